This is an optimization exercise on Yosys and OpenROAD, whose aim is small area, not a production implementation.
Function was checked by simulation only, so behaviour that the tests miss may differ from the original.
Runs are listed by start time; runs that overlapped did not see each other's results, and the first one shown may already differ from the original design.
Some runs may be left out. An edit can pass the tests and still lose a function that they never use.
No activity file was given, so power comes from the tool's default toggle rates.

### flow/design.v
`timescale 1ns / 1ps
package tvac_pkg;
  localparam int POS_W  = 24;
  localparam int TIME_W = 16;
  localparam int WIN_W  = 4;
  localparam int CFG_W  = 24;
  localparam logic [POS_W-1:0] POS_RESET = 24'd60000;
  localparam logic [1:0] ACT_TICK  = 2'd0;
  localparam logic [1:0] ACT_OPEN  = 2'd1;
  localparam logic [1:0] ACT_CLOSE = 2'd2;
  localparam logic [1:0] ACT_QUERY = 2'd3;
  localparam logic CFG_FULL_OPEN   = 1'b0;
  localparam logic CFG_RELAY_LEVEL = 1'b1;
  localparam logic [1:0] OP_NONE = 2'd0;
  localparam logic [1:0] OP_TICK = 2'd1;
  localparam logic [1:0] OP_REQ  = 2'd2;
  typedef struct packed {
    logic       capture;
    logic [1:0] op;
    logic       last;
  } ctl_cmd_t;
endpackage
`timescale 1ns / 1ps
module tvac_ctrl #(
  parameter int WINDOW_COUNT = 4,
  parameter int IDX_W        = 2
) (
  input  logic                 clk,
  input  logic                 rst,
  input  logic                 start,
  input  logic [1:0]           action,
  output logic                 busy,
  output tvac_pkg::ctl_cmd_t   cmd,
  output logic [IDX_W-1:0]     idx
);
  localparam logic [1:0] S_IDLE = 2'd0;
  localparam logic [1:0] S_TICK = 2'd1;
  localparam logic [1:0] S_REQ  = 2'd2;
  localparam logic [IDX_W-1:0] IDX_MAX = IDX_W'(WINDOW_COUNT - 1);
  logic [1:0]       state;
  logic [1:0]       state_next;
  logic [IDX_W-1:0] cnt;
  logic [IDX_W-1:0] cnt_next;
  assign busy = (state != S_IDLE);
  assign idx  = cnt;
  always_comb begin
    state_next  = state;
    cnt_next    = cnt;
    cmd.capture = 1'b0;
    cmd.op      = tvac_pkg::OP_NONE;
    cmd.last    = 1'b0;
    case (state)
      S_IDLE: begin
        if (start) begin
          cmd.capture = 1'b1;
          cnt_next    = '0;
          state_next  = (action == tvac_pkg::ACT_TICK) ? S_TICK : S_REQ;
        end
      end
      S_TICK: begin
        cmd.op = tvac_pkg::OP_TICK;
        if (cnt == IDX_MAX) begin
          cmd.last   = 1'b1;
          state_next = S_IDLE;
        end else begin
          cnt_next = cnt + 1'b1;
        end
      end
      S_REQ: begin
        cmd.op     = tvac_pkg::OP_REQ;
        cmd.last   = 1'b1;
        state_next = S_IDLE;
      end
      default: begin
        state_next = S_IDLE;
      end
    endcase
  end
  always_ff @(posedge clk) begin
    if (rst) begin
      state <= S_IDLE;
      cnt   <= '0;
    end else begin
      state <= state_next;
      cnt   <= cnt_next;
    end
  end
endmodule
`timescale 1ns / 1ps
module tvac_datapath #(
  parameter int WINDOW_COUNT = 4,
  parameter int IDX_W        = 2
) (
  input  logic                          clk,
  input  logic                          rst,
  input  tvac_pkg::ctl_cmd_t            cmd,
  input  logic [IDX_W-1:0]              idx,
  input  logic [1:0]                    action,
  input  logic [tvac_pkg::WIN_W-1:0]    window_index,
  input  logic [tvac_pkg::POS_W-1:0]    target_position,
  input  logic [tvac_pkg::TIME_W-1:0]   elapsed_time,
  input  logic                          cfg_write,
  input  logic                          cfg_index,
  input  logic [tvac_pkg::CFG_W-1:0]    cfg_data,
  output logic                          strobe,
  output logic [tvac_pkg::WIN_W-1:0]    window_number,
  output logic                          accepted,
  output logic                          relay_open_drive,
  output logic                          relay_close_drive,
  output logic                          moving,
  output logic                          moving_open,
  output logic                          arrived,
  output logic [tvac_pkg::POS_W-1:0]    position_now,
  output logic                          last
);
  localparam logic [tvac_pkg::WIN_W:0] WIN_LIMIT = (tvac_pkg::WIN_W + 1)'(WINDOW_COUNT);
  logic [tvac_pkg::POS_W-1:0] position    [WINDOW_COUNT];
  logic [tvac_pkg::POS_W-1:0] target      [WINDOW_COUNT];
  logic [tvac_pkg::POS_W-1:0] run_length  [WINDOW_COUNT];
  logic [tvac_pkg::POS_W-1:0] run_elapsed [WINDOW_COUNT];
  logic             dir_open    [WINDOW_COUNT];
  logic             win_busy    [WINDOW_COUNT];
  logic             driving     [WINDOW_COUNT];
  logic [1:0]        in_action;
  logic [tvac_pkg::WIN_W-1:0]  in_window;
  logic [tvac_pkg::POS_W-1:0]  in_target;
  logic [tvac_pkg::TIME_W-1:0] in_elapsed;
  logic              level_on;
  logic [IDX_W-1:0]  rd;
  logic              present;
  logic [tvac_pkg::POS_W:0]    sum;
  logic [tvac_pkg::POS_W-1:0]  sum_sat;
  logic              want_open;
  logic              is_req;
  logic              req_ok;
  logic [tvac_pkg::POS_W-1:0]  hi;
  logic [tvac_pkg::POS_W-1:0]  lo;
  logic              wr;
  logic              arr;
  logic              acc;
  logic [tvac_pkg::POS_W-1:0]  pos_next;
  logic [tvac_pkg::POS_W-1:0]  tgt_next;
  logic [tvac_pkg::POS_W-1:0]  len_next;
  logic [tvac_pkg::POS_W-1:0]  el_next;
  logic              dir_next;
  logic              busy_next;
  logic              drv_next;
  always_ff @(posedge clk) begin
    if (cmd.capture) begin
      in_action  <= action;
      in_window  <= window_index;
      in_target  <= target_position;
      in_elapsed <= elapsed_time;
    end
  end
  always_ff @(posedge clk) begin
    if (rst) begin
      level_on <= 1'b0;
    end else if (cfg_write && cfg_index == tvac_pkg::CFG_RELAY_LEVEL) begin
      level_on <= cfg_data[0];
    end
  end
  assign rd        = (cmd.op == tvac_pkg::OP_TICK) ? idx : in_window[IDX_W-1:0];
  assign present   = (cmd.op == tvac_pkg::OP_TICK) || ({1'b0, in_window} < WIN_LIMIT);
  assign sum       = {1'b0, run_elapsed[rd]} + (tvac_pkg::POS_W + 1)'(in_elapsed);
  assign sum_sat   = sum[tvac_pkg::POS_W] ? {tvac_pkg::POS_W{1'b1}} : sum[tvac_pkg::POS_W-1:0];
  assign want_open = (in_action == tvac_pkg::ACT_OPEN);
  assign is_req    = (in_action == tvac_pkg::ACT_OPEN) || (in_action == tvac_pkg::ACT_CLOSE);
  assign hi        = want_open ? in_target : position[rd];
  assign lo        = want_open ? position[rd] : in_target;
  assign req_ok    = is_req && present && !win_busy[rd] && (hi > lo);
  always_comb begin
    wr        = 1'b0;
    arr       = 1'b0;
    acc       = 1'b0;
    pos_next  = position[rd];
    tgt_next  = target[rd];
    len_next  = run_length[rd];
    el_next   = run_elapsed[rd];
    dir_next  = dir_open[rd];
    busy_next = win_busy[rd];
    drv_next  = driving[rd];
    case (cmd.op)
      tvac_pkg::OP_TICK: begin
        wr = 1'b1;
        if (!win_busy[rd]) begin
          drv_next = 1'b0;
        end else if (sum_sat >= run_length[rd]) begin
          pos_next  = target[rd];
          len_next  = '0;
          el_next   = '0;
          busy_next = 1'b0;
          drv_next  = 1'b0;
          arr       = 1'b1;
        end else begin
          el_next  = sum_sat;
          drv_next = 1'b1;
        end
      end
      tvac_pkg::OP_REQ: begin
        if (req_ok) begin
          wr        = 1'b1;
          acc       = 1'b1;
          len_next  = hi - lo;
          el_next   = '0;
          tgt_next  = in_target;
          dir_next  = want_open;
          busy_next = 1'b1;
        end
      end
      default: begin
        wr = 1'b0;
      end
    endcase
  end
  always_ff @(posedge clk) begin
    if (rst) begin
      for (int i = 0; i < WINDOW_COUNT; i++) begin
        position[i]    <= tvac_pkg::POS_RESET;
        target[i]      <= '0;
        run_length[i]  <= tvac_pkg::POS_RESET;
        run_elapsed[i] <= '0;
        dir_open[i]    <= 1'b0;
        win_busy[i]    <= 1'b1;
        driving[i]     <= 1'b0;
      end
    end else if (wr) begin
      position[rd]    <= pos_next;
      target[rd]      <= tgt_next;
      run_length[rd]  <= len_next;
      run_elapsed[rd] <= el_next;
      dir_open[rd]    <= dir_next;
      win_busy[rd]    <= busy_next;
      driving[rd]     <= drv_next;
    end
  end
  always_ff @(posedge clk) begin
    if (rst) begin
      strobe <= 1'b0;
      last   <= 1'b0;
    end else begin
      strobe <= (cmd.op != tvac_pkg::OP_NONE);
      last   <= cmd.last;
    end
  end
  always_ff @(posedge clk) begin
    if (cmd.op != tvac_pkg::OP_NONE) begin
      window_number     <= (cmd.op == tvac_pkg::OP_TICK) ? tvac_pkg::WIN_W'(idx) : in_window;
      accepted          <= acc;
      arrived           <= arr;
      relay_open_drive  <= (present && drv_next && dir_next) ? level_on : ~level_on;
      relay_close_drive <= (present && drv_next && !dir_next) ? level_on : ~level_on;
      moving            <= present && busy_next;
      moving_open       <= present && busy_next && dir_next;
      position_now      <= present ? pos_next : '0;
    end
  end
endmodule
`timescale 1ns / 1ps
module timed_vent_actuator_control #(
  parameter int WINDOW_COUNT = 8
) (
  input  logic                          clk,
  input  logic                          rst,
  input  logic                          start,
  output logic                          busy,
  input  logic [1:0]                    action,
  input  logic [tvac_pkg::WIN_W-1:0]    window_index,
  input  logic [tvac_pkg::POS_W-1:0]    target_position,
  input  logic [tvac_pkg::TIME_W-1:0]   elapsed_time,
  input  logic                          cfg_valid,
  output logic                          cfg_ready,
  input  logic                          cfg_index,
  input  logic [tvac_pkg::CFG_W-1:0]    cfg_data,
  output logic                          strobe,
  output logic [tvac_pkg::WIN_W-1:0]    window_number,
  output logic                          accepted,
  output logic                          relay_open_drive,
  output logic                          relay_close_drive,
  output logic                          moving,
  output logic                          moving_open,
  output logic                          arrived,
  output logic [tvac_pkg::POS_W-1:0]    position_now,
  output logic                          last
);
  localparam int IDX_W = (WINDOW_COUNT > 1) ? $clog2(WINDOW_COUNT) : 1;
  tvac_pkg::ctl_cmd_t         cmd;
  logic [IDX_W-1:0] idx;
  assign cfg_ready = !busy;
  tvac_ctrl #(
    .WINDOW_COUNT(WINDOW_COUNT),
    .IDX_W       (IDX_W)
  ) u_ctrl (
    .clk   (clk),
    .rst   (rst),
    .start (start),
    .action(action),
    .busy  (busy),
    .cmd   (cmd),
    .idx   (idx)
  );
  tvac_datapath #(
    .WINDOW_COUNT(WINDOW_COUNT),
    .IDX_W       (IDX_W)
  ) u_datapath (
    .clk              (clk),
    .rst              (rst),
    .cmd              (cmd),
    .idx              (idx),
    .action           (action),
    .window_index     (window_index),
    .target_position  (target_position),
    .elapsed_time     (elapsed_time),
    .cfg_write        (cfg_valid && cfg_ready),
    .cfg_index        (cfg_index),
    .cfg_data         (cfg_data),
    .strobe           (strobe),
    .window_number    (window_number),
    .accepted         (accepted),
    .relay_open_drive (relay_open_drive),
    .relay_close_drive(relay_close_drive),
    .moving           (moving),
    .moving_open      (moving_open),
    .arrived          (arrived),
    .position_now     (position_now),
    .last             (last)
  );
endmodule
### flow/run.sh
#!/bin/bash
# synth_recipe.tcl (not shown) runs the flow's synth.tcl, then flattens the netlist and writes it again
# the make line also repeats each setting of config.mk as NAME=value (left out here)
make -C /OpenROAD-flow-scripts/flow DESIGN_CONFIG=/design/flow/config.mk WORK_HOME=/design/flow/orfs CLKGATE_MAP_FILE= SYNTH_SCRIPT=/design/flow/synth_recipe.tcl finish
### flow/config.mk
export PLATFORM = sky130hd
export DESIGN_NAME = timed_vent_actuator_control
export DESIGN_NICKNAME = timed_vent_actuator_control
export VERILOG_FILES = /design/flow/design.v
export SDC_FILE = /design/flow/constraint.sdc
export NUM_CORES = 4
export LEC_CHECK = 0
export CAP_MARGIN = 20
export CORE_MARGIN = 2
export CORE_UTILIZATION = 40
export SLEW_MARGIN = 20
### flow/constraint.sdc
create_clock -name core_clock -period 12.0 [get_ports {clk}]
set_input_delay 2.4000 -clock core_clock [delete_from_list [all_inputs] [get_ports {clk}]]
set_output_delay 2.4000 -clock core_clock [all_outputs]
set_load 0.01 [all_outputs]
==> summary.md, run 1 <==
| Metric | Value |
|---|---|
| Outcome | `no timing/DRC/antenna violations` |
| CP max stage delay | `0.73 ns` |
| RSZ-0062 raised after global routing | `false` |
| Via-to-Cell Ratio | `around 6.0` |
| Post-Syn Area | `between 40,000 and 50,000 um2` |
| Main synth FF type | `edfxtp_1` |
| Most common cell in the netlist | `edfxtp_1` |
| TritonCTS buffer count | `95` |
| Slowest CP cell | `ha_1` |
| H-tree depth | `3` |
| Resized cells post-CTS | `0` |
| Die area | `104,200 um2` |
| Final ANT Viol Nets | `0` |
| Vias in the first global route | `28,185` |
| Tcrit/Tclk final | `0.8382` |
| Syn Inst Count | `3,277` |
| Yosys top cell by area | `edfxtp_1` |
| Final min period | `10.06 ns` |
| Critical Path AT | `about 10 ns` |
| FP Rows | `116` |
| Yosys reg bits | `880` |
| Reg clk slew, reported paths | `0.06 ns` |
| Synth top area cells | `edfxtp_1 64%, nor2_1 5.2%, a22oi_1 3.2%` |
| Critical path required time | `12.40 ns` |
| Drt drc | `0` |
| Clk sinks | `880` |
| Placer Congestion | `0.8531` |
| Setup tns final | `0 ns` |
| Clock Skew | `0.03596 ns` |
| Syn_nets | `3,426` |
| Synth top cells by count | `864 x edfxtp_1, 558 x nor2_1, 203 x a21oi_1` |
| Initial antenna violation count | `0` |
| Die span in y | `322.8 um` |
| Peak supply drop | `115.6 uV` |
| Asr flop ratio synth | `0` |
| Worst Setup End Kind | `flop` |
| Clock root buffer | `clkbuf_16` |
| Port Buffer Count | `approximately 90` |
| Most used cell, CP | `inv_1` |
| Routed wire length | `130,300 um` |
| Final hold violation count | `0` |
| Final Max Tran Viols | `0` |
| EDFF count, synth | `864` |
| Startpoint types | `flop` |
| Sequential-to-total area share from yosys stat | `0.6461` |
| Tightest Pin Transition | `1.226 ns` |
| DR pass1 iterations | `6` |
| WL per Instance | `27.46 um` |
| Clock Latency Late Sink | `0.68 ns` |
| Synth cell types | `89` |
| Core region area | `between 100,000 and 150,000 um2` |
| Yosys warns | `2` |
| Hold-fix buffers, CTS | `0` |
| Via count | `28,703` |
| Wire length of the first global-routing pass | `190,000 um` |
| Fin util | `0.4622` |
| Post-CTS Setup Repair Bufs | `0` |
| CP Max Fanout | `27` |
| Syn_area_per_cell | `12.40 um2` |
| DP Wirelength | `71,180 um` |
| Nets@finish | `3,461` |
| Worst Setup Path Type | `reg2reg` |
| Share of cells above drive strength 1 | `0.1057` |
| Max Cap Viol | `0` |
| Top-area cell type share of the netlist area | `0.6383` |
| Power Dens Cells | `168.4 nW/um2` |
| Deepest clock path buffer count | `3` |
| F_max | `approximately 100 MHz` |
| Final setup fails | `0` |
| P&R area growth vs syn | `14.20%` |
| Overall Global Routing Usage | `0.2478` |
| Largest net degree at the start of global routing | `78` |
| Starting Density | `0.4047` |
| Die width | `322.8 um` |
| Rel. slew slack | `0.1825` |
| P_leak | `15.64 nW` |
| Clock tree from TritonCTS | `done` |
| R2R setup slack | `1.94 ns` |
| Hold WC Path Type | `reg2reg` |
| Initial DRC Count | `3,288` |
| Gr ovfl total | `0` |
| IO Pins | `113` |
[layer usage]
| layer | track usage | up-vias | wire length [um] |
|---|---|---|---|
| met5 | 0 | - | 0 |
| met4 | 0.07266 | 0 | 3642 |
| met3 | 0.04087 | 254 | 11190 |
| met2 | 0.4045 | 1484 | 61610 |
| met1 | 0.3404 | 14464 | 53860 |
| li1 | - | 12501 | - |
[report_power, final]
part / leakage, nW / switching (W) / internal (W)
Combinational: 5.45 / 0.000847 / 0.000411
Clock: 1.57 / 0.00126 / 0.00178
Sequential: 8.62 / 0.0000395 / 0.00348
[kinds of logic (layout without fill, tap and decap cells)]
logic type	after synthesis	count (layout)	synth area share
and+or+nand+nor	1090	1090	0.1187
DFF	880	880	0.6461
AOI/OAI and AO/OA	788	788	0.1394
buffers and inverters	302	412	0.03238
muxes	108	108	0.03269
adders and majority gates	74	74	0.02315
xor gates and xnor gates	35	35	0.007541
other	0	1	0
[registers in the layout, summed over array words and instances (netlist names), 4 cells and up]
signal and cells:
u_datapath.dir_open 8, u_datapath.driving 8, u_datapath.in_elapsed 16, u_datapath.in_target 24, u_datapath.in_window 4, u_datapath.position 192
u_datapath.position_now 24, u_datapath.run_elapsed 192, u_datapath.run_length 192, u_datapath.target 192, u_datapath.win_busy 8, u_datapath.window_number 4
[cell type report]
| cell class | instances | area [um2] |
|---|---|---|
| fill | 9202 | 54010 |
| sequential | 880 | 26270 |
| multi-input combinational | 2095 | 13340 |
| clock buffer | 117 | 2565 |
| tap | 1357 | 1698 |
| timing repair buffer | 158 | 1597 |
| clock inverter | 55 | 644.4 |
| inverter | 82 | 310.3 |
| antenna | 1 | 2.502 |
[critical path: cells and delay by family (launching register included)]
kind / cells / cell delay (ns)
buf+inv: 8 / 1.74
simple gates: 6 / 1.96
fa+ha+maj: 4 / 1.57
mux: 2 / 0.85
compound gates: 11 / 3.24
flops: 1 / 0.34
[through the flow]
| step | power [W] | cells | hold WS, ns | area (um2) | setup slack [ns] |
|---|---|---|---|---|---|
| after floorplan | 0.004370 | 3277 | 0.4692 | 40650 | 4.585 |
| after global placement | 0.004804 | 4572 | 0.4889 | 43210 | 2.157 |
| after detailed placement | 0.004812 | 4572 | 0.4956 | 43210 | 2.079 |
| after CTS | 0.007822 | 4744 | 0.5054 | 46420 | 2.017 |
| after global routing | 0.008058 | 4744 | 0.5180 | 46420 | 1.419 |
| final | 0.007818 | 4745 | 0.5000 | 46420 | 1.941 |
[path summary, 6_finish.rpt]
| kind | from | to | cells past startpoint |
|---|---|---|---|
| setup / recovery | u_ctrl.state[1]$_SDFFE_PP0P_ | u_datapath.position_now[0]$_SDFFCE_PP0P_ | 31 |
| hold / removal | u_ctrl.state[1]$_SDFFE_PP0P_ | u_ctrl.state[1]$_SDFFE_PP0P_ | 2 |
| setup reg to reg | u_ctrl.state[1]$_SDFFE_PP0P_ | u_datapath.position_now[0]$_SDFFCE_PP0P_ | 31 |
| hold reg to reg | u_ctrl.state[1]$_SDFFE_PP0P_ | u_ctrl.state[1]$_SDFFE_PP0P_ | 2 |
[cell usage in the layout (no fill, tap or decap), drive strengths merged, types with 32 or more instances in the layout]
cell | Yosys | final
edfxtp | 864 | 864
nor2 | 558 | 558
a21oi | 212 | 212
nand2 | 192 | 192
a22oi | 172 | 172
clkbuf | 91 | 117
clkdlybuf4s50 | 0 | 89
inv | 81 | 85
nor3 | 80 | 80
nand3 | 80 | 80
ha | 72 | 72
buf | 129 | 69
a22o | 64 | 64
o21ai | 56 | 56
mux2i | 51 | 51
mux2 | 51 | 51
and3 | 48 | 48
o22ai | 44 | 44
o22a | 43 | 43
a221oi | 38 | 38
clkinv | 1 | 37
and2 | 32 | 32
==> run 2, diff against run 1 <==
==> flow/design.v (replaced) <==
`timescale 1ns / 1ps
package tvac_pkg;
  localparam int POS_W  = 24;
  localparam int TIME_W = 16;
  localparam int WIN_W  = 4;
  localparam int CFG_W  = 24;
  localparam logic [POS_W-1:0] POS_RESET = 24'd60000;
  localparam logic [1:0] ACT_TICK  = 2'd0;
  localparam logic [1:0] ACT_OPEN  = 2'd1;
  localparam logic [1:0] ACT_CLOSE = 2'd2;
  localparam logic [1:0] ACT_QUERY = 2'd3;
  localparam logic CFG_FULL_OPEN   = 1'b0;
  localparam logic CFG_RELAY_LEVEL = 1'b1;
endpackage
`timescale 1ns / 1ps
module tvac_ctrl (
  input  logic       clk,
  input  logic       rst,
  input  logic       start,
  input  logic [1:0] action,
  input  logic [3:0] window_index,
  output logic       busy,
  output logic       strobe,
  output logic       last,
  output logic       tick,
  output logic [1:0] act,
  output logic [3:0] wn
);
  logic take;
  assign take = start && !busy;
  assign last = strobe && !busy;
  assign tick = (act == tvac_pkg::ACT_TICK);
  always_ff @(posedge clk) begin
    if (rst) begin
      busy   <= 1'b0;
      strobe <= 1'b0;
    end else if (busy) begin
      if (!strobe) begin
        strobe <= 1'b1;
        busy   <= tick;
      end else begin
        busy   <= (wn[2:0] != 3'd6);
      end
    end else begin
      strobe <= 1'b0;
      busy   <= start;
    end
  end
  always_ff @(posedge clk) begin
    if (take) begin
      act <= action;
      wn  <= (action == tvac_pkg::ACT_TICK) ? 4'd0 : window_index;
    end else if (strobe && busy) begin
      wn  <= wn + 4'd1;
    end
  end
endmodule
`timescale 1ns / 1ps
module tvac_datapath (
  input  logic        clk,
  input  logic        rst,
  input  logic        start,
  input  logic        busy,
  input  logic        strobe,
  input  logic        tick,
  input  logic [1:0]  act,
  input  logic [3:0]  wn,
  input  logic [1:0]  action,
  input  logic [23:0] target_position,
  input  logic [15:0] elapsed_time,
  input  logic        cfg_write,
  input  logic        cfg_index,
  input  logic        cfg_data0,
  output logic        accepted,
  output logic        relay_open_drive,
  output logic        relay_close_drive,
  output logic        moving,
  output logic        moving_open,
  output logic        arrived,
  output logic [23:0] position_now
);
  localparam logic [23:0] REM_RESET = tvac_pkg::POS_RESET - 24'd1;
  logic [23:0] position [8];
  logic [23:0] target   [8];
  logic [23:0] rem      [8];
  logic        dir_open [8];
  logic        driving  [8];
  logic [23:0] data;
  logic        level_on;
  logic        fresh;
  logic [2:0]  rd;
  logic        present;
  logic        open_r;
  logic        close_r;
  logic        is_req;
  logic [23:0] pos_r, tgt_r, rem_r;
  logic        dir_r, drv_r, busy_r;
  logic [24:0] tsum;
  logic        arr;
  logic [24:0] rsum;
  logic        gt;
  logic        acc;
  logic        we;
  logic [23:0] pos_n, rem_n;
  logic        dir_n, drv_n, busy_n;
  always_ff @(posedge clk) begin
    if (start && !busy) begin
      data[23:16] <= target_position[23:16];
      data[15:0]  <= (action == tvac_pkg::ACT_TICK) ? elapsed_time : target_position[15:0];
    end
  end
  always_ff @(posedge clk) begin
    if (rst) begin
      level_on <= 1'b0;
    end else if (cfg_write && cfg_index == tvac_pkg::CFG_RELAY_LEVEL) begin
      level_on <= cfg_data0;
    end
  end
  always_ff @(posedge clk) begin
    if (rst) begin
      fresh <= 1'b1;
    end else if (strobe && tick && wn[2:0] == 3'd7) begin
      fresh <= 1'b0;
    end
  end
  assign rd      = wn[2:0];
  assign present = !wn[3];
  assign open_r  = (act == tvac_pkg::ACT_OPEN);
  assign close_r = (act == tvac_pkg::ACT_CLOSE);
  assign is_req  = open_r || close_r;
  assign pos_r  = fresh ? tvac_pkg::POS_RESET : position[rd];
  assign tgt_r  = fresh ? 24'd0 : target[rd];
  assign rem_r  = fresh ? REM_RESET : rem[rd];
  assign dir_r  = fresh ? 1'b0 : dir_open[rd];
  assign drv_r  = fresh ? 1'b0 : driving[rd];
  assign busy_r = !(&rem_r);
  assign tsum = {1'b0, rem_r} + {9'h1ff, ~data[15:0]} + 25'd1;
  assign arr  = tick && busy_r && tsum[24];
  assign rsum = {1'b0, data} + {1'b0, ~pos_r} + {24'd0, close_r};
  assign gt   = rsum[24] ^ close_r;
  assign acc  = is_req && present && !busy_r && gt;
  assign pos_n  = arr ? tgt_r : pos_r;
  assign rem_n  = tick ? (busy_n ? tsum[23:0] : 24'hffffff) : (rsum[23:0] ^ {24{close_r}});
  assign dir_n  = acc ? open_r : dir_r;
  assign drv_n  = tick ? (busy_r && !arr) : drv_r;
  assign busy_n = tick ? (busy_r && !arr) : (busy_r || acc);
  assign we     = strobe && (tick || acc);
  always_ff @(posedge clk) begin
    if (we) begin
      position[rd] <= pos_n;
      target[rd]   <= tick ? tgt_r : data;
      rem[rd]      <= rem_n;
      dir_open[rd] <= dir_n;
      driving[rd]  <= drv_n;
    end
  end
  assign accepted          = acc;
  assign arrived           = arr;
  assign moving            = present && busy_n;
  assign moving_open       = present && busy_n && dir_n;
  assign relay_open_drive  = (present && drv_n && dir_n) ? level_on : ~level_on;
  assign relay_close_drive = (present && drv_n && !dir_n) ? level_on : ~level_on;
  assign position_now      = present ? pos_n : 24'd0;
endmodule
`timescale 1ns / 1ps
module timed_vent_actuator_control #(
  parameter int WINDOW_COUNT = 8
) (
  input  logic                          clk,
  input  logic                          rst,
  input  logic                          start,
  output logic                          busy,
  input  logic [1:0]                    action,
  input  logic [tvac_pkg::WIN_W-1:0]    window_index,
  input  logic [tvac_pkg::POS_W-1:0]    target_position,
  input  logic [tvac_pkg::TIME_W-1:0]   elapsed_time,
  input  logic                          cfg_valid,
  output logic                          cfg_ready,
  input  logic                          cfg_index,
  input  logic [tvac_pkg::CFG_W-1:0]    cfg_data,
  output logic                          strobe,
  output logic [tvac_pkg::WIN_W-1:0]    window_number,
  output logic                          accepted,
  output logic                          relay_open_drive,
  output logic                          relay_close_drive,
  output logic                          moving,
  output logic                          moving_open,
  output logic                          arrived,
  output logic [tvac_pkg::POS_W-1:0]    position_now,
  output logic                          last
);
  logic       tick;
  logic [1:0] act;
  logic [3:0] wn;
  assign cfg_ready     = !busy;
  assign window_number = wn;
  tvac_ctrl u_ctrl (
    .clk         (clk),
    .rst         (rst),
    .start       (start),
    .action      (action),
    .window_index(window_index),
    .busy        (busy),
    .strobe      (strobe),
    .last        (last),
    .tick        (tick),
    .act         (act),
    .wn          (wn)
  );
  tvac_datapath u_datapath (
    .clk              (clk),
    .rst              (rst),
    .start            (start),
    .busy             (busy),
    .strobe           (strobe),
    .tick             (tick),
    .act              (act),
    .wn               (wn),
    .action           (action),
    .target_position  (target_position),
    .elapsed_time     (elapsed_time),
    .cfg_write        (cfg_valid && !busy),
    .cfg_index        (cfg_index),
    .cfg_data0        (cfg_data[0]),
    .accepted         (accepted),
    .relay_open_drive (relay_open_drive),
    .relay_close_drive(relay_close_drive),
    .moving           (moving),
    .moving_open      (moving_open),
    .arrived          (arrived),
    .position_now     (position_now)
  );
endmodule
==> run 2 against run 1 <==
  * Register-to-register slack better by 2.4 ns
  * Clock-buffer cell count is 36 lower
  * Final area decreased by 31%
  * Sequential power is 29% lower
  * Setup slack better by 0.60 ns
  * Maximum frequency is 6.4% higher
  * Cell count is 44% lower
  * Sequential share of layout area up 2.6 points
  * Worst hold slack gained 0.070 ns
  * First-iteration DRC count down 64%
  * Power down 33%
  * Area after synthesis shrank 32%
  * Critical path type is now reg2out
==> summary.md, run 2 <==
| Metric | Value |
|---|---|
| Outcome | `no timing/DRC/antenna violations` |
| Reg clk slew, reported paths | `0.06 ns` |
| Area after DPL | `29,520 um2` |
| Rel. slew slack | `0.3143` |
| Nets@finish | `1,831` |
| Seq pwr share | `0.477` |
| IO Pins | `around 110` |
| Worst Setup Path Type | `reg2out` |
| Resized cells post-CTS | `0` |
| Top flop regs | `u_datapath.position x192, u_datapath.rem x192, u_datapath.target x192` |
| Startpoint types | `flop` |
| Deepest clock path buffer count | `3` |
| Placer Congestion | `0.8266` |
| Power Dens Cells | `165.4 nW/um2` |
| Critical Path AT | `7.06 ns` |
| Via-to-Cell Ratio | `5.604` |
| Worst R2R End | `u_datapath.driving[0]$_DFFE_PP_` |
| Final setup fails | `0` |
| Final setup margin | `2.543 ns` |
| R2R setup slack | `4.36 ns` |
| DR pass1 iterations | `5` |
| Tcrit/Tclk final | `0.7881` |
| EDFF count, synth | `between 600 and 700` |
| Synth top cells by count | `622 x edfxtp_1, 148 x mux4_2, 98 x nor2_1` |
| P_sw | `0.001218 W` |
| Top-area cell type share of the netlist area | `0.6788` |
| Gr ovfl total | `0` |
| CP max stage delay | `0.76 ns` |
| Initial antenna violation count | `1` |
| Commonest non-fill, non-tap cell in the layout | `edfxtp_1` |
| Asr flop ratio synth | `0` |
| Synth cell types | `67` |
| Drt drc | `0` |
| Initial DRC Count | `1,185` |
| F_max | `around 110 MHz` |
| GR Util met2 | `0.3161` |
| CP Max Fanout | `66` |
| Clock Skew | `0.02169 ns` |
| Main synth FF type | `edfxtp_1` |
| Area fraction in compound gates after synthesis | `0.05015` |
| Core region area | `about 70,000 um2` |
| Final hold violation count | `0` |
| Switching Share | `0.2314` |
| Critical path required time | `roughly 9.6 ns` |
| Adder-cell share of the synthesized area | `0.02237` |
| Syn_area_per_cell | `17.31 um2` |
| Int Pwr | `around 0.0040 W` |
| Die area | `70,910 um2` |
| Worst Setup End Kind | `output pin` |
| Clock power share | `0.409` |
| Via count | `14,811` |
| Post-Syn Area | `about 28,000 um2` |
| Most common cell in the netlist | `edfxtp_1` |
| Clock Latency Late Sink | `0.61 ns` |
| Largest net degree at the start of global routing | `67` |
| DP Wirelength | `41,890 um` |
| Mux cell area share after synthesis | `0.1533` |
| Yosys reg bits | `629` |
| CP cell instances | `buf_12 > mux4_2 > mux2i_1 > nor2_1 > inv_1 > ha_1 > a21oi_1 > fa_1 > nor2b_1 > o31a_1 > o2111ai_1 > a2111oi_0 > buf_4 > o211ai_1 > o311ai_1 > buf_4 > nor4b_1 > clkdlybuf4s50_1` |
| Clock tree from TritonCTS | `done` |
| Slowest CP cell | `dfxtp_4` |
| Clock root buffer | `clkbuf_16` |
| Post-synthesis xor/xnor area fraction | `0.02164` |
| Hold WC Path Type | `reg2reg` |
| P_leak | `10.23 nW` |
| Die span in y | `266.3 um` |
| Die width | `266.3 um` |
| Met3 Usage GRT | `0.02819` |
| Setup tns final | `0 ns` |
| Hold-fix buffers, CTS | `0` |
| Synth top area cells | `edfxtp_1 68%, mux4_2 12%, ha_1 2.1%` |
| Max Cap Viol | `0` |
| Share of cells above drive strength 1 | `0.1976` |
| Main combinational cell family by area after synthesis | `multiplexers` |
| H-tree depth | `3` |
| GR Layer Usage met1 | `0.2694` |
| Most used cell, CP | `buf_4` |
| Yosys warns | `2` |
| Hold_sp | `u_ctrl.busy$_SDFF_PP0_` |
| Final Max Tran Viols | `0` |
| P&R area growth vs syn | `15.63%` |
| Sequential-to-total area share from yosys stat | `0.6839` |
| Clk sinks | `629` |
| Syn_nets | `1,713` |
| GR peak layer | `met2` |
| Tightest Pin Transition | `1.026 ns` |
| Routed wire length | `67,970 um` |
| CP Capture Point | `accepted` |
| Peak supply drop | `86.68 uV` |
| Port Buffer Count | `89` |
| Simple logic cell fraction of the synthesized area | `0.04911` |
| WL per Instance | `between 20 and 30 um` |
| Syn Inst Count | `about 1,600` |
| Finished Cell Area | `31,820 um2` |
| Pre-CTS setup slack | `roughly 3 ns` |
| Wire length of the first global-routing pass | `about 100,000 um` |
| Post-CTS Setup Repair Bufs | `0` |
| Overall Global Routing Usage | `0.1933` |
| Commonest cells after routing, fill and taps aside | `622 x edfxtp_1, 148 x mux4_2, 91 x nor2_1` |
| Worst Reg2Reg Path Length in Cells | `21` |
| Final min period | `9.457 ns` |
| RSZ-0062 raised after global routing | `false` |
| TritonCTS buffer count | `67` |
| Comb power frac | `0.113` |
| Starting Density | `0.4026` |
| Yosys top cell by area | `edfxtp_1` |
| Final ANT Viol Nets | `0` |
| FP Rows | `96` |
| Antenna Cells | `0` |
| Vias in the first global route | `about 15,000` |
run 2: cell types whose count changed after synthesis, sizes merged, moves of 63 or more:
cell | before | now
a22o | 64 | 1
a21oi | 212 | 51
buf | 129 | 41
nand2 | 192 | 64
nor2 | 558 | 99
nand3 | 80 | 11
nor3 | 80 | 11
edfxtp | 864 | 622
a22oi | 172 | 1
mux4 | 6 | 148
run 2: cell families (layout without fill, tap and decap cells):
group                      Yosys count  after routing
DFF                                629            629
and+or+nand+nor                    279            279
muxes                              233            233
AOI/OAI and AO/OA                  208            208
buffers and inverters              125            296
xor gates and xnor gates            68             68
adders and majority gates           48             48
run 2: how the worst min path moves through the flow:
stage / end / slack, ns / depth (start not counted)
detailed placement: u_ctrl.strobe$_SDFF_PP0_ / 0.55 / 2
global route: u_ctrl.strobe$_SDFF_PP0_ / 0.61 / 2
floorplan: u_datapath.level_on$_SDFFE_PP0P_ / 0.52 / 2
finish: u_ctrl.strobe$_SDFF_PP0_ / 0.57 / 2
global placement: u_ctrl.busy$_SDFF_PP0_ / 0.55 / 2
CTS: u_ctrl.strobe$_SDFF_PP0_ / 0.57 / 2
run 2: per-stage QoR:
step	hold WS [ns]	util	instances	power, W
CTS	0.5660	0.4655	2643	0.005320
floorplan	0.5205	-	1590	0.002971
finish	0.5701	0.4655	2643	0.005264
global route	0.6074	0.4655	2643	0.005438
global placement	0.5488	0.4320	2521	0.003153
detailed placement	0.5532	0.4320	2521	0.003164
run 2: cell type report:
cell class | instances | area [um2]
Clock buffer | 81 | 1750
Clock inverter | 41 | 541.8
Inverter | 52 | 200.2
Tap cell | 882 | 1104
Fill cell | 5799 | 36530
Multi-Input combinational cell | 836 | 8237
Sequential cell | 629 | 18830
Timing Repair Buffer | 122 | 1151
run 2: worst max-delay path: cells and delay by family (launching register included):
kind / cells / cell delay, ns
buf+inv: 5 / 1.86
compound gates: 6 / 1.41
simple gates: 3 / 0.86
flops: 1 / 0.76
mux: 2 / 0.75
fa+ha+maj: 2 / 0.69
run 2: power groups by stage:
stage	registers [W]	logic, W	clock network [W]
5_1_grt	0.00252	0.000644	0.00228
2_1_floorplan	0.00252	0.000452	0
6_report	0.00251	0.000597	0.00215
4_1_cts	0.00252	0.000604	0.00220
3_5_place_dp	0.00256	0.000601	0
3_3_place_gp	0.00256	0.000592	0
run 2: routing by layer:
metal / wire, um / up-vias
met4: 1504 / 0
met2: 33180 / 423
met3: 3424 / 81
met1: 29860 / 7757
met5: 0 / -
li1: - / 6550
==> run 3, diff against run 2 <==
--- a/flow/design.v
+++ b/flow/design.v
@@ -81,6 +81,6 @@
 );
-  localparam logic [23:0] REM_RESET = tvac_pkg::POS_RESET - 24'd1;
+  localparam logic [23:0] REMX_RESET = ~(tvac_pkg::POS_RESET - 24'd1);
   logic [23:0] position [8];
   logic [23:0] target   [8];
-  logic [23:0] rem      [8];
+  logic [23:0] remx     [8];
   logic        dir_open [8];
@@ -95,3 +95,7 @@
   logic        is_req;
-  logic [23:0] pos_r, tgt_r, rem_r;
+  logic [7:0]  sel;
+  logic        rst_st;
+  logic [23:0] pos_m, tgt_m, remx_m;
+  logic        dir_m, drv_m;
+  logic [23:0] pos_r, tgt_r, remx_r;
   logic        dir_r, drv_r, busy_r;
@@ -103,3 +107,3 @@
   logic        we;
-  logic [23:0] pos_n, rem_n;
+  logic [23:0] pos_n, remx_n;
   logic        dir_n, drv_n, busy_n;
@@ -130,9 +134,25 @@
   assign is_req  = open_r || close_r;
-  assign pos_r  = fresh ? tvac_pkg::POS_RESET : position[rd];
-  assign tgt_r  = fresh ? 24'd0 : target[rd];
-  assign rem_r  = fresh ? REM_RESET : rem[rd];
-  assign dir_r  = fresh ? 1'b0 : dir_open[rd];
-  assign drv_r  = fresh ? 1'b0 : driving[rd];
-  assign busy_r = !(&rem_r);
-  assign tsum = {1'b0, rem_r} + {9'h1ff, ~data[15:0]} + 25'd1;
+  assign rst_st  = fresh && present;
+  always_comb begin
+    for (int k = 0; k < 8; k++) sel[k] = present && !fresh && (rd == 3'(k));
+    pos_m  = '0;
+    tgt_m  = '0;
+    remx_m = '0;
+    dir_m  = 1'b0;
+    drv_m  = 1'b0;
+    for (int k = 0; k < 8; k++) begin
+      pos_m  = pos_m  | ({24{sel[k]}} & position[k]);
+      tgt_m  = tgt_m  | ({24{sel[k]}} & target[k]);
+      remx_m = remx_m | ({24{sel[k]}} & remx[k]);
+      dir_m  = dir_m  | (sel[k] & dir_open[k]);
+      drv_m  = drv_m  | (sel[k] & driving[k]);
+    end
+  end
+  assign pos_r  = pos_m  | ({24{rst_st}} & tvac_pkg::POS_RESET);
+  assign tgt_r  = tgt_m;
+  assign remx_r = remx_m | ({24{rst_st}} & REMX_RESET);
+  assign dir_r  = dir_m;
+  assign drv_r  = drv_m;
+  assign busy_r = |remx_r;
+  assign tsum = {1'b0, remx_r} + {9'd0, data[15:0]};
   assign arr  = tick && busy_r && tsum[24];
@@ -142,3 +162,3 @@
   assign pos_n  = arr ? tgt_r : pos_r;
-  assign rem_n  = tick ? (busy_n ? tsum[23:0] : 24'hffffff) : (rsum[23:0] ^ {24{close_r}});
+  assign remx_n = tick ? (busy_n ? tsum[23:0] : 24'd0) : (rsum[23:0] ^ {24{open_r}});
   assign dir_n  = acc ? open_r : dir_r;
@@ -151,3 +171,3 @@
       target[rd]   <= tick ? tgt_r : data;
-      rem[rd]      <= rem_n;
+      remx[rd]     <= remx_n;
       dir_open[rd] <= dir_n;
@@ -158,7 +178,7 @@
   assign arrived           = arr;
-  assign moving            = present && busy_n;
-  assign moving_open       = present && busy_n && dir_n;
-  assign relay_open_drive  = (present && drv_n && dir_n) ? level_on : ~level_on;
-  assign relay_close_drive = (present && drv_n && !dir_n) ? level_on : ~level_on;
-  assign position_now      = present ? pos_n : 24'd0;
+  assign moving            = busy_n;
+  assign moving_open       = busy_n && dir_n;
+  assign relay_open_drive  = (drv_n && dir_n) ? level_on : ~level_on;
+  assign relay_close_drive = (drv_n && !dir_n) ? level_on : ~level_on;
+  assign position_now      = pos_n;
 endmodule
--- a/flow/config.mk
+++ b/flow/config.mk
@@ -7,2 +7,3 @@
 export LEC_CHECK = 0
+export ABC_AREA = 1
 export CAP_MARGIN = 20
@@ -10,2 +11,4 @@
 export CORE_UTILIZATION = 40
+export CTS_BUF_LIST = sky130_fd_sc_hd__clkbuf_8
+export CTS_CLUSTER_SIZE = 24
 export SLEW_MARGIN = 20
==> run 3 against run 2 <==
  * Largest cell class unchanged
  * Non-clock buffer count up 3
  * Power down 14%
  * Area after synthesis down 3.6%
  * Still clean
  * Register-to-register slack better by 0.11 ns
  * First-iteration DRC count up 29%
  * Combinational power down 47%
  * Flip-flop and latch count down 3
  * Critical path type unchanged
==> summary.md, run 3 <==
| Metric | Value |
|---|---|
| CP max stage delay | `0.72 ns` |
| Yosys reg bits | `626` |
| EDFF count, synth | `622` |
| Clock root buffer | `clkbuf_8` |
| Setup crit start | `u_ctrl.wn[1]$_DFFE_PP_` |
| Syn_area_per_cell | `around 12 um2` |
| F_max | `103.7 MHz` |
| Power Dens Cells | `149.0 nW/um2` |
| DR pass1 iterations | `5` |
| Initial DRC Count | `1,533` |
| Die width | `261.5 um` |
| Fillers | `5,808` |
| Clock Skew | `0.03748 ns` |
| R2R setup slack | `between 4 and 5 ns` |
| Starting Density | `0.4035` |
| Largest net degree at the start of global routing | `70` |
| Max Cap Viol | `0` |
| Commonest non-fill, non-tap cell in the layout | `nand2_1` |
| Worst Reg2Reg Path Length in Cells | `27` |
| Reg clk slew, reported paths | `0.06 ns` |
| Family with the most delay on the worst path | `buffers and inverters` |
| CP cell instances | `inv_1 > ha_1 > inv_1 > nor2_1 > nand2_2 > inv_2 > buf_4 > nand2_1 > and3_1 > nand3b_1 > ha_1 > a21oi_1 > o21ai_0 > a21oi_1 > nand2_1 > nand3_1 > nor3_2 > nand2_2 > inv_2 > buf_4 > nand2_1 > o21ai_1 > clkdlybuf4s50_1` |
| Critical path required time | `9.60 ns` |
| Final Max Tran Viols | `0` |
| Core region area | `65,750 um2` |
| Final hold violation count | `0` |
| Outcome | `no timing/DRC/antenna violations` |
| CP Capture Point | `position_now[20]` |
| Syn Inst Count | `2,157` |
| Most common cell in the netlist | `nand2_1` |
| IO Pins | `between 100 and 150` |
| Clk sinks | `around 630` |
| Hold slack | `0.5170 ns` |
| Gr ovfl total | `0` |
| RSZ-0062 raised after global routing | `false` |
| Wire length of the first global-routing pass | `105,100 um` |
| TritonCTS buffer count | `between 90 and 100` |
| Initial antenna violation count | `2` |
| Synth top area cells | `edfxtp_1 70%, nand2_1 9.1%, ha_1 2.2%` |
| Share of cells above drive strength 1 | `0.09114` |
| Worst Setup Path Type | `reg2out` |
| Hold_sp | `u_datapath.level_on$_SDFFE_PP0P_` |
| Port Buffer Count | `89` |
| Worst R2R End | `u_datapath.position[2][5]$_DFFE_PP_` |
| Vias in the first global route | `16,813` |
| Synth cell types | `54` |
| Slowest CP cell | `clkdlybuf4s50_1` |
| Via count | `around 17,000` |
| Critical Path AT | `between 7 and 8 ns` |
| Tcrit/Tclk final | `0.8033` |
| FP Rows | `94` |
| WL per Instance | `22.01 um` |
| Syn_nets | `2,282` |
| Routed wire length | `71,440 um` |
| Top flop regs | `u_datapath.position x192, u_datapath.remx x192, u_datapath.target x192` |
| Setup tns final | `0 ns` |
| Resized cells post-CTS | `0` |
| Post-layout power | `approximately 0.0045 W` |
| Yosys top cell by area | `edfxtp_1` |
| Nets@finish | `2,427` |
| Main synth FF type | `edfxtp_1` |
| Hold-fix buffers, CTS | `0` |
| Yosys warns | `2` |
| CP bufs+invs | `7` |
| Clock Latency Late Sink | `about 0.7 ns` |
| Placer Congestion | `~0.94` |
| Asr flop ratio synth | `0` |
| Drt drc | `0` |
| Antenna Cells | `0` |
| Top-area cell type share of the netlist area | `0.7040` |
| Overall Global Routing Usage | `0.2095` |
| Final min period | `just under 10 ns` |
| Register Area | `18,760 um2` |
| Sequential-to-total area share from yosys stat | `0.7070` |
| Peak supply drop | `113.4 uV` |
| Via-to-Cell Ratio | `5.382` |
| RR Startpoint | `u_ctrl.wn[0]$_DFFE_PP_` |
| Die span in y | `approximately 260 um` |
| Rel. slew slack | `0.2140` |
| Synth top cells by count | `640 x nand2_1, 622 x edfxtp_1, 113 x nor2_1` |
| Post-CTS Setup Repair Bufs | `0` |
| Hold WC Path Type | `reg2reg` |
| Startpoint types | `flop` |
| P&R area growth vs syn | `14.35%` |
| Clock tree from TritonCTS | `done` |
| CP Max Fanout | `35` |
| Die area | `68,400 um2` |
| Commonest cells after routing, fill and taps aside | `640 x nand2_1, 622 x edfxtp_1, 128 x inv_1` |
| Most used cell, CP | `nand2_1` |
| Final setup fails | `0` |
| Area taken by multi-input logic gates | `7008 um2` |
| H-tree depth | `3` |
| Crit path depth | `23` |
| Worst Setup End Kind | `output pin` |
| Deepest clock path buffer count | `3` |
| Final ANT Viol Nets | `0` |
| Tightest Pin Transition | `between 1 and 1.5 ns` |
| Post-Syn Area | `26,530 um2` |
| DP Wirelength | `between 40,000 and 50,000 um` |
| P_leak | `10.72 nW` |
run 3: changes by cell type in the layout (fill, tap and decap cells not counted), sizes merged, moves of 27 or more:
cell,before,now
nand2,64,656
mux4,148,0
inv,58,139
nand3,11,92
a221oi,0,66
mux2i,57,0
nor2b,45,0
a21oi,51,87
clkinv,20,51
nand4,11,40
mux2,28,0
o21ai,59,86
xnor2,42,15
run 3: cells by family after synthesis:
group	after synthesis	synth area share
flip-flops	626	0.7070
AO/OA/AOI/OAI	311	0.07602
adder cells (fa/ha/maj)	50	0.02443
XOR/XNOR	45	0.01486
AND/OR/NAND/NOR	928	0.1461
buffers and inverters	197	0.03155
run 3: cell type report:
type	instances	area share
multi-input cells	1334	0.2310
clock inverters	79	0.01633
clock buffers	100	0.04537
inverters	117	0.01464
repair buffers	125	0.03869
flip-flops and latches	626	0.6183
well taps	864	0.03563
run 3: metrics by stage:
stage	cell area, um2	setup slack, ns	util	instances
2_1_floorplan	26530	4.309	-	2157
3_3_place_gp	28460	3.197	0.4330	3066
3_5_place_dp	28460	3.087	0.4330	3066
4_1_cts	30340	2.315	0.4614	3245
5_1_grt	30340	1.804	0.4614	3245
6_report	30340	2.360	0.4614	3245
run 3: report_power, final:
part | switching (W) | internal (W)
clock network | 0.000816 | 0.000907
logic | 0.000218 | 0.0000989
registers | 0.0000177 | 0.00246
total | 0.00105 | 0.00347
run 3: worst min path at each step:
| stage | endpoint | slack (ns) | cells past startpoint |
|---|---|---|---|
| after floorplan | u_datapath.level_on$_SDFFE_PP0P_ | 0.48 | 2 |
| after global placement | u_datapath.level_on$_SDFFE_PP0P_ | 0.51 | 2 |
| after detailed placement | u_datapath.level_on$_SDFFE_PP0P_ | 0.51 | 2 |
| after CTS | u_datapath.level_on$_SDFFE_PP0P_ | 0.52 | 2 |
| after global routing | u_datapath.level_on$_SDFFE_PP0P_ | 0.55 | 2 |
| final | u_datapath.level_on$_SDFFE_PP0P_ | 0.52 | 2 |
run 3: worst min-delay path, stage by stage (launching register included):
cell and delay (ns):
dfxtp_1 0.32, inv_1 0.09, a21oi_1 0.06
run 3: layer usage:
layer  wire length [um]  up-vias  part of all wire  track usage
met5                 11        -           0.00015            0
met4               2347        2             0.033      0.08744
met3               5871      148             0.082      0.04665
met2              33970      705              0.48       0.3439
met1              29240     8546              0.41       0.2691
li1                   -     8064                 -            -
==> run 4, diff against run 3 <==
==> flow/flow/run.sh (new file) <==
#!/bin/bash
# Own layout flow:
#  1. the standard synthesis (standard.sh synth), unchanged;
#  2. its combinational logic re-mapped for area by Yosys/ABC (resynth.tcl, area.abc);
#     the flip-flops are kept as black boxes, so every register keeps its name and cell;
#  3. the rest of the standard layout (standard.sh finish) on that netlist, with the
#     smallest buffer cell for the port buffers (every port still gets one) and a clock
#     tree of clkbuf_8 cells without dummy loads.
# Each tool's output goes to its own log file here.
set -euo pipefail
HERE=$(pwd)
R=$HERE/orfs/results/$FLOW_PLATFORM/timed_vent_actuator_control/base
LIB=$FLOW_HOME/platforms/$FLOW_PLATFORM/lib/sky130_fd_sc_hd__tt_025C_1v80.lib

bash standard.sh synth > synth.log 2>&1
cp $R/1_2_yosys.v $HERE/standard_synth.v

RS_IN=$HERE/standard_synth.v RS_OUT=$HERE/resynth.v RS_LIB=$LIB RS_TOP=$FLOW_TOP \
  RS_SCRIPT=$HERE/flow/area.abc yosys -c $HERE/flow/resynth.tcl > resynth.log 2>&1
cp $HERE/resynth.v $R/1_2_yosys.v
rm -f $R/1_synth.odb $R/1_synth.sdc

CTS="-sink_clustering_enable -repair_clock_nets -dont_use_dummy_load -buf_list sky130_fd_sc_hd__clkbuf_8 -sink_clustering_size 16 -sink_clustering_max_diameter 60"
bash standard.sh finish \
  "BUFFER_PORTS_ARGS=-buffer_cell sky130_fd_sc_hd__buf_1" \
  "CTS_ARGS=$CTS" > layout.log 2>&1
==> flow/flow/area.abc (new file) <==
strash; balance; rewrite; refactor; balance; rewrite -z; rewrite -z; dc2; dch -f; amap; topo
==> flow/flow/resynth.tcl (new file) <==
# Re-map the combinational logic of a synthesized netlist; flip-flops kept as they are.
# env: RS_IN RS_OUT RS_LIB RS_TOP RS_SCRIPT
yosys -import
set lib $::env(RS_LIB)
read_liberty -ignore_miss_func $lib
# sequential cells stay as black boxes, with their instance names
foreach m {dfxtp dfxbp edfxtp edfxbp dfrtp dfrtn dfrbp dfstp dfsbp dfbbp dfbbn sdfxtp sdfxbp sedfxtp sedfxbp dlxtp dlxbn dlxtn dlclkp sdlclkp} {
  catch { blackbox sky130_fd_sc_hd__${m}_* }
}
read_verilog -defer $::env(RS_IN)
hierarchy -top $::env(RS_TOP)
flatten
opt -purge
abc -liberty $lib -dont_use *probe* -dont_use *lpflow* -script $::env(RS_SCRIPT)
opt_clean -purge
hilomap -singleton -hicell sky130_fd_sc_hd__conb_1 HI -locell sky130_fd_sc_hd__conb_1 LO
insbuf -buf sky130_fd_sc_hd__buf_4 A X
opt_clean -purge
tee -o $::env(RS_OUT).stat stat -liberty $lib
write_verilog -noattr -nohex -nodec $::env(RS_OUT)
==> flow/standard.sh (new file) <==
#!/bin/bash
# synth_recipe.tcl (not shown) runs the flow's synth.tcl, then flattens the netlist and writes it again
# the make line also repeats each setting of config.mk as NAME=value (left out here)
make -C /OpenROAD-flow-scripts/flow DESIGN_CONFIG=/design/flow/config.mk WORK_HOME=/design/flow/orfs CLKGATE_MAP_FILE= SYNTH_SCRIPT=/design/flow/synth_recipe.tcl "${@:-finish}"
--- a/flow/config.mk
+++ b/flow/config.mk
@@ -11,4 +11,2 @@
 export CORE_UTILIZATION = 40
-export CTS_BUF_LIST = sky130_fd_sc_hd__clkbuf_8
-export CTS_CLUSTER_SIZE = 24
 export SLEW_MARGIN = 20
removed: flow/run.sh
==> run 4 against run 3 <==
  * Setup slack got worse by 1.6 ns
  * Area after synthesis decreased by 8.9%
  * Clock power decreased by 41%
  * Flip-flop and latch count unchanged
  * Clock skew increased by 0.042 ns
  * Register-to-register slack got worse by 1.9 ns
  * Synthesized cell count decreased by 29%
  * Core utilization decreased by 1.3 points
  * Worst hold slack got worse by 0.017 ns
  * Combinational power decreased by 32%
  * Final area decreased by 11%
  * Critical path depth increased by 19
  * Largest power group unchanged
==> summary.md, run 4 <==
| Metric | Value |
|---|---|
| Clock tree from TritonCTS | `done` |
| Routed wire length | `65,450 um` |
| Starting Density | `0.4027` |
| CP max stage delay | `0.57 ns` |
| Clk sinks | `626` |
| Outcome | `no timing/DRC/antenna violations` |
| Final Max Tran Viols | `0` |
| Die span in y | `249.8 um` |
| H-tree depth | `2` |
| Vias in the first global route | `15,123` |
| Final min period | `between 10 and 15 ns` |
| Gr ovfl total | `0` |
| Initial DRC Count | `1,746` |
| Hold-fix buffers, CTS | `0` |
| TritonCTS buffer count | `50` |
| Switching Share | `0.2220` |
| Metal3 WL | `5142 um` |
| Deepest clock path buffer count | `3` |
| Drt drc | `0` |
| DR top layer | `met4` |
| Clock Latency Late Sink | `0.69 ns` |
| CP Max Fanout | `10` |
| Overall Global Routing Usage | `0.2071` |
| Wire length of the first global-routing pass | `96,610 um` |
| Nets@finish | `around 1,800` |
| Met2 Wirelength | `roughly 31,000 um` |
| Final non-filler cell total | `2,502` |
| F_max | `89.19 MHz` |
| Met1 WL | `roughly 27,000 um` |
| Top flop regs | `u_datapath.position x192, u_datapath.remx x192, u_datapath.target x192` |
| Via count | `~15,000` |
| Setup tns final | `0 ns` |
| Startpoint types | `flop` |
| Antenna Cells | `0` |
| Port Buffer Count | `slightly below 90` |
| WL per Instance | `about 26 um` |
| Clock power share | `0.276` |
| Reg clk slew, reported paths | `0.08 ns` |
| Commonest non-fill, non-tap cell in the layout | `edfxtp_1` |
| Fillers | `5,194` |
| Share of cells above drive strength 1 | `0.08198` |
| Slowest CP cell | `edfxtp_1` |
| Clock Skew | `0.07992 ns` |
| Max Cap Viol | `0` |
| Tightest Pin Transition | `0.8692 ns` |
| FP Rows | `90` |
| Post-layout power | `0.003697 W` |
| Die width | `249.8 um` |
| Hold WC Path Type | `reg2reg` |
| Final ANT Viol Nets | `0` |
| Power Dens Cells | `137.4 nW/um2` |
| Critical Path AT | `8.81 ns` |
| Clock root buffer | `clkbuf_8` |
| Int Pwr | `0.002876 W` |
| Peak supply drop | `around 76 uV` |
| Placer Congestion | `slightly above 0.8` |
| Commonest cells after routing, fill and taps aside | `622 x edfxtp_1, 133 x nor2_1, 121 x nand2_1` |
| Syn_nets | `1,596` |
| P_sw | `0.0008209 W` |
| Syn_area_per_cell | `~16 um2` |
| P&R area growth vs syn | `11.28%` |
| Rel. slew slack | `0.4169` |
| IO Pins | `113` |
| Worst Setup Path Type | `reg2out` |
| Core region area | `60,020 um2` |
| R2R setup slack | `~2.6 ns` |
| P_leak | `7.988 nW` |
| Die area | `62,410 um2` |
| Syn Inst Count | `1,521` |
| Initial antenna violation count | `0` |
| Area taken by multi-input logic gates | `about 5300 um2` |
| Hold slack | `0.4999 ns` |
| Worst Setup End Kind | `output pin` |
| Seq pwr share | `0.665` |
| Comb power frac | `0.059` |
| Final setup fails | `0` |
| Via-to-Cell Ratio | `6.082` |
| Register Area | `18,760 um2` |
| Tcrit/Tclk final | `0.9343` |
| DP Wirelength | `35,380 um` |
| Final hold violation count | `0` |
| RSZ-0062 raised after global routing | `false` |
| Final setup margin | `0.7884 ns` |
| Pre-CTS setup slack | `about 1.1 ns` |
| Largest net degree at the start of global routing | `75` |
| Post-Syn Area | `about 24,000 um2` |
| Yosys warns | `2` |
| Most used cell, CP | `nand2_1` |
| Critical path required time | `9.60 ns` |
| DR pass1 iterations | `8` |
| Inst Count DP | `about 2,400` |
==> run 4: per-layer routing <==
layer | global-route usage | vias up
met3 | 0.03463 | 129
met1 | 0.2785 | 7700
met4 | 0.06799 | 0
li1 | - | 6731
met2 | 0.3437 | 657
met5 | 0 | -
==> run 4: worst paths after layout <==
path,from,end,cells past startpoint
worst min register to register,u_datapath.level_on$_SDFFE_PP0P_,u_datapath.level_on$_SDFFE_PP0P_,2
worst max register to register,u_ctrl.wn[2]$_DFFE_PP_,u_datapath.position[7][9]$_DFFE_PP_,38
worst max-delay path,u_ctrl.wn[2]$_DFFE_PP_,relay_open_drive,42
worst min-delay path,u_datapath.level_on$_SDFFE_PP0P_,u_datapath.level_on$_SDFFE_PP0P_,2
==> run 4: power by group through the flow <==
| stage | Combinational [W] | Clock [W] | Sequential (W) |
|---|---|---|---|
| 3_3_place_gp | 0.000207 | 0 | 0.00251 |
| 3_5_place_dp | 0.000214 | 0 | 0.00251 |
| 6_report | 0.000216 | 0.00102 | 0.00246 |
| 2_1_floorplan | 0.000138 | 0 | 0.00250 |
| 4_1_cts | 0.000215 | 0.00104 | 0.00246 |
| 5_1_grt | 0.000241 | 0.00111 | 0.00246 |
==> run 4: through the flow <==
step	cell area (um2)	utilization
global placement	26060	0.4343
detailed placement	26060	0.4343
floorplan	24170	-
finish	26900	0.4482
CTS	26750	0.4457
global route	26900	0.4482
==> run 4: critical path, delay by kind of cell, from the launching register on <==
family	cells	cell delay (ns)
flip-flops	1	0.57
buffers and inverters	7	1.16
AND/OR/NAND/NOR	17	2.42
XOR/XNOR	1	0.16
AO/OA/AOI/OAI	17	3.83
==> run 4: layout make-up <==
| class | count | area share |
|---|---|---|
| clock buffer | 50 | 0.02558 |
| inverter | 73 | 0.01033 |
| multi-input combinational | 818 | 0.1954 |
| sequential | 626 | 0.6974 |
| tap | 782 | 0.03638 |
| timing repair buffer | 153 | 0.03493 |
==> run 4: timing repair <==
action                     CTS  global route
setup endpoints to repair    0            27
resized for setup            0             7
setup buffers                0            14
==> run 5, diff against run 4 <==
--- a/flow/design.v
+++ b/flow/design.v
@@ -102,2 +102,3 @@
   logic [24:0] tsum;
+  logic [23:0] add_a, add_b;
   logic        arr;
@@ -156,5 +157,7 @@
   assign busy_r = |remx_r;
-  assign tsum = {1'b0, remx_r} + {9'd0, data[15:0]};
+  assign add_a = tick ? remx_r : data;
+  assign add_b = tick ? {8'd0, data[15:0]} : ~pos_r;
+  assign tsum  = {1'b0, add_a} + {1'b0, add_b} + {24'd0, close_r};
+  assign rsum = tsum;
   assign arr  = tick && busy_r && tsum[24];
-  assign rsum = {1'b0, data} + {1'b0, ~pos_r} + {24'd0, close_r};
   assign gt   = rsum[24] ^ close_r;
@@ -168,5 +171,9 @@
   always_ff @(posedge clk) begin
+    if (strobe && (acc || (tick && fresh))) begin
+      target[rd] <= tick ? 24'd0 : data;
+    end
+  end
+  always_ff @(posedge clk) begin
     if (we) begin
       position[rd] <= pos_n;
-      target[rd]   <= tick ? tgt_r : data;
       remx[rd]     <= remx_n;
==> run 5 against run 4 <==
  * Area after synthesis decreased by 2.4%
  * Register-to-register slack got worse by 0.69 ns
  * Sequential share of layout area increased by 0.91 points
  * Non-clock buffer count increased by 21
  * Die area decreased by 2.4%
  * Cell count decreased by 4.8%
  * Largest cell class unchanged
  * Largest power group unchanged
  * Highest routed layer unchanged
==> summary.md, run 5 <==
| Metric | Value |
|---|---|
| Outcome | `no timing/DRC/antenna violations` |
| Final ANT Viol Nets | `0` |
| Comb power frac | `0.075` |
| Final Max Tran Viols | `0` |
| Hold-fix buffers, CTS | `0` |
| Vias in the first global route | `~15,000` |
| Int Pwr | `between 0.002 and 0.003 W` |
| Clock tree from TritonCTS | `done` |
| FP Rows | `89` |
| Overall Global Routing Usage | `0.2119` |
| Commonest non-fill, non-tap cell in the layout | `edfxtp_1` |
| Worst Setup Path Type | `reg2out` |
| CP Max Fanout | `11` |
| Largest net degree at the start of global routing | `65` |
| Fillers | `5,084` |
| Share of cells above drive strength 1 | `0.1125` |
| Clock Latency Late Sink | `0.69 ns` |
| DP Wirelength | `36,740 um` |
| Power Dens Cells | `140.9 nW/um2` |
| P&R area growth vs syn | `12.57%` |
| RR Startpoint | `u_ctrl.wn[2]$_DFFE_PP_` |
| Critical path required time | `9.60 ns` |
| Port Buffer Count | `89` |
| Startpoint types | `flop` |
| Hold slack | `between 0.4 and 0.5 ns` |
| Hold WC Path Type | `reg2reg` |
| Initial antenna violation count | `1` |
| Syn_nets | `between 1,000 and 1,500` |
| Wire length of the first global-routing pass | `roughly 95,000 um` |
| H-tree depth | `2` |
| Worst R2R End | `u_datapath.remx[2][11]$_DFFE_PP_` |
| Core region area | `roughly 59,000 um2` |
| Finished Cell Area | `26,550 um2` |
| Seq pwr share | `0.663` |
| Hold_sp | `u_datapath.level_on$_SDFFE_PP0P_` |
| Clock Skew | `0.07487 ns` |
| Syn Inst Count | `about 1,400` |
| Post-Syn Area | `23,590 um2` |
| Syn_area_per_cell | `around 17 um2` |
| Register Area | `~19,000 um2` |
| Deepest clock path buffer count | `3` |
| Via count | `14,593` |
| Top flop regs | `u_datapath.position x192, u_datapath.remx x192, u_datapath.target x192` |
| Critical Path AT | `9.06 ns` |
| Die area | `about 61,000 um2` |
| Gr ovfl total | `0` |
| Routed wire length | `around 64,000 um` |
| Rel. slew slack | `0.3323` |
| Peak supply drop | `87.40 uV` |
| R2R setup slack | `1.90 ns` |
| Clk sinks | `626` |
| Area after DPL | `25,670 um2` |
| Most used cell, CP | `nand2_1` |
| Fin util | `0.4524` |
| Tcrit/Tclk final | `0.9549` |
| Switching Share | `0.2267` |
| Area taken by multi-input logic gates | `4940 um2` |
| Final min period | `11.46 ns` |
| TritonCTS buffer count | `46` |
| Worst Reg2Reg Path Length in Cells | `38` |
| Clock root buffer | `clkbuf_8` |
| Final hold violation count | `0` |
| P_leak | `8.023 nW` |
| IO Pins | `113` |
| Hold worst-path end | `u_datapath.level_on$_SDFFE_PP0P_` |
| Die span in y | `246.8 um` |
| Tightest Pin Transition | `0.9924 ns` |
| Worst Setup End Kind | `output pin` |
| Initial DRC Count | `1,729` |
| Starting Density | `0.4019` |
| F_max | `87.27 MHz` |
| Clock power share | `0.262` |
| Via-to-Cell Ratio | `6.124` |
| Max Cap Viol | `0` |
| Drt drc | `0` |
| Reg clk slew, reported paths | `0.05 ns` |
| Final setup fails | `0` |
| WL per Instance | `between 20 and 30 um` |
| Placer Congestion | `0.8209` |
| Nets@finish | `1,686` |
| Slowest CP cell | `edfxtp_1` |
| Yosys warns | `2` |
| Commonest cells after routing, fill and taps aside | `622 x edfxtp_1, 113 x a222oi_1, 97 x nand2_1` |
| P_sw | `0.0008481 W` |
| Die width | `246.8 um` |
| Hold Crit Depth | `2` |
| CP max stage delay | `0.46 ns` |
| DR pass1 iterations | `6` |
-- run 5: how the worst max path moves through the flow --
stage,slack (ns),endpoint,start,cells after the start
after CTS,0.01,position_now[13],u_ctrl.wn[0]$_DFFE_PP_,41
after global routing,-0.05,position_now[2],u_ctrl.wn[1]$_DFFE_PP_,42
after global placement,0.82,position_now[9],u_ctrl.wn[0]$_DFFE_PP_,38
after floorplan,0.08,u_datapath.dir_open[0]$_DFFE_PP_,u_ctrl.wn[1]$_DFFE_PP_,36
after detailed placement,0.72,position_now[9],u_ctrl.wn[0]$_DFFE_PP_,38
final,0.54,position_now[15],u_ctrl.wn[2]$_DFFE_PP_,38
-- run 5: power by group through the flow --
| stage | combinational [W] | sequential [W] | clock [W] |
|---|---|---|---|
| floorplan | 0.000164 | 0.00253 | 0 |
| global placement | 0.000259 | 0.00253 | 0 |
| detailed placement | 0.000269 | 0.00253 | 0 |
| CTS | 0.000270 | 0.00248 | 0.00100 |
| global route | 0.000311 | 0.00248 | 0.00108 |
| finish | 0.000279 | 0.00248 | 0.000981 |
-- run 5: per-stage QoR --
step / instances / TNS (ns) / worst slack (ns) / power, W
after global routing: 2383 / -0.2535 / -0.04900 / 0.003869
after floorplan: 1393 / 0 / 0.08274 / 0.002691
final: 2383 / 0 / 0.5414 / 0.003742
after global placement: 2323 / 0 / 0.8249 / 0.002790
after CTS: 2369 / 0 / 0.01181 / 0.003754
after detailed placement: 2323 / 0 / 0.7163 / 0.002801
-- run 5: layout make-up --
type | instances | share of cell area
Multi-Input combinational cell | 722 | 0.1861
Tap cell | 773 | 0.03643
Antenna cell | 1 | 0.00009425
Sequential cell | 626 | 0.7065
Inverter | 41 | 0.005938
Clock buffer | 46 | 0.02385
Timing Repair Buffer | 174 | 0.04114
-- run 5: worst max-delay path: cells and delay by family, from the launching register on --
family	cells	cell delay, ns
and+or+nand+nor	12	2.43
DFF	1	0.46
AOI/OAI and AO/OA	19	4.08
buffers and inverters	7	1.43
-- run 5: timing repair --
action / in CTS / in global routing
gates resized for setup: 1 / 24
setup buffers: 0 / 13
pin swaps: 0 / 4
endpoints found under the setup margin: 1 / 30
-- run 5: metal layers --
metal	wire length, um	track usage	vias to the layer above
met4	1705	0.06414	0
met1	25880	0.2788	7478
met2	31790	0.3630	656
met5	0	0	-
li1	-	-	6338
met3	4762	0.03245	121
==> run 6, diff against run 5 <==
--- a/flow/config.mk
+++ b/flow/config.mk
@@ -8,5 +8,5 @@
 export ABC_AREA = 1
-export CAP_MARGIN = 20
+export CAP_MARGIN = 0
 export CORE_MARGIN = 2
 export CORE_UTILIZATION = 40
-export SLEW_MARGIN = 20
+export SLEW_MARGIN = 0
==> run 6 against run 5 <==
  * Clock skew increased by 0.0013 ns
  * Synthesized cell count is the same
  * Sequential share of layout area about the same
  * Setup slack got worse by 0.014 ns
  * Sequential power hardly changed
  * Register-to-register slack got worse by 0.18 ns
  * Clock-buffer cell count unchanged
  * Non-clock buffer count did not move
  * Die area did not move
  * Wire length about the same
  * Maximum frequency down 0.13%
  * Cell count stayed put
  * Critical endpoint unchanged
  * Highest routed layer unchanged
==> summary.md, run 6 <==
| Metric | Value |
|---|---|
| Outcome | `no timing/DRC/antenna violations` |
| P_leak | `8.023 nW` |
| Syn Inst Count | `1,393` |
| Vias in the first global route | `14,591` |
| Yosys warns | `2` |
| CP Capture Point | `position_now[15]` |
| Overall Global Routing Usage | `0.2119` |
| Via count | `14,575` |
| Comb power frac | `0.075` |
| Rel. slew slack | `0.2064` |
| CP max stage delay | `0.47 ns` |
| Switching Share | `0.2263` |
| Die span in y | `246.8 um` |
| Most used cell, CP | `nand2_1` |
| Int Pwr | `0.002893 W` |
| Top flop regs | `u_datapath.position x192, u_datapath.remx x192, u_datapath.target x192` |
| Inst Count DP | `2,323` |
| Die width | `around 250 um` |
| Syn_area_per_cell | `16.93 um2` |
| Gr ovfl total | `0` |
| Final hold violation count | `0` |
| FP Rows | `89` |
| Setup crit start | `u_ctrl.wn[2]$_DFFE_PP_` |
| Drt drc | `0` |
| DP Wirelength | `36,740 um` |
| WL per Instance | `26.91 um` |
| Core region area | `58,690 um2` |
| Post-Syn Area | `23,590 um2` |
| Initial antenna violation count | `1` |
| Largest net degree at the start of global routing | `65` |
| Commonest non-fill, non-tap cell in the layout | `edfxtp_1` |
| R2R setup slack | `1.72 ns` |
| Reg clk slew, reported paths | `0.05 ns` |
| Max Cap Viol | `0` |
| IO Pins | `113` |
| P&R area growth vs syn | `12.56%` |
| Hold WC Path Type | `reg2reg` |
| Worst Setup End Kind | `output pin` |
| CP Max Fanout | `11` |
| Clock Latency Late Sink | `0.69 ns` |
| RR Startpoint | `u_ctrl.wn[2]$_DFFE_PP_` |
| Initial DRC Count | `1,829` |
| Final min period | `between 10 and 15 ns` |
| Port Buffer Count | `89` |
| Critical Path AT | `9.07 ns` |
| Routed wire length | `about 64,000 um` |
| Syn_nets | `1,468` |
| Worst R2R End | `u_datapath.position[2][11]$_DFFE_PP_` |
| DR pass1 iterations | `8` |
| Final setup fails | `0` |
| Fillers | `5,083` |
| Final non-filler cell total | `2,383` |
| Clock tree from TritonCTS | `done` |
| Clk sinks | `626` |
| Seq pwr share | `0.663` |
| Area taken by multi-input logic gates | `4936 um2` |
| Clock power share | `0.262` |
| Tightest Pin Transition | `about 1.2 ns` |
| Register Area | `18,760 um2` |
| Slowest CP cell | `edfxtp_1` |
| Starting Density | `0.4019` |
| Setup tns final | `0 ns` |
| Wire length of the first global-routing pass | `94,900 um` |
| Via-to-Cell Ratio | `6.116` |
| Placer Congestion | `0.8209` |
| Deepest clock path buffer count | `3` |
| P_sw | `~0.00085 W` |
| Die area | `a little over 60,000 um2` |
| Tcrit/Tclk final | `0.9561` |
| Power Dens Cells | `140.9 nW/um2` |
| Final ANT Viol Nets | `0` |
| Critical path required time | `9.60 ns` |
| F_max | `approximately 87 MHz` |
| TritonCTS buffer count | `46` |
| Nets@finish | `1,686` |
| Startpoint types | `flop` |
| Clock root buffer | `clkbuf_8` |
| Hold-fix buffers, CTS | `0` |
| Commonest cells after routing, fill and taps aside | `622 x edfxtp_1, 113 x a222oi_1, 97 x nand2_1` |
| Worst Reg2Reg Path Length in Cells | `38` |
| Clock Skew | `approximately 0.076 ns` |
| Finished Cell Area | `about 27,000 um2` |
| Share of cells above drive strength 1 | `0.1119` |
| Final Max Tran Viols | `0` |
| Peak supply drop | `87.37 uV` |
| Worst Setup Path Type | `reg2out` |
| Area after DPL | `25,670 um2` |
| H-tree depth | `2` |
run 6: layout make-up:
class                      instances  share of cell area
multi-input combinational        722              0.1859
inverter                          41            0.005939
antenna                            1          0.00009426
tap                              773             0.03643
timing repair buffer             174             0.04115
clock buffer                      46             0.02385
sequential                       626              0.7066
run 6: worst max-delay path: cells and delay by family, from the launching register on:
kind            cells  cell delay [ns]
buf+inv             7             1.42
compound gates     19             4.08
simple gates       12             2.43
flops               1             0.47
run 6: timing repair:
action	in CTS	in global routing
setup endpoints to repair	1	30
pin swaps	0	4
setup buffers	0	13
gates resized for setup	1	24
run 6: per-stage QoR:
stage               worst slack (ns)  total power (W)  hold WS [ns]    util
finish                        0.5269         0.003740        0.4997  0.4524
global route                -0.04898         0.003869        0.5263  0.4524
floorplan                    0.08274         0.002691        0.4601       -
CTS                          0.01181         0.003754        0.5018  0.4484
detailed placement            0.7163         0.002801        0.4939  0.4375
global placement              0.8249         0.002790        0.4806  0.4375
run 6: metal layers:
layer  wire length (um)  track usage
met4               1661      0.06414
met2              31810       0.3630
met3               5109      0.03245
met1              25540       0.2788
met5                  0            0
run 6: power by group through the flow:
stage	Sequential [W]	Clock, W	Combinational, W
after global routing	0.00248	0.00108	0.000310
after CTS	0.00248	0.00100	0.000270
after detailed placement	0.00253	0	0.000269
after global placement	0.00253	0	0.000259
after floorplan	0.00253	0	0.000164
final	0.00248	0.000979	0.000280
run 6: worst min-delay path by stage:
stage / start / to / slack [ns] / cells past startpoint
after floorplan: u_datapath.level_on$_SDFFE_PP0P_ / u_datapath.level_on$_SDFFE_PP0P_ / 0.46 / 2
after global placement: u_datapath.level_on$_SDFFE_PP0P_ / u_datapath.level_on$_SDFFE_PP0P_ / 0.48 / 2
after detailed placement: u_datapath.level_on$_SDFFE_PP0P_ / u_datapath.level_on$_SDFFE_PP0P_ / 0.49 / 2
after CTS: u_datapath.level_on$_SDFFE_PP0P_ / u_datapath.level_on$_SDFFE_PP0P_ / 0.50 / 2
after global routing: u_datapath.level_on$_SDFFE_PP0P_ / u_datapath.level_on$_SDFFE_PP0P_ / 0.53 / 2
final: u_datapath.level_on$_SDFFE_PP0P_ / u_datapath.level_on$_SDFFE_PP0P_ / 0.50 / 2
==> run 7, diff against run 6 <==
--- a/flow/flow/run.sh
+++ b/flow/flow/run.sh
@@ -22,3 +22,3 @@
 
-CTS="-sink_clustering_enable -repair_clock_nets -dont_use_dummy_load -buf_list sky130_fd_sc_hd__clkbuf_8 -sink_clustering_size 16 -sink_clustering_max_diameter 60"
+CTS="-sink_clustering_enable -repair_clock_nets -dont_use_dummy_load -buf_list sky130_fd_sc_hd__clkbuf_4 -sink_clustering_size 10 -sink_clustering_max_diameter 40"
 bash standard.sh finish \
--- a/flow/config.mk
+++ b/flow/config.mk
@@ -8,5 +8,5 @@
 export ABC_AREA = 1
-export CAP_MARGIN = 0
+export CAP_MARGIN = 20
 export CORE_MARGIN = 2
 export CORE_UTILIZATION = 40
-export SLEW_MARGIN = 0
+export SLEW_MARGIN = 20
==> run 7 against run 6 <==
  * Final area decreased by 0.12%
  * Critical endpoint is now position_now[13]
  * Wire length increased by 0.50%
  * Flip-flop and latch count unchanged
  * Largest power group unchanged
  * Clock skew increased by 0.018 ns
  * Clock power decreased by 4.1%
  * Core utilization decreased by 0.053 points
  * Non-clock buffer count increased by 2
==> summary.md, run 7 <==
| Metric | Value |
|---|---|
| Outcome | `no timing/DRC/antenna violations` |
| Max Cap Viol | `0` |
| Comb power frac | `0.076` |
| FP Rows | `89` |
| Setup tns final | `0 ns` |
| CP max stage delay | `0.46 ns` |
| P&R area growth vs syn | `12.42%` |
| Post-layout power | `0.003700 W` |
| Fin util | `0.4518` |
| Rel. slew slack | `0.3873` |
| P_leak | `8.056 nW` |
| Worst R2R End | `u_datapath.remx[2][17]$_DFFE_PP_` |
| Commonest non-fill, non-tap cell in the layout | `edfxtp_1` |
| Drt drc | `0` |
| Slowest CP cell | `edfxtp_1` |
| Die width | `approximately 250 um` |
| Largest net degree at the start of global routing | `65` |
| Most used cell, CP | `nand2_1` |
| Deepest clock path buffer count | `3` |
| Startpoint types | `flop` |
| Gr ovfl total | `0` |
| Starting Density | `0.4019` |
| CP Capture Point | `position_now[13]` |
| H-tree depth | `3` |
| Initial DRC Count | `1,639` |
| Core region area | `58,690 um2` |
| Reg clk slew, reported paths | `0.07 ns` |
| Peak supply drop | `76.08 uV` |
| Hold-fix buffers, CTS | `0` |
| Placer Congestion | `0.8209` |
| Via-to-Cell Ratio | `6.109` |
| Yosys warns | `2` |
| Top flop regs | `u_datapath.position x192, u_datapath.remx x192, u_datapath.target x192` |
| Post-Syn Area | `23,590 um2` |
| Routed wire length | `64,440 um` |
| Syn_area_per_cell | `16.93 um2` |
| Critical path required time | `9.60 ns` |
| Tightest Pin Transition | `0.9191 ns` |
| IO Pins | `113` |
| Commonest cells after routing, fill and taps aside | `622 x edfxtp_1, 113 x a222oi_1, 96 x nand2_1` |
| Clock Skew | `roughly 0.094 ns` |
| Hold WC Path Type | `reg2reg` |
| Clk sinks | `~630` |
| Seq pwr share | `0.671` |
| Tcrit/Tclk final | `0.9529` |
| Final Max Tran Viols | `0` |
| R2R setup slack | `2.04 ns` |
| WL per Instance | `26.67 um` |
| Share of cells above drive strength 1 | `0.1315` |
| Vias in the first global route | `14,882` |
| Final setup margin | `roughly 0.56 ns` |
| Critical Path AT | `9.04 ns` |
| DR pass1 iterations | `8` |
| Syn Inst Count | `1,393` |
| CP Max Fanout | `18` |
| Nets@finish | `1,719` |
| Die area | `60,920 um2` |
| Worst Setup End Kind | `output pin` |
| Wire length of the first global-routing pass | `95,610 um` |
| Via count | `14,759` |
| Final ANT Viol Nets | `0` |
| Overall Global Routing Usage | `0.2140` |
| Pre-CTS setup slack | `0.7163 ns` |
| Port Buffer Count | `89` |
| Power Dens Cells | `around 140 nW/um2` |
| Syn_nets | `1,468` |
| Final hold violation count | `0` |
| DP Wirelength | `36,740 um` |
| P_sw | `0.0008549 W` |
| Clock power share | `0.254` |
| Setup crit start | `u_ctrl.wn[1]$_DFFE_PP_` |
| Worst Setup Path Type | `reg2out` |
| TritonCTS buffer count | `77` |
| Worst Reg2Reg Path Length in Cells | `41` |
| Clock Latency Late Sink | `~0.84 ns` |
| F_max | `between 80 and 90 MHz` |
| Clock tree from TritonCTS | `done` |
| Die span in y | `246.8 um` |
| Switching Share | `0.2310` |
| Int Pwr | `around 0.0028 W` |
| Final setup fails | `0` |
| RR Startpoint | `u_ctrl.wn[1]$_DFFE_PP_` |
| Final min period | `11.44 ns` |
| Initial antenna violation count | `1` |
| Clock root buffer | `clkbuf_4` |
## run 7: power by group through the flow
stage / Clock [W] / Sequential, W / Combinational, W
after global placement: 0 / 0.00253 / 0.000259
after CTS: 0.000963 / 0.00248 / 0.000270
final: 0.000939 / 0.00248 / 0.000280
after floorplan: 0 / 0.00253 / 0.000164
after detailed placement: 0 / 0.00253 / 0.000269
after global routing: 0.00105 / 0.00248 / 0.000311
## run 7: layout make-up
| class | instances | area (um2) |
|---|---|---|
| flip-flops and latches | 626 | 18760 |
| well taps | 773 | 967.2 |
| inverters | 41 | 158.9 |
| diodes | 1 | 2.502 |
| fillers | 5108 | 32170 |
| clock buffers | 77 | 578.1 |
| repair buffers | 176 | 1104 |
| multi-input cells | 722 | 4947 |
## run 7: repair_timing
item                       4_1_cts  5_1_grt
gates cloned                     0        0
pin swaps                        1        5
setup buffers                    3       12
setup endpoints to repair       12       30
gates resized for setup          3       24
## run 7: worst min path at each step
stage                                                  end                             start  cells past startpoint  slack (ns)
after floorplan           u_datapath.level_on$_SDFFE_PP0P_  u_datapath.level_on$_SDFFE_PP0P_                      2        0.46
after global placement    u_datapath.level_on$_SDFFE_PP0P_  u_datapath.level_on$_SDFFE_PP0P_                      2        0.48
final                     u_datapath.level_on$_SDFFE_PP0P_  u_datapath.level_on$_SDFFE_PP0P_                      2        0.50
after CTS                 u_datapath.level_on$_SDFFE_PP0P_  u_datapath.level_on$_SDFFE_PP0P_                      2        0.51
after detailed placement  u_datapath.level_on$_SDFFE_PP0P_  u_datapath.level_on$_SDFFE_PP0P_                      2        0.49
after global routing      u_datapath.level_on$_SDFFE_PP0P_  u_datapath.level_on$_SDFFE_PP0P_                      2        0.53
## run 7: worst max-delay path, delay by kind of cell (launching register included)
family / cells / cell delay (ns)
AND/OR/NAND/NOR: 13 / 2.11
AO/OA/AOI/OAI: 19 / 3.94
buffers and inverters: 10 / 1.72
flip-flops: 1 / 0.46
## run 7: through the flow
stage	cell area [um2]	hold slack, ns	cells
after floorplan	23620	0.4601	1393
final	26520	0.5026	2416
after global routing	26520	0.5298	2416
after detailed placement	25670	0.4939	2323
after global placement	25670	0.4806	2323
after CTS	26290	0.5053	2403
## run 7: metal layers
layer  track usage  share of wire  routed length (um)
met3       0.03267          0.075                4837
met4       0.07920          0.028                1787
met5             0              0                   0
met1        0.2798           0.40               25880
met2        0.3620           0.50               31930
==> run 8, diff against run 7 <==
--- a/flow/flow/run.sh
+++ b/flow/flow/run.sh
@@ -22,3 +22,3 @@
 
-CTS="-sink_clustering_enable -repair_clock_nets -dont_use_dummy_load -buf_list sky130_fd_sc_hd__clkbuf_4 -sink_clustering_size 10 -sink_clustering_max_diameter 40"
+CTS="-sink_clustering_enable -repair_clock_nets -dont_use_dummy_load -buf_list sky130_fd_sc_hd__clkbuf_8 -sink_clustering_size 16 -sink_clustering_max_diameter 60"
 bash standard.sh finish \
--- a/flow/config.mk
+++ b/flow/config.mk
@@ -11,2 +11,3 @@
 export CORE_UTILIZATION = 40
+export PLACE_DENSITY = 0.8
 export SLEW_MARGIN = 20
==> run 8 against run 7 <==
  * Still clean
  * Power increased by 0.47%
  * Worst hold slack improved by 0.017 ns
  * Synthesized cell count unchanged
  * Combinational power about the same
  * Critical path depth decreased by 4
  * Sequential share of layout area increased by 0.12 points
  * Die area unchanged
  * Sequential power about the same
  * Clock skew decreased by 0.042 ns
  * Final area decreased by 0.17%
  * Largest power group unchanged
==> summary.md, run 8 <==
| Metric | Value |
|---|---|
| Peak supply drop | `83.44 uV` |
| Core region area | `58,690 um2` |
| Hold WC Path Type | `reg2reg` |
| Via count | `14,961` |
| DR pass1 iterations | `9` |
| Pre-CTS setup slack | `0.3407 ns` |
| Die area | `60,920 um2` |
| Vias in the first global route | `between 10,000 and 15,000` |
| TritonCTS buffer count | `between 40 and 50` |
| Placer Congestion | `0.8803` |
| Setup tns final | `0 ns` |
| Gr ovfl total | `0` |
| Finished Cell Area | `26,470 um2` |
| RR Startpoint | `u_ctrl.wn[1]$_DFFE_PP_` |
| Final setup margin | `approximately 0.6 ns` |
| Die width | `~250 um` |
| Final Max Tran Viols | `0` |
| IO Pins | `113` |
| Critical path required time | `9.60 ns` |
| Final setup fails | `0` |
| Outcome | `no timing/DRC/antenna violations` |
| Syn_area_per_cell | `16.93 um2` |
| P_leak | `7.988 nW` |
| Clock Skew | `0.05224 ns` |
| Post-Syn Area | `23,590 um2` |
| Hold_sp | `u_datapath.level_on$_SDFFE_PP0P_` |
| Final min period | `11.41 ns` |
| Nets@finish | `1,680` |
| Final hold violation count | `0` |
| P&R area growth vs syn | `12.24%` |
| CP Max Fanout | `39` |
| Hold slack | `0.5192 ns` |
| Slowest CP cell | `o22ai_1` |
| Deepest clock path buffer count | `3` |
| Fin util | `0.4511` |
| CP max stage delay | `0.66 ns` |
| Initial DRC Count | `2,388` |
| Clock root buffer | `clkbuf_8` |
| Syn Inst Count | `1,393` |
| Worst Setup End Kind | `output pin` |
| Family with the most delay on the worst path | `compound AO/OA/AOI/OAI gates` |
| Critical Path AT | `9.01 ns` |
| F_max | `87.66 MHz` |
| Top flop regs | `u_datapath.position x192, u_datapath.remx x192, u_datapath.target x192` |
| CP bufs+invs | `7` |
| WL per Instance | `~26 um` |
| Routed wire length | `62,710 um` |
| Fillers | `4,828` |
| Rel. slew slack | `0.2643` |
| Overall Global Routing Usage | `0.2027` |
| Largest net degree at the start of global routing | `51` |
| Via-to-Cell Ratio | `6.294` |
| Clock Latency Late Sink | `approximately 0.64 ns` |
| Yosys warns | `2` |
| RSZ-0062 raised after global routing | `false` |
| Die span in y | `246.8 um` |
| Most used cell, CP | `nand2_1` |
| Starting Density | `0.4019` |
| Syn_nets | `~1,500` |
| Share of cells above drive strength 1 | `0.1098` |
| Commonest cells after routing, fill and taps aside | `622 x edfxtp_1, 113 x a222oi_1, 97 x nand2_1` |
| Max Cap Viol | `0` |
| FP Rows | `89` |
| Setup crit start | `u_ctrl.wn[1]$_DFFE_PP_` |
| Tightest Pin Transition | `1.101 ns` |
| Commonest non-fill, non-tap cell in the layout | `edfxtp_1` |
| Initial antenna violation count | `1` |
| Port Buffer Count | `89` |
| Tcrit/Tclk final | `0.9506` |
| Hold-fix buffers, CTS | `0` |
| Power Dens Cells | `140.4 nW/um2` |
| Startpoint types | `flop` |
| Clk sinks | `626` |
| Reg clk slew, reported paths | `0.10 ns` |
| DP Wirelength | `37,030 um` |
| Final ANT Viol Nets | `0` |
| Clock tree from TritonCTS | `done` |
| Drt drc | `0` |
| Worst Setup Path Type | `reg2out` |
| Wire length of the first global-routing pass | `92,000 um` |
| H-tree depth | `2` |
| Area after DPL | `25,600 um2` |
## run 8: final timing paths
kind,end,slack (ns),cells past startpoint
max,position_now[6],0.59,38
min,u_datapath.level_on$_SDFFE_PP0P_,0.52,2
max reg2reg,u_datapath.remx[2][22]$_DFFE_PP_,1.63,41
min reg2reg,u_datapath.level_on$_SDFFE_PP0P_,0.52,2
## run 8: worst reg2reg max path: cells and delay by family (launching register included)
family | cells | cell delay, ns
AOI/OAI and AO/OA | 21 | 4.78
buffers and inverters | 7 | 1.36
and+or+nand+nor | 13 | 3.38
DFF | 1 | 0.48
## run 8: metrics by stage
stage,std cells,total power (W)
2_1_floorplan,1393,0.002691
3_3_place_gp,2315,0.002779
3_5_place_dp,2316,0.002795
4_1_cts,2361,0.003708
5_1_grt,2376,0.003819
6_report,2377,0.003718
## run 8: repair_timing
| item | in CTS | in global routing |
|---|---|---|
| endpoints found under the hold margin | 0 | 0 |
| resized for setup | 12 | 13 |
| setup endpoints to repair | 23 | 30 |
| setup buffers | 0 | 15 |
| pin swaps | 0 | 4 |
## run 8: final cells by class
| type | instances | area (um2) | share of cell area |
|---|---|---|---|
| flip-flops and latches | 626 | 18760 | 0.7086 |
| multi-input cells | 722 | 4957 | 0.1873 |
| repair buffers | 169 | 1005 | 0.03795 |
| well taps | 773 | 967.2 | 0.03654 |
| clock buffers | 45 | 619.3 | 0.02340 |
| inverters | 41 | 162.7 | 0.006145 |
| diodes | 1 | 2.502 | 0.00009453 |
## run 8: report_power, final
group	leakage (nW)	total, W	switching [W]	internal, W
clock network	0.324	0.000956	0.000619	0.000337
registers	5.61	0.00248	0.00000991	0.00247
logic	2.05	0.000280	0.000206	0.0000733
total	7.99	0.00372	0.000836	0.00288
## run 8: per-layer routing
layer,share of wire,track usage
met2,0.49,0.3438
met4,0.040,0.08274
met1,0.35,0.2529
met5,0.00018,0
met3,0.12,0.04330
==> run 9, diff against run 8 <==
==> flow/flow/area.abc (replaced) <==
strash; balance; rewrite; refactor; balance; rewrite -z; rewrite -z; dc2; dch -f; amap; topo; stime -c; buffer -c; upsize -c; dnsize -c
--- a/flow/config.mk
+++ b/flow/config.mk
@@ -11,3 +11,2 @@
 export CORE_UTILIZATION = 40
-export PLACE_DENSITY = 0.8
 export SLEW_MARGIN = 20
==> run 9 against run 8 <==
  * Area after synthesis rose by 2.1%
  * Critical path type unchanged
  * Synthesized cell count rose by 6.2%
  * Critical path depth fell by 2
  * Maximum frequency rose by 0.13%
  * Still clean on timing, DRC and antenna
  * Cell count fell by 0.93%
  * First-iteration DRC count fell by 26%
  * Sequential share of layout area rose by 0.39 points
  * Via count fell by 3.6%
  * Power rose by 1.1%
  * Non-clock buffer count fell by 24
  * Final area fell by 0.54%
==> summary.md, run 9 <==
| Metric | Value |
|---|---|
| Clock root buffer | `clkbuf_8` |
| Max Cap Viol | `0` |
| Via count | `between 10,000 and 15,000` |
| Outcome | `no timing/DRC/antenna violations` |
| Final setup fails | `0` |
| Most used cell, CP | `nand2_1` |
| DR pass1 iterations | `7` |
| Syn Inst Count | `1,480` |
| RSZ-0062 raised after global routing | `false` |
| Worst Setup End Kind | `output pin` |
| IO Pins | `roughly 110` |
| F_max | `87.78 MHz` |
| Wire length of the first global-routing pass | `95,210 um` |
| Post-CTS Setup Repair Bufs | `0` |
| Critical path required time | `approximately 9.6 ns` |
| Die width | `249.4 um` |
| Power Dens Cells | `142.8 nW/um2` |
| Antenna Cells | `0` |
| RR Startpoint | `u_ctrl.wn[1]$_DFFE_PP_` |
| Post-Syn Area | `around 24,000 um2` |
| Hold slack | `0.5305 ns` |
| Clock Latency Late Sink | `about 0.67 ns` |
| Slowest CP cell | `nor3_4` |
| Top flop regs | `u_datapath.position x192, u_datapath.remx x192, u_datapath.target x192` |
| Placer Congestion | `about 0.78` |
| Critical Path AT | `8.99 ns` |
| Setup crit start | `u_ctrl.wn[1]$_DFFE_PP_` |
| Starting Density | `0.4066` |
| Family with the most delay on the worst path | `compound AO/OA/AOI/OAI gates` |
| Startpoint types | `flop` |
| Worst Reg2Reg Path Length in Cells | `36` |
| Via-to-Cell Ratio | `6.125` |
| Finished Cell Area | `26,330 um2` |
| CP bufs+invs | `6` |
| Fillers | `5,166` |
| Setup tns final | `0 ns` |
| Commonest cells after routing, fill and taps aside | `622 x edfxtp_1, 113 x a222oi_1, 96 x nand2_1` |
| Hold WC Path Type | `reg2reg` |
| Final Max Tran Viols | `0` |
| Syn_nets | `1,555` |
| Tightest Pin Transition | `0.9633 ns` |
| Initial DRC Count | `roughly 1,800` |
| CP max stage delay | `0.80 ns` |
| P_leak | `around 8.0 nW` |
| Resized cells post-CTS | `0` |
| Syn_area_per_cell | `16.27 um2` |
| Vias in the first global route | `14,307` |
| Peak supply drop | `71.74 uV` |
| CP Max Fanout | `20` |
| Routed wire length | `65,170 um` |
| TritonCTS buffer count | `48` |
| Worst Setup Path Type | `reg2out` |
| Final ANT Viol Nets | `0` |
| Rel. slew slack | `0.3557` |
| Core region area | `between 50,000 and 60,000 um2` |
| Tcrit/Tclk final | `0.9494` |
| Final min period | `11.39 ns` |
| CP Capture Point | `position_now[1]` |
| Largest net degree at the start of global routing | `49` |
| FP Rows | `89` |
| Pre-CTS setup slack | `1.340 ns` |
| Share of cells above drive strength 1 | `0.1049` |
| Hold-fix buffers, CTS | `0` |
| Final hold violation count | `0` |
| R2R setup slack | `2.46 ns` |
| DP Wirelength | `36,360 um` |
| Die area | `62,190 um2` |
| Worst R2R End | `u_datapath.position[1][15]$_DFFE_PP_` |
| Nets@finish | `between 1,500 and 2,000` |
| Commonest non-fill, non-tap cell in the layout | `edfxtp_1` |
| Initial antenna violation count | `0` |
| Deepest clock path buffer count | `3` |
| Die span in y | `249.4 um` |
| Fin util | `0.4444` |
| Final setup margin | `0.6077 ns` |
| Area after DPL | `25,670 um2` |
| P&R area growth vs syn | `9.309%` |
| Clock Skew | `between 0.08 and 0.09 ns` |
| Gr ovfl total | `0` |
| Port Buffer Count | `a little under 90` |
| WL per Instance | `27.67 um` |
| H-tree depth | `2` |
| Crit path depth | `36` |
| Overall Global Routing Usage | `0.2061` |
| Yosys warns | `2` |
| Reg clk slew, reported paths | `0.10 ns` |
| Clock tree from TritonCTS | `done` |
| Drt drc | `0` |
| Clk sinks | `626` |
==> run 9: where the power goes <==
group          switching, W  internal, W  leakage [nW]
clock network      0.000646     0.000358         0.345
logic              0.000199    0.0000730          2.05
registers        0.00000993      0.00247          5.61
==> run 9: layer usage <==
layer  routed length (um)  track usage
met1                26710       0.2753
met4                 1514      0.05611
met3                 4537      0.02639
met5                    0            0
met2                32410       0.3556
==> run 9: worst min-delay path by stage <==
stage / start / to / cells past startpoint
final: u_datapath.level_on$_SDFFE_PP0P_ / u_datapath.level_on$_SDFFE_PP0P_ / 2
after global routing: u_datapath.level_on$_SDFFE_PP0P_ / u_datapath.level_on$_SDFFE_PP0P_ / 2
after CTS: u_datapath.level_on$_SDFFE_PP0P_ / u_datapath.level_on$_SDFFE_PP0P_ / 2
after detailed placement: u_datapath.level_on$_SDFFE_PP0P_ / u_datapath.level_on$_SDFFE_PP0P_ / 2
after global placement: u_datapath.level_on$_SDFFE_PP0P_ / u_datapath.level_on$_SDFFE_PP0P_ / 2
after floorplan: u_datapath.level_on$_SDFFE_PP0P_ / u_datapath.level_on$_SDFFE_PP0P_ / 2
==> run 9: final cells by class <==
type | instances | area (um2) | share of cell area
flip-flops and latches | 626 | 18760 | 0.7125
multi-input cells | 722 | 4961 | 0.1884
well taps | 773 | 967.2 | 0.03674
repair buffers | 145 | 804.5 | 0.03056
clock buffers | 48 | 660.6 | 0.02509
inverters | 41 | 176.4 | 0.006701
==> run 9: worst register-to-register path, delay by kind of cell (launching register included) <==
family / cells / cell delay [ns]
AO/OA/AOI/OAI: 19 / 3.88
AND/OR/NAND/NOR: 13 / 3.73
buffers and inverters: 4 / 0.97
flip-flops: 1 / 0.53
==> run 9: per-stage QoR <==
stage / instances / total power, W
3_5_place_dp: 2307 / 0.002804
6_report: 2355 / 0.003759
2_1_floorplan: 1480 / 0.002704
4_1_cts: 2355 / 0.003778
3_3_place_gp: 2307 / 0.002793
5_1_grt: 2355 / 0.003880
==> run 10, diff against run 9 <==
--- a/flow/flow/run.sh
+++ b/flow/flow/run.sh
@@ -22,3 +22,3 @@
 
-CTS="-sink_clustering_enable -repair_clock_nets -dont_use_dummy_load -buf_list sky130_fd_sc_hd__clkbuf_8 -sink_clustering_size 16 -sink_clustering_max_diameter 60"
+CTS="-sink_clustering_enable -repair_clock_nets -dont_use_dummy_load -buf_list sky130_fd_sc_hd__clkbuf_16 -sink_clustering_size 30 -sink_clustering_max_diameter 60"
 bash standard.sh finish \
==> run 10 against run 9 <==
  * Die area unchanged
  * Wire length is 0.46% lower
  * Non-clock buffer count is the same
  * Clock power up 26%
  * Synthesized cell count stayed put
  * Setup slack better by 0.10 ns
  * Critical path type unchanged
  * Still clean
  * Clock skew shrank 0.032 ns
  * Maximum frequency is 0.89% higher
  * Sequential power hardly changed
==> summary.md, run 10 <==
| Metric | Value |
|---|---|
| Clock root buffer | `clkbuf_16` |
| Tcrit/Tclk final | `0.9410` |
| Final ANT Viol Nets | `0` |
| Gr ovfl total | `0` |
| IO Pins | `113` |
| Core region area | `59,240 um2` |
| Reg clk slew, reported paths | `0.07 ns` |
| Clock tree from TritonCTS | `done` |
| Area after DPL | `between 20,000 and 30,000 um2` |
| Worst Setup Path Type | `reg2out` |
| GR Layer Usage met1 | `0.2775` |
| FP Rows | `between 80 and 90` |
| Die area | `62,190 um2` |
| Clock Latency Late Sink | `between 0.5 and 0.6 ns` |
| Post-Syn Area | `24,090 um2` |
| GR peak layer | `met2` |
| DR pass1 iterations | `6` |
| Largest net degree at the start of global routing | `49` |
| H-tree depth | `2` |
| Outcome | `no timing/DRC/antenna violations` |
| Finished Cell Area | `between 20,000 and 30,000 um2` |
| Syn Inst Count | `about 1,500` |
| F_max | `88.56 MHz` |
| Overall Global Routing Usage | `0.2059` |
| Wire length of the first global-routing pass | `94,980 um` |
| Syn_area_per_cell | `16.27 um2` |
| Startpoint types | `flop` |
| Deepest clock path buffer count | `3` |
| Setup tns final | `0 ns` |
| Starting Density | `0.4066` |
| CP max stage delay | `0.59 ns` |
| Initial antenna violation count | `0` |
| Fillers | `5,122` |
| P&R area growth vs syn | `10.72%` |
| Placer Congestion | `0.7775` |
| Final setup margin | `0.7078 ns` |
| Slowest CP cell | `a41oi_1` |
| Int Pwr | `approximately 0.0031 W` |
| P_leak | `8.160 nW` |
| Power Dens Cells | `150.5 nW/um2` |
| Initial DRC Count | `1,808` |
| Comb power frac | `0.068` |
| Drt drc | `0` |
| Nets@finish | `1,651` |
| Via count | `14,407` |
| Final Max Tran Viols | `0` |
| Top flop regs | `u_datapath.position x192, u_datapath.remx x192, u_datapath.target x192` |
| Resized cells post-CTS | `0` |
| Routed wire length | `64,870 um` |
| GR Util met2 | `0.3529` |
| Clock Skew | `0.05129 ns` |
| Antenna Cells | `0` |
| Worst Setup End Kind | `output pin` |
| Hold slack | `0.5277 ns` |
| Via-to-Cell Ratio | `6.138` |
| Final setup fails | `0` |
| WL per Instance | `27.64 um` |
| TritonCTS buffer count | `40` |
| Critical path required time | `9.60 ns` |
| Vias in the first global route | `14,223` |
| Peak supply drop | `between 100 and 150 uV` |
| Area taken by multi-input logic gates | `around 5000 um2` |
| Pre-CTS setup slack | `1.340 ns` |
| DP Wirelength | `36,360 um` |
| Commonest cells after routing, fill and taps aside | `622 x edfxtp_1, 113 x a222oi_1, 96 x nand2_1` |
| Switching Share | `0.2184` |
| Max Cap Viol | `0` |
| CP Max Fanout | `25` |
| Critical Path AT | `8.89 ns` |
| Rel. slew slack | `0.3537` |
| Die span in y | `249.4 um` |
| RSZ-0062 raised after global routing | `false` |
| Final min period | `11.29 ns` |
| Clk sinks | `626` |
| Final hold violation count | `0` |
| Tightest Pin Transition | `approximately 0.96 ns` |
| Syn_nets | `around 1,600` |
| Die width | `249.4 um` |
| Clock power share | `0.314` |
| Seq pwr share | `0.618` |
| Commonest non-fill, non-tap cell in the layout | `edfxtp_1` |
| Met3 Usage GRT | `0.02826` |
| Post-CTS Setup Repair Bufs | `0` |
| P_sw | `just under 0.0009 W` |
| Hold WC Path Type | `reg2reg` |
| Port Buffer Count | `89` |
| Register Area | `18,760 um2` |
| Yosys warns | `2` |
| Hold-fix buffers, CTS | `0` |
| Share of cells above drive strength 1 | `0.1004` |
[run 10: critical path, delay by kind of cell, from the launching register on]
family / cells / cell delay, ns
DFF: 1 / 0.51
AOI/OAI and AO/OA: 14 / 3.39
and+or+nand+nor: 13 / 2.58
buffers and inverters: 9 / 1.81
[run 10: per-layer routing]
| metal | wire [um] | up-vias |
|---|---|---|
| li1 | - | 6281 |
| met1 | 26690 | 7467 |
| met2 | 32300 | 572 |
| met3 | 4445 | 87 |
| met4 | 1434 | 0 |
| met5 | 0 | - |
[run 10: through the flow]
step	power, W	std cells	utilization
5_1_grt	0.004141	2347	0.4502
3_3_place_gp	0.002793	2307	0.4333
6_report	0.004015	2347	0.4502
3_5_place_dp	0.002804	2307	0.4333
2_1_floorplan	0.002704	1480	-
4_1_cts	0.004036	2347	0.4502
[run 10: power groups by stage]
stage                     Sequential [W]  Clock, W  Combinational, W
final                            0.00248   0.00126          0.000272
after global placement           0.00253         0          0.000261
after global routing             0.00248   0.00135          0.000304
after detailed placement         0.00253         0          0.000272
after floorplan                  0.00253         0          0.000177
after CTS                        0.00248   0.00128          0.000273
[run 10: area by class of cell]
| class | instances | area share |
|---|---|---|
| repair buffers | 145 | 0.03017 |
| inverters | 41 | 0.006615 |
| well taps | 773 | 0.03627 |
| flip-flops and latches | 626 | 0.7034 |
| clock buffers | 40 | 0.03753 |
| multi-input cells | 722 | 0.1860 |
[run 10: final timing paths]
kind,end,start,slack [ns],depth (start not counted)
worst min-delay path,u_datapath.level_on$_SDFFE_PP0P_,u_datapath.level_on$_SDFFE_PP0P_,0.53,2
worst max register to register,u_datapath.position[1][13]$_DFFE_PP_,u_ctrl.wn[0]$_DFFE_PP_,2.50,36
worst max-delay path,position_now[1],u_ctrl.wn[0]$_DFFE_PP_,0.71,36
worst min register to register,u_datapath.level_on$_SDFFE_PP0P_,u_datapath.level_on$_SDFFE_PP0P_,0.53,2
==> run 11, diff against run 10 <==
--- a/flow/flow/run.sh
+++ b/flow/flow/run.sh
@@ -22,5 +22,5 @@
 
-CTS="-sink_clustering_enable -repair_clock_nets -dont_use_dummy_load -buf_list sky130_fd_sc_hd__clkbuf_16 -sink_clustering_size 30 -sink_clustering_max_diameter 60"
+CTS="-sink_clustering_enable -repair_clock_nets -dont_use_dummy_load -buf_list sky130_fd_sc_hd__clkbuf_8 -sink_clustering_size 16 -sink_clustering_max_diameter 60"
 bash standard.sh finish \
   "BUFFER_PORTS_ARGS=-buffer_cell sky130_fd_sc_hd__buf_1" \
-  "CTS_ARGS=$CTS" > layout.log 2>&1
+  "CTS_ARGS=$CTS" RECOVER_POWER=100 > layout.log 2>&1
==> run 11 against run 10 <==
  * The layout now fails its checks (capacitance limit, slew limit)
  * Sequential power about the same
  * Critical path depth unchanged
  * Clock skew up 0.028 ns
  * Final area down 1.9%
  * Critical path type is now reg2reg
  * Area after synthesis unchanged
==> summary.md, run 11 <==
| Metric | Value |
|---|---|
| Clk sinks | `roughly 630` |
| Max Cap Viol | `19` |
| Area after DPL | `~26,000 um2` |
| Initial DRC Count | `1,706` |
| Hold worst-path end | `u_datapath.level_on$_SDFFE_PP0P_` |
| P&R area growth vs syn | `8.566%` |
| Syn_area_per_cell | `16.27 um2` |
| FP Rows | `89` |
| Fillers | `5,204` |
| Port Buffer Count | `89` |
| Final ANT Viol Nets | `0` |
| Area taken by multi-input logic gates | `4868 um2` |
| Register Area | `between 15,000 and 20,000 um2` |
| Worst Setup Path Type | `reg2reg` |
| Die area | `62,190 um2` |
| Drt drc | `0` |
| P_leak | `7.926 nW` |
| Startpoint types | `flop` |
| Deepest clock path buffer count | `3` |
| Clock tree from TritonCTS | `done` |
| Tightest Pin Transition | `3.015 ns` |
| DP Wirelength | `36,360 um` |
| Final setup fails | `0` |
| Clock Skew | `0.07943 ns` |
| Via count | `between 10,000 and 15,000` |
| Clock Latency Late Sink | `0.67 ns` |
| Post-Syn Area | `about 24,000 um2` |
| DR pass1 iterations | `7` |
| IO Pins | `between 100 and 150` |
| Finished Cell Area | `about 26,000 um2` |
| R2R setup slack | `0.62 ns` |
| Commonest non-fill, non-tap cell in the layout | `edfxtp_1` |
| H-tree depth | `2` |
| Final min period | `11.38 ns` |
| Post-CTS Setup Repair Bufs | `0` |
| Largest net degree at the start of global routing | `49` |
| Hold WC Path Type | `reg2reg` |
| Resized cells post-CTS | `0` |
| Share of cells above drive strength 1 | `0.08534` |
| WL per Instance | `27.66 um` |
| Reg clk slew, reported paths | `0.10 ns` |
| Placer Congestion | `~0.78` |
| Top flop regs | `u_datapath.position x192, u_datapath.remx x192, u_datapath.target x192` |
| Die span in y | `249.4 um` |
| Hold-fix buffers, CTS | `0` |
| Final Max Tran Viols | `379` |
| CP Max Fanout | `38` |
| Syn Inst Count | `1,480` |
| Overall Global Routing Usage | `0.2061` |
| Worst Reg2Reg Path Length in Cells | `36` |
| CP max stage delay | `around 1.2 ns` |
| Hold Crit Depth | `2` |
| Power Dens Cells | `143.6 nW/um2` |
| Tcrit/Tclk final | `0.9484` |
| Wire length of the first global-routing pass | `95,210 um` |
| RR Startpoint | `u_ctrl.wn[1]$_DFFE_PP_` |
| TritonCTS buffer count | `between 40 and 50` |
| Worst Setup End Kind | `flop` |
| F_max | `87.86 MHz` |
| Initial antenna violation count | `0` |
| Rel. slew slack | `-1.010` |
| Die width | `249.4 um` |
| Nets@finish | `1,659` |
| Worst R2R End | `u_datapath.position[3][14]$_DFFE_PP_` |
| Antenna Cells | `0` |
| Core region area | `59,240 um2` |
| Peak supply drop | `between 70 and 80 uV` |
| Critical Path AT | `11.62 ns` |
| RSZ-0062 raised after global routing | `false` |
| Setup tns final | `0 ns` |
| Starting Density | `0.4066` |
| Slowest CP cell | `nor2_1` |
| Gr ovfl total | `0` |
| Critical path required time | `12.24 ns` |
| Yosys warns | `2` |
| Outcome | `finished with violations` |
| Via-to-Cell Ratio | `6.103` |
| Final hold violation count | `0` |
| Vias in the first global route | `14,307` |
| Hold_sp | `u_datapath.level_on$_SDFFE_PP0P_` |
| Routed wire length | `65,150 um` |
| Clock root buffer | `clkbuf_8` |
| Commonest cells after routing, fill and taps aside | `622 x edfxtp_1, 113 x a222oi_1, 96 x nand2_1` |
| Syn_nets | `1,555` |
| SO Viols | `capacitance limit, slew limit` |
run 11: routing by layer:
layer,up-vias,track usage,share of wire
met5,-,0,0
met4,0,0.05611,0.023
met3,99,0.02639,0.068
met2,581,0.3556,0.50
met1,7414,0.2753,0.41
li1,6278,-,-
run 11: where the power goes:
part	switching [W]	total (W)	internal, W
registers	0.00000977	0.00248	0.00247
logic	0.000198	0.000269	0.0000711
clock network	0.000647	0.00100	0.000358
run 11: worst max-delay path, delay by kind of cell, from the launching register on:
| kind | cells | cell delay (ns) |
|---|---|---|
| AO/OA/AOI/OAI | 19 | 4.27 |
| buffers and inverters | 4 | 1.76 |
| flip-flops | 1 | 0.53 |
| AND/OR/NAND/NOR | 13 | 4.31 |
run 11: worst max-delay path by stage:
| stage | start | to | cells after the start |
|---|---|---|---|
| after floorplan | u_ctrl.wn[1]$_DFFE_PP_ | u_datapath.dir_open[4]$_DFFE_PP_ | 38 |
| after global placement | u_ctrl.wn[1]$_DFFE_PP_ | position_now[8] | 36 |
| after detailed placement | u_ctrl.wn[1]$_DFFE_PP_ | position_now[1] | 36 |
| after CTS | u_ctrl.wn[1]$_DFFE_PP_ | position_now[1] | 36 |
| after global routing | u_ctrl.wn[1]$_DFFE_PP_ | u_datapath.position[3][14]$_DFFE_PP_ | 36 |
| final | u_ctrl.wn[1]$_DFFE_PP_ | u_datapath.position[3][14]$_DFFE_PP_ | 36 |
run 11: cell type report:
class                      count  area share
tap                          773     0.03699
timing repair buffer         145     0.02747
multi-input combinational    722      0.1862
inverter                      41    0.006747
clock buffer                  48     0.02526
sequential                   626      0.7174
run 11: stage by stage:
step	util	hold slack [ns]	cells	setup slack (ns)	total power, W
after detailed placement	0.4333	0.5176	2307	1.340	0.002804
final	0.4414	0.5306	2355	0.6186	0.003756
after CTS	0.4444	0.5331	2355	0.6244	0.003778
after global routing	0.4414	0.5716	2355	0.08993	0.003877
after global placement	0.4333	0.5054	2307	1.524	0.002793
after floorplan	-	0.4788	1480	2.062	0.002704
==> run 12, diff against run 11 <==
--- a/flow/flow/run.sh
+++ b/flow/flow/run.sh
@@ -22,5 +22,5 @@
 
-CTS="-sink_clustering_enable -repair_clock_nets -dont_use_dummy_load -buf_list sky130_fd_sc_hd__clkbuf_8 -sink_clustering_size 16 -sink_clustering_max_diameter 60"
+CTS="-sink_clustering_enable -repair_clock_nets -dont_use_dummy_load -buf_list sky130_fd_sc_hd__clkbuf_8 -sink_clustering_size 20 -sink_clustering_max_diameter 50"
 bash standard.sh finish \
   "BUFFER_PORTS_ARGS=-buffer_cell sky130_fd_sc_hd__buf_1" \
-  "CTS_ARGS=$CTS" RECOVER_POWER=100 > layout.log 2>&1
+  "CTS_ARGS=$CTS" > layout.log 2>&1
--- a/flow/config.mk
+++ b/flow/config.mk
@@ -8,5 +8,6 @@
 export ABC_AREA = 1
-export CAP_MARGIN = 20
+export CAP_MARGIN = 0
 export CORE_MARGIN = 2
-export CORE_UTILIZATION = 40
-export SLEW_MARGIN = 20
+export CORE_UTILIZATION = 65
+export PLACE_DENSITY = 0.75
+export SLEW_MARGIN = 0
==> run 12 against run 11 <==
  * Now clean on timing, DRC and antenna
  * Wire length decreased by 7.6%
  * Register-to-register slack improved by 1.5 ns
  * Area after synthesis unchanged
  * Maximum frequency decreased by 0.22%
  * Core utilization increased by 27 points
  * Clock power decreased by 5%
  * Critical path type is now reg2out
  * Largest cell class unchanged
  * Highest routed layer unchanged
==> summary.md, run 12 <==
| Metric | Value |
|---|---|
| Syn Inst Count | `1,480` |
| Share of cells above drive strength 1 | `0.1049` |
| FP Rows | `70` |
| Rel. slew slack | `0.3286` |
| Via-to-Cell Ratio | `7.173` |
| Initial DRC Count | `1,918` |
| Commonest non-fill, non-tap cell in the layout | `edfxtp_1` |
| CP bufs+invs | `5` |
| Routed wire length | `60,210 um` |
| Family with the most delay on the worst path | `compound AO/OA/AOI/OAI gates` |
| Final Max Tran Viols | `0` |
| Clock tree from TritonCTS | `done` |
| Peak supply drop | `~130 uV` |
| P_leak | `8.002 nW` |
| Register Area | `18,760 um2` |
| Final min period | `around 11 ns` |
| Die width | `196.5 um` |
| Met2 Wirelength | `29,120 um` |
| Tcrit/Tclk final | `0.9505` |
| Clock Latency Late Sink | `0.67 ns` |
| Worst Setup Path Type | `reg2out` |
| Area taken by multi-input logic gates | `between 4000 and 5000 um2` |
| Largest net degree at the start of global routing | `51` |
| Hold-fix buffers, CTS | `0` |
| Port Buffer Count | `89` |
| Die span in y | `196.5 um` |
| Vias in the first global route | `14,647` |
| Clk sinks | `626` |
| Overall Global Routing Usage | `0.3186` |
| Max Cap Viol | `0` |
| Initial antenna violation count | `0` |
| Metal3 WL | `6681 um` |
| Syn_nets | `1,555` |
| Commonest cells after routing, fill and taps aside | `622 x edfxtp_1, 113 x a222oi_1, 96 x nand2_1` |
| Top flop regs | `u_datapath.position x192, u_datapath.remx x192, u_datapath.target x192` |
| Startpoint types | `flop` |
| Met1 WL | `22,380 um` |
| Via count | `14,704` |
| Final ANT Viol Nets | `0` |
| Post-CTS Setup Repair Bufs | `0` |
| RSZ-0062 raised after global routing | `false` |
| DP Wirelength | `~34,000 um` |
| Clock root buffer | `clkbuf_8` |
| CP Max Fanout | `32` |
| CP max stage delay | `0.83 ns` |
| Outcome | `no timing/DRC/antenna violations` |
| IO Pins | `approximately 110` |
| Fillers | `2,339` |
| Hold slack | `0.5233 ns` |
| Area after DPL | `25,270 um2` |
| Nets@finish | `1,659` |
| Slowest CP cell | `nor2_4` |
| Hold WC Path Type | `reg2reg` |
| Yosys warns | `2` |
| Antenna Cells | `0` |
| DR top layer | `met4` |
| Setup tns final | `0 ns` |
| Die area | `around 39,000 um2` |
| Tightest Pin Transition | `1.005 ns` |
| DR pass1 iterations | `6` |
| H-tree depth | `2` |
| Final hold violation count | `0` |
| Power Dens Cells | `approximately 140 nW/um2` |
| Worst Setup End Kind | `output pin` |
| Drt drc | `0` |
| Starting Density | `0.6595` |
| Resized cells post-CTS | `0` |
| Reg clk slew, reported paths | `0.08 ns` |
| P&R area growth vs syn | `7.491%` |
| WL per Instance | `29.37 um` |
| Most used cell, CP | `nand2_1` |
| Final setup fails | `0` |
| Fin util | `0.7089` |
| Critical Path AT | `~9 ns` |
| TritonCTS buffer count | `45` |
| Gr ovfl total | `0` |
| F_max | `approximately 88 MHz` |
| Deepest clock path buffer count | `3` |
| Clock Skew | `0.07455 ns` |
| Post-Syn Area | `24,090 um2` |
| Placer Congestion | `0.8213` |
| Core region area | `36,520 um2` |
| Finished Cell Area | `~26,000 um2` |
| Wire length of the first global-routing pass | `89,530 um` |
| Critical path required time | `9.60 ns` |
| Syn_area_per_cell | `16.27 um2` |
-- run 12: routing by layer --
metal	GRT usage	vias up
met5	0	-
met4	0.1156	0
met3	0.05561	152
met2	0.5277	978
met1	0.4330	7292
li1	-	6282
-- run 12: per-stage QoR --
stage / setup WS (ns) / instances / total power [W]
after CTS: 0.6827 / 2050 / 0.003712
after global placement: 1.627 / 2005 / 0.002784
final: 0.5938 / 2050 / 0.003706
after floorplan: 2.062 / 1480 / 0.002704
after detailed placement: 1.375 / 2005 / 0.002798
after global routing: 0.03316 / 2050 / 0.003805
-- run 12: path summary, 6_finish.rpt --
check / start / to / slack [ns] / depth (start not counted)
min: u_datapath.level_on$_SDFFE_PP0P_ / u_datapath.level_on$_SDFFE_PP0P_ / 0.52 / 2
max: u_ctrl.wn[1]$_DFFE_PP_ / position_now[2] / 0.59 / 36
max reg2reg: u_ctrl.wn[1]$_DFFE_PP_ / u_datapath.remx[0][15]$_DFFE_PP_ / 2.09 / 36
min reg2reg: u_datapath.level_on$_SDFFE_PP0P_ / u_datapath.level_on$_SDFFE_PP0P_ / 0.52 / 2
-- run 12: tightest hold or removal path: stages (launching register included) --
cell      delay, ns
dfxtp_1        0.33
inv_1          0.09
a211oi_1       0.07
-- run 12: report_power, final --
part | switching [W] | internal [W] | total, W
Sequential | 0.00000888 | 0.00247 | 0.00248
Combinational | 0.000198 | 0.0000743 | 0.000272
Clock | 0.000616 | 0.000337 | 0.000953
Total | 0.000823 | 0.00288 | 0.00371
-- run 12: area by class of cell --
type,count,area share
clock buffer,45,0.02392
multi-input combinational,722,0.1916
timing repair buffer,148,0.03049
tap,468,0.02262
inverter,41,0.006814
sequential,626,0.7245
==> run 13, diff against run 12 <==
--- a/flow/flow/run.sh
+++ b/flow/flow/run.sh
@@ -22,3 +22,3 @@
 
-CTS="-sink_clustering_enable -repair_clock_nets -dont_use_dummy_load -buf_list sky130_fd_sc_hd__clkbuf_8 -sink_clustering_size 20 -sink_clustering_max_diameter 50"
+CTS="-sink_clustering_enable -repair_clock_nets -dont_use_dummy_load -buf_list {sky130_fd_sc_hd__clkbuf_2 sky130_fd_sc_hd__clkbuf_4 sky130_fd_sc_hd__clkbuf_8} -sink_clustering_size 12 -sink_clustering_max_diameter 40"
 bash standard.sh finish \
--- a/flow/config.mk
+++ b/flow/config.mk
@@ -8,3 +8,3 @@
 export ABC_AREA = 1
-export CAP_MARGIN = 0
+export CAP_MARGIN = 20
 export CORE_MARGIN = 2
@@ -12,2 +12,2 @@
 export PLACE_DENSITY = 0.75
-export SLEW_MARGIN = 0
+export SLEW_MARGIN = 20
==> run 13 against run 12 <==
  * Global-route usage rose by 0.48 points
  * First-iteration DRC count fell by 2.5%
  * Combinational power barely moved
  * Flip-flop and latch count did not move
  * Core utilization rose by 0.94 points
  * Critical path type unchanged
  * Final area rose by 1.3%
  * Clock-buffer cell count rose by 25
  * Sequential share of layout area fell by 0.95 points
==> summary.md, run 13 <==
| Metric | Value |
|---|---|
| Final min period | `11.40 ns` |
| CP Max Fanout | `32` |
| Reg clk slew, reported paths | `approximately 0.060 ns` |
| H-tree depth | `3` |
| Worst R2R End | `u_datapath.remx[0][12]$_DFFE_PP_` |
| Critical Path AT | `9.00 ns` |
| Outcome | `no timing/DRC/antenna violations` |
| Port Buffer Count | `89` |
| Syn_area_per_cell | `16.27 um2` |
| Die span in y | `196.5 um` |
| P&R area growth vs syn | `8.919%` |
| Worst Setup End Kind | `output pin` |
| Worst Reg2Reg Path Length in Cells | `36` |
| Top flop regs | `u_datapath.position x192, u_datapath.remx x192, u_datapath.target x192` |
| Pre-CTS setup slack | `1.375 ns` |
| Initial DRC Count | `about 1,900` |
| Tightest Pin Transition | `roughly 1 ns` |
| Clk sinks | `626` |
| Final setup margin | `0.5970 ns` |
| Antenna Cells | `0` |
| Starting Density | `0.6595` |
| Max Cap Viol | `0` |
| Die area | `38,610 um2` |
| Setup tns final | `0 ns` |
| Via count | `14,900` |
| Post-Syn Area | `around 24,000 um2` |
| Placer Congestion | `between 0.8 and 0.9` |
| Clock tree from TritonCTS | `done` |
| Resized cells post-CTS | `0` |
| Vias in the first global route | `14,849` |
| P_leak | `8.182 nW` |
| Deepest clock path buffer count | `3` |
| Syn_nets | `1,555` |
| Startpoint types | `flop` |
| Final setup fails | `0` |
| Setup crit start | `u_ctrl.wn[1]$_DFFE_PP_` |
| Hold-fix buffers, CTS | `0` |
| Hold WC Path Type | `reg2reg` |
| Slowest CP cell | `nor2_4` |
| Most used cell, CP | `nand2_1` |
| Commonest cells after routing, fill and taps aside | `622 x edfxtp_1, 113 x a222oi_1, 96 x nand2_1` |
| Final hold violation count | `0` |
| P_sw | `0.0008701 W` |
| Hold slack | `approximately 0.52 ns` |
| RR Startpoint | `u_ctrl.wn[1]$_DFFE_PP_` |
| DP Wirelength | `33,840 um` |
| RSZ-0062 raised after global routing | `false` |
| CP max stage delay | `0.81 ns` |
| Fillers | `2,305` |
| Share of cells above drive strength 1 | `0.1189` |
| Rel. slew slack | `0.3135` |
| Nets@finish | `1,684` |
| Comb power frac | `0.070` |
| Int Pwr | `0.003067 W` |
| WL per Instance | `29.39 um` |
| Worst Setup Path Type | `reg2out` |
| Commonest non-fill, non-tap cell in the layout | `edfxtp_1` |
| Largest net degree at the start of global routing | `51` |
| Area taken by multi-input logic gates | `4961 um2` |
| Clock root buffer | `clkbuf_8` |
| Overall Global Routing Usage | `0.3234` |
| CP Capture Point | `position_now[2]` |
| Tcrit/Tclk final | `0.9502` |
| Critical path required time | `9.60 ns` |
| Initial antenna violation count | `0` |
| Wire length of the first global-routing pass | `90,840 um` |
| R2R setup slack | `2.13 ns` |
| Register Area | `18,760 um2` |
| DR pass1 iterations | `6` |
| Seq pwr share | `0.631` |
| Final ANT Viol Nets | `0` |
| Gr ovfl total | `0` |
| Core region area | `36,520 um2` |
| FP Rows | `70` |
| Routed wire length | `60,980 um` |
| Via-to-Cell Ratio | `7.181` |
| Final Max Tran Viols | `0` |
| Die width | `196.5 um` |
| Clock power share | `0.300` |
| Switching Share | `0.2210` |
| Power Dens Cells | `150.1 nW/um2` |
| TritonCTS buffer count | `70` |
| Drt drc | `0` |
| IO Pins | `between 100 and 150` |
| Syn Inst Count | `1,480` |
| Clock Skew | `0.03930 ns` |
| Yosys warns | `2` |
| Peak supply drop | `108.1 uV` |
| F_max | `87.70 MHz` |
| Post-CTS Setup Repair Bufs | `0` |
| Clock Latency Late Sink | `0.63 ns` |
-- run 13: stage by stage --
step	total power (W)	instances	instance area [um2]	util
floorplan	0.002704	1480	24090	-
global placement	0.002784	2005	25270	0.6919
detailed placement	0.002798	2005	25270	0.6919
CTS	0.003943	2075	26230	0.7183
global route	0.004048	2075	26230	0.7183
finish	0.003937	2075	26230	0.7183
-- run 13: critical path: cells and delay by family (launching register included) --
family | cells | cell delay (ns)
and+or+nand+nor | 12 | 2.82
AOI/OAI and AO/OA | 19 | 4.22
buffers and inverters | 5 | 0.80
DFF | 1 | 0.52
-- run 13: layer usage --
| layer | vias to the layer above | routed length, um | track usage |
|---|---|---|---|
| met1 | 7377 | 22500 | 0.4384 |
| met2 | 1030 | 29660 | 0.5330 |
| met5 | - | 0 | 0 |
| met3 | 155 | 6907 | 0.05921 |
| li1 | 6338 | - | - |
| met4 | 0 | 1916 | 0.1212 |
-- run 13: worst min-delay path by stage --
stage	to	from	slack, ns	depth (start not counted)
6_report	u_datapath.level_on$_SDFFE_PP0P_	u_datapath.level_on$_SDFFE_PP0P_	0.52	2
4_1_cts	u_datapath.level_on$_SDFFE_PP0P_	u_datapath.level_on$_SDFFE_PP0P_	0.52	2
2_1_floorplan	u_datapath.level_on$_SDFFE_PP0P_	u_datapath.level_on$_SDFFE_PP0P_	0.48	2
3_3_place_gp	u_datapath.level_on$_SDFFE_PP0P_	u_datapath.level_on$_SDFFE_PP0P_	0.50	2
3_5_place_dp	u_datapath.level_on$_SDFFE_PP0P_	u_datapath.level_on$_SDFFE_PP0P_	0.51	2
5_1_grt	u_datapath.level_on$_SDFFE_PP0P_	u_datapath.level_on$_SDFFE_PP0P_	0.58	2
-- run 13: cell type report --
type                            count  area share
Timing Repair Buffer              148     0.03009
Inverter                           41    0.006725
Sequential cell                   626      0.7150
Multi-Input combinational cell    722      0.1891
Tap cell                          468     0.02232
Clock buffer                       70     0.03672
-- run 13: power by group through the flow --
stage	logic, W	clock network, W	registers, W
floorplan	0.000177	0	0.00253
global placement	0.000255	0	0.00253
detailed placement	0.000268	0	0.00253
CTS	0.000270	0.00119	0.00248
global route	0.000300	0.00127	0.00248
finish	0.000274	0.00118	0.00248
==> run 14, diff against run 13 <==
--- a/flow/flow/run.sh
+++ b/flow/flow/run.sh
@@ -22,3 +22,3 @@
 
-CTS="-sink_clustering_enable -repair_clock_nets -dont_use_dummy_load -buf_list {sky130_fd_sc_hd__clkbuf_2 sky130_fd_sc_hd__clkbuf_4 sky130_fd_sc_hd__clkbuf_8} -sink_clustering_size 12 -sink_clustering_max_diameter 40"
+CTS="-sink_clustering_enable -repair_clock_nets -dont_use_dummy_load -buf_list sky130_fd_sc_hd__clkbuf_8 -sink_clustering_size 20 -sink_clustering_max_diameter 50"
 bash standard.sh finish \
==> run 14 against run 13 <==
  * Still clean on timing, DRC and antenna
  * Cell count fell by 1.2%
  * Via count decreased by 1.3%
  * Maximum frequency barely moved
  * Power fell by 5.9%
  * Sequential power is essentially flat
  * Critical path depth stayed put
  * Flip-flop and latch count is the same
  * Register-to-register slack lost 0.04 ns
  * Clock-buffer cell count decreased by 25
  * Worst hold slack better by 0.0049 ns
  * Core utilization shrank 0.94 points
  * Critical path type unchanged
  * Critical endpoint unchanged
  * Largest cell class unchanged
  * Highest routed layer unchanged
==> summary.md, run 14 <==
| Metric | Value |
|---|---|
| Share of cells above drive strength 1 | `0.1049` |
| Vias in the first global route | `14,647` |
| DP Wirelength | `roughly 34,000 um` |
| Post-layout power | `0.003706 W` |
| Drt drc | `0` |
| Die span in y | `196.5 um` |
| Nets@finish | `1,659` |
| Deepest clock path buffer count | `3` |
| CP max stage delay | `0.83 ns` |
| Peak supply drop | `127.6 uV` |
| Final Max Tran Viols | `0` |
| Placer Congestion | `approximately 0.82` |
| Hold-fix buffers, CTS | `0` |
| Clock Skew | `0.07455 ns` |
| Critical Path AT | `9.01 ns` |
| Power Dens Cells | `143.1 nW/um2` |
| Starting Density | `0.6595` |
| Via count | `about 15,000` |
| Reg clk slew, reported paths | `0.08 ns` |
| Largest net degree at the start of global routing | `51` |
| Core region area | `around 37,000 um2` |
| Max Cap Viol | `0` |
| Final setup fails | `0` |
| Syn_nets | `1,555` |
| Clock Latency Late Sink | `0.67 ns` |
| Antenna Cells | `0` |
| Fillers | `2,339` |
| P&R area growth vs syn | `7.491%` |
| Post-CTS Setup Repair Bufs | `0` |
| Syn_area_per_cell | `~16 um2` |
| Port Buffer Count | `89` |
| Met1 WL | `22,380 um` |
| IO Pins | `between 100 and 150` |
| Final ANT Viol Nets | `0` |
| Startpoint types | `flop` |
| DR top layer | `met4` |
| R2R setup slack | `2.09 ns` |
| Die area | `38,610 um2` |
| Clock tree from TritonCTS | `done` |
| Finished Cell Area | `25,890 um2` |
| Post-Syn Area | `24,090 um2` |
| Tcrit/Tclk final | `0.9505` |
| Critical path required time | `roughly 9.6 ns` |
| Rel. slew slack | `0.3286` |
| Via-to-Cell Ratio | `7.173` |
| F_max | `87.67 MHz` |
| Overall Global Routing Usage | `0.3186` |
| Top flop regs | `u_datapath.position x192, u_datapath.remx x192, u_datapath.target x192` |
| Gr ovfl total | `0` |
| Routed wire length | `60,210 um` |
| Initial DRC Count | `1,918` |
| Clock root buffer | `clkbuf_8` |
| RSZ-0062 raised after global routing | `false` |
| Initial antenna violation count | `0` |
| Final min period | `between 10 and 15 ns` |
| Die width | `196.5 um` |
| TritonCTS buffer count | `45` |
| Final hold violation count | `0` |
| Metal3 WL | `6681 um` |
| Syn Inst Count | `between 1,000 and 1,500` |
| Yosys warns | `2` |
| Worst Setup End Kind | `output pin` |
| Wire length of the first global-routing pass | `89,530 um` |
| Hold WC Path Type | `reg2reg` |
| FP Rows | `70` |
| Met2 Wirelength | `29,120 um` |
| Most used cell, CP | `nand2_1` |
| CP bufs+invs | `5` |
| Worst Setup Path Type | `reg2out` |
| Outcome | `no timing/DRC/antenna violations` |
| Slowest CP cell | `nor2_4` |
| WL per Instance | `29.37 um` |
| Setup tns final | `0 ns` |
| Clk sinks | `626` |
| Family with the most delay on the worst path | `compound AO/OA/AOI/OAI gates` |
| CP Max Fanout | `32` |
| Resized cells post-CTS | `0` |
| Area after DPL | `around 25,000 um2` |
| H-tree depth | `2` |
| P_leak | `8.002 nW` |
| Tightest Pin Transition | `1.005 ns` |
| Commonest cells after routing, fill and taps aside | `622 x edfxtp_1, 113 x a222oi_1, 96 x nand2_1` |
| Commonest non-fill, non-tap cell in the layout | `edfxtp_1` |
| DR pass1 iterations | `6` |
[run 14: path summary, 6_finish.rpt]
kind / start / endpoint / cells past startpoint
max reg2reg: u_ctrl.wn[1]$_DFFE_PP_ / u_datapath.remx[0][15]$_DFFE_PP_ / 36
min reg2reg: u_datapath.level_on$_SDFFE_PP0P_ / u_datapath.level_on$_SDFFE_PP0P_ / 2
min: u_datapath.level_on$_SDFFE_PP0P_ / u_datapath.level_on$_SDFFE_PP0P_ / 2
max: u_ctrl.wn[1]$_DFFE_PP_ / position_now[2] / 36
[run 14: per-stage QoR]
stage                     instances    util  hold slack [ns]  worst slack [ns]
after global routing           2050  0.7089           0.5632           0.03316
after floorplan                1480       -           0.4788             2.062
after CTS                      2050  0.7089           0.5231            0.6827
final                          2050  0.7089           0.5233            0.5938
after detailed placement       2005  0.6919           0.5083             1.375
after global placement         2005  0.6919           0.5008             1.627
[run 14: cell type report]
cell class	instances	area (um2)	area share
Multi-Input combinational cell	722	4961	0.1916
Tap cell	468	585.6	0.02262
Clock buffer	45	619.3	0.02392
Timing Repair Buffer	148	789.5	0.03049
Sequential cell	626	18760	0.7245
Inverter	41	176.4	0.006814
[run 14: tightest hold or removal path: cells and delay by family, from the launching register on]
kind                   cells  cell delay, ns
buffers and inverters      1            0.09
AOI/OAI and AO/OA          1            0.07
DFF                        1            0.33
[run 14: layer usage]
layer / up-vias / GRT usage
li1: 6282 / -
met1: 7292 / 0.4330
met2: 978 / 0.5277
met3: 152 / 0.05561
met4: 0 / 0.1156
met5: - / 0
[run 14: report_power, final]
part / switching (W) / total, W / internal, W
combinational: 0.000198 / 0.000272 / 0.0000743
sequential: 0.00000888 / 0.00248 / 0.00247
clock: 0.000616 / 0.000953 / 0.000337
==> run 15, diff against run 14 <==
==> flow/flow/area.abc (replaced) <==
strash; balance; rewrite; refactor; balance; rewrite -z; rewrite -z; dc2; dch -f; amap; topo; strash; dc2; dch -f; amap; topo; strash; dc2; dch -f; amap; topo; stime -c; buffer -c; upsize -c; dnsize -c
==> run 15 against run 14 <==
  * Critical path type unchanged
  * Flip-flop and latch count stayed put
  * Core utilization is 0.11 points higher
  * Largest cell class unchanged
  * Power is 0.36% higher
  * Setup slack better by 0.29 ns
  * Critical path depth is 5 higher
  * Still clean on timing, DRC and antenna
==> summary.md, run 15 <==
| Metric | Value |
|---|---|
| Outcome | `no timing/DRC/antenna violations` |
| Setup tns final | `0 ns` |
| Die span in y | `between 150 and 200 um` |
| H-tree depth | `2` |
| Placer Congestion | `~0.8` |
| Via-to-Cell Ratio | `7.078` |
| Fillers | `about 2,300` |
| P_leak | `about 8 nW` |
| Area taken by multi-input logic gates | `between 4000 and 5000 um2` |
| IO Pins | `between 100 and 150` |
| GR peak layer | `met2` |
| Final Max Tran Viols | `0` |
| Critical Path AT | `8.72 ns` |
| Clock Skew | `0.06787 ns` |
| Critical path required time | `roughly 9.6 ns` |
| Post-CTS Setup Repair Bufs | `0` |
| DR pass1 iterations | `7` |
| Nets@finish | `1,660` |
| Overall Global Routing Usage | `0.3099` |
| Rel. slew slack | `0.3347` |
| Tcrit/Tclk final | `0.9265` |
| Worst Setup End Kind | `output pin` |
| Resized cells post-CTS | `0` |
| Wire length of the first global-routing pass | `about 87,000 um` |
| Final hold violation count | `0` |
| Gr ovfl total | `0` |
| Hold Crit Depth | `2` |
| Final ANT Viol Nets | `0` |
| Post-Syn Area | `24,090 um2` |
| Initial DRC Count | `1,927` |
| Met3 Usage GRT | `0.05835` |
| Commonest cells after routing, fill and taps aside | `622 x edfxtp_1, 112 x a222oi_1, 98 x nand2_1` |
| Top flop regs | `u_datapath.position x192, u_datapath.remx x192, u_datapath.target x192` |
| Clock root buffer | `clkbuf_8` |
| Die width | `196.5 um` |
| Power Dens Cells | `143.4 nW/um2` |
| Clk sinks | `626` |
| F_max | `89.94 MHz` |
| CP max stage delay | `about 0.86 ns` |
| DP Wirelength | `33,560 um` |
| Core region area | `36,520 um2` |
| Startpoint types | `flop` |
| Worst Setup Path Type | `reg2out` |
| Clock tree from TritonCTS | `done` |
| Clock Latency Late Sink | `around 0.66 ns` |
| Tightest Pin Transition | `about 1.0 ns` |
| Worst Reg2Reg Path Length in Cells | `41` |
| Antenna Cells | `0` |
| Via count | `14,516` |
| Initial antenna violation count | `0` |
| Syn_area_per_cell | `16.27 um2` |
| Port Buffer Count | `89` |
| FP Rows | `70` |
| Largest net degree at the start of global routing | `between 70 and 80` |
| Yosys warns | `2` |
| GR Layer Usage met1 | `0.4332` |
| Die area | `38,620 um2` |
| Share of cells above drive strength 1 | `0.1099` |
| Routed wire length | `59,260 um` |
| Syn Inst Count | `1,481` |
| Peak supply drop | `109.5 uV` |
| Deepest clock path buffer count | `3` |
| Vias in the first global route | `14,077` |
| Hold-fix buffers, CTS | `0` |
| GR Util met2 | `0.5074` |
| P&R area growth vs syn | `7.635%` |
| Post-layout power | `0.003719 W` |
| Register Area | `18,760 um2` |
| WL per Instance | `just under 30 um` |
| Slowest CP cell | `nor2_4` |
| Hold WC Path Type | `reg2reg` |
| Starting Density | `0.6596` |
| Fin util | `0.7100` |
| Final setup fails | `0` |
| Commonest non-fill, non-tap cell in the layout | `edfxtp_1` |
| Syn_nets | `roughly 1,600` |
| Most used cell, CP | `o21ai_2` |
| TritonCTS buffer count | `46` |
| Max Cap Viol | `0` |
| CP Max Fanout | `25` |
| Drt drc | `0` |
| Reg clk slew, reported paths | `0.09 ns` |
| RSZ-0062 raised after global routing | `false` |
| Final min period | `11.12 ns` |
## run 15: critical path: cells and delay by family, from the launching register on
family,cells,cell delay [ns]
compound gates,20,3.60
flops,1,0.52
simple gates,16,3.09
buf+inv,5,0.81
## run 15: final cells by class
| class | instances | share of cell area |
|---|---|---|
| Clock buffer | 46 | 0.02442 |
| Inverter | 40 | 0.006804 |
| Multi-Input combinational cell | 725 | 0.1917 |
| Sequential cell | 626 | 0.7234 |
| Tap cell | 468 | 0.02258 |
| Timing Repair Buffer | 146 | 0.03112 |
## run 15: path summary, 6_finish.rpt
check,startpoint,endpoint,slack (ns)
setup / recovery,u_ctrl.wn[2]$_DFFE_PP_,position_now[1],0.88
hold / removal,u_datapath.level_on$_SDFFE_PP0P_,u_datapath.level_on$_SDFFE_PP0P_,0.52
setup reg to reg,u_ctrl.wn[2]$_DFFE_PP_,u_datapath.position[0][20]$_DFFE_PP_,2.68
hold reg to reg,u_datapath.level_on$_SDFFE_PP0P_,u_datapath.level_on$_SDFFE_PP0P_,0.52
## run 15: power breakdown
group / leakage (nW) / switching (W) / internal [W]
sequential: 5.71 / 0.0000104 / 0.00247
clock: 0.331 / 0.000619 / 0.000344
combinational: 2.08 / 0.000198 / 0.0000734
## run 15: routing by layer
metal  vias up  wire [um]  share of wire
met5         -          0              0
met4         0       1511          0.025
met3       106       6489           0.11
met2       875      28860           0.49
met1      7267      22400           0.38
li1       6268          -              -
## run 15: metrics by stage
stage                     cell area (um2)  instances  hold slack [ns]  setup WS (ns)
after floorplan                     24090       1481           0.4788          2.190
after global placement              25270       2004           0.5005          1.789
after detailed placement            25270       2004           0.5128          1.578
after CTS                           25900       2050           0.5252         0.9086
after global routing                25930       2051           0.5678         0.3197
final                               25930       2051           0.5241         0.8819
==> run 16, diff against run 15 <==
==> flow/flow/area.abc (replaced) <==
strash; balance; rewrite; refactor; balance; rewrite -z; rewrite -z; dc2; dch -f; amap; topo; strash; dc2; dch -f; amap; topo; stime -c; buffer -c; upsize -c; dnsize -c
==> run 16 against run 15 <==
  * Largest cell class unchanged
  * Still clean on timing, DRC and antenna
  * Maximum frequency decreased by 0.73%
  * Final area decreased by 0.68%
  * Critical endpoint is now position_now[2]
  * Clock power decreased by 0.6%
  * First-iteration DRC count increased by 22%
  * Combinational power about the same
==> summary.md, run 16 <==
| Metric | Value |
|---|---|
| Setup tns final | `0 ns` |
| Final hold violation count | `0` |
| Fillers | `2,342` |
| Syn_nets | `1,559` |
| IO Pins | `about 110` |
| Drt drc | `0` |
| Core region area | `36,520 um2` |
| H-tree depth | `2` |
| Critical Path AT | `8.80 ns` |
| Critical path required time | `9.60 ns` |
| Reg clk slew, reported paths | `0.07 ns` |
| Tcrit/Tclk final | `0.9333` |
| Clock tree from TritonCTS | `done` |
| Family with the most delay on the worst path | `simple AND/OR/NAND/NOR gates` |
| Gr ovfl total | `0` |
| Outcome | `no timing/DRC/antenna violations` |
| Yosys warns | `2` |
| Worst Setup End Kind | `output pin` |
| Post-CTS Setup Repair Bufs | `0` |
| Starting Density | `0.6586` |
| Rel. slew slack | `0.3461` |
| Deepest clock path buffer count | `3` |
| TritonCTS buffer count | `45` |
| Most used cell, CP | `nor2_2` |
| Syn_area_per_cell | `between 15 and 20 um2` |
| CP Max Fanout | `28` |
| Wire length of the first global-routing pass | `88,670 um` |
| Via-to-Cell Ratio | `7.182` |
| Area taken by multi-input logic gates | `4932 um2` |
| Largest net degree at the start of global routing | `64` |
| Clk sinks | `roughly 630` |
| Pre-CTS setup slack | `roughly 1.6 ns` |
| Placer Congestion | `roughly 0.83` |
| RSZ-0062 raised after global routing | `false` |
| WL per Instance | `29.57 um` |
| Via count | `14,666` |
| Tightest Pin Transition | `0.9786 ns` |
| Worst Setup Path Type | `reg2out` |
| Slowest CP cell | `nor2_4` |
| Syn Inst Count | `roughly 1,500` |
| DR pass1 iterations | `9` |
| Hold-fix buffers, CTS | `0` |
| Clock root buffer | `clkbuf_8` |
| Die area | `38,560 um2` |
| Final setup margin | `0.8006 ns` |
| Clock Skew | `0.07698 ns` |
| Final setup fails | `0` |
| Vias in the first global route | `14,316` |
| Hold WC Path Type | `reg2reg` |
| Routed wire length | `60,390 um` |
| CP max stage delay | `0.80 ns` |
| Resized cells post-CTS | `0` |
| Startpoint types | `flop` |
| Clock Latency Late Sink | `between 0.6 and 0.7 ns` |
| Final ANT Viol Nets | `0` |
| Commonest cells after routing, fill and taps aside | `622 x edfxtp_1, 124 x a222oi_1, 101 x nor2_1` |
| Overall Global Routing Usage | `0.3170` |
| Top flop regs | `u_datapath.position x192, u_datapath.remx x192, u_datapath.target x192` |
| Max Cap Viol | `0` |
| Initial DRC Count | `2,347` |
| Commonest non-fill, non-tap cell in the layout | `edfxtp_1` |
| Post-Syn Area | `24,050 um2` |
| FP Rows | `70` |
| F_max | `89.29 MHz` |
| Final min period | `~11 ns` |
| Die span in y | `196.4 um` |
| Share of cells above drive strength 1 | `0.1017` |
| Nets@finish | `1,651` |
| P_leak | `slightly below 8 nW` |
| DP Wirelength | `33,860 um` |
| Register Area | `18,760 um2` |
| Fin util | `0.7051` |
| Initial antenna violation count | `0` |
| Post-layout power | `roughly 0.0037 W` |
| CP bufs+invs | `4` |
| Antenna Cells | `0` |
| Peak supply drop | `118.3 uV` |
| Die width | `approximately 200 um` |
| Power Dens Cells | `144.0 nW/um2` |
| Final Max Tran Viols | `0` |
| Hold slack | `approximately 0.52 ns` |
| Port Buffer Count | `89` |
| P&R area growth vs syn | `7.069%` |
-- run 16: path summary, 6_finish.rpt --
kind,slack [ns],cells after the start,from,endpoint
worst max register to register,2.52,40,u_ctrl.wn[0]$_DFFE_PP_,u_datapath.position[3][0]$_DFFE_PP_
worst min-delay path,0.52,2,u_datapath.level_on$_SDFFE_PP0P_,u_datapath.level_on$_SDFFE_PP0P_
worst min register to register,0.52,2,u_datapath.level_on$_SDFFE_PP0P_,u_datapath.level_on$_SDFFE_PP0P_
worst max-delay path,0.80,39,u_ctrl.wn[0]$_DFFE_PP_,position_now[2]
-- run 16: stage by stage --
stage	cells	area (um2)
2_1_floorplan	1484	24050
3_3_place_gp	1997	25130
3_5_place_dp	1997	25130
4_1_cts	2042	25750
5_1_grt	2042	25750
6_report	2042	25750
-- run 16: area by class of cell --
cell class / instances / area share
clock buffers: 45 / 0.02405
multi-input cells: 729 / 0.1915
flip-flops and latches: 626 / 0.7284
inverters: 39 / 0.006462
repair buffers: 135 / 0.02687
well taps: 468 / 0.02274
-- run 16: routing by layer --
metal / track usage / part of all wire
met5: 0 / 0
met1: 0.4442 / 0.37
met4: 0.1066 / 0.030
met2: 0.5092 / 0.47
met3: 0.06314 / 0.13
-- run 16: worst min-delay path, stage by stage (launching register included) --
cell      delay, ns
dfxtp_1        0.32
inv_1          0.08
a211oi_1       0.07
-- run 16: where the power goes --
group,internal [W],switching (W),total (W),leakage (nW)
sequential,0.00247,0.0000105,0.00248,5.63
clock,0.000337,0.000620,0.000957,0.324
combinational,0.0000705,0.000200,0.000271,1.98
total,0.00288,0.000830,0.00371,7.93
==> run 17, diff against run 16 <==
--- a/flow/config.mk
+++ b/flow/config.mk
@@ -10,4 +10,4 @@
 export CORE_MARGIN = 2
-export CORE_UTILIZATION = 65
-export PLACE_DENSITY = 0.75
+export CORE_UTILIZATION = 75
+export PLACE_DENSITY = 0.85
 export SLEW_MARGIN = 20
==> run 17 against run 16 <==
  * Largest cell class unchanged
  * Via count up 3.0%
  * Wire length is 0.26% higher
  * Global-route usage increased by 4.9 points
  * Clock-buffer cell count decreased by 1
  * Critical path type unchanged
  * Non-clock buffer count is 1 higher
  * Highest routed layer unchanged
==> summary.md, run 17 <==
| Metric | Value |
|---|---|
| Resized cells post-CTS | `0` |
| Via-to-Cell Ratio | `7.644` |
| Comb power frac | `0.074` |
| Peak supply drop | `approximately 140 uV` |
| RSZ-0062 raised after global routing | `false` |
| Deepest clock path buffer count | `3` |
| Outcome | `no timing/DRC/antenna violations` |
| CP bufs+invs | `4` |
| Reg clk slew, reported paths | `roughly 0.07 ns` |
| H-tree depth | `2` |
| Critical Path AT | `9.12 ns` |
| WL per Instance | `30.64 um` |
| Family with the most delay on the worst path | `simple AND/OR/NAND/NOR gates` |
| Clock tree from TritonCTS | `done` |
| Routed wire length | `60,550 um` |
| Final Max Tran Viols | `0` |
| Hold WC Path Type | `reg2reg` |
| F_max | `86.81 MHz` |
| Commonest cells after routing, fill and taps aside | `622 x edfxtp_1, 124 x a222oi_1, 101 x nor2_1` |
| Port Buffer Count | `89` |
| P_sw | `0.0008138 W` |
| Final setup fails | `0` |
| Critical path required time | `~9.6 ns` |
| Via count | `15,105` |
| Largest net degree at the start of global routing | `between 40 and 50` |
| FP Rows | `between 60 and 70` |
| Nets@finish | `1,651` |
| Commonest non-fill, non-tap cell in the layout | `edfxtp_1` |
| Clock Latency Late Sink | `slightly above 0.6 ns` |
| Syn_area_per_cell | `around 16 um2` |
| Most used cell, CP | `nor2_1` |
| Wire length of the first global-routing pass | `89,360 um` |
| Final ANT Viol Nets | `0` |
| Clock Skew | `0.08488 ns` |
| Gr ovfl total | `0` |
| Slowest CP cell | `nor2_4` |
| Area after DPL | `25,040 um2` |
| Startpoint types | `flop` |
| Initial DRC Count | `around 2,800` |
| Setup tns final | `0 ns` |
| CP Max Fanout | `28` |
| Power Dens Cells | `143.7 nW/um2` |
| Clock power share | `0.253` |
| Max Cap Viol | `0` |
| Syn_nets | `approximately 1,600` |
| Tcrit/Tclk final | `0.9600` |
| Pre-CTS setup slack | `1.452 ns` |
| Top flop regs | `u_datapath.position x192, u_datapath.remx x192, u_datapath.target x192` |
| DP Wirelength | `33,990 um` |
| Clock root buffer | `clkbuf_8` |
| Worst Setup End Kind | `output pin` |
| Switching Share | `0.2208` |
| Antenna Cells | `0` |
| Crit path depth | `between 40 and 50` |
| Clk sinks | `626` |
| Fillers | `1,545` |
| Int Pwr | `0.002871 W` |
| Final min period | `11.52 ns` |
| Die width | `183.1 um` |
| Starting Density | `0.7623` |
| Overall Global Routing Usage | `0.3662` |
| Final hold violation count | `0` |
| Initial antenna violation count | `0` |
| IO Pins | `113` |
| DR pass1 iterations | `7` |
| Drt drc | `0` |
| Post-Syn Area | `about 24,000 um2` |
| Die area | `33,520 um2` |
| Share of cells above drive strength 1 | `0.1017` |
| Final setup margin | `0.4806 ns` |
| Core region area | `31,560 um2` |
| Rel. slew slack | `0.2338` |
| Die span in y | `around 180 um` |
| Worst Setup Path Type | `reg2out` |
| Placer Congestion | `0.8452` |
| CP max stage delay | `between 0.6 and 0.7 ns` |
| Yosys warns | `2` |
| Hold-fix buffers, CTS | `0` |
| Worst Reg2Reg Path Length in Cells | `42` |
| P&R area growth vs syn | `6.611%` |
| Hold Crit Depth | `2` |
| R2R setup slack | `1.98 ns` |
| Seq pwr share | `0.674` |
| Post-CTS Setup Repair Bufs | `0` |
| Hold slack | `0.5627 ns` |
| Tightest Pin Transition | `1.142 ns` |
| Syn Inst Count | `1,484` |
| Fin util | `0.8126` |
| P_leak | `a little under 8 nW` |
| Vias in the first global route | `14,999` |
| TritonCTS buffer count | `44` |
| Finished Cell Area | `25,640 um2` |
## run 17: path summary, 6_finish.rpt
kind,start,to
max,u_ctrl.wn[2]$_DFFE_PP_,position_now[12]
min,u_ctrl.busy$_SDFF_PP0_,u_ctrl.strobe$_SDFF_PP0_
max reg2reg,u_ctrl.wn[2]$_DFFE_PP_,u_datapath.position[0][17]$_DFFE_PP_
min reg2reg,u_ctrl.busy$_SDFF_PP0_,u_ctrl.strobe$_SDFF_PP0_
## run 17: power groups by stage
stage                     Clock [W]  Sequential (W)  Combinational, W
after floorplan                   0         0.00253          0.000177
after global placement            0         0.00253          0.000246
after detailed placement          0         0.00253          0.000263
after CTS                  0.000920         0.00248          0.000264
after global routing       0.000992         0.00248          0.000296
final                      0.000931         0.00248          0.000272
## run 17: metal layers
metal | wire [um] | track usage | part of all wire
met1 | 20180 | 0.5103 | 0.33
met2 | 28510 | 0.5747 | 0.47
met3 | 9283 | 0.07665 | 0.15
met4 | 2583 | 0.1616 | 0.043
met5 | 0 | 0 | 0
## run 17: layout make-up
class | count | area (um2) | area share
inverters | 39 | 166.4 | 0.006489
well taps | 402 | 503.0 | 0.01961
multi-input cells | 729 | 4923 | 0.1920
clock buffers | 44 | 605.6 | 0.02362
flip-flops and latches | 626 | 18760 | 0.7315
repair buffers | 136 | 686.9 | 0.02679
## run 17: stage by stage
stage               std cells  power (W)
global route             1976   0.003772
global placement         1932   0.002776
CTS                      1976   0.003666
detailed placement       1932   0.002794
floorplan                1484   0.002703
finish                   1976   0.003685
## run 17: worst register-to-register path, delay by kind of cell, from the launching register on
kind | cells | cell delay [ns]
AOI/OAI and AO/OA | 18 | 3.16
buffers and inverters | 3 | 1.25
DFF | 1 | 0.53
and+or+nand+nor | 21 | 4.68

what the ideal ports hide:
The results above use ideal ports. As a check the final layouts listed here were re-extracted and re-timed, cells and wires unchanged. Step 1: set_driving_cell puts a clkbuf_16 on clk and a buf_2 on each other input, an assumption about the parent block. Step 2, shift: input delay + t, output delay - t, t = (earliest + latest rising clock arrival at the registers) / 2. This alone moves slack from input paths to output paths. a / b / c = ideal ports / drivers / drivers and shift; a / b = the first two.
run | t, ns | setup WS [ns] | hold slack, ns | slew at the worst register clock pin (ns) | worst data-port slew with drivers (ns)
run 1 | 0.734 | 1.941 / 1.941 / 1.941 | 0.500 / 0.500 / 0.500 | 0.07 / 0.07 | 0.05
run 2 | 0.662 | 2.543 / 2.481 / 3.143 | 0.570 / 0.570 / 0.570 | 0.06 / 0.06 | 0.05
run 3 | 0.738 | 2.360 / 2.307 / 3.044 | 0.517 / 0.517 / 0.517 | 0.07 / 0.07 | 0.05
run 4 | 0.701 | 0.788 / 0.734 / 1.435 | 0.500 / 0.500 / 0.500 | 0.11 / 0.11 | 0.03
run 5 | 0.699 | 0.541 / 0.490 / 1.189 | 0.500 / 0.500 / 0.500 | 0.11 / 0.11 | 0.04
run 6 | 0.701 | 0.527 / 0.476 / 1.177 | 0.500 / 0.500 / 0.500 | 0.10 / 0.10 | 0.04
run 7 | 0.846 | 0.565 / 0.517 / 1.362 | 0.503 / 0.503 / 0.503 | 0.12 / 0.12 | 0.04
run 8 | 0.670 | 0.593 / 0.540 / 1.210 | 0.519 / 0.519 / 0.519 | 0.11 / 0.11 | 0.04
run 9 | 0.684 | 0.608 / 0.553 / 1.237 | 0.530 / 0.530 / 0.530 | 0.10 / 0.10 | 0.04
run 10 | 0.627 | 0.708 / 0.649 / 1.277 | 0.528 / 0.528 / 0.528 | 0.10 / 0.10 | 0.04
run 11 | 0.684 | 0.619 / 0.584 / 0.619 | 0.531 / 0.531 / 0.531 | 0.10 / 0.10 | 0.04
run 12 | 0.685 | 0.594 / 0.545 / 1.230 | 0.523 / 0.523 / 0.523 | 0.12 / 0.12 | 0.04
run 13 | 0.665 | 0.597 / 0.545 / 1.210 | 0.518 / 0.518 / 0.518 | 0.08 / 0.08 | 0.04
run 14 | 0.685 | 0.594 / 0.545 / 1.230 | 0.523 / 0.523 / 0.523 | 0.12 / 0.12 | 0.04
run 15 | 0.677 | 0.882 / 0.834 / 1.511 | 0.524 / 0.524 / 0.524 | 0.12 / 0.12 | 0.04
run 16 | 0.679 | 0.801 / 0.750 / 1.429 | 0.520 / 0.520 / 0.520 | 0.12 / 0.12 | 0.04
run 17 | 0.623 | 0.481 / 0.430 / 1.053 | 0.563 / 0.563 / 0.563 | 0.12 / 0.12 | 0.05
